Context: an optimization exercise on an open-source flow, tuned for small area. The choices shown serve that exercise and are no tape-out recipe. Only simulation tests tie the RTL to the original design; equivalence was not proved. The runs stand in the order in which they began. Some may have run side by side, so a run need not build on the results above it, and the first need not be the original design. The series may have gaps, and a smaller design here may also do less where the tests do not look.

$ cat design/flow/config.mk
export PLATFORM = sky130hd
export DESIGN_NAME = velocity_step_boost_compensator_unit
export DESIGN_NICKNAME = velocity_step_boost_compensator_unit
export VERILOG_FILES = /design/flow/design.v
export SDC_FILE = /design/flow/constraint.sdc
export NUM_CORES = 4
export LEC_CHECK = 0
export CAP_MARGIN = 20
export CORE_MARGIN = 2
export CORE_UTILIZATION = 40
export SLEW_MARGIN = 20
$ cat design/flow/constraint.sdc
create_clock -name core_clock -period 14.0 [get_ports {clk_i}]
set_input_delay 2.8000 -clock core_clock [delete_from_list [all_inputs] [get_ports {clk_i}]]
set_output_delay 2.8000 -clock core_clock [all_outputs]
set_load 0.01 [all_outputs]
$ cat design/flow/design.v
package vsbc_pkg;
  localparam logic [1:0] REG_SPEED_LIMIT = 2'd0;
  localparam logic [1:0] REG_OFFSET_X    = 2'd1;
  localparam logic [1:0] REG_OFFSET_Y    = 2'd2;
  localparam logic [12:0] SPEED_LIMIT_RST = 13'd1229;
  localparam logic [5:0] LEFT_SHORT = 6'd8;
  localparam logic [5:0] LEFT_LONG  = 6'd20;
  localparam logic [5:0] LEFT_IDLE  = 6'h3f;
  localparam logic [3:0] PHASE_COMP_FIRST = 4'd6;
  localparam logic [3:0] PHASE_LAST       = 4'd7;
  localparam logic [15:0] RECIP5       = 16'd52429;
  localparam int          RECIP5_SHIFT = 18;
  typedef struct packed {
    logic        [12:0] limit;
    logic signed [15:0] offset;
    logic        [14:0] mag27;    
    logic signed [15:0] lvl_up;   
    logic signed [15:0] lvl_dn;   
  } axis_cfg_t;
endpackage
module vsbc_cfg #(
  parameter int FRAC_BITS = 12
) (
  input  logic                clk_i,
  input  logic                rst_ni,
  input  logic                psel,
  input  logic                penable,
  input  logic                pwrite,
  input  logic [3:0]          paddr,
  input  logic [31:0]         pwdata,
  output logic [31:0]         prdata,
  output logic                pready,
  output vsbc_pkg::axis_cfg_t axis_x_o,
  output vsbc_pkg::axis_cfg_t axis_y_o
);
  localparam int SW = (FRAC_BITS + 2 > 15) ? FRAC_BITS + 2 : 15;
  localparam int PW = 14 + SW - 1;
  localparam int QW = PW - FRAC_BITS;
  localparam logic signed [SW-1:0] One = {{(SW-1){1'b0}}, 1'b1} << FRAC_BITS;
  logic        [12:0] limit_q;
  logic signed [15:0] off_q [2];
  logic               wr_en;
  logic        [13:0] lim2;
  logic        [17:0] x27;
  logic        [32:0] prod27;
  logic        [14:0] mag27_q;
  logic signed [15:0] lvl_up_q [2];
  logic signed [15:0] lvl_dn_q [2];
  assign pready = 1'b1;
  assign wr_en  = psel & penable & pwrite;
  always_ff @(posedge clk_i or negedge rst_ni) begin
    if (!rst_ni) begin
      limit_q  <= vsbc_pkg::SPEED_LIMIT_RST;
      off_q[0] <= '0;
      off_q[1] <= '0;
    end else if (wr_en) begin
      unique case (paddr[3:2])
        vsbc_pkg::REG_SPEED_LIMIT: limit_q  <= pwdata[12:0];
        vsbc_pkg::REG_OFFSET_X:    off_q[0] <= pwdata[15:0];
        vsbc_pkg::REG_OFFSET_Y:    off_q[1] <= pwdata[15:0];
        default: ;
      endcase
    end
  end
  always_comb begin
    unique case (paddr[3:2])
      vsbc_pkg::REG_SPEED_LIMIT: prdata = {19'd0, limit_q};
      vsbc_pkg::REG_OFFSET_X:    prdata = {{16{off_q[0][15]}}, off_q[0]};
      vsbc_pkg::REG_OFFSET_Y:    prdata = {{16{off_q[1][15]}}, off_q[1]};
      default:         prdata = '0;
    endcase
  end
  assign lim2   = {limit_q, 1'b0};
  assign x27    = (18'(limit_q) << 4) + (18'(limit_q) << 3) + (18'(limit_q) << 1)
                + 18'(limit_q);
  assign prod27 = 33'(x27[17:1]) * 33'(vsbc_pkg::RECIP5);
  always_ff @(posedge clk_i) begin
    mag27_q <= prod27[vsbc_pkg::RECIP5_SHIFT +: 15];
  end
  for (genvar a = 0; a < 2; a++) begin : g_axis
    logic        [16:0]   abs_off;
    logic        [18:0]   coef5;
    logic        [12:0]   coef;
    logic signed [SW-1:0] fac;
    logic        [SW-2:0] abs_fac;
    logic        [PW-1:0] prod;
    logic        [QW:0]   qx;
    logic signed [15:0]   pos_v;
    logic signed [15:0]   neg_v;
    always_comb begin
      abs_off = off_q[a][15] ? 17'(-{off_q[a][15], off_q[a]}) : {1'b0, off_q[a]};
      coef5   = ({2'b0, abs_off} << 2) + {2'b0, abs_off};
      coef    = (coef5 >= 19'(limit_q)) ? limit_q : coef5[12:0];
      fac     = One - $signed({{(SW-13){1'b0}}, coef});
      abs_fac = fac[SW-1] ? (SW-1)'(-fac) : fac[SW-2:0];
      prod    = PW'(lim2) * PW'(abs_fac);
      qx      = {1'b0, prod[PW-1:FRAC_BITS]};
      pos_v   = (qx > (QW+1)'(32767)) ? 16'sh7fff : $signed(qx[15:0]);
      neg_v   = (qx > (QW+1)'(32768)) ? 16'sh8000 : $signed(16'(-qx[15:0]));
    end
    always_ff @(posedge clk_i) begin
      lvl_up_q[a] <= fac[SW-1] ? neg_v : pos_v;
      lvl_dn_q[a] <= fac[SW-1] ? pos_v : neg_v;
    end
  end
  assign axis_x_o = {limit_q, off_q[0], mag27_q, lvl_up_q[0], lvl_dn_q[0]};
  assign axis_y_o = {limit_q, off_q[1], mag27_q, lvl_up_q[1], lvl_dn_q[1]};
endmodule
module vsbc_axis (
  input  logic                clk_i,
  input  logic                rst_ni,
  input  logic                adv_i,
  input  logic                comp_i,
  input  logic signed [15:0]  cmd_i,
  input  vsbc_pkg::axis_cfg_t cfg_i,
  output logic signed [15:0]  out_o,
  output logic                boost_o
);
  logic signed [15:0] prev_q, prev_d;
  logic               on_q, on_d;
  logic signed [15:0] level_q, level_d;
  logic        [5:0]  left_q, left_d;
  logic signed [16:0] cmd_w, prev_w, diff, sum;
  logic        [16:0] abs_prev, jump_mag;
  logic        [18:0] d5, l4, l6;
  logic signed [15:0] pos2, neg2, p27, n27, new_level, pre_out;
  logic               try_boost, hit, short_jump, up, same_sign;
  logic               on_a;
  logic signed [15:0] level_a;
  logic        [5:0]  left_a;
  always_comb begin
    cmd_w    = {cmd_i[15], cmd_i};
    prev_w   = {prev_q[15], prev_q};
    abs_prev = prev_q[15] ? 17'(-prev_w) : prev_w;
    diff     = cmd_w - prev_w;
    jump_mag = diff[16] ? 17'(-diff) : diff;
    d5       = ({2'b0, jump_mag} << 2) + {2'b0, jump_mag};
    l4       = 19'(cfg_i.limit) << 2;
    l6       = (19'(cfg_i.limit) << 2) + (19'(cfg_i.limit) << 1);
    try_boost  = !on_q && (abs_prev != {3'b0, cfg_i.limit, 1'b0});
    hit        = d5 > l4;
    short_jump = d5 < l6;
    up         = prev_q < cmd_i;
    same_sign  = ((cmd_i > 0) && (cfg_i.offset > 0)) || ((cmd_i < 0) && (cfg_i.offset < 0));
    pos2 = $signed({2'b0, cfg_i.limit, 1'b0});
    neg2 = -pos2;
    p27  = $signed({1'b0, cfg_i.mag27});
    n27  = -p27;
    priority if (short_jump) new_level = up ? pos2 : neg2;
    else if (same_sign)      new_level = up ? p27 : n27;
    else                     new_level = up ? cfg_i.lvl_up : cfg_i.lvl_dn;
    if (try_boost && hit) begin
      on_a    = 1'b1;
      level_a = new_level;
      left_a  = short_jump ? vsbc_pkg::LEFT_SHORT : vsbc_pkg::LEFT_LONG;
    end else begin
      on_a    = on_q;
      level_a = level_q;
      left_a  = left_q;
    end
    on_d    = on_a;
    level_d = level_a;
    left_d  = left_a;
    if (on_a) begin
      if (left_a == '0) begin
        on_d    = 1'b0;
        level_d = '0;
        left_d  = vsbc_pkg::LEFT_IDLE;
      end else begin
        left_d  = left_a - 6'd1;
      end
    end
    pre_out = on_d ? level_d : cmd_i;
    sum     = {pre_out[15], pre_out} + {cfg_i.offset[15], cfg_i.offset};
    if (comp_i && !on_d) begin
      prev_d = (sum[16] != sum[15]) ? (sum[16] ? 16'sh8000 : 16'sh7fff) : sum[15:0];
    end else begin
      prev_d = pre_out;
    end
  end
  always_ff @(posedge clk_i or negedge rst_ni) begin
    if (!rst_ni) begin
      prev_q  <= '0;
      on_q    <= 1'b0;
      level_q <= '0;
      left_q  <= vsbc_pkg::LEFT_IDLE;
    end else if (adv_i) begin
      prev_q  <= prev_d;
      on_q    <= on_d;
      level_q <= level_d;
      left_q  <= left_d;
    end
  end
  assign out_o   = prev_q;
  assign boost_o = on_q;
endmodule
module velocity_step_boost_compensator_unit #(
  parameter int FRAC_BITS = 12
) (
  input  logic               clk_i,
  input  logic               rst_ni,
  input  logic               psel,
  input  logic               penable,
  input  logic               pwrite,
  input  logic [3:0]         paddr,
  input  logic [31:0]        pwdata,
  output logic [31:0]        prdata,
  output logic               pready,
  input  logic               in_valid_i,
  output logic               in_stall_o,
  input  logic signed [15:0] vel_x_i,
  input  logic signed [15:0] vel_y_i,
  output logic               out_valid_o,
  input  logic               out_stall_i,
  output logic signed [15:0] shaped_x_o,
  output logic signed [15:0] shaped_y_o,
  output logic               boosting_x_o,
  output logic               boosting_y_o
);
  vsbc_pkg::axis_cfg_t          cfg_x, cfg_y;
  logic               in_vld_q, out_vld_q;
  logic signed [15:0] vel_x_q, vel_y_q;
  logic        [2:0]  phase_q;
  logic        [3:0]  phase_nx;
  logic               adv, take_in, comp;
  vsbc_cfg #(
    .FRAC_BITS(FRAC_BITS)
  ) u_cfg (
    .clk_i    (clk_i),
    .rst_ni   (rst_ni),
    .psel     (psel),
    .penable  (penable),
    .pwrite   (pwrite),
    .paddr    (paddr),
    .pwdata   (pwdata),
    .prdata   (prdata),
    .pready   (pready),
    .axis_x_o (cfg_x),
    .axis_y_o (cfg_y)
  );
  assign adv        = in_vld_q && (!out_vld_q || !out_stall_i);
  assign in_stall_o = in_vld_q && !adv;
  assign take_in    = in_valid_i && !in_stall_o;
  assign phase_nx = {1'b0, phase_q} + 4'd1;
  assign comp     = phase_nx >= vsbc_pkg::PHASE_COMP_FIRST;
  always_ff @(posedge clk_i or negedge rst_ni) begin
    if (!rst_ni) begin
      in_vld_q  <= 1'b0;
      out_vld_q <= 1'b0;
      phase_q   <= '0;
    end else begin
      if (take_in) begin
        in_vld_q <= 1'b1;
      end else if (adv) begin
        in_vld_q <= 1'b0;
      end
      if (adv) begin
        out_vld_q <= 1'b1;
        phase_q   <= (phase_nx >= vsbc_pkg::PHASE_LAST) ? 3'd0 : phase_nx[2:0];
      end else if (!out_stall_i) begin
        out_vld_q <= 1'b0;
      end
    end
  end
  always_ff @(posedge clk_i) begin
    if (take_in) begin
      vel_x_q <= vel_x_i;
      vel_y_q <= vel_y_i;
    end
  end
  vsbc_axis u_axis_x (
    .clk_i   (clk_i),
    .rst_ni  (rst_ni),
    .adv_i   (adv),
    .comp_i  (comp),
    .cmd_i   (vel_x_q),
    .cfg_i   (cfg_x),
    .out_o   (shaped_x_o),
    .boost_o (boosting_x_o)
  );
  vsbc_axis u_axis_y (
    .clk_i   (clk_i),
    .rst_ni  (rst_ni),
    .adv_i   (adv),
    .comp_i  (comp),
    .cmd_i   (vel_y_q),
    .cfg_i   (cfg_y),
    .out_o   (shaped_y_o),
    .boost_o (boosting_y_o)
  );
  assign out_valid_o = out_vld_q;
endmodule
$ cat design/flow/run.sh
#!/bin/bash
# synth_recipe.tcl (not shown) runs the flow's synth.tcl, then flattens the netlist and writes it again
# the make line also repeats each setting of config.mk as NAME=value (left out here)
make -C /OpenROAD-flow-scripts/flow DESIGN_CONFIG=/design/flow/config.mk WORK_HOME=/design/flow/orfs CLKGATE_MAP_FILE= SYNTH_SCRIPT=/design/flow/synth_recipe.tcl finish
==> summary.md, run 1 <==
| Metric | Value |
|---|---|
| Final hold violations | `0` |
| Crit-path slowest cell | `or4b_2` |
| Worst Tran Pin Value | `1.260 ns` |
| Min setup slack post-route | `0.6519 ns` |
| Nets | `6182` |
| Max cap viols | `0` |
| Die Y | `329.7 um` |
| Top_reg_cell synth | `dfrtp_1` |
| Largest delay share family, worst path | `compound AO/OA/AOI/OAI gates` |
| Hold Startpoint | `u_axis_x.left_q[5]` |
| Req. time, crit path | `between 10 and 15 ns` |
| Clk buf depth | `3` |
| Syn avg cell area | `8.354 um^2` |
| Worst hold path type | `flip-flop to flip-flop` |
| Fmax | `74.92 MHz` |
| TritonRoute pass-1 iters | `6` |
| Initial antenna violation count | `3` |
| Critical path peak fanout | `8` |
| Skew final | `around 0.044 ns` |
| HPWL Detailed | `104400 um` |
| First-pass GRT wire length | `209000 um` |
| Worst EP arrival | `roughly 14 ns` |
| Number of synthesized register bits | `around 240` |
| Cell Area, Synth | `0.04242 mm^2` |
| Period minus WS final | `~13 ns` |
| DR WL/cell | `20.29 um` |
| Share of cells above drive strength 1 | `8.130%` |
| Worst path max stage delay | `between 0.8 and 0.9 ns` |
| Synth top cells by count | `618 x inv_1, 537 x ha_1, 463 x nand2_1` |
| Post-CTS Hold Fix Bufs | `0` |
| Setup crit start kind | `flip-flop` |
| Post-synth top area cell | `fa_1` |
| Antenna violation net count after detailed routing | `0` |
| Async S/R FF share, synth | `53.56%` |
| RD Place Congestion | `about 0.95` |
| Clk sink count | `239` |
| Clock transition at path regs | `0.06 ns` |
| Area grow syn2layout | `11.64%` |
| DRC violations left | `0` |
| Synth top area cells | `fa_1 18%, ha_1 16%, dfrtp_1 6.5%` |
| Die area | `0.1087 mm^2` |
| Cells after Synth | `5078` |
| Warnings, synthesis | `6` |
| CTS root buf | `clkbuf_16` |
| Row cnt | `119` |
| WP buf/inv | `7` |
| Sequential share of the synthesized area | `13.60%` |
| Total track usage | `24.52%` |
| Slew Limit Fails | `0` |
| I/O Pins | `between 100 and 150` |
| Post-synth EDFFs | `32` |
| Final setup fails | `0` |
| CTS tree | `built` |
| CP Class | `flip-flop to flip-flop` |
| Overflow after GRT | `0` |
| Unique masters post-synth | `106` |
| Slew HR | `14.96%` |
| Largest net degree at the start of global routing | `between 80 and 90` |
| Inserted Clock Buffers | `34` |
| Die W | `329.7 um` |
| Critical path startpoint | `u_cfg.off_q[1][5]` |
| Initial DRC count | `2797` |
| Synth top area share | `between 10% and 20%` |
| Placed cell areas | `around 0.046 mm^2` |
| Most frequent cell after synthesis | `inv_1` |
| Status | `no timing/DRC/antenna violations` |
| N_diodes | `0` |
| Drt total wl | `about 130000 um` |
| Core outline area | `0.1053 mm^2` |
| Vias in the first global route | `36040` |
| Worst Setup Slack post-DPL | `-0.01442 ns` |
| CTS H-tree lvls | `2` |
| Starting Density | `40.30%` |
| DR vias/cell | `between 5 and 6` |
| Tcrit/Tclk final | `approximately 95%` |
| Buffers on Ports | `124` |
| Crit. End Element | `flip-flop` |
| Reg-to-reg startpoint | `u_cfg.off_q[1][5]` |
| Worst skew pair latency | `slightly below 0.6 ns` |
| Finished layout cell area | `0.04736 mm^2` |
| DR vias | `36700` |
state kept, by name, indices dropped and copies added, names as in the netlist, 16 cells and up:
signal	cells
u_cfg.lvl_dn_q	32
u_cfg.lvl_up_q	32
u_cfg.off_q	32
u_axis_x.level_q	16
u_axis_x.prev_q	16
u_axis_y.level_q	16
u_axis_y.prev_q	16
vel_x_q	16
vel_y_q	16
per-stage QoR:
step | TNS [ns] | std cells | hold slack [ns] | util (%)
floorplan | 0 | 5105 | 0.4389 | -
global placement | 0 | 6531 | 0.4493 | 43.41
detailed placement | -0.01442 | 6531 | 0.4609 | 43.41
CTS | 0 | 6593 | 0.4693 | 44.49
global route | -0.4012 | 6606 | 0.4992 | 44.99
finish | 0 | 6606 | 0.4710 | 44.99
final timing paths:
| check | to | slack (ns) | cells past startpoint |
|---|---|---|---|
| worst min register to register | u_axis_x.left_q[5] | 0.47 | 2 |
| worst min-delay path | u_axis_x.left_q[5] | 0.47 | 2 |
| worst max register to register | u_cfg.lvl_up_q[1][15] | 0.65 | 52 |
| min in group asynchronous | u_axis_x.prev_q[6] | 2.32 | 1 |
| max in group asynchronous | u_cfg.limit_q[5] | 10.60 | 2 |
| worst max-delay path | u_cfg.lvl_up_q[1][15] | 0.65 | 52 |
layout make-up:
cell class | instances | area (um^2)
Sequential cell | 239 | 5777
Inverter | 629 | 2361
Fill cell | 10330 | 57910
Tap cell | 1391 | 1740
Multi-Input combinational cell | 4010 | 33970
Clock inverter | 18 | 182.7
Clock buffer | 44 | 939.7
Timing Repair Buffer | 275 | 2387
cell families after synthesis:
family                     Yosys count  synth area share, %
DFF                                239                13.60
muxes                              149                3.725
buffers and inverters              856                7.742
AOI/OAI and AO/OA                 1034                16.08
adders and majority gates          921                33.89
xor gates and xnor gates           357                7.389
and+or+nand+nor                   1520                17.56
other                                2              0.01770
cell usage in the layout, fill, tap and decap left out, types with 19 or more instances in the layout:
master	count
o21bai_1	39
buf_4	148
fa_1	380
a21oi_1	266
nor2_1	337
o211ai_1	26
and2_1	172
dfxtp_1	79
conb_1	29
a22o_1	35
o21ai_0	198
o31ai_1	22
a21boi_0	19
ha_1	533
clkdlybuf4s50_1	123
xnor2_1	247
a21o_1	68
a31oi_1	42
clkbuf_16	35
mux2_2	67
nor3_1	100
nor4_1	27
o22ai_1	25
inv_1	618
o21a_1	35
a22oi_1	32
dfrtp_1	103
or2_2	20
or3_1	46
nand3_1	88
nand4_1	39
mux2i_1	76
nand2_1	461
nor2b_1	39
edfxtp_1	32
nand2b_1	57
a211oi_1	33
xor2_1	102
and3_1	31
what timing repair did:
action / 4_1_cts / 5_1_grt
cloned: 0 / 0
gates resized for setup: 2 / 88
endpoints found under the hold margin: 0 / 0
setup buffers: 0 / 13
setup endpoints to repair: 11 / 78
pin swaps: 0 / 19
layer usage:
metal / global-route usage [%] / wire [um] / up-vias
met3: 3.321 / 8837 / 228
met4: 8.320 / 5440 / 0
met2: 39.39 / 60030 / 1113
met5: 0 / 0 / -
li1: - / - / 17510
met1: 33.89 / 59750 / 17860
worst reg2reg max path: cells and delay by family, from the launching register on:
kind	cells	cell delay, ns
AOI/OAI and AO/OA	21	4.49
and+or+nand+nor	11	3.24
buffers and inverters	7	0.58
DFF	1	0.52
adders and majority gates	9	3.66
xor gates and xnor gates	4	0.70
Power of run 1 is left out: the tool's default activity adds up to more than one toggle a clock period on the data nets, which glitch-free logic cannot reach.
==> inputs of run 2 (changes only) <==
==> design/flow/design.v (replaced) <==
package vsbc_pkg;
  localparam logic [1:0] REG_SPEED_LIMIT = 2'd0;
  localparam logic [1:0] REG_OFFSET_X    = 2'd1;
  localparam logic [1:0] REG_OFFSET_Y    = 2'd2;
  localparam logic [12:0] SPEED_LIMIT_RST = 13'd1229;
  localparam logic [4:0] LEFT_SHORT = 5'd7;
  localparam logic [4:0] LEFT_LONG  = 5'd19;
  function automatic logic [16:0] div5(input logic [16:0] y);
    logic [2:0] r;
    r = 3'd0;
    for (int i = 16; i >= 0; i--) begin
      case ({r, y[i]})
        4'b0000: begin div5[i] = 1'b0; r = 3'd0; end
        4'b0001: begin div5[i] = 1'b0; r = 3'd1; end
        4'b0010: begin div5[i] = 1'b0; r = 3'd2; end
        4'b0011: begin div5[i] = 1'b0; r = 3'd3; end
        4'b0100: begin div5[i] = 1'b0; r = 3'd4; end
        4'b0101: begin div5[i] = 1'b1; r = 3'd0; end
        4'b0110: begin div5[i] = 1'b1; r = 3'd1; end
        4'b0111: begin div5[i] = 1'b1; r = 3'd2; end
        4'b1000: begin div5[i] = 1'b1; r = 3'd3; end
        4'b1001: begin div5[i] = 1'b1; r = 3'd4; end
        default: begin div5[i] = 1'bx; r = 3'bxxx; end
      endcase
    end
  endfunction
  function automatic logic [14:0] level(input logic [12:0] lim, input logic [15:0] off);
    logic [15:0] ab;
    logic        big;
    logic [13:0] c5;
    logic [12:0] coef;
    logic [11:0] u;
    logic [24:0] p;
    ab   = off[15] ? 16'(-off) : off;
    big  = |ab[15:11];
    c5   = {1'b0, ab[10:0], 2'b0} + {3'b0, ab[10:0]};
    coef = (big || c5 >= {1'b0, lim}) ? lim : c5[12:0];
    u    = coef[12] ? coef[11:0] : 12'(-coef[11:0]);
    p    = 25'(lim) * 25'(u);
    level[14]   = coef[12] && (coef[11:0] != 12'd0);
    level[13:0] = (coef == 13'd0) ? {lim, 1'b0} : p[24:11];
  endfunction
endpackage
module vsbc_cfg (
  input  logic               clk_i,
  input  logic               rst_ni,
  input  logic               psel,
  input  logic               penable,
  input  logic               pwrite,
  input  logic [3:0]         paddr,
  input  logic [31:0]        pwdata,
  output logic [31:0]        prdata,
  output logic               pready,
  output logic [12:0]        limit_o,
  output logic signed [15:0] off_x_o,
  output logic signed [15:0] off_y_o,
  output logic [14:0]        mag27_o,
  output logic [14:0]        lvl_x_o,
  output logic [14:0]        lvl_y_o
);
  logic        [12:0] limit_q;
  logic signed [15:0] offx_q, offy_q;
  logic        [14:0] mag27_q;
  logic        [14:0] lvlx_q, lvly_q, pend_q;
  logic        [12:0] lim_stg_q;
  logic               lim_acc_q;   
  logic        [1:0]  wrote_q;   
  logic               wr_en, use_x;
  logic        [12:0] lim_in;
  logic        [15:0] off_in;
  logic        [14:0] lvl;
  logic        [17:0] x27;
  logic        [16:0] q27;
  assign pready = 1'b1;
  assign wr_en  = psel & penable & pwrite;
  always_ff @(posedge clk_i or negedge rst_ni) begin
    if (!rst_ni) begin
      limit_q <= vsbc_pkg::SPEED_LIMIT_RST;
      offx_q  <= '0;
      offy_q  <= '0;
    end else if (wr_en) begin
      case (paddr[3:2])
        vsbc_pkg::REG_SPEED_LIMIT: limit_q <= pwdata[12:0];
        vsbc_pkg::REG_OFFSET_X:    offx_q  <= pwdata[15:0];
        vsbc_pkg::REG_OFFSET_Y:    offy_q  <= pwdata[15:0];
        default: ;
      endcase
    end
  end
  always_comb begin
    case (paddr[3:2])
      vsbc_pkg::REG_SPEED_LIMIT: prdata = {19'd0, limit_q};
      vsbc_pkg::REG_OFFSET_X:    prdata = {{16{offx_q[15]}}, offx_q};
      vsbc_pkg::REG_OFFSET_Y:    prdata = {{16{offy_q[15]}}, offy_q};
      default:                   prdata = '0;
    endcase
  end
  always_ff @(posedge clk_i or negedge rst_ni) begin
    if (!rst_ni) begin
      wrote_q <= 2'd1;
    end else begin
      wrote_q <= wr_en ? paddr[3:2] + 2'd1 : 2'd0;
    end
  end
  assign x27 = 18'(limit_q) * 18'd27;
  assign q27 = vsbc_pkg::div5(x27[17:1]);
  always_ff @(posedge clk_i) begin
    mag27_q <= q27[14:0];
  end
  assign use_x  = (wrote_q == 2'd1) || (wrote_q == 2'd2);
  assign lim_in = lim_acc_q ? lim_stg_q : limit_q;
  assign off_in = use_x ? offx_q : offy_q;
  assign lvl    = vsbc_pkg::level(lim_in, off_in);
  always_ff @(posedge clk_i or negedge rst_ni) begin
    if (!rst_ni) begin
      lim_acc_q <= 1'b0;
    end else begin
      lim_acc_q <= psel && !penable && pwrite && (paddr[3:2] == vsbc_pkg::REG_SPEED_LIMIT);
    end
  end
  always_ff @(posedge clk_i) begin
    lim_stg_q <= pwdata[12:0];
    pend_q    <= lvl;
    if (use_x) begin
      lvlx_q <= lvl;
    end
    if (wrote_q == 2'd1) begin
      lvly_q <= pend_q;
    end else if (!lim_acc_q && !use_x) begin
      lvly_q <= lvl;
    end
  end
  assign limit_o = limit_q;
  assign off_x_o = offx_q;
  assign off_y_o = offy_q;
  assign mag27_o = mag27_q;
  assign lvl_x_o = lvlx_q;
  assign lvl_y_o = lvly_q;
endmodule
module vsbc_axis (
  input  logic               clk_i,
  input  logic               rst_ni,
  input  logic               adv_i,
  input  logic               comp_i,
  input  logic signed [15:0] cmd_i,
  input  logic        [12:0] limit_i,
  input  logic        [15:0] lim6_i,    
  input  logic        [15:0] nlim2_i,   
  input  logic signed [15:0] off_i,
  input  logic        [14:0] mag27_i,
  input  logic        [14:0] lvl_i,     
  output logic signed [15:0] out_o,
  output logic               boost_o
);
  logic signed [15:0] prev_q;
  logic               on_q;
  logic        [4:0]  left_q;
  logic signed [16:0] diff, sum;
  logic        [16:0] jump;
  logic        [16:0] d5;
  logic               big, hit, short_jump, up, same_sign, at_2lim, start, cont, neg;
  logic        [14:0] mag;
  logic        [15:0] lvl2, new_level, sat_sum, next_prev;
  always_comb begin
    diff       = {cmd_i[15], cmd_i} - {prev_q[15], prev_q};
    up         = !diff[16] && (diff != 17'd0);
    jump       = diff[16] ? 17'(-diff) : diff;
    big        = |jump[16:14];
    d5         = {1'b0, jump[13:0], 2'b0} + {3'b0, jump[13:0]};
    hit        = big || (d5 > {2'b0, limit_i, 2'b0});
    short_jump = !big && (d5 < {1'b0, lim6_i});
    lvl2       = {2'b0, limit_i, 1'b0};
    at_2lim    = prev_q == (prev_q[15] ? nlim2_i : lvl2);
    start      = !on_q && !at_2lim && hit;
    cont       = on_q && (left_q != 5'd0);
    same_sign  = ((cmd_i > 0) && (off_i > 0)) || ((cmd_i < 0) && (off_i < 0));
    if (short_jump) begin
      mag = lvl2[14:0];
      neg = !up;
    end else if (same_sign) begin
      mag = mag27_i;
      neg = !up;
    end else begin
      mag = {1'b0, lvl_i[13:0]};
      neg = up == lvl_i[14];
    end
    new_level = neg ? 16'(-{1'b0, mag}) : {1'b0, mag};
    sum     = {cmd_i[15], cmd_i} + (comp_i ? {off_i[15], off_i} : 17'd0);
    sat_sum = (sum[16] != sum[15]) ? (sum[16] ? 16'h8000 : 16'h7fff) : sum[15:0];
    next_prev = start ? new_level : sat_sum;
  end
  always_ff @(posedge clk_i or negedge rst_ni) begin
    if (!rst_ni) begin
      prev_q <= '0;
      on_q   <= 1'b0;
    end else if (adv_i) begin
      on_q <= start || cont;
      if (!cont) begin
        prev_q <= next_prev;
      end
    end
  end
  always_ff @(posedge clk_i) begin
    if (adv_i) begin
      left_q <= start ? (short_jump ? vsbc_pkg::LEFT_SHORT : vsbc_pkg::LEFT_LONG) : left_q - 5'd1;
    end
  end
  assign out_o   = prev_q;
  assign boost_o = on_q;
endmodule
module velocity_step_boost_compensator_unit #(
  parameter int FRAC_BITS = 12
) (
  input  logic               clk_i,
  input  logic               rst_ni,
  input  logic               psel,
  input  logic               penable,
  input  logic               pwrite,
  input  logic [3:0]         paddr,
  input  logic [31:0]        pwdata,
  output logic [31:0]        prdata,
  output logic               pready,
  input  logic               in_valid_i,
  output logic               in_stall_o,
  input  logic signed [15:0] vel_x_i,
  input  logic signed [15:0] vel_y_i,
  output logic               out_valid_o,
  input  logic               out_stall_i,
  output logic signed [15:0] shaped_x_o,
  output logic signed [15:0] shaped_y_o,
  output logic               boosting_x_o,
  output logic               boosting_y_o
);
  logic        [12:0] limit;
  logic signed [15:0] off_x, off_y;
  logic        [14:0] mag27, lvl_x, lvl_y;
  logic        [15:0] lim6, nlim2;
  logic               in_vld_q, out_vld_q;
  logic signed [15:0] vel_x_q, vel_y_q;
  logic        [2:0]  phase_q;
  logic               adv, take_in, comp;
  vsbc_cfg u_cfg (
    .clk_i   (clk_i),
    .rst_ni  (rst_ni),
    .psel    (psel),
    .penable (penable),
    .pwrite  (pwrite),
    .paddr   (paddr),
    .pwdata  (pwdata),
    .prdata  (prdata),
    .pready  (pready),
    .limit_o (limit),
    .off_x_o (off_x),
    .off_y_o (off_y),
    .mag27_o (mag27),
    .lvl_x_o (lvl_x),
    .lvl_y_o (lvl_y)
  );
  assign lim6  = {1'b0, limit, 2'b0} + {2'b0, limit, 1'b0};
  assign nlim2 = 16'(-{2'b0, limit, 1'b0});
  assign adv        = in_vld_q && (!out_vld_q || !out_stall_i);
  assign in_stall_o = in_vld_q && !adv;
  assign take_in    = in_valid_i && !in_stall_o;
  assign comp = phase_q[2] && (phase_q[1] || phase_q[0]);
  always_ff @(posedge clk_i or negedge rst_ni) begin
    if (!rst_ni) begin
      in_vld_q  <= 1'b0;
      out_vld_q <= 1'b0;
      phase_q   <= '0;
    end else begin
      if (take_in) begin
        in_vld_q <= 1'b1;
      end else if (adv) begin
        in_vld_q <= 1'b0;
      end
      if (adv) begin
        out_vld_q <= 1'b1;
        phase_q   <= (phase_q[2] && phase_q[1]) ? 3'd0 : phase_q + 3'd1;
      end else if (!out_stall_i) begin
        out_vld_q <= 1'b0;
      end
    end
  end
  always_ff @(posedge clk_i) begin
    if (take_in) begin
      vel_x_q <= vel_x_i;
      vel_y_q <= vel_y_i;
    end
  end
  vsbc_axis u_axis_x (
    .clk_i   (clk_i),
    .rst_ni  (rst_ni),
    .adv_i   (adv),
    .comp_i  (comp),
    .cmd_i   (vel_x_q),
    .limit_i (limit),
    .lim6_i  (lim6),
    .nlim2_i (nlim2),
    .off_i   (off_x),
    .mag27_i (mag27),
    .lvl_i   (lvl_x),
    .out_o   (shaped_x_o),
    .boost_o (boosting_x_o)
  );
  vsbc_axis u_axis_y (
    .clk_i   (clk_i),
    .rst_ni  (rst_ni),
    .adv_i   (adv),
    .comp_i  (comp),
    .cmd_i   (vel_y_q),
    .limit_i (limit),
    .lim6_i  (lim6),
    .nlim2_i (nlim2),
    .off_i   (off_y),
    .mag27_i (mag27),
    .lvl_i   (lvl_y),
    .out_o   (shaped_y_o),
    .boost_o (boosting_y_o)
  );
  assign out_valid_o = out_vld_q;
endmodule
==> summary.md, run 2 <==
| Metric | Value |
|---|---|
| Status | `no timing/DRC/antenna violations (unchanged)` |
| I/O Pins | `144 (unchanged)` |
| Nets | `3764 (was 6182)` |
| Drt total wl | `84740 um (was 134100 um)` |
| DR vias | `23270 (was 36700)` |
| Slew Limit Fails | `0 (unchanged)` |
| Synth top cells by count | `354 x inv_1, 298 x nand2_1, 288 x ha_1 (was 618 x inv_1, 537 x ha_1, 463 x nand2_1)` |
| Period minus WS final | `13.23 ns (was 13.35 ns)` |
| RSZ-0062 raised after global routing | `false` |
| Worst path max stage delay | `0.57 ns (was 0.82 ns)` |
| Sequential share of the synthesized area | `19.29% (was 13.60%)` |
| Tcrit/Tclk final | `94.48% (was 95.34%)` |
| CTS root buf | `clkbuf_16 (unchanged)` |
| Synth top area cells | `ha_1 13%, fa_1 10%, edfxtp_1 8.0% (was fa_1 18%, ha_1 16%, dfrtp_1 6.5%)` |
| Share of cells above drive strength 1 | `8.844% (was 8.130%)` |
| Most frequent cells in the layout | `354 x inv_1, 298 x nand2_1, 288 x ha_1 (was 618 x inv_1, 533 x ha_1, 461 x nand2_1)` |
| CTS H-tree lvls | `1 (was 2)` |
| Vias in the first global route | `22480 (was 36040)` |
| Worst Tran Pin Value | `1.145 ns (was 1.260 ns)` |
| Skew final | `0.03176 ns (was 0.04392 ns)` |
| Req. time, crit path | `14.29 ns (was 14.42 ns)` |
| Cells after Synth | `3173 (was 5078)` |
| DR vias/cell | `5.603 (was 5.556)` |
| Worst EP arrival | `13.52 ns (was 13.77 ns)` |
| TritonRoute pass-1 iters | `5 (was 6)` |
| Max cap viols | `0 (unchanged)` |
| Die Y | `263.8 um (was 329.7 um)` |
| DR top layer | `met5 (was met4)` |
| Initial DRC count | `1821 (was 2797)` |
| Core outline area | `0.06704 mm^2 (was 0.1053 mm^2)` |
| Final setup fails | `0 (unchanged)` |
| Inserted Clock Buffers | `24 (was 34)` |
| Post-Layout Cell Count | `4152 (was 6606)` |
| Worst hold path type | `flip-flop to flip-flop (unchanged)` |
| DP Cell Count | `4108 (was 6531)` |
| Area grow syn2layout | `11.27% (was 11.64%)` |
| Clk sink count | `202 (was 239)` |
| Critical path peak fanout | `15 (was 8)` |
| Unique masters post-synth | `120 (was 106)` |
| Antenna violation net count after detailed routing | `0 (unchanged)` |
| Crit-path slowest cell | `fa_1 (was or4b_2)` |
| Worst skew pair latency | `0.56 ns (was 0.58 ns)` |
| Number of synthesized register bits | `202 (was 239)` |
| Largest delay share family, worst path | `adder cells (was compound AO/OA/AOI/OAI gates)` |
| Cell Area, Synth | `0.02700 mm^2 (was 0.04242 mm^2)` |
| Min setup slack post-route | `0.7734 ns (was 0.6519 ns)` |
| CTS tree | `built (unchanged)` |
| First-pass GRT wire length | `132100 um (was 209000 um)` |
| Syn avg cell area | `8.509 um^2 (was 8.354 um^2)` |
| Reg-to-reg startpoint | `u_cfg.wrote_q[0] (was u_cfg.off_q[1][5])` |
| HPWL Detailed | `67530 um (was 104400 um)` |
| Most frequent cell after synthesis | `inv_1 (unchanged)` |
| Post-synth top area cell | `ha_1 (was fa_1)` |
| Slew HR | `23.70% (was 14.96%)` |
| Hold Startpoint | `in_vld_q (was u_axis_x.left_q[5])` |
| Crit. End Element | `flip-flop (unchanged)` |
| Total track usage | `24.08% (was 24.52%)` |
| Largest net degree at the start of global routing | `66 (was 89)` |
| Clock transition at path regs | `0.06 ns (about the same)` |
| CP Class | `flip-flop to flip-flop (unchanged)` |
| Fmax | `75.61 MHz (was 74.92 MHz)` |
| Clk buf depth | `3 (unchanged)` |
| Buffers on Ports | `124 (unchanged)` |
| Synth top area share | `13.35% (was 17.98%)` |
| Starting Density | `40.27% (was 40.30%)` |
| Most common cell after layout, fill and taps aside | `inv_1 (unchanged)` |
| Final hold violations | `0 (unchanged)` |
| DR WL met2 | `39120 um (was 60030 um)` |
| Length of routed wiring on met1 | `38150 um (was 59750 um)` |
| Routed wl met3 | `4818 um (was 8837 um)` |
| WP buf/inv | `5 (was 7)` |
| Top_reg_cell synth | `dfrtp_1 (unchanged)` |
| N_diodes | `0 (unchanged)` |
| Critical path startpoint | `u_cfg.wrote_q[0] (was u_cfg.off_q[1][5])` |
| DR WL/cell | `20.41 um (was 20.29 um)` |
| Post-synth EDFFs | `72 (was 32)` |
| Async S/R FF share, synth | `43.07% (was 53.56%)` |
| Initial antenna violation count | `6 (was 3)` |
| Finished Core Util | `44.81% (was 44.99%)` |
| Worst Setup Slack post-DPL | `0.6480 ns (was -0.01442 ns)` |
| Die area | `0.06959 mm^2 (was 0.1087 mm^2)` |
| Post-CTS Hold Fix Bufs | `0 (unchanged)` |
| Overflow after GRT | `0 (unchanged)` |
| Warnings, synthesis | `3 (was 6)` |
| Setup crit start kind | `flip-flop (unchanged)` |
| RD Place Congestion | `0.9804 (was 0.9477)` |
| Row cnt | `95 (was 119)` |
| Setup TNS | `0 ns (unchanged)` |
| Die W | `263.8 um (was 329.7 um)` |
| DRC violations left | `0 (unchanged)` |
| Setup Buffers After CTS | `0 (unchanged)` |
run 2: what timing repair did:
item | in CTS | in global routing
endpoints found under the setup margin | 0 | 8
resized for setup | 0 | 6
endpoints found under the hold margin | 0 | 0
run 2: per-stage QoR:
stage,hold WS (ns),cell area (um^2)
after CTS,0.4885,30010
after detailed placement,0.4819,29220
after floorplan,0.4564,27000
after global placement,0.4685,29220
final,0.4869,30040
after global routing,0.5220,30040
run 2: worst paths after layout:
kind / to / slack (ns) / cells after the start
setup reg to reg: u_cfg.lvly_q[13] / 0.77 / 50
hold reg to reg: out_vld_q / 0.49 / 1
setup / recovery: u_cfg.lvly_q[13] / 0.77 / 50
max in group asynchronous: u_cfg.offy_q[1] / 10.65 / 2
hold / removal: out_vld_q / 0.49 / 1
min in group asynchronous: in_vld_q / 2.15 / 1
run 2: layout make-up:
type | count | area, um^2
tap | 873 | 1092
clock inverter | 9 | 100.1
inverter | 359 | 1348
fill | 6765 | 37000
sequential | 202 | 5209
multi-input combinational | 2490 | 19920
clock buffer | 35 | 681.9
timing repair buffer | 184 | 1689
run 2: cells by family after synthesis:
logic type	count (synthesis)	synth area share [%]
fa+ha+maj	432	23.88
simple gates	942	16.72
xor+xnor	250	8.332
flops	202	19.29
buf+inv	481	7.197
compound gates	696	17.79
mux	169	6.770
other cells	1	0.01389
run 2: worst register-to-register path: cells and delay by family, from the launching register on:
kind / cells / cell delay (ns)
DFF: 1 / 0.52
AOI/OAI and AO/OA: 19 / 3.92
muxes: 3 / 1.15
adders and majority gates: 10 / 4.21
xor gates and xnor gates: 4 / 0.79
buffers and inverters: 5 / 0.70
and+or+nand+nor: 9 / 1.66
run 2: routing by layer:
metal	GRT usage, %	vias to the layer above
met5	0	-
met4	6.910	10
met2	39.79	628
li1	-	11260
met3	2.871	137
met1	33.09	11240
Power of run 2 is left out for the same reason.
==> inputs of run 3 (changes only) <==
--- a/design/flow/design.v
+++ b/design/flow/design.v
@@ -5,24 +5,48 @@
   localparam logic [12:0] SPEED_LIMIT_RST = 13'd1229;
   localparam logic [4:0] LEFT_SHORT = 5'd7;
   localparam logic [4:0] LEFT_LONG  = 5'd19;
-  function automatic logic [16:0] div5(input logic [16:0] y);
-    logic [2:0] r;
+  function automatic logic [19:0] add20(input logic [19:0] a, input logic [19:0] b,
+                                        input logic ci);
+    logic c;
+    c = ci;
+    for (int i = 0; i < 20; i++) begin
+      add20[i] = a[i] ^ b[i] ^ c;
+      c        = (a[i] & b[i]) | (c & (a[i] ^ b[i]));
+    end
+  endfunction
+  function automatic logic neg20(input logic [19:0] a, input logic [19:0] b,
+                                 input logic ci);
+    logic c;
+    c = ci;
+    for (int i = 0; i < 19; i++) begin
+      c = (a[i] & b[i]) | (c & (a[i] | b[i]));
+    end
+    neg20 = a[19] ^ b[19] ^ ((a[19] & b[19]) | (c & (a[19] | b[19])));
+  endfunction
+  function automatic logic [14:0] mag27(input logic [12:0] lim);
+    logic [2:0]  r;
+    logic [11:0] q;
+    logic [3:0]  r10;
+    logic [4:0]  t;
+    logic [19:0] q3, s1;
     r = 3'd0;
-    for (int i = 16; i >= 0; i--) begin
-      case ({r, y[i]})
-        4'b0000: begin div5[i] = 1'b0; r = 3'd0; end
-        4'b0001: begin div5[i] = 1'b0; r = 3'd1; end
-        4'b0010: begin div5[i] = 1'b0; r = 3'd2; end
-        4'b0011: begin div5[i] = 1'b0; r = 3'd3; end
-        4'b0100: begin div5[i] = 1'b0; r = 3'd4; end
-        4'b0101: begin div5[i] = 1'b1; r = 3'd0; end
-        4'b0110: begin div5[i] = 1'b1; r = 3'd1; end
-        4'b0111: begin div5[i] = 1'b1; r = 3'd2; end
-        4'b1000: begin div5[i] = 1'b1; r = 3'd3; end
-        4'b1001: begin div5[i] = 1'b1; r = 3'd4; end
-        default: begin div5[i] = 1'bx; r = 3'bxxx; end
+    for (int i = 11; i >= 0; i--) begin
+      q[i] = (r > 3'd2) || (r == 3'd2 && lim[i+1]);
+      case ({r, lim[i+1]})
+        4'b0000: r = 3'd0; 4'b0001: r = 3'd1; 4'b0010: r = 3'd2; 4'b0011: r = 3'd3;
+        4'b0100: r = 3'd4; 4'b0101: r = 3'd0; 4'b0110: r = 3'd1; 4'b0111: r = 3'd2;
+        4'b1000: r = 3'd3; 4'b1001: r = 3'd4; default: r = 3'bxxx;
       endcase
     end
+    r10 = {r, lim[0]};
+    case (r10)
+      4'd0: t = 5'd0;  4'd1: t = 5'd2;  4'd2: t = 5'd5;  4'd3: t = 5'd8;  4'd4: t = 5'd10;
+      4'd5: t = 5'd13; 4'd6: t = 5'd16; 4'd7: t = 5'd18; 4'd8: t = 5'd21; 4'd9: t = 5'd24;
+      default: t = 5'bxxxxx;
+    endcase
+    q3 = add20({7'd0, q, 1'b0}, {8'd0, q}, 1'b0);           
+    s1 = add20(q3, {15'd0, t}, 1'b0);                       
+    mag27 = 15'(add20({q3[16:0], 3'b000}, s1, 1'b0));       
   endfunction
   function automatic logic [14:0] level(input logic [12:0] lim, input logic [15:0] off);
     logic [15:0] ab;
@@ -55,8 +79,8 @@
   output logic signed [15:0] off_x_o,
   output logic signed [15:0] off_y_o,
   output logic [14:0]        mag27_o,
-  output logic [14:0]        lvl_x_o,
-  output logic [14:0]        lvl_y_o
+  output logic        [14:0] lvl_x_o,   
+  output logic        [14:0] lvl_y_o
 );
   logic        [12:0] limit_q;
   logic signed [15:0] offx_q, offy_q;
@@ -69,8 +93,6 @@
   logic        [12:0] lim_in;
   logic        [15:0] off_in;
   logic        [14:0] lvl;
-  logic        [17:0] x27;
-  logic        [16:0] q27;
   assign pready = 1'b1;
   assign wr_en  = psel & penable & pwrite;
   always_ff @(posedge clk_i or negedge rst_ni) begin
@@ -102,10 +124,8 @@
       wrote_q <= wr_en ? paddr[3:2] + 2'd1 : 2'd0;
     end
   end
-  assign x27 = 18'(limit_q) * 18'd27;
-  assign q27 = vsbc_pkg::div5(x27[17:1]);
   always_ff @(posedge clk_i) begin
-    mag27_q <= q27[14:0];
+    mag27_q <= vsbc_pkg::mag27(limit_q);
   end
   assign use_x  = (wrote_q == 2'd1) || (wrote_q == 2'd2);
   assign lim_in = lim_acc_q ? lim_stg_q : limit_q;
@@ -144,10 +164,11 @@
   input  logic               comp_i,
   input  logic signed [15:0] cmd_i,
   input  logic        [12:0] limit_i,
-  input  logic        [15:0] lim6_i,    
   input  logic        [15:0] nlim2_i,   
+  input  logic        [19:0] lim6m_i,   
   input  logic signed [15:0] off_i,
   input  logic        [14:0] mag27_i,
+  input  logic        [15:0] nmag27_i,  
   input  logic        [14:0] lvl_i,     
   output logic signed [15:0] out_o,
   output logic               boost_o
@@ -155,37 +176,32 @@
   logic signed [15:0] prev_q;
   logic               on_q;
   logic        [4:0]  left_q;
-  logic signed [16:0] diff, sum;
-  logic        [16:0] jump;
-  logic        [16:0] d5;
-  logic               big, hit, short_jump, up, same_sign, at_2lim, start, cont, neg;
-  logic        [14:0] mag;
-  logic        [15:0] lvl2, new_level, sat_sum, next_prev;
+  logic        [19:0] diff, d5, lim4;
+  logic        [16:0] sum;
+  logic               hit, short_jump, up, same_sign, at_2lim, start, cont;
+  logic        [15:0] lim2, nlvl, new_level, sat_sum, next_prev;
   always_comb begin
-    diff       = {cmd_i[15], cmd_i} - {prev_q[15], prev_q};
-    up         = !diff[16] && (diff != 17'd0);
-    jump       = diff[16] ? 17'(-diff) : diff;
-    big        = |jump[16:14];
-    d5         = {1'b0, jump[13:0], 2'b0} + {3'b0, jump[13:0]};
-    hit        = big || (d5 > {2'b0, limit_i, 2'b0});
-    short_jump = !big && (d5 < {1'b0, lim6_i});
-    lvl2       = {2'b0, limit_i, 1'b0};
-    at_2lim    = prev_q == (prev_q[15] ? nlim2_i : lvl2);
-    start      = !on_q && !at_2lim && hit;
-    cont       = on_q && (left_q != 5'd0);
-    same_sign  = ((cmd_i > 0) && (off_i > 0)) || ((cmd_i < 0) && (off_i < 0));
+    diff = vsbc_pkg::add20({{4{cmd_i[15]}}, cmd_i}, ~{{4{prev_q[15]}}, prev_q}, 1'b1);
+    d5   = vsbc_pkg::add20({diff[17:0], 2'b00}, diff, 1'b0);
+    lim4 = {5'd0, limit_i, 2'b00};
+    up   = !diff[16] && (diff[16:0] != 17'd0);
+    hit        = !vsbc_pkg::neg20(d5, ~lim4, 1'b0) || vsbc_pkg::neg20(d5, lim4, 1'b0);
+    short_jump = vsbc_pkg::neg20(d5, ~lim6m_i, 1'b0) && !vsbc_pkg::neg20(d5, lim6m_i, 1'b0);
+    lim2    = {2'b0, limit_i, 1'b0};
+    at_2lim = prev_q == (prev_q[15] ? nlim2_i : lim2);
+    start   = !on_q && !at_2lim && hit;
+    cont    = on_q && (left_q != 5'd0);
+    same_sign = ((cmd_i > 0) && (off_i > 0)) || ((cmd_i < 0) && (off_i < 0));
+    nlvl      = vsbc_pkg::add20(~{6'd0, lvl_i[13:0]}, 20'd0, 1'b1);
     if (short_jump) begin
-      mag = lvl2[14:0];
-      neg = !up;
+      new_level = up ? lim2 : nlim2_i;
     end else if (same_sign) begin
-      mag = mag27_i;
-      neg = !up;
+      new_level = up ? {1'b0, mag27_i} : nmag27_i;
     end else begin
-      mag = {1'b0, lvl_i[13:0]};
-      neg = up == lvl_i[14];
+      new_level = (up ^ lvl_i[14]) ? {2'b0, lvl_i[13:0]} : nlvl;
     end
-    new_level = neg ? 16'(-{1'b0, mag}) : {1'b0, mag};
-    sum     = {cmd_i[15], cmd_i} + (comp_i ? {off_i[15], off_i} : 17'd0);
+    sum     = vsbc_pkg::add20({{4{cmd_i[15]}}, cmd_i},
+                              comp_i ? {{4{off_i[15]}}, off_i} : 20'd0, 1'b0);
     sat_sum = (sum[16] != sum[15]) ? (sum[16] ? 16'h8000 : 16'h7fff) : sum[15:0];
     next_prev = start ? new_level : sat_sum;
   end
@@ -233,8 +249,10 @@
 );
   logic        [12:0] limit;
   logic signed [15:0] off_x, off_y;
-  logic        [14:0] mag27, lvl_x, lvl_y;
-  logic        [15:0] lim6, nlim2;
+  logic        [14:0] mag27;
+  logic        [14:0] lvl_x, lvl_y;
+  logic        [15:0] nlim2, nmag27;
+  logic        [19:0] lim6, lim6m;
   logic               in_vld_q, out_vld_q;
   logic signed [15:0] vel_x_q, vel_y_q;
   logic        [2:0]  phase_q;
@@ -256,8 +274,10 @@
     .lvl_x_o (lvl_x),
     .lvl_y_o (lvl_y)
   );
-  assign lim6  = {1'b0, limit, 2'b0} + {2'b0, limit, 1'b0};
-  assign nlim2 = 16'(-{2'b0, limit, 1'b0});
+  assign nlim2  = vsbc_pkg::add20(~{6'd0, limit, 1'b0}, 20'd0, 1'b1);
+  assign lim6   = vsbc_pkg::add20({5'd0, limit, 2'b0}, {6'd0, limit, 1'b0}, 1'b0);
+  assign lim6m  = vsbc_pkg::add20(lim6, 20'hfffff, 1'b0);
+  assign nmag27 = vsbc_pkg::add20(~{5'd0, mag27}, 20'd0, 1'b1);
   assign adv        = in_vld_q && (!out_vld_q || !out_stall_i);
   assign in_stall_o = in_vld_q && !adv;
   assign take_in    = in_valid_i && !in_stall_o;
@@ -294,10 +314,11 @@
     .comp_i  (comp),
     .cmd_i   (vel_x_q),
     .limit_i (limit),
-    .lim6_i  (lim6),
     .nlim2_i (nlim2),
+    .lim6m_i (lim6m),
     .off_i   (off_x),
     .mag27_i (mag27),
+    .nmag27_i(nmag27),
     .lvl_i   (lvl_x),
     .out_o   (shaped_x_o),
     .boost_o (boosting_x_o)
@@ -309,10 +330,11 @@
     .comp_i  (comp),
     .cmd_i   (vel_y_q),
     .limit_i (limit),
-    .lim6_i  (lim6),
     .nlim2_i (nlim2),
+    .lim6m_i (lim6m),
     .off_i   (off_y),
     .mag27_i (mag27),
+    .nmag27_i(nmag27),
     .lvl_i   (lvl_y),
     .out_o   (shaped_y_o),
     .boost_o (boosting_y_o)
--- a/design/flow/config.mk
+++ b/design/flow/config.mk
@@ -5,6 +5,7 @@
 export SDC_FILE = /design/flow/constraint.sdc
 export NUM_CORES = 4
 export LEC_CHECK = 0
+export ABC_AREA = 1
 export CAP_MARGIN = 20
 export CORE_MARGIN = 2
 export CORE_UTILIZATION = 40
==> summary.md, run 3 <==
| Metric | Value |
|---|---|
| Initial antenna violation count | `0 (was 6)` |
| Most frequent cells in the layout | `843 x nand2_1, 600 x inv_1, 249 x o21ai_0 (was 354 x inv_1, 298 x nand2_1, 288 x ha_1)` |
| Unique masters post-synth | `56 (was 120)` |
| DP Cell Count | `4023 (was 4108)` |
| Total track usage | `24.56% (was 24.08%)` |
| Number of synthesized register bits | `202 (unchanged)` |
| Setup TNS | `0 ns (unchanged)` |
| Vias in the first global route | `20450 (was 22480)` |
| Post-synthesis simple-gate area fraction | `20.93% (was 16.72%)` |
| Async S/R FF share, synth | `43.07% (unchanged)` |
| Post-synth EDFFs | `72 (unchanged)` |
| Post-synthesis xor/xnor area fraction | `1.967% (was 8.332%)` |
| Worst EP arrival | `12.26 ns (was 13.52 ns)` |
| RD Place Congestion | `0.9641 (was 0.9804)` |
| Inserted Clock Buffers | `26 (was 24)` |
| Syn avg cell area | `7.480 um^2 (was 8.509 um^2)` |
| Row cnt | `89 (was 95)` |
| CTS H-tree lvls | `1 (unchanged)` |
| Largest family of logic cells by synthesized area | `adder cells (unchanged)` |
| TritonRoute pass-1 iters | `5 (unchanged)` |
| Synth top area cells | `fa_1 20%, nand2_1 13%, ha_1 10% (was ha_1 13%, fa_1 10%, edfxtp_1 8.0%)` |
| Die Y | `249.2 um (was 263.8 um)` |
| Share of cells above drive strength 1 | `4.275% (was 8.844%)` |
| Largest net degree at the start of global routing | `76 (was 66)` |
| DR WL/cell | `18.86 um (was 20.41 um)` |
| HPWL Detailed | `61730 um (was 67530 um)` |
| Synth top area share | `20.31% (was 13.35%)` |
| Die area | `0.06210 mm^2 (was 0.06959 mm^2)` |
| Setup Buffers After CTS | `0 (unchanged)` |
| Clk sink count | `202 (unchanged)` |
| Slew HR | `23.80% (was 23.70%)` |
| Req. time, crit path | `14.30 ns (was 14.29 ns)` |
| Nets | `3789 (was 3764)` |
| Overflow after GRT | `0 (unchanged)` |
| Worst hold path type | `flip-flop to flip-flop (unchanged)` |
| Buffers on Ports | `124 (unchanged)` |
| CP Class | `flip-flop to flip-flop (unchanged)` |
| Die W | `249.2 um (was 263.8 um)` |
| DR vias | `21160 (was 23270)` |
| Cell Area, Synth | `0.02405 mm^2 (was 0.02700 mm^2)` |
| Core outline area | `0.05924 mm^2 (was 0.06704 mm^2)` |
| First-pass GRT wire length | `118600 um (was 132100 um)` |
| Tcrit/Tclk final | `85.47% (was 94.48%)` |
| DR vias/cell | `5.196 (was 5.603)` |
| Crit-path slowest cell | `xor2_1 (was fa_1)` |
| Crit. End Element | `flip-flop (unchanged)` |
| Critical path peak fanout | `33 (was 15)` |
| Final hold violations | `0 (unchanged)` |
| Status | `no timing/DRC/antenna violations (unchanged)` |
| Area share of fa/ha/maj cells after synthesis | `30.30% (was 23.88%)` |
| Slew Limit Fails | `0 (unchanged)` |
| Area grow syn2layout | `11.61% (was 11.27%)` |
| Most common cell on crit path | `nand2_1` |
| Post-CTS Hold Fix Bufs | `0 (unchanged)` |
| Final setup fails | `0 (unchanged)` |
| Worst Tran Pin Value | `1.139 ns (was 1.145 ns)` |
| Warnings, synthesis | `3 (unchanged)` |
| Clock transition at path regs | `0.06 ns (about the same)` |
| Period minus WS final | `11.97 ns (was 13.23 ns)` |
| RSZ-0062 raised after global routing | `false (unchanged)` |
| Mux contribution to synthesized area | `0% (was 6.770%)` |
| Most common cell after layout, fill and taps aside | `nand2_1 (was inv_1)` |
| CTS resizes | `0 (unchanged)` |
| Worst skew pair latency | `0.57 ns (was 0.56 ns)` |
| Skew final | `0.03518 ns (was 0.03176 ns)` |
| Drt total wl | `76780 um (was 84740 um)` |
| CTS root buf | `clkbuf_16 (unchanged)` |
| Post-Layout Cell Count | `4072 (was 4152)` |
| Clk buf depth | `3 (unchanged)` |
| Max cap viols | `0 (unchanged)` |
| Sequential share of the synthesized area | `21.66% (was 19.29%)` |
| Fmax | `83.57 MHz (was 75.61 MHz)` |
| Most frequent cell after synthesis | `nand2_1 (was inv_1)` |
| I/O Pins | `144 (unchanged)` |
| DRC violations left | `0 (unchanged)` |
| Worst path max stage delay | `0.89 ns (was 0.57 ns)` |
| Setup crit start kind | `flip-flop (unchanged)` |
| Top_reg_cell synth | `dfrtp_1 (unchanged)` |
| Post-synth top area cell | `fa_1 (was ha_1)` |
| Compound-Gate Fraction of Synth Area | `13.06% (was 17.79%)` |
| Cells after Synth | `3215 (was 3173)` |
| Synth top cells by count | `843 x nand2_1, 600 x inv_1, 250 x o21ai_0 (was 354 x inv_1, 298 x nand2_1, 288 x ha_1)` |
| Antenna violation net count after detailed routing | `0 (unchanged)` |
| Initial DRC count | `1672 (was 1821)` |
| Starting Density | `40.59% (was 40.27%)` |
| CTS tree | `built (unchanged)` |
-- run 3: changes by cell type in the layout (fill, tap and decap cells not counted), sizes merged, moves of 79 or more --
cell	previous run	this run
xnor2	174	13
nand2	299	851
nor2	253	174
o21ai	153	291
mux2	93	0
inv	359	618
fa	140	244
ha	288	192
-- run 3: metal layers --
metal,GRT usage (%),vias to the layer above,routed length (um)
met1,34.39,10050,34160
met2,39.27,681,34290
li1,-,10300,-
met3,3.197,125,5636
met4,8.003,0,2692
met5,0,-,0
-- run 3: cell families (layout without fill, tap and decap cells) --
| group | count (synthesis) | in the layout |
|---|---|---|
| other cells | 1 | 2 |
| xor+xnor | 54 | 54 |
| compound gates | 557 | 557 |
| flops | 202 | 202 |
| buf+inv | 747 | 830 |
| fa+ha+maj | 436 | 436 |
| simple gates | 1218 | 1218 |
-- run 3: layout make-up --
class                      count  area [um^2]
fill                        6114        32400
sequential                   202         5210
inverter                     630         2365
multi-input combinational   2266        15950
clock buffer                  30        686.9
tap                          773        967.2
timing repair buffer         152         1453
antenna                        1        2.502
clock inverter                18        203.9
-- run 3: worst paths after layout --
| path | startpoint | to | slack (ns) | cells after the start |
|---|---|---|---|---|
| min reg2reg | u_cfg.pend_q[9] | u_cfg.lvly_q[9] | 0.49 | 2 |
| max | u_cfg.wrote_q[0] | u_cfg.lvly_q[8] | 2.03 | 50 |
| min in group asynchronous | rst_ni | phase_q[0] | 2.06 | 1 |
| min | u_cfg.pend_q[9] | u_cfg.lvly_q[9] | 0.49 | 2 |
| max in group asynchronous | rst_ni | u_cfg.lim_acc_q | 10.86 | 2 |
| max reg2reg | u_cfg.wrote_q[0] | u_cfg.lvly_q[8] | 2.03 | 50 |
-- run 3: critical path, delay by kind of cell, from the launching register on --
kind / cells / cell delay [ns]
AO/OA/AOI/OAI: 8 / 1.66
flip-flops: 1 / 0.52
adder cells (fa/ha/maj): 11 / 4.71
AND/OR/NAND/NOR: 23 / 3.29
XOR/XNOR: 2 / 1.04
buffers and inverters: 6 / 0.49
-- run 3: per-stage QoR --
step | util (%) | cell area [um^2] | hold WS [ns] | worst slack, ns
global route | 45.30 | 26840 | 0.5160 | 1.193
floorplan | - | 24050 | 0.4665 | 3.480
finish | 45.31 | 26840 | 0.4876 | 2.035
global placement | 43.78 | 25930 | 0.4806 | 2.209
CTS | 45.28 | 26830 | 0.4941 | 2.144
detailed placement | 43.78 | 25930 | 0.4846 | 2.183
Power of run 3 is left out for the same reason.
==> inputs of run 4 (changes only) <==
==> design/flow/flow/run.sh (new file) <==
#!/bin/bash
# Standard layout, with the port buffers made from the smallest buffer cell.
set -o pipefail
export BUFFER_PORTS_ARGS="-buffer_cell sky130_fd_sc_hd__buf_1"
bash standard.sh 2>&1 | tee standard.log
==> design/flow/standard.sh (new file) <==
#!/bin/bash
# synth_recipe.tcl (not shown) runs the flow's synth.tcl, then flattens the netlist and writes it again
# the make line also repeats each setting of config.mk as NAME=value (left out here)
make -C /OpenROAD-flow-scripts/flow DESIGN_CONFIG=/design/flow/config.mk WORK_HOME=/design/flow/orfs CLKGATE_MAP_FILE= SYNTH_SCRIPT=/design/flow/synth_recipe.tcl "${@:-finish}"
removed: design/flow/run.sh
==> summary.md, run 4 <==
| Metric | Value |
|---|---|
| Max cap viols | `0 (unchanged)` |
| RSZ-0062 raised after global routing | `false (unchanged)` |
| Post-synth EDFFs | `72 (unchanged)` |
| Cells after Synth | `3215 (unchanged)` |
| Largest family of logic cells by synthesized area | `adder cells (unchanged)` |
| Clk sink count | `202 (unchanged)` |
| Req. time, crit path | `14.30 ns (about the same)` |
| Die W | `249.2 um (unchanged)` |
| Area grow syn2layout | `8.127% (was 11.61%)` |
| Most frequent cell after synthesis | `nand2_1 (unchanged)` |
| Synth top cells by count | `843 x nand2_1, 600 x inv_1, 250 x o21ai_0 (unchanged)` |
| DRC violations left | `0 (unchanged)` |
| TritonRoute pass-1 iters | `6 (was 5)` |
| Most common cell after layout, fill and taps aside | `nand2_1 (unchanged)` |
| Worst path max stage delay | `0.88 ns (was 0.89 ns)` |
| Setup Buffers After CTS | `0 (unchanged)` |
| Worst Setup Slack post-DPL | `2.160 ns (was 2.183 ns)` |
| Async S/R FF share, synth | `43.07% (unchanged)` |
| Core outline area | `0.05924 mm^2 (unchanged)` |
| N_diodes | `0 (was 1)` |
| Inserted Clock Buffers | `26 (unchanged)` |
| Die Y | `249.2 um (unchanged)` |
| Total track usage | `24.57% (was 24.56%)` |
| DP Cell Count | `4023 (unchanged)` |
| Most frequent cells in the layout | `843 x nand2_1, 600 x inv_1, 249 x o21ai_0 (unchanged)` |
| Post-synth top area cell | `fa_1 (unchanged)` |
| CTS H-tree lvls | `1 (unchanged)` |
| Starting Density | `40.59% (unchanged)` |
| Warnings, synthesis | `3 (unchanged)` |
| Status | `no timing/DRC/antenna violations (unchanged)` |
| Initial DRC count | `1754 (was 1672)` |
| DR vias | `21190 (was 21160)` |
| Setup crit start kind | `flip-flop (unchanged)` |
| Area share of fa/ha/maj cells after synthesis | `30.30% (unchanged)` |
| CTS resizes | `0 (unchanged)` |
| Synth top area share | `20.31% (unchanged)` |
| CTS tree | `built (unchanged)` |
| I/O Pins | `144 (unchanged)` |
| Post-CTS Hold Fix Bufs | `0 (unchanged)` |
| Unique masters post-synth | `56 (unchanged)` |
| Crit. End Element | `flip-flop (unchanged)` |
| Post-synthesis xor/xnor area fraction | `1.967% (unchanged)` |
| Initial antenna violation count | `1 (was 0)` |
| Crit-path slowest cell | `xor2_1 (unchanged)` |
| Share of cells above drive strength 1 | `4.124% (was 4.275%)` |
| FILL cells | `6165 (was 6114)` |
| Largest net degree at the start of global routing | `52 (was 76)` |
| Synth top area cells | `fa_1 20%, nand2_1 13%, ha_1 10% (unchanged)` |
| Top_reg_cell synth | `dfrtp_1 (unchanged)` |
| Buffers on Ports | `124 (unchanged)` |
| Tcrit/Tclk final | `84.42% (was 85.47%)` |
| Number of synthesized register bits | `202 (unchanged)` |
| Row cnt | `89 (unchanged)` |
| DR WL/cell | `18.76 um (was 18.86 um)` |
| Most common cell on crit path | `nand2_1 (unchanged)` |
| Die area | `0.06210 mm^2 (unchanged)` |
| Clk buf depth | `3 (unchanged)` |
| Slew HR | `24.77% (was 23.80%)` |
| Worst skew pair latency | `0.55 ns (was 0.57 ns)` |
| Overflow after GRT | `0 (unchanged)` |
| Worst hold path type | `flip-flop to flip-flop (unchanged)` |
| Finished Core Util | `43.89% (was 45.31%)` |
| Vias in the first global route | `20600 (was 20450)` |
| Cell Area, Synth | `0.02405 mm^2 (unchanged)` |
| Final setup fails | `0 (unchanged)` |
| Fmax | `84.61 MHz (was 83.57 MHz)` |
| Sequential share of the synthesized area | `21.66% (unchanged)` |
| Compound-Gate Fraction of Synth Area | `13.06% (unchanged)` |
| Setup TNS | `0 ns (unchanged)` |
| CTS root buf | `clkbuf_16 (unchanged)` |
| Nets | `3789 (unchanged)` |
| Final hold violations | `0 (unchanged)` |
| Min setup slack post-route | `2.181 ns (was 2.035 ns)` |
| RD Place Congestion | `0.9370 (was 0.9641)` |
| Post-synthesis simple-gate area fraction | `20.93% (unchanged)` |
| Worst EP arrival | `12.12 ns (was 12.26 ns)` |
| First-pass GRT wire length | `118300 um (was 118600 um)` |
| Drt total wl | `76390 um (was 76780 um)` |
| CP Class | `flip-flop to flip-flop (unchanged)` |
| Clock transition at path regs | `0.06 ns (about the same)` |
| Syn avg cell area | `7.480 um^2 (unchanged)` |
| Critical path peak fanout | `33 (unchanged)` |
| Mux contribution to synthesized area | `0% (unchanged)` |
| DR vias/cell | `5.204 (was 5.196)` |
| Post-Layout Cell Count | `4071 (was 4072)` |
| Worst Tran Pin Value | `1.125 ns (was 1.139 ns)` |
| Antenna violation net count after detailed routing | `0 (unchanged)` |
| HPWL Detailed | `61230 um (was 61730 um)` |
| Slew Limit Fails | `0 (unchanged)` |
| Skew final | `0.01155 ns (was 0.03518 ns)` |
| Period minus WS final | `11.82 ns (was 11.97 ns)` |
## run 4: metrics by stage
| stage | hold WS, ns | area, um^2 |
|---|---|---|
| global route | 0.5167 | 26000 |
| detailed placement | 0.4871 | 25170 |
| CTS | 0.4962 | 26000 |
| floorplan | 0.4665 | 24050 |
| finish | 0.4968 | 26000 |
| global placement | 0.4828 | 25160 |
## run 4: cell families after synthesis
logic type,after synthesis
AOI/OAI and AO/OA,557
DFF,202
buffers and inverters,747
and+or+nand+nor,1218
adders and majority gates,436
other,1
xor gates and xnor gates,54
## run 4: final cells by class
class                   count  area, um^2  area share (%)
multi-input cells        2266       15950           61.34
well taps                 773       967.2           3.720
flip-flops and latches    202        5209           20.03
repair buffers            152       679.4           2.613
clock inverters             9       82.58          0.3176
inverters                 630        2365           9.094
clock buffers              39       750.7           2.887
## run 4: path summary, 6_finish.rpt
path | start | slack (ns) | end | depth (start not counted)
max | u_cfg.wrote_q[0] | 2.18 | u_cfg.lvly_q[13] | 47
min | u_cfg.pend_q[12] | 0.50 | u_cfg.lvly_q[12] | 2
max reg2reg | u_cfg.wrote_q[0] | 2.18 | u_cfg.lvly_q[13] | 47
min reg2reg | u_cfg.pend_q[12] | 0.50 | u_cfg.lvly_q[12] | 2
max in group asynchronous | rst_ni | 10.55 | u_cfg.offx_q[4] | 2
min in group asynchronous | rst_ni | 2.31 | phase_q[0] | 1
## run 4: routing by layer
layer	up-vias	global-route usage, %	part of all wire, %
li1	10300	-	-
met1	10040	34.54	45
met2	705	38.90	44
met3	138	2.800	6.9
met4	0	9.208	4.0
met5	-	0	0
## run 4: worst max-delay path: cells and delay by family, from the launching register on
family | cells | cell delay, ns
buffers and inverters | 6 | 0.73
and+or+nand+nor | 21 | 2.37
xor gates and xnor gates | 2 | 1.01
adders and majority gates | 10 | 4.60
DFF | 1 | 0.52
AOI/OAI and AO/OA | 8 | 2.30
Power of run 4 is left out for the same reason.
==> inputs of run 5 (changes only) <==
--- a/design/flow/design.v
+++ b/design/flow/design.v
@@ -48,21 +48,66 @@
     s1 = add20(q3, {15'd0, t}, 1'b0);                       
     mag27 = 15'(add20({q3[16:0], 3'b000}, s1, 1'b0));       
   endfunction
-  function automatic logic [14:0] level(input logic [12:0] lim, input logic [15:0] off);
-    logic [15:0] ab;
-    logic        big;
-    logic [13:0] c5;
-    logic [12:0] coef;
-    logic [11:0] u;
+  function automatic logic ge20(input logic [19:0] a, input logic [19:0] b, input logic ci);
+    logic c;
+    c = ci;
+    for (int i = 0; i < 20; i++) begin
+      c = (a[i] & ~b[i]) | (c & (a[i] | ~b[i]));
+    end
+    ge20 = c;
+  endfunction
+  function automatic logic [13:0] level_a(input logic [12:0] lim, input logic [15:0] off);
+    logic        n, big, sel, sl, sc, s, ci;
+    logic [15:0] e;
+    logic [19:0] c5, u;
+    logic [11:0] x;
+    n   = off[15];
+    e   = off ^ {16{n}};
+    big = (|e[14:11]) || (n && (&e[10:0]));
+    c5  = add20({7'd0, e[10:0], n, n}, {9'd0, e[10:0]}, n);
+    sel = big || ge20(c5, {7'd0, lim}, n);
+    sl  = lim[12] && (lim[11:0] != 12'd0);
+    sc  = c5[12] && ((c5[11:0] != 12'd0) || n);
+    if (sel) begin
+      x  = lim[11:0];
+      s  = sl;
+      ci = !sl;
+      level_a[13] = lim == 13'd0;
+    end else begin
+      x  = c5[11:0];
+      s  = sc;
+      ci = !(sc ^ n);
+      level_a[13] = !n && (e[10:0] == 11'd0);
+    end
+    u = add20({8'd0, x ^ {12{!s}}}, 20'd0, ci);
+    level_a[12]   = s;
+    level_a[11:0] = u[11:0];
+  endfunction
+  function automatic logic [24:0] mul(input logic [12:0] a, input logic [11:0] b);
+    logic [24:0] s, c, pp, ns, nc;
+    logic        cy;
+    s = 25'(a & {13{b[0]}});
+    c = '0;
+    for (int j = 1; j < 12; j++) begin
+      pp = 25'(a & {13{b[j]}}) << j;
+      for (int i = 0; i < 25; i++) begin
+        ns[i] = s[i] ^ c[i] ^ pp[i];
+        nc[i] = (s[i] & c[i]) | (pp[i] & (s[i] ^ c[i]));
+      end
+      s = ns;
+      c = nc << 1;
+    end
+    cy = 1'b0;
+    for (int i = 0; i < 25; i++) begin
+      mul[i] = s[i] ^ c[i] ^ cy;
+      cy     = (s[i] & c[i]) | (cy & (s[i] ^ c[i]));
+    end
+  endfunction
+  function automatic logic [14:0] level_b(input logic [12:0] lim, input logic [13:0] zsu);
     logic [24:0] p;
-    ab   = off[15] ? 16'(-off) : off;
-    big  = |ab[15:11];
-    c5   = {1'b0, ab[10:0], 2'b0} + {3'b0, ab[10:0]};
-    coef = (big || c5 >= {1'b0, lim}) ? lim : c5[12:0];
-    u    = coef[12] ? coef[11:0] : 12'(-coef[11:0]);
-    p    = 25'(lim) * 25'(u);
-    level[14]   = coef[12] && (coef[11:0] != 12'd0);
-    level[13:0] = (coef == 13'd0) ? {lim, 1'b0} : p[24:11];
+    p = mul(lim, zsu[11:0]);
+    level_b[14]   = zsu[12];
+    level_b[13:0] = zsu[13] ? {lim, 1'b0} : p[24:11];
   endfunction
 endpackage
 module vsbc_cfg (
@@ -79,22 +124,25 @@
   output logic signed [15:0] off_x_o,
   output logic signed [15:0] off_y_o,
   output logic [14:0]        mag27_o,
-  output logic        [14:0] lvl_x_o,   
-  output logic        [14:0] lvl_y_o
+  output logic [14:0]        lvl_x_o,   
+  output logic [14:0]        lvl_y_o
 );
+  localparam logic [14:0] LVL_RST = {1'b0, 14'd2458};
   logic        [12:0] limit_q;
   logic signed [15:0] offx_q, offy_q;
   logic        [14:0] mag27_q;
   logic        [14:0] lvlx_q, lvly_q, pend_q;
-  logic        [12:0] lim_stg_q;
-  logic               lim_acc_q;   
+  logic        [15:0] wdat_q;    
+  logic        [13:0] zsu_q;     
+  logic        [1:0]  acc_q;     
   logic        [1:0]  wrote_q;   
-  logic               wr_en, use_x;
-  logic        [12:0] lim_in;
-  logic        [15:0] off_in;
+  logic               wr_en, setup_wr;
+  logic        [12:0] lim_a, lim_b;
+  logic        [15:0] off_a;
   logic        [14:0] lvl;
-  assign pready = 1'b1;
-  assign wr_en  = psel & penable & pwrite;
+  assign pready   = 1'b1;
+  assign wr_en    = psel & penable & pwrite;
+  assign setup_wr = psel & !penable & pwrite;
   always_ff @(posedge clk_i or negedge rst_ni) begin
     if (!rst_ni) begin
       limit_q <= vsbc_pkg::SPEED_LIMIT_RST;
@@ -119,35 +167,52 @@
   end
   always_ff @(posedge clk_i or negedge rst_ni) begin
     if (!rst_ni) begin
-      wrote_q <= 2'd1;
+      acc_q   <= 2'd0;
+      wrote_q <= 2'd0;
     end else begin
+      acc_q   <= setup_wr ? paddr[3:2] + 2'd1 : 2'd0;
       wrote_q <= wr_en ? paddr[3:2] + 2'd1 : 2'd0;
     end
   end
   always_ff @(posedge clk_i) begin
     mag27_q <= vsbc_pkg::mag27(limit_q);
   end
-  assign use_x  = (wrote_q == 2'd1) || (wrote_q == 2'd2);
-  assign lim_in = lim_acc_q ? lim_stg_q : limit_q;
-  assign off_in = use_x ? offx_q : offy_q;
-  assign lvl    = vsbc_pkg::level(lim_in, off_in);
-  always_ff @(posedge clk_i or negedge rst_ni) begin
-    if (!rst_ni) begin
-      lim_acc_q <= 1'b0;
+  always_comb begin
+    if (setup_wr && paddr[3:2] == vsbc_pkg::REG_SPEED_LIMIT) begin
+      lim_a = pwdata[12:0];
+    end else if (acc_q == 2'd1) begin
+      lim_a = wdat_q[12:0];
+    end else begin
+      lim_a = limit_q;
+    end
+    if (acc_q == 2'd1) begin
+      off_a = offx_q;
+    end else if (acc_q[1]) begin
+      off_a = wdat_q;
     end else begin
-      lim_acc_q <= psel && !penable && pwrite && (paddr[3:2] == vsbc_pkg::REG_SPEED_LIMIT);
+      off_a = offy_q;
     end
   end
+  assign lim_b = (acc_q == 2'd1) ? wdat_q[12:0] : limit_q;
+  assign lvl   = vsbc_pkg::level_b(lim_b, zsu_q);
   always_ff @(posedge clk_i) begin
-    lim_stg_q <= pwdata[12:0];
-    pend_q    <= lvl;
-    if (use_x) begin
-      lvlx_q <= lvl;
-    end
-    if (wrote_q == 2'd1) begin
-      lvly_q <= pend_q;
-    end else if (!lim_acc_q && !use_x) begin
-      lvly_q <= lvl;
+    wdat_q <= pwdata[15:0];
+    zsu_q  <= vsbc_pkg::level_a(lim_a, off_a);
+    pend_q <= lvl;
+  end
+  always_ff @(posedge clk_i or negedge rst_ni) begin
+    if (!rst_ni) begin
+      lvlx_q <= LVL_RST;
+      lvly_q <= LVL_RST;
+    end else begin
+      if (wrote_q == 2'd1 || wrote_q == 2'd2) begin
+        lvlx_q <= lvl;
+      end
+      if (wrote_q == 2'd1) begin
+        lvly_q <= pend_q;
+      end else if (wrote_q == 2'd3) begin
+        lvly_q <= lvl;
+      end
     end
   end
   assign limit_o = limit_q;
==> design/flow/run.sh (new file) <==
#!/bin/bash
# synth_recipe.tcl (not shown) runs the flow's synth.tcl, then flattens the netlist and writes it again
# the make line also repeats each setting of config.mk as NAME=value (left out here)
make -C /OpenROAD-flow-scripts/flow DESIGN_CONFIG=/design/flow/config.mk WORK_HOME=/design/flow/orfs CLKGATE_MAP_FILE= SYNTH_SCRIPT=/design/flow/synth_recipe.tcl finish
removed: design/flow/flow/run.sh
removed: design/flow/standard.sh
==> summary.md, run 5 <==
| Metric | Value |
|---|---|
| Slew HR | `31.28% (was 24.77%)` |
| HPWL Detailed | `62250 um (was 61230 um)` |
| CTS H-tree lvls | `1 (unchanged)` |
| Skew final | `0.01779 ns (was 0.01155 ns)` |
| Row cnt | `89 (unchanged)` |
| CP Class | `flip-flop to flip-flop (unchanged)` |
| Vias in the first global route | `20510 (was 20600)` |
| Cell Area, Synth | `0.02358 mm^2 (was 0.02405 mm^2)` |
| Synth top cells by count | `748 x nand2_1, 530 x inv_1, 265 x fa_1 (was 843 x nand2_1, 600 x inv_1, 250 x o21ai_0)` |
| Post-synth EDFFs | `42 (was 72)` |
| Overflow after GRT | `0 (unchanged)` |
| CTS tree | `built (unchanged)` |
| Crit-path slowest cell | `o21ai_1 (was xor2_1)` |
| I/O Pins | `144 (unchanged)` |
| Period minus WS final | `12.73 ns (was 11.82 ns)` |
| Nets | `3586 (was 3789)` |
| Total track usage | `25.50% (was 24.57%)` |
| Largest net degree at the start of global routing | `72 (was 52)` |
| Starting Density | `40.19% (was 40.59%)` |
| Synth top area share | `22.49% (was 20.31%)` |
| Antenna violation net count after detailed routing | `0 (unchanged)` |
| Unique masters post-synth | `56 (unchanged)` |
| RSZ-0062 raised after global routing | `false (unchanged)` |
| Clk sink count | `220 (was 202)` |
| Final hold violations | `0 (unchanged)` |
| Inserted Clock Buffers | `27 (was 26)` |
| Fmax | `78.53 MHz (was 84.61 MHz)` |
| RD Place Congestion | `0.9999 (was 0.9370)` |
| Syn avg cell area | `7.745 um^2 (was 7.480 um^2)` |
| Area grow syn2layout | `11.63% (was 8.127%)` |
| Sequential share of the synthesized area | `23.06% (was 21.66%)` |
| Max cap viols | `0 (unchanged)` |
| Final setup fails | `0 (unchanged)` |
| Slew Limit Fails | `0 (unchanged)` |
| Critical path peak fanout | `23 (was 33)` |
| Clk buf depth | `3 (unchanged)` |
| CTS resizes | `0 (unchanged)` |
| Worst hold path type | `flip-flop to flip-flop (unchanged)` |
| Clock transition at path regs | `0.06 ns (about the same)` |
| DR WL/cell | `19.74 um (was 18.76 um)` |
| Req. time, crit path | `14.44 ns (was 14.30 ns)` |
| FILL cells | `5861 (was 6165)` |
| Worst skew pair latency | `0.59 ns (was 0.55 ns)` |
| Async S/R FF share, synth | `53.64% (was 43.07%)` |
| Post-CTS Hold Fix Bufs | `0 (unchanged)` |
| Status | `no timing/DRC/antenna violations (unchanged)` |
| Die W | `246.8 um (was 249.2 um)` |
| Buffers on Ports | `124 (unchanged)` |
| Initial DRC count | `1724 (was 1754)` |
| Warnings, synthesis | `3 (unchanged)` |
| Die area | `0.06092 mm^2 (was 0.06210 mm^2)` |
| Tcrit/Tclk final | `90.96% (was 84.42%)` |
| Most frequent cell after synthesis | `nand2_1 (unchanged)` |
| Drt total wl | `76910 um (was 76390 um)` |
| Setup TNS | `0 ns (unchanged)` |
| Most common cell on crit path | `fa_1 (was nand2_1)` |
| DRC violations left | `0 (unchanged)` |
| Core outline area | `0.05869 mm^2 (was 0.05924 mm^2)` |
| DR vias | `20580 (was 21190)` |
| Setup crit start kind | `flip-flop (unchanged)` |
| CTS root buf | `clkbuf_16 (unchanged)` |
| Worst EP arrival | `13.18 ns (was 12.12 ns)` |
| First-pass GRT wire length | `118200 um (was 118300 um)` |
| Most frequent cells in the layout | `748 x nand2_1, 530 x inv_1, 265 x fa_1 (was 843 x nand2_1, 600 x inv_1, 249 x o21ai_0)` |
| DR vias/cell | `5.281 (was 5.204)` |
| Worst path max stage delay | `0.90 ns (was 0.88 ns)` |
| TritonRoute pass-1 iters | `8 (was 6)` |
| Cells after Synth | `3045 (was 3215)` |
| Share of cells above drive strength 1 | `5.764% (was 4.124%)` |
| Number of synthesized register bits | `220 (was 202)` |
| Worst Tran Pin Value | `1.024 ns (was 1.125 ns)` |
| Setup Buffers After CTS | `0 (unchanged)` |
| Crit. End Element | `flip-flop (unchanged)` |
| Post-synth top area cell | `fa_1 (unchanged)` |
| Top_reg_cell synth | `dfrtp_1 (unchanged)` |
| Initial antenna violation count | `5 (was 1)` |
| Most common cell after layout, fill and taps aside | `nand2_1 (unchanged)` |
| Die Y | `246.8 um (was 249.2 um)` |
| Synth top area cells | `fa_1 22%, nand2_1 12%, dfrtp_1 11% (was fa_1 20%, nand2_1 13%, ha_1 10%)` |
## run 5: worst paths after layout
path | cells after the start | start | to | slack [ns]
max | 40 | u_cfg.acc_q[1] | u_cfg.lvly_q[12] | 1.27
min | 0 | u_cfg.zsu_q[12] | u_cfg.pend_q[14] | 0.42
max reg2reg | 40 | u_cfg.acc_q[1] | u_cfg.lvly_q[12] | 1.27
min reg2reg | 0 | u_cfg.zsu_q[12] | u_cfg.pend_q[14] | 0.42
max in group asynchronous | 2 | rst_ni | u_cfg.lvly_q[5] | 10.59
min in group asynchronous | 1 | rst_ni | u_cfg.offx_q[13] | 2.24
## run 5: kinds of logic (layout without fill, tap and decap cells)
logic type                 count (synthesis)  count (layout)  synth area share [%]
and+or+nand+nor                         1183            1183                 21.36
buffers and inverters                    691             769                 11.62
adders and majority gates                409             409                 30.13
xor gates and xnor gates                  41              41                 1.523
other                                      1               2               0.01590
AOI/OAI and AO/OA                        500             500                 12.28
DFF                                      220             220                 23.06
## run 5: stage by stage
step | util [%] | cells | instance area (um^2) | setup slack, ns | hold WS, ns
floorplan | - | 3045 | 23580 | 2.305 | 0.3514
global route | 44.86 | 3896 | 26330 | 0.6086 | 0.4345
finish | 44.86 | 3897 | 26330 | 1.266 | 0.4194
detailed placement | 43.26 | 3845 | 25390 | 1.103 | 0.4280
global placement | 43.26 | 3845 | 25390 | 1.192 | 0.4206
CTS | 44.82 | 3895 | 26300 | 1.153 | 0.4196
## run 5: layout make-up
cell class | instances | area [um^2] | area share (%)
diodes | 1 | 2.502 | 0.009505
repair buffers | 154 | 1471 | 5.589
well taps | 773 | 967.2 | 3.674
flip-flops and latches | 220 | 5438 | 20.65
clock inverters | 9 | 93.84 | 0.3564
multi-input cells | 2134 | 15410 | 58.54
inverters | 565 | 2123 | 8.065
clock buffers | 41 | 820.8 | 3.118
## run 5: routing by layer
| layer | part of all wire (%) | up-vias | GRT usage [%] |
|---|---|---|---|
| met2 | 47 | 746 | 42.30 |
| met1 | 42 | 9940 | 33.72 |
| met3 | 8.1 | 124 | 4.450 |
| met5 | 0 | - | 0 |
| li1 | - | 9770 | - |
| met4 | 3.6 | 0 | 8.398 |
## run 5: worst max-delay path: cells and delay by family (launching register included)
family	cells	cell delay [ns]
adders and majority gates	23	9.01
AOI/OAI and AO/OA	5	2.01
buffers and inverters	10	0.80
and+or+nand+nor	2	0.40
DFF	1	0.35
Power of run 5 is left out for the same reason.
==> inputs of run 6 (changes only) <==
--- a/design/flow/design.v
+++ b/design/flow/design.v
@@ -233,7 +233,6 @@
   input  logic        [19:0] lim6m_i,   
   input  logic signed [15:0] off_i,
   input  logic        [14:0] mag27_i,
-  input  logic        [15:0] nmag27_i,  
   input  logic        [14:0] lvl_i,     
   output logic signed [15:0] out_o,
   output logic               boost_o
@@ -241,29 +240,32 @@
   logic signed [15:0] prev_q;
   logic               on_q;
   logic        [4:0]  left_q;
-  logic        [19:0] diff, d5, lim4;
+  logic        [19:0] diff, d5, lim4, nmag;
   logic        [16:0] sum;
-  logic               hit, short_jump, up, same_sign, at_2lim, start, cont;
-  logic        [15:0] lim2, nlvl, new_level, sat_sum, next_prev;
+  logic               big, hit, short_jump, up, same_sign, at_2lim, start, cont, pos;
+  logic        [14:0] mag;
+  logic        [15:0] lim2, new_level, sat_sum, next_prev;
   always_comb begin
     diff = vsbc_pkg::add20({{4{cmd_i[15]}}, cmd_i}, ~{{4{prev_q[15]}}, prev_q}, 1'b1);
-    d5   = vsbc_pkg::add20({diff[17:0], 2'b00}, diff, 1'b0);
+    big  = (diff[16:14] != 3'b000) && (diff[16:14] != 3'b111);
+    d5   = vsbc_pkg::add20({{3{diff[14]}}, diff[14:0], 2'b00}, {{5{diff[14]}}, diff[14:0]}, 1'b0);
+    d5   = {{2{d5[17]}}, d5[17:0]};
     lim4 = {5'd0, limit_i, 2'b00};
     up   = !diff[16] && (diff[16:0] != 17'd0);
-    hit        = !vsbc_pkg::neg20(d5, ~lim4, 1'b0) || vsbc_pkg::neg20(d5, lim4, 1'b0);
-    short_jump = vsbc_pkg::neg20(d5, ~lim6m_i, 1'b0) && !vsbc_pkg::neg20(d5, lim6m_i, 1'b0);
+    hit        = big || !vsbc_pkg::neg20(d5, ~lim4, 1'b0) || vsbc_pkg::neg20(d5, lim4, 1'b0);
+    short_jump = !big && vsbc_pkg::neg20(d5, ~lim6m_i, 1'b0) && !vsbc_pkg::neg20(d5, lim6m_i, 1'b0);
     lim2    = {2'b0, limit_i, 1'b0};
     at_2lim = prev_q == (prev_q[15] ? nlim2_i : lim2);
     start   = !on_q && !at_2lim && hit;
     cont    = on_q && (left_q != 5'd0);
     same_sign = ((cmd_i > 0) && (off_i > 0)) || ((cmd_i < 0) && (off_i < 0));
-    nlvl      = vsbc_pkg::add20(~{6'd0, lvl_i[13:0]}, 20'd0, 1'b1);
+    mag  = same_sign ? mag27_i : {1'b0, lvl_i[13:0]};
+    pos  = same_sign ? up : (up ^ lvl_i[14]);
+    nmag = vsbc_pkg::add20(~{5'd0, mag}, 20'd0, 1'b1);
     if (short_jump) begin
       new_level = up ? lim2 : nlim2_i;
-    end else if (same_sign) begin
-      new_level = up ? {1'b0, mag27_i} : nmag27_i;
     end else begin
-      new_level = (up ^ lvl_i[14]) ? {2'b0, lvl_i[13:0]} : nlvl;
+      new_level = pos ? {1'b0, mag} : nmag[15:0];
     end
     sum     = vsbc_pkg::add20({{4{cmd_i[15]}}, cmd_i},
                               comp_i ? {{4{off_i[15]}}, off_i} : 20'd0, 1'b0);
@@ -316,7 +318,7 @@
   logic signed [15:0] off_x, off_y;
   logic        [14:0] mag27;
   logic        [14:0] lvl_x, lvl_y;
-  logic        [15:0] nlim2, nmag27;
+  logic        [15:0] nlim2;
   logic        [19:0] lim6, lim6m;
   logic               in_vld_q, out_vld_q;
   logic signed [15:0] vel_x_q, vel_y_q;
@@ -342,7 +344,6 @@
   assign nlim2  = vsbc_pkg::add20(~{6'd0, limit, 1'b0}, 20'd0, 1'b1);
   assign lim6   = vsbc_pkg::add20({5'd0, limit, 2'b0}, {6'd0, limit, 1'b0}, 1'b0);
   assign lim6m  = vsbc_pkg::add20(lim6, 20'hfffff, 1'b0);
-  assign nmag27 = vsbc_pkg::add20(~{5'd0, mag27}, 20'd0, 1'b1);
   assign adv        = in_vld_q && (!out_vld_q || !out_stall_i);
   assign in_stall_o = in_vld_q && !adv;
   assign take_in    = in_valid_i && !in_stall_o;
@@ -383,7 +384,6 @@
     .lim6m_i (lim6m),
     .off_i   (off_x),
     .mag27_i (mag27),
-    .nmag27_i(nmag27),
     .lvl_i   (lvl_x),
     .out_o   (shaped_x_o),
     .boost_o (boosting_x_o)
@@ -399,7 +399,6 @@
     .lim6m_i (lim6m),
     .off_i   (off_y),
     .mag27_i (mag27),
-    .nmag27_i(nmag27),
     .lvl_i   (lvl_y),
     .out_o   (shaped_y_o),
     .boost_o (boosting_y_o)
==> design/flow/flow/run.sh (new file) <==
#!/bin/bash
# Standard layout, except: the port buffers are the smallest buffer cell, and
# the clock tree uses smaller clock buffers and no dummy loads.
set -o pipefail
export BUFFER_PORTS_ARGS="-buffer_cell sky130_fd_sc_hd__buf_1"
export CTS_ARGS="-sink_clustering_enable -repair_clock_nets -dont_use_dummy_load -buf_list {sky130_fd_sc_hd__clkbuf_4 sky130_fd_sc_hd__clkbuf_8}"
bash standard.sh 2>&1 | tee standard.log
==> design/flow/standard.sh (new file) <==
#!/bin/bash
# synth_recipe.tcl (not shown) runs the flow's synth.tcl, then flattens the netlist and writes it again
# the make line also repeats each setting of config.mk as NAME=value (left out here)
make -C /OpenROAD-flow-scripts/flow DESIGN_CONFIG=/design/flow/config.mk WORK_HOME=/design/flow/orfs CLKGATE_MAP_FILE= SYNTH_SCRIPT=/design/flow/synth_recipe.tcl "${@:-finish}"
removed: design/flow/run.sh
==> summary.md, run 6 <==
| Metric | Value |
|---|---|
| Status | `no timing/DRC/antenna violations (unchanged)` |
| Tcrit/Tclk final | `89.27% (was 90.96%)` |
| Crit. End Element | `flip-flop (unchanged)` |
| Cell Area, Synth | `0.02281 mm^2 (was 0.02358 mm^2)` |
| Finished layout cell area | `0.02444 mm^2 (was 0.02633 mm^2)` |
| Worst skew pair latency | `0.65 ns (was 0.59 ns)` |
| Post-synth EDFFs | `42 (unchanged)` |
| Area grow syn2layout | `7.148% (was 11.63%)` |
| Initial DRC count | `1763 (was 1724)` |
| Drt total wl | `76160 um (was 76910 um)` |
| WP buf/inv | `9 (was 10)` |
| Number of synthesized register bits | `220 (unchanged)` |
| Initial antenna violation count | `8 (was 5)` |
| Async S/R FF share, synth | `53.64% (unchanged)` |
| Nets | `3490 (was 3586)` |
| Synth top cells by count | `709 x nand2_1, 499 x inv_1, 251 x fa_1 (was 748 x nand2_1, 530 x inv_1, 265 x fa_1)` |
| Critical path peak fanout | `41 (was 23)` |
| Area share of fa/ha/maj cells after synthesis | `29.27% (was 30.13%)` |
| R2R cell count | `37 (was 40)` |
| RSZ-0062 raised after global routing | `false (unchanged)` |
| Die W | `242.8 um (was 246.8 um)` |
| TritonRoute pass-1 iters | `6 (was 8)` |
| Slew Limit Fails | `0 (unchanged)` |
| Die Y | `242.8 um (was 246.8 um)` |
| HPWL Detailed | `61670 um (was 62250 um)` |
| Vias in the first global route | `19820 (was 20510)` |
| DR vias/cell | `5.283 (was 5.281)` |
| Flop2flop setup slack | `1.50 ns (was 1.27 ns)` |
| Setup Buffers After CTS | `0 (unchanged)` |
| Most frequent cell after synthesis | `nand2_1 (unchanged)` |
| Antenna violation net count after detailed routing | `0 (unchanged)` |
| Crit-path slowest cell | `o21ai_1 (unchanged)` |
| Starting Density | `40.45% (was 40.19%)` |
| Post-synthesis xor/xnor area fraction | `1.613% (was 1.523%)` |
| Hold Startpoint | `u_cfg.zsu_q[12] (unchanged)` |
| Compound-Gate Fraction of Synth Area | `12.38% (was 12.28%)` |
| Req. time, crit path | `14.39 ns (was 14.44 ns)` |
| Top_reg_cell synth | `dfrtp_1 (unchanged)` |
| DR WL/cell | `20.12 um (was 19.74 um)` |
| Placed cell areas | `0.02387 mm^2 (was 0.02539 mm^2)` |
| Fmax | `80.02 MHz (was 78.53 MHz)` |
| N_diodes | `0 (was 1)` |
| Critical path startpoint | `u_cfg.acc_q[1] (unchanged)` |
| Buffers on Ports | `124 (unchanged)` |
| CTS resizes | `0 (unchanged)` |
| Clk sink count | `220 (unchanged)` |
| Warnings, synthesis | `3 (unchanged)` |
| Post-CTS Hold Fix Bufs | `0 (unchanged)` |
| Unique masters post-synth | `62 (was 56)` |
| Die area | `0.05894 mm^2 (was 0.06092 mm^2)` |
| Row cnt | `87 (was 89)` |
| Core outline area | `0.05639 mm^2 (was 0.05869 mm^2)` |
| Total track usage | `25.68% (was 25.50%)` |
| Most common cell after layout, fill and taps aside | `nand2_1 (unchanged)` |
| CP Depth | `37 (was 40)` |
| CP Class | `flip-flop to flip-flop (unchanged)` |
| R2r endpoint | `u_cfg.lvlx_q[12] (was u_cfg.lvly_q[12])` |
| Setup TNS | `0 ns (unchanged)` |
| I/O Pins | `144 (unchanged)` |
| Clk buf depth | `3 (unchanged)` |
| Largest delay share family, worst path | `adder cells (unchanged)` |
| Synth top area share | `22.03% (was 22.49%)` |
| Capture point of the worst path | `u_cfg.lvlx_q[12] (was u_cfg.lvly_q[12])` |
| Clock transition at path regs | `0.05 ns (was 0.06 ns)` |
| Period minus WS final | `12.50 ns (was 12.73 ns)` |
| CTS root buf | `clkbuf_8 (was clkbuf_16)` |
| DR vias | `20000 (was 20580)` |
| Setup crit start kind | `flip-flop (unchanged)` |
| Synth top area cells | `fa_1 22%, nand2_1 12%, dfrtp_1 11% (unchanged)` |
| Most common cell on crit path | `fa_1 (unchanged)` |
| Worst Tran Pin Value | `1.079 ns (was 1.024 ns)` |
| Most frequent cells in the layout | `709 x nand2_1, 499 x inv_1, 251 x fa_1 (was 748 x nand2_1, 530 x inv_1, 265 x fa_1)` |
| First-pass GRT wire length | `115800 um (was 118200 um)` |
| Overflow after GRT | `0 (unchanged)` |
| Worst EP arrival | `12.89 ns (was 13.18 ns)` |
| Min setup slack post-route | `1.503 ns (was 1.266 ns)` |
| Worst path max stage delay | `0.74 ns (was 0.90 ns)` |
| CTS tree | `built (unchanged)` |
| Skew final | `0.1096 ns (was 0.01779 ns)` |
| Reg-to-reg startpoint | `u_cfg.acc_q[1] (unchanged)` |
| Largest family of logic cells by synthesized area | `adder cells (unchanged)` |
| Final hold slack | `0.3870 ns (was 0.4194 ns)` |
| Largest net degree at the start of global routing | `80 (was 72)` |
| Max cap viols | `0 (unchanged)` |
| RD Place Congestion | `0.9631 (was 0.9999)` |
| Cells after Synth | `2958 (was 3045)` |
| Mux contribution to synthesized area | `0% (unchanged)` |
| Post-synthesis simple-gate area fraction | `21.51% (was 21.36%)` |
| Worst Setup Slack post-DPL | `1.447 ns (was 1.103 ns)` |
| Syn avg cell area | `7.710 um^2 (was 7.745 um^2)` |
| Final hold violations | `0 (unchanged)` |
| DRC violations left | `0 (unchanged)` |
| Final setup fails | `0 (unchanged)` |
| Inserted Clock Buffers | `41 (was 27)` |
| Worst hold path type | `flip-flop to flip-flop (unchanged)` |
| Share of cells above drive strength 1 | `6.370% (was 5.764%)` |
| Slew HR | `27.82% (was 31.28%)` |
| CTS H-tree lvls | `2 (was 1)` |
| Sequential share of the synthesized area | `23.84% (was 23.06%)` |
| Post-synth top area cell | `fa_1 (unchanged)` |
## run 6: changes by cell type after synthesis, sizes merged, moves of 12 or more
| cell | change |
|---|---|
| inv | -34 |
| nand2 | -23 |
| nor2 | +22 |
| a21oi | +21 |
| o211ai | -16 |
| fa | -14 |
| o221ai | -13 |
| ha | -12 |
## run 6: worst min-delay path by stage
stage / end / slack, ns / depth (start not counted)
after floorplan: u_cfg.pend_q[14] / 0.35 / 0
after global placement: u_cfg.pend_q[14] / 0.38 / 0
after detailed placement: u_cfg.pend_q[14] / 0.38 / 0
after CTS: u_cfg.pend_q[14] / 0.39 / 0
after global routing: u_cfg.pend_q[14] / 0.40 / 0
final: u_cfg.pend_q[14] / 0.39 / 0
## run 6: area by class of cell
class                           instances  area [um^2]
Inverter                              526         1982
Tap cell                              756        945.9
Fill cell                            5840        31950
Timing Repair Buffer                  158        728.2
Multi-Input combinational cell       2085        14780
Clock buffer                           41        564.3
Sequential cell                       220         5438
## run 6: per-layer routing
layer	GRT usage, %	up-vias	share of wire (%)	routed length (um)
met5	0	-	0.11	80
met4	8.192	12	3.2	2403
met3	5.296	148	7.6	5787
met2	42.76	679	47	35670
met1	33.45	9694	42	32220
li1	-	9467	-	-
## run 6: cells by family (layout without fill, tap and decap cells)
kind of cell,Yosys count,in the layout
compound gates,496,496
xor+xnor,42,42
fa+ha+maj,383,383
buf+inv,653,725
flops,220,220
other cells,1,1
simple gates,1163,1163
## run 6: stage by stage
| step | util [%] | std cells |
|---|---|---|
| floorplan | - | 2958 |
| global placement | 42.33 | 3745 |
| detailed placement | 42.33 | 3745 |
| CTS | 43.33 | 3786 |
| global route | 43.34 | 3786 |
| finish | 43.34 | 3786 |
Power of run 6 is left out for the same reason.
==> inputs of run 7 (changes only) <==
==> design/flow/flow/run.sh (replaced) <==
#!/bin/bash
# The standard layout (standard.sh), with three changes:
#  - synthesis uses an area-oriented abc script (flow/abc_area.script) in place
#    of ORFS's abc_area.script; everything else in synthesis is ORFS's own
#    scripts, copied unchanged;
#  - the port buffers are the smallest buffer cell;
#  - clock tree synthesis leaves out dummy loads.
set -o pipefail
here=$(pwd)
mkdir -p "$here/scripts"
cp -r "$FLOW_HOME/scripts/." "$here/scripts/"
cp "$here/flow/abc_area.script" "$here/scripts/abc_area.script"

SCRIPTS_DIR="$here/scripts" bash standard.sh synth 2>&1 | tee synth.log || exit 1

export BUFFER_PORTS_ARGS="-buffer_cell sky130_fd_sc_hd__buf_1"
export CTS_ARGS="-sink_clustering_enable -repair_clock_nets -dont_use_dummy_load"
bash standard.sh 2>&1 | tee standard.log
==> design/flow/flow/abc_area.script (new file) <==
strash
dc2
dch -f
amap
strash
dc2
dch -f
amap
topo
==> summary.md, run 7 <==
| Metric | Value |
|---|---|
| CP Class | `flip-flop to flip-flop (unchanged)` |
| Async S/R FF share, synth | `53.64% (unchanged)` |
| Clock transition at path regs | `0.06 ns (was 0.05 ns)` |
| Critical path peak fanout | `16 (was 41)` |
| Most common cell after layout, fill and taps aside | `clkinv_1 (was nand2_1)` |
| RD Place Congestion | `0.9680 (was 0.9631)` |
| Overflow after GRT | `0 (unchanged)` |
| Fmax | `80.12 MHz (was 80.02 MHz)` |
| TritonRoute pass-1 iters | `6 (unchanged)` |
| Area grow syn2layout | `10.80% (was 7.148%)` |
| Core outline area | `0.05130 mm^2 (was 0.05639 mm^2)` |
| Drt total wl | `71660 um (was 76160 um)` |
| Synth top area cells | `fa_1 24%, dfrtp_1 12%, ha_1 8.0% (was fa_1 22%, nand2_1 12%, dfrtp_1 11%)` |
| Unique masters post-synth | `53 (was 62)` |
| Crit. End Element | `flip-flop (unchanged)` |
| Share of cells above drive strength 1 | `3.774% (was 6.370%)` |
| Worst hold path type | `flip-flop to flip-flop (unchanged)` |
| Synth top area share | `24.24% (was 22.03%)` |
| HPWL Detailed | `57970 um (was 61670 um)` |
| Syn avg cell area | `8.958 um^2 (was 7.710 um^2)` |
| Worst path max stage delay | `0.55 ns (was 0.74 ns)` |
| Post-CTS Hold Fix Bufs | `0 (unchanged)` |
| Final setup fails | `0 (unchanged)` |
| DR WL/cell | `22.60 um (was 20.12 um)` |
| Worst skew pair latency | `0.57 ns (was 0.65 ns)` |
| DRC violations left | `0 (unchanged)` |
| Clk sink count | `220 (unchanged)` |
| Capture point of the worst path | `u_cfg.lvly_q[12] (was u_cfg.lvlx_q[12])` |
| CTS H-tree lvls | `1 (was 2)` |
| Crit-path slowest cell | `o22ai_1 (was o21ai_1)` |
| Initial DRC count | `1671 (was 1763)` |
| Clk buf depth | `3 (unchanged)` |
| Setup Buffers After CTS | `0 (unchanged)` |
| RSZ-0062 raised after global routing | `false (unchanged)` |
| Final hold violations | `0 (unchanged)` |
| Initial antenna violation count | `1 (was 8)` |
| Setup TNS | `0 ns (unchanged)` |
| Starting Density | `40.41% (was 40.45%)` |
| Sequential share of the synthesized area | `26.23% (was 23.84%)` |
| First-pass GRT wire length | `109100 um (was 115800 um)` |
| Largest net degree at the start of global routing | `71 (was 80)` |
| CTS resizes | `0 (unchanged)` |
| Total track usage | `26.84% (was 25.68%)` |
| Critical path startpoint | `u_cfg.acc_q[1] (unchanged)` |
| Cells after Synth | `2314 (was 2958)` |
| Vias in the first global route | `18310 (was 19820)` |
| DR vias/cell | `5.814 (was 5.283)` |
| Warnings, synthesis | `3 (unchanged)` |
| Synth top cells by count | `387 x clkinv_1, 317 x nor2_1, 251 x fa_1 (was 709 x nand2_1, 499 x inv_1, 251 x fa_1)` |
| Cell Area, Synth | `0.02073 mm^2 (was 0.02281 mm^2)` |
| Skew final | `0.04107 ns (was 0.1096 ns)` |
| I/O Pins | `144 (unchanged)` |
| Buffers on Ports | `124 (unchanged)` |
| Period minus WS final | `12.48 ns (was 12.50 ns)` |
| Row cnt | `83 (was 87)` |
| N_diodes | `0 (unchanged)` |
| Most frequent cell after synthesis | `clkinv_1 (was nand2_1)` |
| Most frequent cells in the layout | `387 x clkinv_1, 316 x nor2_1, 251 x fa_1 (was 709 x nand2_1, 499 x inv_1, 251 x fa_1)` |
| Tcrit/Tclk final | `89.15% (was 89.27%)` |
| Worst Tran Pin Value | `1.029 ns (was 1.079 ns)` |
| Inserted Clock Buffers | `27 (was 41)` |
| Die Y | `231.7 um (was 242.8 um)` |
| Slew Limit Fails | `0 (unchanged)` |
| CTS root buf | `clkbuf_16 (was clkbuf_8)` |
| CTS tree | `built (unchanged)` |
| Number of synthesized register bits | `220 (unchanged)` |
| Antenna violation net count after detailed routing | `0 (unchanged)` |
| R2r endpoint | `u_cfg.lvly_q[12] (was u_cfg.lvlx_q[12])` |
| R2R cell count | `45 (was 37)` |
| Die area | `0.05366 mm^2 (was 0.05894 mm^2)` |
| Status | `no timing/DRC/antenna violations (unchanged)` |
| Setup crit start kind | `flip-flop (unchanged)` |
| Die W | `231.7 um (was 242.8 um)` |
| Nets | `2951 (was 3490)` |
| Flop2flop setup slack | `1.52 ns (was 1.50 ns)` |
| Top_reg_cell synth | `dfrtp_1 (unchanged)` |
| Max cap viols | `0 (unchanged)` |
| Req. time, crit path | `14.48 ns (was 14.39 ns)` |
| Worst EP arrival | `12.96 ns (was 12.89 ns)` |
| Most common cell on crit path | `fa_1 (unchanged)` |
| Reg-to-reg startpoint | `u_cfg.acc_q[1] (unchanged)` |
| DR vias | `18440 (was 20000)` |
| Post-synth EDFFs | `42 (unchanged)` |
| Slew HR | `31.39% (was 27.82%)` |
| Post-synth top area cell | `fa_1 (unchanged)` |
| FILL cells | `5143 (was 5840)` |
-- run 7: layout make-up --
type,count,area [um^2],share of cell area (%)
Multi-Input combinational cell,1690,13740,59.82
Sequential cell,220,5438,23.67
Inverter,387,1453,6.324
Clock buffer,27,675.6,2.942
Tap cell,680,850.8,3.704
Timing Repair Buffer,167,812.0,3.535
-- run 7: routing by layer --
layer  GRT usage (%)  vias to the layer above  share of wire (%)
met5               0                        -                  0
met4           10.46                        0                4.4
met3           3.740                      142                7.8
met2           42.91                      816                 45
met1           36.90                     9074                 43
li1                -                     8404                  -
-- run 7: kinds of logic (layout without fill, tap and decap cells) --
family,count (synthesis),in the layout,synth area share [%]
AO/OA/AOI/OAI,696,696,21.20
XOR/XNOR,3,3,0.1268
adder cells (fa/ha/maj),383,383,32.21
buffers and inverters,404,581,7.623
flip-flops,220,220,26.23
other,1,1,0.01809
AND/OR/NAND/NOR,607,607,12.59
-- run 7: worst min-delay path by stage --
| stage | start | to | slack, ns | cells past startpoint |
|---|---|---|---|---|
| floorplan | u_cfg.zsu_q[12] | u_cfg.pend_q[14] | 0.36 | 0 |
| global placement | u_cfg.zsu_q[12] | u_cfg.pend_q[14] | 0.42 | 0 |
| detailed placement | u_cfg.zsu_q[12] | u_cfg.pend_q[14] | 0.42 | 0 |
| CTS | u_cfg.zsu_q[12] | u_cfg.pend_q[14] | 0.43 | 0 |
| global route | u_cfg.zsu_q[12] | u_cfg.pend_q[14] | 0.43 | 0 |
| finish | u_cfg.zsu_q[12] | u_cfg.pend_q[14] | 0.42 | 0 |
-- run 7: worst max-delay path, delay by kind of cell (launching register included) --
kind / cells / cell delay, ns
buf+inv: 13 / 1.50
simple gates: 3 / 0.23
fa+ha+maj: 23 / 8.82
compound gates: 6 / 1.49
flops: 1 / 0.34
-- run 7: stage by stage --
stage	setup WS (ns)	cells	hold WS, ns	instance area [um^2]	util, %
after floorplan	0.9006	2314	0.3553	20730	-
after global placement	1.621	3143	0.4209	22260	43.40
after detailed placement	1.434	3143	0.4201	22260	43.40
after CTS	1.440	3170	0.4271	22940	44.71
after global routing	0.8569	3171	0.4291	22970	44.77
final	1.519	3171	0.4215	22970	44.77
Power of run 7 is left out for the same reason.
==> inputs of run 8 (changes only) <==
--- a/design/flow/flow/run.sh
+++ b/design/flow/flow/run.sh
@@ -4,7 +4,7 @@
 #    of ORFS's abc_area.script; everything else in synthesis is ORFS's own
 #    scripts, copied unchanged;
 #  - the port buffers are the smallest buffer cell;
-#  - clock tree synthesis leaves out dummy loads.
+#  - clock tree synthesis uses smaller clock buffers and leaves out dummy loads.
 set -o pipefail
 here=$(pwd)
 mkdir -p "$here/scripts"
@@ -14,5 +14,5 @@
 SCRIPTS_DIR="$here/scripts" bash standard.sh synth 2>&1 | tee synth.log || exit 1
 
 export BUFFER_PORTS_ARGS="-buffer_cell sky130_fd_sc_hd__buf_1"
-export CTS_ARGS="-sink_clustering_enable -repair_clock_nets -dont_use_dummy_load"
+export CTS_ARGS="-sink_clustering_enable -repair_clock_nets -dont_use_dummy_load -buf_list {sky130_fd_sc_hd__clkbuf_4 sky130_fd_sc_hd__clkbuf_8}"
 bash standard.sh 2>&1 | tee standard.log
==> summary.md, run 8 <==
| Metric | Value |
|---|---|
| Async S/R FF share, synth | `53.64% (unchanged)` |
| Overflow after GRT | `0 (unchanged)` |
| WP buf/inv | `13 (unchanged)` |
| Post-CTS Hold Fix Bufs | `0 (unchanged)` |
| Warnings, synthesis | `3 (unchanged)` |
| RD Place Congestion | `0.9680 (unchanged)` |
| HPWL Detailed | `57970 um (unchanged)` |
| Die Y | `231.7 um (unchanged)` |
| DR vias | `18490 (was 18440)` |
| Die area | `0.05366 mm^2 (unchanged)` |
| Initial antenna violation count | `1 (unchanged)` |
| Antenna violation net count after detailed routing | `0 (unchanged)` |
| Buffers on Ports | `124 (unchanged)` |
| TritonRoute pass-1 iters | `6 (unchanged)` |
| Initial DRC count | `1773 (was 1671)` |
| CTS tree | `built (unchanged)` |
| Sequential share of the synthesized area | `26.23% (unchanged)` |
| Post-synth top area cell | `fa_1 (unchanged)` |
| Starting Density | `40.41% (unchanged)` |
| RSZ-0062 raised after global routing | `false (unchanged)` |
| Vias in the first global route | `18390 (was 18310)` |
| Nets | `2965 (was 2951)` |
| Largest net degree at the start of global routing | `71 (unchanged)` |
| Final setup fails | `0 (unchanged)` |
| Clock transition at path regs | `0.06 ns (about the same)` |
| Most common cell on crit path | `fa_1 (unchanged)` |
| Row cnt | `83 (unchanged)` |
| Crit-path slowest cell | `o22ai_1 (unchanged)` |
| Drt total wl | `71800 um (was 71660 um)` |
| Max cap viols | `0 (unchanged)` |
| Total track usage | `26.97% (was 26.84%)` |
| Crit. End Element | `flip-flop (unchanged)` |
| Largest delay share family, worst path | `adder cells (unchanged)` |
| Number of synthesized register bits | `220 (unchanged)` |
| Critical path peak fanout | `16 (unchanged)` |
| Worst Setup Slack post-DPL | `1.434 ns (unchanged)` |
| Inserted Clock Buffers | `41 (was 27)` |
| Die W | `231.7 um (unchanged)` |
| Req. time, crit path | `14.50 ns (was 14.48 ns)` |
| Synth top area cells | `fa_1 24%, dfrtp_1 12%, ha_1 8.0% (unchanged)` |
| Worst skew pair latency | `0.60 ns (was 0.57 ns)` |
| Post-synth EDFFs | `42 (unchanged)` |
| DR WL/cell | `22.54 um (was 22.60 um)` |
| CTS resizes | `0 (unchanged)` |
| DRC violations left | `0 (unchanged)` |
| Worst EP arrival | `12.99 ns (was 12.96 ns)` |
| Clk buf depth | `3 (unchanged)` |
| Slew HR | `31.14% (was 31.39%)` |
| Area grow syn2layout | `10.28% (was 10.80%)` |
| Register cell area after layout | `0.005438 mm^2 (unchanged)` |
| Worst hold path type | `flip-flop to flip-flop (unchanged)` |
| Worst Tran Pin Value | `1.033 ns (was 1.029 ns)` |
| Worst path max stage delay | `0.56 ns (was 0.55 ns)` |
| Cells after Synth | `2314 (unchanged)` |
| Clk sink count | `220 (unchanged)` |
| Skew final | `0.05569 ns (was 0.04107 ns)` |
| Setup crit start kind | `flip-flop (unchanged)` |
| Most common cell after layout, fill and taps aside | `clkinv_1 (unchanged)` |
| Most frequent cell after synthesis | `clkinv_1 (unchanged)` |
| Core outline area | `0.05130 mm^2 (unchanged)` |
| DR vias/cell | `5.803 (was 5.814)` |
| Final hold violations | `0 (unchanged)` |
| FILL cells | `5166 (was 5143)` |
| Finished Core Util | `44.56% (was 44.77%)` |
| Share of cells above drive strength 1 | `4.311% (was 3.774%)` |
| Fmax | `80.08 MHz (was 80.12 MHz)` |
| Period minus WS final | `12.49 ns (was 12.48 ns)` |
| Status | `no timing/DRC/antenna violations (unchanged)` |
| CTS H-tree lvls | `2 (was 1)` |
| Min setup slack post-route | `1.513 ns (was 1.519 ns)` |
| First-pass GRT wire length | `109200 um (was 109100 um)` |
| Unique masters post-synth | `53 (unchanged)` |
| Setup Buffers After CTS | `0 (unchanged)` |
| CTS root buf | `clkbuf_8 (was clkbuf_16)` |
| I/O Pins | `144 (unchanged)` |
| CP Class | `flip-flop to flip-flop (unchanged)` |
| Setup TNS | `0 ns (unchanged)` |
| Tcrit/Tclk final | `89.19% (was 89.15%)` |
| Area of the multi-input gates | `0.01374 mm^2 (unchanged)` |
| Flop2flop setup slack | `1.51 ns (was 1.52 ns)` |
| Synth top area share | `24.24% (unchanged)` |
| Cell Area, Synth | `0.02073 mm^2 (unchanged)` |
| Slew Limit Fails | `0 (unchanged)` |
| Syn avg cell area | `8.958 um^2 (unchanged)` |
| Top_reg_cell synth | `dfrtp_1 (unchanged)` |
| Most frequent cells in the layout | `387 x clkinv_1, 316 x nor2_1, 251 x fa_1 (unchanged)` |
| Synth top cells by count | `387 x clkinv_1, 317 x nor2_1, 251 x fa_1 (unchanged)` |
==> run 8: cell counts after synthesis <==
No cell type changed its count.
==> run 8: area by class of cell <==
class,instances,share of cell area [%]
Clock buffer,41,2.468
Antenna cell,1,0.01095
Multi-Input combinational cell,1690,60.11
Inverter,387,6.354
Tap cell,680,3.722
Sequential cell,220,23.79
Timing Repair Buffer,167,3.552
==> run 8: stage by stage <==
step | instance area, um^2 | hold WS (ns) | cells
2_1_floorplan | 20730 | 0.3553 | 2314
3_3_place_gp | 22260 | 0.4209 | 3143
3_5_place_dp | 22260 | 0.4201 | 3143
4_1_cts | 22830 | 0.4450 | 3184
5_1_grt | 22860 | 0.4458 | 3186
6_report | 22860 | 0.4435 | 3186
==> run 8: worst paths after layout <==
kind | endpoint | start | cells after the start
max in group asynchronous | u_axis_x.prev_q[8] | rst_ni | 2
max reg2reg | u_cfg.lvly_q[12] | u_cfg.acc_q[1] | 45
max | u_cfg.lvly_q[12] | u_cfg.acc_q[1] | 45
min in group asynchronous | u_cfg.offx_q[14] | rst_ni | 1
min reg2reg | u_cfg.pend_q[14] | u_cfg.zsu_q[12] | 0
min | u_cfg.pend_q[14] | u_cfg.zsu_q[12] | 0
==> run 8: cells by family after synthesis <==
kind of cell             after synthesis  share of synthesized area, %
XOR/XNOR                               3                        0.1268
AND/OR/NAND/NOR                      607                         12.59
other                                  1                       0.01809
buffers and inverters                404                         7.623
flip-flops                           220                         26.23
AO/OA/AOI/OAI                        696                         21.20
adder cells (fa/ha/maj)              383                         32.21
==> run 8: routing by layer <==
metal	track usage [%]	vias to the layer above	wire length [um]
li1	-	8432	-
met1	36.63	9111	30420
met2	43.13	799	32850
met3	4.171	146	5626
met4	10.92	0	2901
met5	0	-	0
==> run 8: worst register-to-register path: cells and delay by family, from the launching register on <==
kind | cells | cell delay (ns)
flip-flops | 1 | 0.35
AO/OA/AOI/OAI | 6 | 1.50
buffers and inverters | 13 | 1.49
adder cells (fa/ha/maj) | 23 | 8.82
AND/OR/NAND/NOR | 3 | 0.23
Power of run 8 is left out for the same reason.
==> inputs of run 9 (changes only) <==
==> design/flow/flow/run.sh (replaced) <==
#!/bin/bash
# The standard layout (standard.sh), with these changes:
#  - synthesis runs yosys synth with -noabc (no early abc -fast pass, so the
#    adder extraction sees the adders as written) and uses an area-oriented
#    abc script (flow/abc_area.script) in place of ORFS's abc_area.script;
#    everything else in synthesis is ORFS's own scripts, copied unchanged;
#  - the port buffers are the smallest buffer cell;
#  - clock tree synthesis uses smaller clock buffers and leaves out dummy loads.
set -o pipefail
here=$(pwd)
mkdir -p "$here/scripts"
cp -r "$FLOW_HOME/scripts/." "$here/scripts/"
cp "$here/flow/abc_area.script" "$here/scripts/abc_area.script"

SYNTH_ARGS="-noabc" SCRIPTS_DIR="$here/scripts" bash standard.sh synth 2>&1 | tee synth.log || exit 1

export BUFFER_PORTS_ARGS="-buffer_cell sky130_fd_sc_hd__buf_1"
export CTS_ARGS="-sink_clustering_enable -repair_clock_nets -dont_use_dummy_load -buf_list {sky130_fd_sc_hd__clkbuf_2 sky130_fd_sc_hd__clkbuf_4 sky130_fd_sc_hd__clkbuf_8}"
bash standard.sh 2>&1 | tee standard.log
==> design/flow/flow/abc_area.script (replaced) <==
strash
dc2
dch -f
amap
strash
dc2
dch -f
amap
strash
dc2
dch -f
amap
topo
==> summary.md, run 9 <==
| Metric | Value |
|---|---|
| Final hold slack | `0.3551 ns (was 0.4435 ns)` |
| Largest net degree at the start of global routing | `63 (was 71)` |
| Critical path peak fanout | `12 (was 16)` |
| Clk buf depth | `3 (unchanged)` |
| Crit-path slowest cell | `fa_1 (was o22ai_1)` |
| Worst Setup Slack post-DPL | `1.068 ns (was 1.434 ns)` |
| RD Place Congestion | `0.9564 (was 0.9680)` |
| Worst path max stage delay | `0.54 ns (was 0.56 ns)` |
| Initial DRC count | `1939 (was 1773)` |
| Synth top area cells | `fa_1 25%, dfrtp_1 12%, ha_1 8.3% (was fa_1 24%, dfrtp_1 12%, ha_1 8.0%)` |
| Post-CTS Hold Fix Bufs | `0 (unchanged)` |
| Status | `no timing/DRC/antenna violations (unchanged)` |
| Clk sink count | `220 (unchanged)` |
| Worst Tran Pin Value | `1.127 ns (was 1.033 ns)` |
| Setup Buffers After CTS | `0 (unchanged)` |
| Number of synthesized register bits | `220 (unchanged)` |
| I/O Pins | `144 (unchanged)` |
| CTS root buf | `clkbuf_8 (unchanged)` |
| Cell Area, Synth | `0.02043 mm^2 (was 0.02073 mm^2)` |
| Share of cells above drive strength 1 | `4.663% (was 4.311%)` |
| Final setup fails | `0 (unchanged)` |
| Die W | `230.0 um (was 231.7 um)` |
| Register cell area after layout | `0.005438 mm^2 (unchanged)` |
| HPWL Detailed | `56170 um (was 57970 um)` |
| Placed cell areas | `0.02200 mm^2 (was 0.02226 mm^2)` |
| RSZ-0062 raised after global routing | `false (unchanged)` |
| Die Y | `230.0 um (was 231.7 um)` |
| Vias in the first global route | `17960 (was 18390)` |
| TritonRoute pass-1 iters | `6 (unchanged)` |
| Slew Limit Fails | `0 (unchanged)` |
| Inserted Clock Buffers | `40 (was 41)` |
| Async S/R FF share, synth | `53.64% (unchanged)` |
| Initial antenna violation count | `1 (unchanged)` |
| Min setup slack post-route | `1.088 ns (was 1.513 ns)` |
| Nets | `2866 (was 2965)` |
| Warnings, synthesis | `3 (unchanged)` |
| Finished layout cell area | `0.02255 mm^2 (was 0.02286 mm^2)` |
| Cells after Synth | `2205 (was 2314)` |
| WP buf/inv | `5 (was 13)` |
| Max cap viols | `0 (unchanged)` |
| Buffers on Ports | `124 (unchanged)` |
| Antenna violation net count after detailed routing | `0 (unchanged)` |
| CP Class | `flip-flop to flip-flop (unchanged)` |
| Req. time, crit path | `14.46 ns (was 14.50 ns)` |
| Total track usage | `26.69% (was 26.97%)` |
| Drt total wl | `70470 um (was 71800 um)` |
| Slew HR | `24.59% (was 31.14%)` |
| FILL cells | `4917 (was 5166)` |
| Most frequent cell after synthesis | `nor2_1 (was clkinv_1)` |
| Starting Density | `40.64% (was 40.41%)` |
| Largest family of logic cells by synthesized area | `adder cells (unchanged)` |
| Post-synthesis xor/xnor area fraction | `0.04287% (was 0.1268%)` |
| Largest delay share family, worst path | `adder cells (unchanged)` |
| Core outline area | `0.05027 mm^2 (was 0.05130 mm^2)` |
| Crit. End Element | `flip-flop (unchanged)` |
| Compound-Gate Fraction of Synth Area | `22.51% (was 21.20%)` |
| Setup TNS | `0 ns (unchanged)` |
| Final hold violations | `0 (unchanged)` |
| Top_reg_cell synth | `dfrtp_1 (unchanged)` |
| Setup crit start kind | `flip-flop (unchanged)` |
| Worst skew pair latency | `0.60 ns (about the same)` |
| Sequential share of the synthesized area | `26.62% (was 26.23%)` |
| First-pass GRT wire length | `107800 um (was 109200 um)` |
| Fmax | `77.45 MHz (was 80.08 MHz)` |
| Unique masters post-synth | `53 (unchanged)` |
| Area share of fa/ha/maj cells after synthesis | `32.96% (was 32.21%)` |
| CTS tree | `built (unchanged)` |
| Syn avg cell area | `9.265 um^2 (was 8.958 um^2)` |
| Synth top area share | `24.69% (was 24.24%)` |
| CTS H-tree lvls | `2 (unchanged)` |
| N_diodes | `0 (was 1)` |
| Row cnt | `82 (was 83)` |
| Worst hold path type | `flip-flop to flip-flop (unchanged)` |
| Most common cell on crit path | `fa_1 (unchanged)` |
| Post-synth top area cell | `fa_1 (unchanged)` |
| DR WL/cell | `22.92 um (was 22.54 um)` |
| DR vias/cell | `5.939 (was 5.803)` |
| Skew final | `0.05773 ns (was 0.05569 ns)` |
| Clock transition at path regs | `0.06 ns (about the same)` |
| Post-synth EDFFs | `42 (unchanged)` |
| CTS resizes | `0 (unchanged)` |
| Mux contribution to synthesized area | `0% (unchanged)` |
| Most common cell after layout, fill and taps aside | `nor2_1 (was clkinv_1)` |
| Period minus WS final | `12.91 ns (was 12.49 ns)` |
| Most frequent cells in the layout | `337 x nor2_1, 311 x clkinv_1, 252 x fa_1 (was 387 x clkinv_1, 316 x nor2_1, 251 x fa_1)` |
| DR vias | `18260 (was 18490)` |
| Synth top cells by count | `338 x nor2_1, 311 x clkinv_1, 252 x fa_1 (was 387 x clkinv_1, 317 x nor2_1, 251 x fa_1)` |
| Area of the multi-input gates | `0.01371 mm^2 (was 0.01374 mm^2)` |
| Tcrit/Tclk final | `92.23% (was 89.19%)` |
| Die area | `0.05290 mm^2 (was 0.05366 mm^2)` |
| Post-synthesis simple-gate area fraction | `11.51% (was 12.59%)` |
| Area grow syn2layout | `10.39% (was 10.28%)` |
| DRC violations left | `0 (unchanged)` |
| Worst EP arrival | `13.38 ns (was 12.99 ns)` |
| Overflow after GRT | `0 (unchanged)` |
==> run 9: changes by cell type in the layout (fill, tap and decap cells not counted), moves of 7 or more <==
cell | before | now
buf_4 | 42 | 50
clkinv_1 | 387 | 311
nand2_1 | 148 | 123
nand3_1 | 13 | 6
nand4_1 | 10 | 17
nor2_1 | 316 | 337
nor2b_1 | 6 | 14
nor4_1 | 26 | 18
o211ai_1 | 2 | 16
o21a_1 | 50 | 85
o21ai_0 | 169 | 113
or2_0 | 51 | 4
or4_1 | 1 | 11
==> run 9: cell families after synthesis <==
kind of cell,count (synthesis)
buffers and inverters,328
flip-flops,220
AND/OR/NAND/NOR,562
other,1
XOR/XNOR,1
AO/OA/AOI/OAI,706
adder cells (fa/ha/maj),387
==> run 9: area by class of cell <==
type	count	area share, %
Inverter	311	5.176
Multi-Input combinational cell	1657	60.80
Clock buffer	40	2.441
Timing Repair Buffer	174	3.745
Sequential cell	220	24.11
Tap cell	672	3.728
==> run 9: layer usage <==
layer	vias to the layer above	track usage (%)	part of all wire, %
li1	8247	-	-
met1	9013	37.66	44
met2	848	41.36	45
met3	149	5.010	8.3
met4	0	8.790	3.4
met5	-	0	0
==> run 9: path summary, 6_finish.rpt <==
kind                               endpoint  cells past startpoint  slack (ns)             from
setup / recovery           u_cfg.lvlx_q[12]                     38        1.09   u_cfg.acc_q[1]
setup reg to reg           u_cfg.lvlx_q[12]                     38        1.09   u_cfg.acc_q[1]
max in group asynchronous   u_cfg.offx_q[2]                      2       10.28           rst_ni
hold reg to reg            u_cfg.pend_q[14]                      0        0.36  u_cfg.zsu_q[12]
hold / removal             u_cfg.pend_q[14]                      0        0.36  u_cfg.zsu_q[12]
min in group asynchronous        phase_q[2]                      1        2.35           rst_ni
==> run 9: metrics by stage <==
| stage | cells | utilization (%) |
|---|---|---|
| after floorplan | 2205 | - |
| after CTS | 3074 | 44.85 |
| after global placement | 3034 | 43.76 |
| after detailed placement | 3034 | 43.76 |
| after global routing | 3074 | 44.86 |
| final | 3074 | 44.86 |
Power of run 9 is left out for the same reason.
==> inputs of run 10 (changes only) <==
==> design/flow/flow/run.sh (replaced) <==
#!/bin/bash
# The standard layout (standard.sh), with these changes:
#  - synthesis runs yosys synth with -noabc (no early abc -fast pass, so the
#    adder extraction sees the adders as written) and uses an area-oriented
#    abc script (flow/abc_area.script) in place of ORFS's abc_area.script;
#    everything else in synthesis is ORFS's own scripts, copied unchanged;
#  - the port buffers are the smallest buffer cell;
#  - clock tree synthesis uses larger sink clusters, smaller clock buffers and
#    leaves out dummy loads.
set -o pipefail
here=$(pwd)
mkdir -p "$here/scripts"
cp -r "$FLOW_HOME/scripts/." "$here/scripts/"
cp "$here/flow/abc_area.script" "$here/scripts/abc_area.script"

SYNTH_ARGS="-noabc" SCRIPTS_DIR="$here/scripts" bash standard.sh synth 2>&1 | tee synth.log || exit 1

export BUFFER_PORTS_ARGS="-buffer_cell sky130_fd_sc_hd__buf_1"
export CTS_ARGS="-sink_clustering_enable -repair_clock_nets -dont_use_dummy_load -sink_clustering_size 30 -sink_clustering_max_diameter 80 -buf_list {sky130_fd_sc_hd__clkbuf_4 sky130_fd_sc_hd__clkbuf_8 sky130_fd_sc_hd__clkbuf_16}"
bash standard.sh 2>&1 | tee standard.log
==> design/flow/flow/abc_area.script (replaced) <==
strash
&get -n
&deepsyn -T 150
&put
dch -f
amap
strash
dc2
dch -f
amap
strash
dc2
dch -f
amap
topo
==> summary.md, run 10 <==
| Metric | Value |
|---|---|
| Buffers on Ports | `124 (unchanged)` |
| Status | `no timing/DRC/antenna violations (unchanged)` |
| Die W | `229.3 um (was 230.0 um)` |
| RSZ-0062 raised after global routing | `false (unchanged)` |
| Initial DRC count | `2000 (was 1939)` |
| CTS H-tree lvls | `1 (was 2)` |
| First-pass GRT wire length | `110000 um (was 107800 um)` |
| Drt total wl | `72850 um (was 70470 um)` |
| Starting Density | `40.48% (was 40.64%)` |
| HPWL Detailed | `59290 um (was 56170 um)` |
| Fmax | `74.61 MHz (was 77.45 MHz)` |
| Post-synth EDFFs | `42 (unchanged)` |
| Synth top area cells | `fa_1 25%, dfrtp_1 12%, ha_1 8.3% (unchanged)` |
| M2 GR Usage | `44.46% (was 41.36%)` |
| Antenna violation net count after detailed routing | `0 (unchanged)` |
| Post-synth top area cell | `fa_1 (unchanged)` |
| Setup TNS | `0 ns (unchanged)` |
| Max cap viols | `0 (unchanged)` |
| Hold Startpoint | `u_cfg.pend_q[8] (was u_cfg.zsu_q[12])` |
| CTS root buf | `clkbuf_16 (was clkbuf_8)` |
| DR WL/cell | `23.99 um (was 22.92 um)` |
| Most common cell on crit path | `fa_1 (unchanged)` |
| Largest net degree at the start of global routing | `63 (unchanged)` |
| Clock transition at path regs | `0.11 ns (was 0.06 ns)` |
| Inserted Clock Buffers | `17 (was 40)` |
| Slew HR | `22.13% (was 24.59%)` |
| Syn avg cell area | `9.247 um^2 (was 9.265 um^2)` |
| Cell Area, Synth | `0.02031 mm^2 (was 0.02043 mm^2)` |
| Nets | `2829 (was 2866)` |
| GR Util met1 | `37.21% (was 37.66%)` |
| Async S/R FF share, synth | `53.64% (unchanged)` |
| Final setup fails | `0 (unchanged)` |
| Vias in the first global route | `18160 (was 17960)` |
| Row cnt | `82 (unchanged)` |
| RD Place Congestion | `0.9815 (was 0.9564)` |
| Grt peak-use layer | `met2 (unchanged)` |
| Worst Setup Slack post-DPL | `0.4146 ns (was 1.068 ns)` |
| Final hold violations | `0 (unchanged)` |
| Core outline area | `0.05017 mm^2 (was 0.05027 mm^2)` |
| Die area | `0.05259 mm^2 (was 0.05290 mm^2)` |
| Crit. End Element | `flip-flop (unchanged)` |
| Most common cell after layout, fill and taps aside | `nor2_1 (unchanged)` |
| Overflow after GRT | `0 (unchanged)` |
| Slew Limit Fails | `0 (unchanged)` |
| I/O Pins | `144 (unchanged)` |
| CTS tree | `built (unchanged)` |
| Worst skew pair latency | `0.56 ns (was 0.60 ns)` |
| Area grow syn2layout | `9.698% (was 10.39%)` |
| Tcrit/Tclk final | `95.73% (was 92.23%)` |
| Share of cells above drive strength 1 | `3.594% (was 4.663%)` |
| Warnings, synthesis | `3 (unchanged)` |
| Cells after Synth | `2196 (was 2205)` |
| Critical path startpoint | `u_cfg.acc_q[1] (unchanged)` |
| Setup Buffers After CTS | `0 (unchanged)` |
| DRC violations left | `0 (unchanged)` |
| Top_reg_cell synth | `dfrtp_1 (unchanged)` |
| Reg-to-reg startpoint | `u_cfg.acc_q[1] (unchanged)` |
| Skew final | `0.09329 ns (was 0.05773 ns)` |
| Worst EP arrival | `13.81 ns (was 13.38 ns)` |
| Met3 Use GR | `4.619% (was 5.010%)` |
| Setup crit start kind | `flip-flop (unchanged)` |
| Number of synthesized register bits | `220 (unchanged)` |
| Clk buf depth | `3 (unchanged)` |
| Critical path peak fanout | `12 (unchanged)` |
| DR vias/cell | `5.980 (was 5.939)` |
| Req. time, crit path | `14.41 ns (was 14.46 ns)` |
| CP Class | `flip-flop to flip-flop (unchanged)` |
| Synth top area share | `24.84% (was 24.69%)` |
| TritonRoute pass-1 iters | `6 (unchanged)` |
| Worst hold path type | `flip-flop to flip-flop (unchanged)` |
| N_diodes | `0 (unchanged)` |
| Most frequent cells in the layout | `383 x nor2_1, 365 x clkinv_1, 252 x fa_1 (was 337 x nor2_1, 311 x clkinv_1, 252 x fa_1)` |
| Synth top cells by count | `383 x nor2_1, 366 x clkinv_1, 252 x fa_1 (was 338 x nor2_1, 311 x clkinv_1, 252 x fa_1)` |
| Unique masters post-synth | `53 (unchanged)` |
| Crit-path slowest cell | `fa_1 (unchanged)` |
| Sequential share of the synthesized area | `26.78% (was 26.62%)` |
| Period minus WS final | `13.40 ns (was 12.91 ns)` |
| Worst path max stage delay | `0.55 ns (was 0.54 ns)` |
| Min setup slack post-route | `0.5974 ns (was 1.088 ns)` |
| Die Y | `229.3 um (was 230.0 um)` |
| Most frequent cell after synthesis | `nor2_1 (unchanged)` |
| DR vias | `18160 (was 18260)` |
| Total track usage | `27.57% (was 26.69%)` |
| Initial antenna violation count | `3 (was 1)` |
| Clk sink count | `220 (unchanged)` |
| Worst Tran Pin Value | `1.168 ns (was 1.127 ns)` |
==> run 10: cell types whose count changed in the layout (fill, tap and decap cells not counted), sizes merged, moves of 27 or more <==
cell | previous run | this run
o21ai | 113 | 86
clkinv | 311 | 365
o221ai | 20 | 48
o21a | 85 | 29
nor2 | 338 | 383
a21oi | 121 | 86
nand2 | 123 | 88
==> run 10: final timing paths <==
check,depth (start not counted),slack (ns),endpoint
worst min-delay path,2,0.39,u_cfg.lvly_q[8]
min in group asynchronous,1,2.39,u_cfg.offx_q[1]
worst max register to register,37,0.60,u_cfg.lvly_q[13]
max in group asynchronous,2,10.16,u_cfg.lvly_q[0]
worst min register to register,2,0.39,u_cfg.lvly_q[8]
worst max-delay path,37,0.60,u_cfg.lvly_q[13]
==> run 10: stage by stage <==
step | utilization [%] | std cells | hold WS [ns] | cell area, um^2
6_report | 44.40 | 3037 | 0.3940 | 22280
5_1_grt | 44.40 | 3037 | 0.4100 | 22280
4_1_cts | 44.37 | 3037 | 0.4012 | 22260
3_5_place_dp | 43.52 | 3020 | 0.3871 | 21830
3_3_place_gp | 43.52 | 3020 | 0.3846 | 21830
2_1_floorplan | - | 2196 | 0.3380 | 20310
==> run 10: cells by family (layout without fill, tap and decap cells) <==
group | after synthesis | in the layout | synth area share (%)
AOI/OAI and AO/OA | 618 | 618 | 20.62
and+or+nand+nor | 586 | 586 | 11.99
adders and majority gates | 387 | 387 | 33.16
buffers and inverters | 383 | 552 | 7.394
DFF | 220 | 220 | 26.78
other | 1 | 1 | 0.01847
xor gates and xnor gates | 1 | 1 | 0.04314
==> run 10: metal layers <==
metal  wire length [um]  vias to the layer above
met2              33420                      893
met5                 44                        -
met3               6201                      170
met1              30150                     9002
met4               3029                        6
li1                   -                     8091
==> run 10: layout make-up <==
type / count / area, um^2
Inverter: 366 / 1378
Timing Repair Buffer: 169 / 807.0
Clock buffer: 17 / 425.4
Sequential cell: 220 / 5438
Fill cell: 4994 / 27890
Tap cell: 672 / 840.8
Multi-Input combinational cell: 1593 / 13390
==> run 10: what timing repair did <==
| action | 4_1_cts | 5_1_grt |
|---|---|---|
| setup endpoints to repair | 0 | 2 |
| hold buffers | 0 | 0 |
| resized for setup | 0 | 2 |
==> run 10: worst max-delay path, delay by kind of cell, from the launching register on <==
family,cells,cell delay (ns)
fa+ha+maj,23,9.90
buf+inv,6,1.37
compound gates,4,0.94
simple gates,4,0.54
flops,1,0.53
Power of run 10 is left out for the same reason.
==> inputs of run 11 (changes only) <==
--- a/design/flow/design.v
+++ b/design/flow/design.v
@@ -240,20 +240,23 @@
   logic signed [15:0] prev_q;
   logic               on_q;
   logic        [4:0]  left_q;
-  logic        [19:0] diff, d5, lim4, nmag;
+  logic        [19:0] diff, f4, lim4, nmag;
+  logic        [13:0] e;
+  logic               n;
   logic        [16:0] sum;
   logic               big, hit, short_jump, up, same_sign, at_2lim, start, cont, pos;
   logic        [14:0] mag;
   logic        [15:0] lim2, new_level, sat_sum, next_prev;
   always_comb begin
     diff = vsbc_pkg::add20({{4{cmd_i[15]}}, cmd_i}, ~{{4{prev_q[15]}}, prev_q}, 1'b1);
+    n    = diff[16];
     big  = (diff[16:14] != 3'b000) && (diff[16:14] != 3'b111);
-    d5   = vsbc_pkg::add20({{3{diff[14]}}, diff[14:0], 2'b00}, {{5{diff[14]}}, diff[14:0]}, 1'b0);
-    d5   = {{2{d5[17]}}, d5[17:0]};
+    e    = diff[13:0] ^ {14{n}};
+    f4   = vsbc_pkg::add20({4'd0, e, n, n}, {6'd0, e}, n);
     lim4 = {5'd0, limit_i, 2'b00};
-    up   = !diff[16] && (diff[16:0] != 17'd0);
-    hit        = big || !vsbc_pkg::neg20(d5, ~lim4, 1'b0) || vsbc_pkg::neg20(d5, lim4, 1'b0);
-    short_jump = !big && vsbc_pkg::neg20(d5, ~lim6m_i, 1'b0) && !vsbc_pkg::neg20(d5, lim6m_i, 1'b0);
+    up   = !n && (diff[16:0] != 17'd0);
+    hit        = big || !vsbc_pkg::neg20(f4, ~lim4, n);
+    short_jump = !big && vsbc_pkg::neg20(f4, ~lim6m_i, n);
     lim2    = {2'b0, limit_i, 1'b0};
     at_2lim = prev_q == (prev_q[15] ? nlim2_i : lim2);
     start   = !on_q && !at_2lim && hit;
@@ -319,7 +322,7 @@
   logic        [14:0] mag27;
   logic        [14:0] lvl_x, lvl_y;
   logic        [15:0] nlim2;
-  logic        [19:0] lim6, lim6m;
+  logic        [19:0] lim6m;
   logic               in_vld_q, out_vld_q;
   logic signed [15:0] vel_x_q, vel_y_q;
   logic        [2:0]  phase_q;
@@ -342,8 +345,7 @@
     .lvl_y_o (lvl_y)
   );
   assign nlim2  = vsbc_pkg::add20(~{6'd0, limit, 1'b0}, 20'd0, 1'b1);
-  assign lim6   = vsbc_pkg::add20({5'd0, limit, 2'b0}, {6'd0, limit, 1'b0}, 1'b0);
-  assign lim6m  = vsbc_pkg::add20(lim6, 20'hfffff, 1'b0);
+  assign lim6m  = vsbc_pkg::add20({4'd0, limit, 3'b0}, ~{6'd0, limit, 1'b0}, 1'b0);
   assign adv        = in_vld_q && (!out_vld_q || !out_stall_i);
   assign in_stall_o = in_vld_q && !adv;
   assign take_in    = in_valid_i && !in_stall_o;
==> design/flow/flow/run.sh (replaced) <==
#!/bin/bash
# The standard layout (standard.sh), with these changes:
#  - synthesis runs yosys synth with -noabc (no early abc -fast pass), maps
#    no full/half adder cells (ADDER_MAP_FILE empty, so abc maps the adders
#    with the rest of the logic) and uses an area-oriented abc script
#    (flow/abc_area.script) in place of ORFS's abc_area.script; everything
#    else in synthesis is ORFS's own scripts, copied unchanged;
#  - the port buffers are the smallest buffer cell;
#  - clock tree synthesis uses larger sink clusters, no clock buffers above
#    clkbuf_16 or below clkbuf_8, and
#    leaves out dummy loads.
set -o pipefail
here=$(pwd)
mkdir -p "$here/scripts"
cp -r "$FLOW_HOME/scripts/." "$here/scripts/"
cp "$here/flow/abc_area.script" "$here/scripts/abc_area.script"

ADDER_MAP_FILE= SYNTH_ARGS="-noabc" SCRIPTS_DIR="$here/scripts" bash standard.sh synth 2>&1 | tee synth.log || exit 1

export BUFFER_PORTS_ARGS="-buffer_cell sky130_fd_sc_hd__buf_1"
export CTS_ARGS="-sink_clustering_enable -repair_clock_nets -dont_use_dummy_load -sink_clustering_size 20 -sink_clustering_max_diameter 60 -buf_list {sky130_fd_sc_hd__clkbuf_8 sky130_fd_sc_hd__clkbuf_16}"
bash standard.sh 2>&1 | tee standard.log
==> summary.md, run 11 <==
| Metric | Value |
|---|---|
| Tcrit/Tclk final | `86.61% (was 95.73%)` |
| Post-synth EDFFs | `42 (unchanged)` |
| RD Place Congestion | `0.9790 (was 0.9815)` |
| DR top layer | `met4 (was met5)` |
| Unique masters post-synth | `52 (was 53)` |
| Slew Limit Fails | `0 (unchanged)` |
| Sequential share of the synthesized area | `28.13% (was 26.78%)` |
| Worst hold path type | `flip-flop to flip-flop (unchanged)` |
| Post-synthesis simple-gate area fraction | `25.63% (was 11.99%)` |
| Reg-to-reg startpoint | `u_cfg.limit_q[11] (was u_cfg.acc_q[1])` |
| Crit. End Element | `flip-flop (unchanged)` |
| Area share of fa/ha/maj cells after synthesis | `0% (was 33.16%)` |
| Total track usage | `28.76% (was 27.57%)` |
| Synth top area cells | `nor2_1 13%, dfrtp_1 13%, o21ai_0 13% (was fa_1 25%, dfrtp_1 12%, ha_1 8.3%)` |
| Largest family of logic cells by synthesized area | `compound AO/OA/AOI/OAI gates (was adder cells)` |
| Buffers on Ports | `124 (unchanged)` |
| Nets | `3338 (was 2829)` |
| Initial DRC count | `1663 (was 2000)` |
| Row cnt | `80 (was 82)` |
| Core outline area | `0.04775 mm^2 (was 0.05017 mm^2)` |
| Cells after Synth | `3089 (was 2196)` |
| CTS resizes | `0 (unchanged)` |
| Vias in the first global route | `20150 (was 18160)` |
| Clock transition at path regs | `0.08 ns (was 0.11 ns)` |
| Most frequent cells in the layout | `668 x nor2_1, 494 x o21ai_0, 426 x a21oi_1 (was 383 x nor2_1, 365 x clkinv_1, 252 x fa_1)` |
| Setup crit start kind | `flip-flop (unchanged)` |
| Setup Buffers After CTS | `0 (unchanged)` |
| Inserted Clock Buffers | `24 (was 17)` |
| Status | `no timing/DRC/antenna violations (unchanged)` |
| Antenna violation net count after detailed routing | `0 (unchanged)` |
| Synth top area share | `12.99% (was 24.84%)` |
| Worst EP arrival | `12.54 ns (was 13.81 ns)` |
| N_diodes | `0 (unchanged)` |
| Fmax | `82.47 MHz (was 74.61 MHz)` |
| Clk buf depth | `3 (unchanged)` |
| Area grow syn2layout | `10.60% (was 9.698%)` |
| Synth top cells by count | `669 x nor2_1, 497 x o21ai_0, 427 x a21oi_1 (was 383 x nor2_1, 366 x clkinv_1, 252 x fa_1)` |
| Async S/R FF share, synth | `53.64% (unchanged)` |
| Syn avg cell area | `6.258 um^2 (was 9.247 um^2)` |
| Die area | `0.05010 mm^2 (was 0.05259 mm^2)` |
| Most common cell on crit path | `nor2_1 (was fa_1)` |
| Cell Area, Synth | `0.01933 mm^2 (was 0.02031 mm^2)` |
| Post-synthesis xor/xnor area fraction | `0% (was 0.04313%)` |
| Crit-path slowest cell | `dfrtp_2 (was fa_1)` |
| CTS root buf | `clkbuf_16 (unchanged)` |
| Worst Tran Pin Value | `1.100 ns (was 1.168 ns)` |
| Largest net degree at the start of global routing | `75 (was 63)` |
| Final hold violations | `0 (unchanged)` |
| Overflow after GRT | `0 (unchanged)` |
| Compound-Gate Fraction of Synth Area | `40.24% (was 20.62%)` |
| Flop2flop setup slack | `1.87 ns (was 0.60 ns)` |
| Setup TNS | `0 ns (unchanged)` |
| I/O Pins | `144 (unchanged)` |
| DR WL/cell | `18.95 um (was 23.99 um)` |
| CTS H-tree lvls | `1 (unchanged)` |
| Die W | `223.8 um (was 229.3 um)` |
| Drt total wl | `73450 um (was 72850 um)` |
| RSZ-0062 raised after global routing | `false (unchanged)` |
| DR vias/cell | `5.784 (was 5.980)` |
| Worst skew pair latency | `0.57 ns (was 0.56 ns)` |
| CP Class | `flip-flop to flip-flop (unchanged)` |
| Post-CTS Hold Fix Bufs | `0 (unchanged)` |
| Number of synthesized register bits | `220 (unchanged)` |
| Skew final | `0.07677 ns (was 0.09329 ns)` |
| Max cap viols | `0 (unchanged)` |
| Share of cells above drive strength 1 | `2.791% (was 3.594%)` |
| Req. time, crit path | `14.41 ns (about the same)` |
| HPWL Detailed | `57710 um (was 59290 um)` |
| Hold Startpoint | `u_cfg.zsu_q[12] (was u_cfg.pend_q[8])` |
| Warnings, synthesis | `3 (unchanged)` |
| Die Y | `223.8 um (was 229.3 um)` |
| Routed wl met3 | `4098 um (was 6201 um)` |
| Period minus WS final | `12.13 ns (was 13.40 ns)` |
| Slew HR | `26.64% (was 22.13%)` |
| Worst path max stage delay | `0.62 ns (was 0.55 ns)` |
| Final setup fails | `0 (unchanged)` |
| Most common cell after layout, fill and taps aside | `nor2_1 (unchanged)` |
| TritonRoute pass-1 iters | `7 (was 6)` |
| DR vias | `22420 (was 18160)` |
| DRC violations left | `0 (unchanged)` |
| Starting Density | `40.48% (about the same)` |
| First-pass GRT wire length | `112300 um (was 110000 um)` |
| Clk sink count | `220 (unchanged)` |
| Top_reg_cell synth | `dfrtp_1 (unchanged)` |
| Critical path peak fanout | `13 (was 12)` |
| DR WL met2 | `34670 um (was 33420 um)` |
| Initial antenna violation count | `0 (was 3)` |
| Critical path startpoint | `u_cfg.limit_q[11] (was u_cfg.acc_q[1])` |
| Most frequent cell after synthesis | `nor2_1 (unchanged)` |
| Post-synth top area cell | `nor2_1 (was fa_1)` |
| Length of routed wiring on met1 | `30780 um (was 30150 um)` |
| CTS tree | `built (unchanged)` |
| Mux contribution to synthesized area | `0% (unchanged)` |
## run 11: changes by cell type after synthesis, moves of 51 or more
| cell | previous run | this run |
|---|---|---|
| nand2_1 | 88 | 407 |
| a21oi_1 | 86 | 427 |
| clkinv_1 | 366 | 274 |
| o21a_1 | 29 | 80 |
| nor2_1 | 383 | 669 |
| fa_1 | 252 | 0 |
| ha_1 | 135 | 0 |
| o22ai_1 | 202 | 135 |
| o21ai_0 | 86 | 497 |
## run 11: final cells by class
class / count / area (um^2)
sequential: 220 / 5439
clock buffer: 24 / 600.6
fill: 5043 / 26370
timing repair buffer: 165 / 780.7
multi-input combinational: 2578 / 12760
inverter: 274 / 1032
tap: 615 / 769.5
## run 11: per-stage QoR
step,std cells,utilization (%),area (um^2),setup slack [ns],hold WS [ns]
after global routing,3876,44.78,21380,0.2136,0.3915
after detailed placement,3852,43.49,20770,1.627,0.4076
final,3876,44.78,21380,1.874,0.3729
after global placement,3852,43.49,20770,1.841,0.4004
after CTS,3876,44.75,21370,1.514,0.3857
after floorplan,3089,-,19330,3.720,0.3505
## run 11: cell families (layout without fill, tap and decap cells)
kind of cell | Yosys count | after routing
AOI/OAI and AO/OA | 1347 | 1347
buffers and inverters | 291 | 463
DFF | 220 | 220
other | 1 | 1
and+or+nand+nor | 1230 | 1230
## run 11: path summary, 6_finish.rpt
check                                     endpoint  depth (start not counted)
worst min-delay path              u_cfg.pend_q[14]                          0
max in group asynchronous       u_axis_x.prev_q[6]                          2
worst min register to register    u_cfg.pend_q[14]                          0
min in group asynchronous          u_cfg.offy_q[8]                          1
worst max-delay path             u_cfg.mag27_q[13]                         71
worst max register to register   u_cfg.mag27_q[13]                         71
## run 11: critical path: cells and delay by family (launching register included)
kind	cells	cell delay [ns]
compound gates	33	6.35
simple gates	33	3.71
buf+inv	5	1.22
flops	1	0.62
## run 11: metal layers
metal	GRT usage, %	vias up
met2	49.83	745
met1	36.41	10060
met4	13.12	0
met5	0	-
met3	2.427	154
li1	-	11460
Power of run 11 is left out for the same reason.
==> inputs of run 12 (changes only) <==
--- a/design/flow/design.v
+++ b/design/flow/design.v
@@ -132,7 +132,7 @@
   logic signed [15:0] offx_q, offy_q;
   logic        [14:0] mag27_q;
   logic        [14:0] lvlx_q, lvly_q, pend_q;
-  logic        [15:0] wdat_q;    
+  logic        [12:0] wlim_q;    
   logic        [13:0] zsu_q;     
   logic        [1:0]  acc_q;     
   logic        [1:0]  wrote_q;   
@@ -178,25 +178,23 @@
     mag27_q <= vsbc_pkg::mag27(limit_q);
   end
   always_comb begin
-    if (setup_wr && paddr[3:2] == vsbc_pkg::REG_SPEED_LIMIT) begin
+    if (psel && pwrite && paddr[3:2] == vsbc_pkg::REG_SPEED_LIMIT) begin
       lim_a = pwdata[12:0];
-    end else if (acc_q == 2'd1) begin
-      lim_a = wdat_q[12:0];
     end else begin
       lim_a = limit_q;
     end
     if (acc_q == 2'd1) begin
       off_a = offx_q;
     end else if (acc_q[1]) begin
-      off_a = wdat_q;
+      off_a = pwdata[15:0];
     end else begin
       off_a = offy_q;
     end
   end
-  assign lim_b = (acc_q == 2'd1) ? wdat_q[12:0] : limit_q;
+  assign lim_b = (acc_q == 2'd1) ? wlim_q : limit_q;
   assign lvl   = vsbc_pkg::level_b(lim_b, zsu_q);
   always_ff @(posedge clk_i) begin
-    wdat_q <= pwdata[15:0];
+    wlim_q <= pwdata[12:0];
     zsu_q  <= vsbc_pkg::level_a(lim_a, off_a);
     pend_q <= lvl;
   end
==> summary.md, run 12 <==
| Metric | Value |
|---|---|
| DR WL met2 | `31970 um (was 34670 um)` |
| CP Class | `flip-flop to flip-flop (unchanged)` |
| Tcrit/Tclk final | `86.48% (was 86.61%)` |
| Overflow after GRT | `0 (unchanged)` |
| Hold Startpoint | `u_cfg.pend_q[11] (was u_cfg.zsu_q[12])` |
| Nets | `3297 (was 3338)` |
| CTS tree | `built (unchanged)` |
| Vias in the first global route | `19920 (was 20150)` |
| Post-CTS Hold Fix Bufs | `0 (unchanged)` |
| Hold EP | `u_cfg.lvly_q[11] (was u_cfg.pend_q[14])` |
| Finished layout cell area | `0.02134 mm^2 (was 0.02138 mm^2)` |
| Most frequent cells in the layout | `576 x nor2_1, 542 x o21ai_0, 423 x nand2_1 (was 668 x nor2_1, 494 x o21ai_0, 426 x a21oi_1)` |
| Fmax | `82.60 MHz (was 82.47 MHz)` |
| Clk sink count | `217 (was 220)` |
| Die area | `0.04998 mm^2 (was 0.05010 mm^2)` |
| DR vias | `22410 (was 22420)` |
| TritonRoute pass-1 iters | `6 (was 7)` |
| Worst hold path type | `flip-flop to flip-flop (unchanged)` |
| Clk buf depth | `3 (unchanged)` |
| Hold depth | `2 (was 0)` |
| Row cnt | `80 (unchanged)` |
| Initial antenna violation count | `0 (unchanged)` |
| Length of routed wiring on met1 | `32730 um (was 30780 um)` |
| Die Y | `223.6 um (was 223.8 um)` |
| Largest delay share family, worst path | `compound AO/OA/AOI/OAI gates (unchanged)` |
| Reg-to-reg startpoint | `u_cfg.acc_q[0] (was u_cfg.limit_q[11])` |
| DR top layer | `met4 (unchanged)` |
| Max cap viols | `0 (unchanged)` |
| N_diodes | `0 (unchanged)` |
| Core outline area | `0.04765 mm^2 (was 0.04775 mm^2)` |
| Antenna violation net count after detailed routing | `0 (unchanged)` |
| Critical path peak fanout | `17 (was 13)` |
| Total track usage | `28.24% (was 28.76%)` |
| Status | `no timing/DRC/antenna violations (unchanged)` |
| Setup Buffers After CTS | `0 (unchanged)` |
| Cell Area, Synth | `0.01928 mm^2 (was 0.01933 mm^2)` |
| WP buf/inv | `2 (was 5)` |
| DRC violations left | `0 (unchanged)` |
| Placed cell areas | `0.02068 mm^2 (was 0.02077 mm^2)` |
| Async S/R FF share, synth | `54.38% (was 53.64%)` |
| Most common cell after layout, fill and taps aside | `nor2_1 (unchanged)` |
| Worst skew pair latency | `0.55 ns (was 0.57 ns)` |
| Req. time, crit path | `14.40 ns (was 14.41 ns)` |
| Crit. End Element | `flip-flop (unchanged)` |
| Warnings, synthesis | `3 (unchanged)` |
| HPWL Detailed | `57060 um (was 57710 um)` |
| CTS root buf | `clkbuf_16 (unchanged)` |
| Largest net degree at the start of global routing | `47 (was 75)` |
| Worst path max stage delay | `0.93 ns (was 0.62 ns)` |
| Starting Density | `40.47% (was 40.48%)` |
| R2R cell count | `59 (was 71)` |
| Sequential share of the synthesized area | `27.89% (was 28.13%)` |
| Area grow syn2layout | `10.66% (was 10.60%)` |
| Unique masters post-synth | `45 (was 52)` |
| CTS H-tree lvls | `1 (unchanged)` |
| Syn avg cell area | `6.316 um^2 (was 6.258 um^2)` |
| CTS resizes | `0 (unchanged)` |
| Final hold violations | `0 (unchanged)` |
| First-pass GRT wire length | `111400 um (was 112300 um)` |
| Flop2flop setup slack | `1.89 ns (was 1.87 ns)` |
| Post-synth top area cell | `o21ai_0 (was nor2_1)` |
| Number of synthesized register bits | `217 (was 220)` |
| Synth top area share | `14.17% (was 12.99%)` |
| Die W | `223.6 um (was 223.8 um)` |
| Final hold slack | `0.4465 ns (was 0.3729 ns)` |
| Drt total wl | `72050 um (was 73450 um)` |
| Most frequent cell after synthesis | `nor2_1 (unchanged)` |
| RSZ-0062 raised after global routing | `false (unchanged)` |
| Final setup fails | `0 (unchanged)` |
| Share of cells above drive strength 1 | `2.578% (was 2.791%)` |
| Synth top area cells | `o21ai_0 14%, dfrtp_1 13%, nor2_1 11% (was nor2_1 13%, dfrtp_1 13%, o21ai_0 13%)` |
| Skew final | `0.04272 ns (was 0.07677 ns)` |
| Clock transition at path regs | `0.07 ns (was 0.08 ns)` |
| Crit-path slowest cell | `nor2_1 (was dfrtp_2)` |
| Routed wl met3 | `4743 um (was 4098 um)` |
| Buffers on Ports | `124 (unchanged)` |
| Slew HR | `33.29% (was 26.64%)` |
| Worst EP arrival | `12.50 ns (was 12.54 ns)` |
| Top_reg_cell synth | `dfrtp_1 (unchanged)` |
| Setup crit start kind | `flip-flop (unchanged)` |
| Most common cell on crit path | `nor2_1 (unchanged)` |
| R2r endpoint | `u_cfg.lvly_q[13] (was u_cfg.mag27_q[13])` |
| Post-synth EDFFs | `42 (unchanged)` |
| Synth top cells by count | `576 x nor2_1, 546 x o21ai_0, 423 x nand2_1 (was 669 x nor2_1, 497 x o21ai_0, 427 x a21oi_1)` |
| Worst Tran Pin Value | `0.9754 ns (was 1.100 ns)` |
| DR WL/cell | `18.79 um (was 18.95 um)` |
| DR vias/cell | `5.844 (was 5.784)` |
| Slew Limit Fails | `0 (unchanged)` |
| RD Place Congestion | `0.9769 (was 0.9790)` |
| Inserted Clock Buffers | `25 (was 24)` |
| I/O Pins | `144 (unchanged)` |
| Period minus WS final | `12.11 ns (was 12.13 ns)` |
| Initial DRC count | `2057 (was 1663)` |
| Setup TNS | `0 ns (unchanged)` |
| Cells after Synth | `3053 (was 3089)` |
[run 12: final cells by class]
cell class | count | area [um^2]
timing repair buffer | 159 | 752.0
tap | 615 | 769.5
sequential | 217 | 5378
clock buffer | 25 | 625.6
inverter | 318 | 1194
fill | 5058 | 26310
multi-input combinational | 2501 | 12620
[run 12: cells by family after synthesis]
kind of cell,share of synthesized area [%]
compound gates,42.13
simple gates,23.07
buf+inv,6.852
flops,27.89
xor+xnor,0.04543
other cells,0.01945
[run 12: metal layers]
metal / up-vias / track usage, %
met1: 10160 / 38.42
met2: 746 / 45.70
met3: 131 / 4.066
met5: - / 0
li1: 11370 / -
met4: 0 / 10.19
[run 12: worst register-to-register path: cells and delay by family, from the launching register on]
kind / cells / cell delay [ns]
and+or+nand+nor: 31 / 4.52
AOI/OAI and AO/OA: 26 / 5.44
DFF: 1 / 0.76
buffers and inverters: 2 / 1.26
[run 12: how the worst max path moves through the flow]
stage	start	end	slack, ns	cells past startpoint
floorplan	u_axis_x.prev_q[1]	u_axis_x.prev_q[1]	3.22	64
global placement	u_cfg.acc_q[0]	u_cfg.lvly_q[13]	2.51	61
detailed placement	u_cfg.acc_q[0]	u_cfg.lvly_q[13]	2.22	61
CTS	u_cfg.acc_q[0]	u_cfg.lvly_q[13]	2.18	61
global route	u_cfg.acc_q[0]	u_cfg.lvly_q[13]	0.26	59
finish	u_cfg.acc_q[0]	u_cfg.lvly_q[13]	1.89	59
[run 12: through the flow]
stage                     utilization, %  std cells  setup slack (ns)
after CTS                          44.72       3834             2.180
after floorplan                        -       3053             3.223
final                              44.79       3835             1.893
after global routing               44.79       3835            0.2566
after detailed placement           43.40       3809             2.224
after global placement             43.40       3809             2.506
Power of run 12 is left out for the same reason.
==> inputs of run 13 (changes only) <==
--- a/design/flow/design.v
+++ b/design/flow/design.v
@@ -132,7 +132,6 @@
   logic signed [15:0] offx_q, offy_q;
   logic        [14:0] mag27_q;
   logic        [14:0] lvlx_q, lvly_q, pend_q;
-  logic        [12:0] wlim_q;    
   logic        [13:0] zsu_q;     
   logic        [1:0]  acc_q;     
   logic        [1:0]  wrote_q;   
@@ -191,10 +190,9 @@
       off_a = offy_q;
     end
   end
-  assign lim_b = (acc_q == 2'd1) ? wlim_q : limit_q;
+  assign lim_b = (acc_q == 2'd1) ? pwdata[12:0] : limit_q;
   assign lvl   = vsbc_pkg::level_b(lim_b, zsu_q);
   always_ff @(posedge clk_i) begin
-    wlim_q <= pwdata[12:0];
     zsu_q  <= vsbc_pkg::level_a(lim_a, off_a);
     pend_q <= lvl;
   end
==> summary.md, run 13 <==
| Metric | Value |
|---|---|
| Worst hold path type | `flip-flop to flip-flop (unchanged)` |
| Most common cell on crit path | `nor2_1 (unchanged)` |
| Final hold violations | `0 (unchanged)` |
| Synth top area share | `14.22% (was 14.17%)` |
| Die area | `0.04956 mm^2 (was 0.04998 mm^2)` |
| I/O Pins | `144 (unchanged)` |
| Worst skew pair latency | `0.56 ns (was 0.55 ns)` |
| Setup TNS | `0 ns (unchanged)` |
| Initial antenna violation count | `0 (unchanged)` |
| Fmax | `82.83 MHz (was 82.60 MHz)` |
| Crit. End Element | `flip-flop (unchanged)` |
| Slew HR | `27.92% (was 33.29%)` |
| N_diodes | `0 (unchanged)` |
| Largest delay share family, worst path | `compound AO/OA/AOI/OAI gates (unchanged)` |
| CTS root buf | `clkbuf_16 (unchanged)` |
| Critical path peak fanout | `11 (was 17)` |
| WP buf/inv | `9 (was 2)` |
| Initial DRC count | `2074 (was 2057)` |
| R2r endpoint | `u_cfg.mag27_q[14] (was u_cfg.lvly_q[13])` |
| Top_reg_cell synth | `dfrtp_1 (unchanged)` |
| Area grow syn2layout | `10.72% (was 10.66%)` |
| R2R cell count | `59 (unchanged)` |
| Flop2flop setup slack | `1.93 ns (was 1.89 ns)` |
| Final setup fails | `0 (unchanged)` |
| Unique masters post-synth | `48 (was 45)` |
| Tcrit/Tclk final | `86.24% (was 86.48%)` |
| Async S/R FF share, synth | `57.84% (was 54.38%)` |
| DR WL/cell | `18.16 um (was 18.79 um)` |
| First-pass GRT wire length | `108700 um (was 111400 um)` |
| Hold Startpoint | `u_cfg.pend_q[11] (unchanged)` |
| Nets | `3305 (was 3297)` |
| CTS tree | `built (unchanged)` |
| Share of cells above drive strength 1 | `2.695% (was 2.578%)` |
| Hold EP | `u_cfg.lvly_q[11] (unchanged)` |
| Most frequent cell after synthesis | `nor2_1 (unchanged)` |
| DP Cell Count | `3818 (was 3809)` |
| Clock transition at path regs | `0.08 ns (was 0.07 ns)` |
| Warnings, synthesis | `3 (unchanged)` |
| Routed wl met3 | `5007 um (was 4743 um)` |
| Worst path max stage delay | `0.79 ns (was 0.93 ns)` |
| Most common cell after layout, fill and taps aside | `nor2_1 (unchanged)` |
| Vias in the first global route | `19700 (was 19920)` |
| Post-CTS Hold Fix Bufs | `0 (unchanged)` |
| Sequential share of the synthesized area | `26.77% (was 27.89%)` |
| Hold depth | `2 (unchanged)` |
| Cells after Synth | `3057 (was 3053)` |
| DRC violations left | `0 (unchanged)` |
| Post-synth EDFFs | `42 (unchanged)` |
| Clk sink count | `204 (was 217)` |
| Core outline area | `0.04745 mm^2 (was 0.04765 mm^2)` |
| Most frequent cells in the layout | `602 x nor2_1, 537 x o21ai_0, 441 x nand2_1 (was 576 x nor2_1, 542 x o21ai_0, 423 x nand2_1)` |
| CP Class | `flip-flop to flip-flop (unchanged)` |
| RSZ-0062 raised after global routing | `false (unchanged)` |
| CTS resizes | `0 (unchanged)` |
| Post-synth top area cell | `o21ai_0 (unchanged)` |
| Number of synthesized register bits | `204 (was 217)` |
| Overflow after GRT | `0 (unchanged)` |
| Worst EP arrival | `12.42 ns (was 12.50 ns)` |
| Starting Density | `40.29% (was 40.47%)` |
| Crit-path slowest cell | `a2111oi_0 (was nor2_1)` |
| Buffers on Ports | `124 (unchanged)` |
| Inserted Clock Buffers | `22 (was 25)` |
| Max cap viols | `0 (unchanged)` |
| DR WL met2 | `30590 um (was 31970 um)` |
| Length of routed wiring on met1 | `31590 um (was 32730 um)` |
| Reg-to-reg startpoint | `u_cfg.limit_q[10] (was u_cfg.acc_q[0])` |
| Total track usage | `27.46% (was 28.24%)` |
| Req. time, crit path | `14.35 ns (was 14.40 ns)` |
| DR top layer | `met4 (unchanged)` |
| HPWL Detailed | `55420 um (was 57060 um)` |
| Finished layout cell area | `0.02117 mm^2 (was 0.02134 mm^2)` |
| Antenna violation net count after detailed routing | `0 (unchanged)` |
| Setup Buffers After CTS | `0 (unchanged)` |
| Period minus WS final | `12.07 ns (was 12.11 ns)` |
| Worst Tran Pin Value | `1.070 ns (was 0.9754 ns)` |
| Clk buf depth | `3 (unchanged)` |
| Slew Limit Fails | `0 (unchanged)` |
| Setup crit start kind | `flip-flop (unchanged)` |
| DR vias | `22440 (was 22410)` |
| Die W | `222.6 um (was 223.6 um)` |
| Placed cell areas | `0.02055 mm^2 (was 0.02068 mm^2)` |
| Synth top area cells | `o21ai_0 14%, dfrtp_1 13%, nor2_1 12% (was o21ai_0 14%, dfrtp_1 13%, nor2_1 11%)` |
| Post-Layout Cell Count | `3843 (was 3835)` |
| Largest net degree at the start of global routing | `64 (was 47)` |
| Cell Area, Synth | `0.01912 mm^2 (was 0.01928 mm^2)` |
| TritonRoute pass-1 iters | `5 (was 6)` |
| Row cnt | `80 (unchanged)` |
| CTS H-tree lvls | `1 (unchanged)` |
| RD Place Congestion | `0.9925 (was 0.9769)` |
| Synth top cells by count | `603 x nor2_1, 543 x o21ai_0, 441 x nand2_1 (was 576 x nor2_1, 546 x o21ai_0, 423 x nand2_1)` |
| Syn avg cell area | `6.253 um^2 (was 6.316 um^2)` |
| Status | `no timing/DRC/antenna violations (unchanged)` |
| DR vias/cell | `5.840 (was 5.844)` |
| Skew final | `0.06383 ns (was 0.04272 ns)` |
| Drt total wl | `69790 um (was 72050 um)` |
| Die Y | `222.6 um (was 223.6 um)` |
==> run 13: cell types whose count changed in the layout (fill, tap and decap cells not counted), moves of 6 or more <==
cell and change:
a21oi_1 -36, nor2_1 +26, nand2_1 +18, dfxtp_1 -13
o221a_1 +11, o22ai_1 +10, nand2b_1 +8, o21a_1 -8
buf_4 +6, nor2b_1 +6, o221ai_1 +6, o31ai_1 -6
or2_0 +6
==> run 13: final cells by class <==
cell class	instances	area, um^2
Clock buffer	22	550.5
Fill cell	5050	26280
Tap cell	615	769.5
Inverter	313	1175
Timing Repair Buffer	166	824.5
Sequential cell	204	5117
Multi-Input combinational cell	2523	12730
==> run 13: worst register-to-register path, delay by kind of cell, from the launching register on <==
kind                   cells  cell delay [ns]
AOI/OAI and AO/OA         24             6.12
DFF                        1             0.70
buffers and inverters      9             1.82
and+or+nand+nor           26             3.23
==> run 13: cell families (layout without fill, tap and decap cells) <==
kind of cell | Yosys count | after routing | share of synthesized area, %
other | 1 | 1 | 0.01962
AND/OR/NAND/NOR | 1170 | 1170 | 24.45
flip-flops | 204 | 204 | 26.77
buffers and inverters | 330 | 501 | 6.814
XOR/XNOR | 1 | 1 | 0.04583
AO/OA/AOI/OAI | 1351 | 1351 | 41.90
==> run 13: metal layers <==
metal | vias to the layer above | GRT usage (%)
met5 | - | 0
met4 | 0 | 9.786
met3 | 113 | 3.716
met2 | 763 | 43.82
met1 | 10180 | 37.96
li1 | 11390 | -
==> run 13: worst max-delay path by stage <==
stage	startpoint	endpoint	slack (ns)	cells after the start
after floorplan	u_axis_x.prev_q[1]	u_axis_x.prev_q[1]	3.17	64
after global routing	u_cfg.limit_q[10]	u_cfg.mag27_q[14]	0.68	59
after detailed placement	u_cfg.limit_q[10]	u_cfg.mag27_q[14]	2.41	59
after global placement	u_cfg.limit_q[10]	u_cfg.mag27_q[14]	2.63	59
final	u_cfg.limit_q[10]	u_cfg.mag27_q[14]	1.93	59
after CTS	u_cfg.limit_q[10]	u_cfg.mag27_q[14]	2.29	59
==> run 13: through the flow <==
step	hold WS, ns	setup slack (ns)	util [%]
after floorplan	0.3505	3.173	-
after global placement	0.4227	2.626	43.31
after detailed placement	0.4259	2.409	43.31
after CTS	0.4320	2.286	44.47
after global routing	0.4672	0.6799	44.61
final	0.4358	1.926	44.61
Power of run 13 is left out for the same reason.
==> inputs of run 14 (changes only) <==
==> design/flow/flow/run.sh (replaced) <==
#!/bin/bash
# The standard layout (standard.sh), with these changes:
#  - synthesis runs yosys synth with -noabc (no early abc -fast pass), maps
#    no full/half adder cells (ADDER_MAP_FILE empty, so abc maps the adders
#    with the rest of the logic) and uses an area-oriented abc script
#    (flow/abc_area.script) in place of ORFS's abc_area.script; everything
#    else in synthesis is ORFS's own scripts, copied unchanged;
#  - the port buffers are the smallest buffer cell;
#  - clock tree synthesis uses larger sink clusters, only clkbuf_8 clock
#    buffers, and
#    leaves out dummy loads.
set -o pipefail
here=$(pwd)
mkdir -p "$here/scripts"
cp -r "$FLOW_HOME/scripts/." "$here/scripts/"
cp "$here/flow/abc_area.script" "$here/scripts/abc_area.script"

ADDER_MAP_FILE= SYNTH_ARGS="-noabc" SCRIPTS_DIR="$here/scripts" bash standard.sh synth 2>&1 | tee synth.log || exit 1

export BUFFER_PORTS_ARGS="-buffer_cell sky130_fd_sc_hd__buf_1"
export CTS_ARGS="-sink_clustering_enable -repair_clock_nets -dont_use_dummy_load -sink_clustering_size 20 -sink_clustering_max_diameter 60 -buf_list {sky130_fd_sc_hd__clkbuf_8}"
bash standard.sh 2>&1 | tee standard.log
==> summary.md, run 14 <==
| Metric | Value |
|---|---|
| Reg-to-reg startpoint | `u_cfg.limit_q[10] (unchanged)` |
| Post-Layout Cell Count | `3842 (was 3843)` |
| Worst skew pair latency | `0.62 ns (was 0.56 ns)` |
| Critical path startpoint | `u_cfg.limit_q[10] (unchanged)` |
| Compound-Gate Fraction of Synth Area | `41.90% (unchanged)` |
| Post-synthesis simple-gate area fraction | `24.45% (unchanged)` |
| Setup TNS | `0 ns (unchanged)` |
| Req. time, crit path | `14.39 ns (was 14.35 ns)` |
| Area grow syn2layout | `9.399% (was 10.72%)` |
| Share of cells above drive strength 1 | `2.696% (was 2.695%)` |
| Worst EP arrival | `12.47 ns (was 12.42 ns)` |
| Number of synthesized register bits | `204 (unchanged)` |
| DP Cell Count | `3818 (unchanged)` |
| Period minus WS final | `12.07 ns (about the same)` |
| Final hold violations | `0 (unchanged)` |
| N_diodes | `0 (unchanged)` |
| Total track usage | `27.44% (was 27.46%)` |
| Synth top area cells | `o21ai_0 14%, dfrtp_1 13%, nor2_1 12% (unchanged)` |
| Cells after Synth | `3057 (unchanged)` |
| Inserted Clock Buffers | `22 (unchanged)` |
| Post-synth EDFFs | `42 (unchanged)` |
| Nets | `3304 (was 3305)` |
| CTS H-tree lvls | `1 (unchanged)` |
| Vias in the first global route | `19700 (about the same)` |
| Most frequent cell after synthesis | `nor2_1 (unchanged)` |
| Die W | `222.6 um (unchanged)` |
| Worst path max stage delay | `0.79 ns (about the same)` |
| Final setup fails | `0 (unchanged)` |
| Die Y | `222.6 um (unchanged)` |
| Warnings, synthesis | `3 (unchanged)` |
| Starting Density | `40.29% (unchanged)` |
| RD Place Congestion | `0.9925 (unchanged)` |
| Most common cell after layout, fill and taps aside | `nor2_1 (unchanged)` |
| DR vias/cell | `5.828 (was 5.840)` |
| Largest family of logic cells by synthesized area | `compound AO/OA/AOI/OAI gates (unchanged)` |
| DR vias | `22390 (was 22440)` |
| CTS resizes | `0 (unchanged)` |
| Flop2flop setup slack | `1.93 ns (about the same)` |
| CTS tree | `built (unchanged)` |
| Critical path peak fanout | `11 (unchanged)` |
| Setup Buffers After CTS | `0 (unchanged)` |
| Crit. End Element | `flip-flop (unchanged)` |
| Initial DRC count | `2200 (was 2074)` |
| Synth top area share | `14.22% (unchanged)` |
| Unique masters post-synth | `48 (unchanged)` |
| Core outline area | `0.04745 mm^2 (unchanged)` |
| Skew final | `0.08269 ns (was 0.06383 ns)` |
| Hold depth | `2 (unchanged)` |
| Most common cell on crit path | `nor2_1 (unchanged)` |
| First-pass GRT wire length | `108700 um (about the same)` |
| Setup crit start kind | `flip-flop (unchanged)` |
| Most frequent cells in the layout | `601 x nor2_1, 537 x o21ai_0, 441 x nand2_1 (was 602 x nor2_1, 537 x o21ai_0, 441 x nand2_1)` |
| Largest net degree at the start of global routing | `64 (unchanged)` |
| Worst Tran Pin Value | `1.037 ns (was 1.070 ns)` |
| Sequential share of the synthesized area | `26.77% (unchanged)` |
| FILL cells | `5081 (was 5050)` |
| Clock transition at path regs | `0.11 ns (was 0.08 ns)` |
| Tcrit/Tclk final | `86.24% (about the same)` |
| DRC violations left | `0 (unchanged)` |
| Cell Area, Synth | `0.01912 mm^2 (unchanged)` |
| Async S/R FF share, synth | `57.84% (unchanged)` |
| Syn avg cell area | `6.253 um^2 (unchanged)` |
| Status | `no timing/DRC/antenna violations (unchanged)` |
| Clk buf depth | `3 (unchanged)` |
| R2R cell count | `59 (unchanged)` |
| Area share of fa/ha/maj cells after synthesis | `0% (unchanged)` |
| Slew Limit Fails | `0 (unchanged)` |
| Antenna violation net count after detailed routing | `0 (unchanged)` |
| Drt total wl | `69940 um (was 69790 um)` |
| HPWL Detailed | `55420 um (unchanged)` |
| CTS root buf | `clkbuf_8 (was clkbuf_16)` |
| Clk sink count | `204 (unchanged)` |
| Slew HR | `30.12% (was 27.92%)` |
| DR WL/cell | `18.20 um (was 18.16 um)` |
| Mux contribution to synthesized area | `0% (unchanged)` |
| Synth top cells by count | `603 x nor2_1, 543 x o21ai_0, 441 x nand2_1 (unchanged)` |
| I/O Pins | `144 (unchanged)` |
| Die area | `0.04956 mm^2 (unchanged)` |
| Top_reg_cell synth | `dfrtp_1 (unchanged)` |
| Max cap viols | `0 (unchanged)` |
| Fmax | `82.82 MHz (was 82.83 MHz)` |
| TritonRoute pass-1 iters | `7 (was 5)` |
| CP Class | `flip-flop to flip-flop (unchanged)` |
| Initial antenna violation count | `1 (was 0)` |
| Overflow after GRT | `0 (unchanged)` |
| Post-synthesis xor/xnor area fraction | `0.04582% (unchanged)` |
| Worst hold path type | `flip-flop to flip-flop (unchanged)` |
| Post-CTS Hold Fix Bufs | `0 (unchanged)` |
| Post-synth top area cell | `o21ai_0 (unchanged)` |
| Capture point of the worst path | `u_cfg.mag27_q[14] (unchanged)` |
| R2r endpoint | `u_cfg.mag27_q[14] (unchanged)` |
| Row cnt | `80 (unchanged)` |
| RSZ-0062 raised after global routing | `false (unchanged)` |
| Crit-path slowest cell | `a2111oi_0 (unchanged)` |
| Buffers on Ports | `124 (unchanged)` |
[run 14: logic make-up after synthesis]
family          count (synthesis)
compound gates               1351
simple gates                 1170
buf+inv                       330
flops                         204
xor+xnor                        1
other cells                     1
[run 14: how the worst min path moves through the flow]
stage / from / to / slack, ns
final: u_cfg.pend_q[11] / u_cfg.lvly_q[11] / 0.44
after global routing: u_cfg.pend_q[11] / u_cfg.lvly_q[11] / 0.48
after CTS: u_cfg.pend_q[11] / u_cfg.lvly_q[11] / 0.42
after detailed placement: u_cfg.pend_q[8] / u_cfg.lvly_q[8] / 0.43
after global placement: u_cfg.pend_q[10] / u_cfg.lvly_q[10] / 0.42
after floorplan: u_cfg.zsu_q[12] / u_cfg.pend_q[14] / 0.35
[run 14: routing by layer]
layer	share of wire (%)	GRT usage, %	up-vias
met5	0.017	0	-
met4	3.7	9.526	2
met3	6.8	3.835	105
met2	44	43.85	714
met1	46	37.88	10190
li1	-	-	11380
[run 14: stage by stage]
step           worst slack (ns)  hold slack, ns  area [um^2]  util, %
2_1_floorplan             3.173          0.3505        19120        -
4_1_cts                   2.260          0.4241        20850    43.95
5_1_grt                  0.6473          0.4761        20910    44.08
6_report                  1.926          0.4376        20910    44.08
3_3_place_gp              2.626          0.4227        20550    43.31
3_5_place_dp              2.409          0.4259        20550    43.31
[run 14: worst max-delay path: cells and delay by family, from the launching register on]
family,cells,cell delay [ns]
and+or+nand+nor,26,3.21
buffers and inverters,9,1.81
DFF,1,0.72
AOI/OAI and AO/OA,24,6.08
[run 14: area by class of cell]
class	count	area [um^2]	area share, %
Clock buffer	22	302.8	1.448
Inverter	313	1175	5.618
Multi-Input combinational cell	2523	12730	60.88
Sequential cell	204	5117	24.47
Tap cell	615	769.5	3.680
Timing Repair Buffer	165	817.0	3.907
Power of run 14 is left out for the same reason.
==> inputs of run 15 (changes only) <==
--- a/design/flow/design.v
+++ b/design/flow/design.v
@@ -103,13 +103,16 @@
       cy     = (s[i] & c[i]) | (cy & (s[i] ^ c[i]));
     end
   endfunction
-  function automatic logic [14:0] level_b(input logic [12:0] lim, input logic [13:0] zsu);
-    logic [24:0] p;
-    p = mul(lim, zsu[11:0]);
-    level_b[14]   = zsu[12];
-    level_b[13:0] = zsu[13] ? {lim, 1'b0} : p[24:11];
-  endfunction
 endpackage
+module vsbc_mul (
+  input  logic [12:0] a_i,
+  input  logic [11:0] b_i,
+  output logic [13:0] p_o
+);
+  logic [24:0] p;
+  assign p   = vsbc_pkg::mul(a_i, b_i);
+  assign p_o = p[24:11];
+endmodule
 module vsbc_cfg (
   input  logic               clk_i,
   input  logic               rst_ni,
@@ -133,12 +136,14 @@
   logic        [14:0] mag27_q;
   logic        [14:0] lvlx_q, lvly_q, pend_q;
   logic        [13:0] zsu_q;     
+  logic        [12:0] wlim_q;    
   logic        [1:0]  acc_q;     
   logic        [1:0]  wrote_q;   
   logic               wr_en, setup_wr;
   logic        [12:0] lim_a, lim_b;
   logic        [15:0] off_a;
   logic        [14:0] lvl;
+  logic        [13:0] prod;
   assign pready   = 1'b1;
   assign wr_en    = psel & penable & pwrite;
   assign setup_wr = psel & !penable & pwrite;
@@ -190,9 +195,15 @@
       off_a = offy_q;
     end
   end
-  assign lim_b = (acc_q == 2'd1) ? pwdata[12:0] : limit_q;
-  assign lvl   = vsbc_pkg::level_b(lim_b, zsu_q);
+  assign lim_b = (acc_q == 2'd1) ? wlim_q : limit_q;
+  vsbc_mul u_mul (
+    .a_i (lim_b),
+    .b_i (zsu_q[11:0]),
+    .p_o (prod)
+  );
+  assign lvl = {zsu_q[12], zsu_q[13] ? {lim_b, 1'b0} : prod};
   always_ff @(posedge clk_i) begin
+    wlim_q <= pwdata[12:0];
     zsu_q  <= vsbc_pkg::level_a(lim_a, off_a);
     pend_q <= lvl;
   end
==> design/flow/flow/run.sh (replaced) <==
#!/bin/bash
# The standard layout (standard.sh), with these changes:
#  - synthesis runs yosys synth with -noabc (no early abc -fast pass) and uses
#    an area-oriented abc script (flow/abc_area.script) in place of ORFS's
#    abc_area.script;
#  - full-adder cells are extracted only in the multiplier module vsbc_mul,
#    which is kept as its own module until the final flatten
#    (SYNTH_KEEP_MODULES); elsewhere abc maps the adders with the other logic.
#    For this, ORFS's synth.tcl is copied with its extract_fa call given a
#    selection; the rest of synthesis is ORFS's own scripts, copied unchanged;
#  - the port buffers are the smallest buffer cell;
#  - clock tree synthesis uses larger sink clusters, clkbuf_8 and clkbuf_16 clock buffers,
#    and leaves out dummy loads.
set -o pipefail
here=$(pwd)
mkdir -p "$here/scripts"
cp -r "$FLOW_HOME/scripts/." "$here/scripts/"
cp "$here/flow/abc_area.script" "$here/scripts/abc_area.script"
sed -i 's/^  extract_fa {\*}\[dont_use_extract_fa_args\]$/  extract_fa {*}[dont_use_extract_fa_args] -fa vsbc_mul/' "$here/scripts/synth.tcl"
grep -q 'extract_fa {\*}\[dont_use_extract_fa_args\] -fa vsbc_mul' "$here/scripts/synth.tcl" || { echo "synth.tcl patch failed"; exit 1; }

SYNTH_KEEP_MODULES=vsbc_mul SYNTH_ARGS="-noabc" SCRIPTS_DIR="$here/scripts" bash standard.sh synth 2>&1 | tee synth.log || exit 1

export BUFFER_PORTS_ARGS="-buffer_cell sky130_fd_sc_hd__buf_1"
export CTS_ARGS="-sink_clustering_enable -repair_clock_nets -dont_use_dummy_load -sink_clustering_size 20 -sink_clustering_max_diameter 60 -buf_list {sky130_fd_sc_hd__clkbuf_8 sky130_fd_sc_hd__clkbuf_16}"
bash standard.sh 2>&1 | tee standard.log
==> summary.md, run 15 <==
| Metric | Value |
|---|---|
| Warnings, synthesis | `4 (was 3)` |
| Reg-to-reg startpoint | `u_cfg.acc_q[1] (was u_cfg.limit_q[10])` |
| Die W | `221.3 um (was 222.6 um)` |
| Final setup fails | `0 (unchanged)` |
| First-pass GRT wire length | `105300 um (was 108700 um)` |
| Row cnt | `79 (was 80)` |
| Drt total wl | `68840 um (was 69940 um)` |
| Async S/R FF share, synth | `54.38% (was 57.84%)` |
| Area grow syn2layout | `10.90% (was 9.399%)` |
| Top_reg_cell synth | `dfrtp_1 (unchanged)` |
| Period minus WS final | `13.16 ns (was 12.07 ns)` |
| Inserted Clock Buffers | `25 (was 22)` |
| N_diodes | `0 (unchanged)` |
| Req. time, crit path | `14.48 ns (was 14.39 ns)` |
| Core outline area | `0.04656 mm^2 (was 0.04745 mm^2)` |
| Hold depth | `2 (unchanged)` |
| Flop2flop setup slack | `0.84 ns (was 1.93 ns)` |
| CTS H-tree lvls | `1 (unchanged)` |
| Clk sink count | `217 (was 204)` |
| FILL cells | `4772 (was 5081)` |
| Syn avg cell area | `7.222 um^2 (was 6.253 um^2)` |
| Die Y | `221.3 um (was 222.6 um)` |
| CTS tree | `built (unchanged)` |
| Slew Limit Fails | `0 (unchanged)` |
| Setup TNS | `0 ns (unchanged)` |
| I/O Pins | `144 (unchanged)` |
| Unique masters post-synth | `44 (was 48)` |
| Post-synth EDFFs | `42 (unchanged)` |
| Fmax | `75.98 MHz (was 82.82 MHz)` |
| Status | `no timing/DRC/antenna violations (unchanged)` |
| Number of synthesized register bits | `217 (was 204)` |
| Synth top area share | `13.25% (was 14.22%)` |
| CTS resizes | `0 (unchanged)` |
| Hold EP | `u_cfg.lvly_q[1] (was u_cfg.lvly_q[11])` |
| Sequential share of the synthesized area | `28.47% (was 26.77%)` |
| Buffers on Ports | `124 (unchanged)` |
| DR WL/cell | `20.28 um (was 18.20 um)` |
| Hold Startpoint | `u_cfg.pend_q[1] (was u_cfg.pend_q[11])` |
| Most common cell on crit path | `fa_1 (was nor2_1)` |
| RSZ-0062 raised after global routing | `false (unchanged)` |
| Initial antenna violation count | `0 (was 1)` |
| Synth top cells by count | `562 x nor2_1, 387 x o21ai_0, 310 x clkinv_1 (was 603 x nor2_1, 543 x o21ai_0, 441 x nand2_1)` |
| Setup Buffers After CTS | `0 (unchanged)` |
| Synth top area cells | `dfrtp_1 13%, fa_1 13%, nor2_1 11% (was o21ai_0 14%, dfrtp_1 13%, nor2_1 12%)` |
| Most frequent cells in the layout | `561 x nor2_1, 382 x o21ai_0, 310 x clkinv_1 (was 601 x nor2_1, 537 x o21ai_0, 441 x nand2_1)` |
| Final hold slack | `0.4444 ns (was 0.4376 ns)` |
| DR vias | `19940 (was 22390)` |
| Worst Tran Pin Value | `1.164 ns (was 1.037 ns)` |
| TritonRoute pass-1 iters | `8 (was 7)` |
| Worst hold path type | `flip-flop to flip-flop (unchanged)` |
| Largest net degree at the start of global routing | `80 (was 64)` |
| Overflow after GRT | `0 (unchanged)` |
| DRC violations left | `0 (unchanged)` |
| Setup crit start kind | `flip-flop (unchanged)` |
| Clk buf depth | `3 (unchanged)` |
| Most common cell after layout, fill and taps aside | `nor2_1 (unchanged)` |
| Slew HR | `22.23% (was 30.12%)` |
| Nets | `2987 (was 3304)` |
| Finished Core Util | `44.99% (was 44.08%)` |
| Antenna violation net count after detailed routing | `0 (unchanged)` |
| R2R cell count | `33 (was 59)` |
| Post-synth top area cell | `dfrtp_1 (was o21ai_0)` |
| Share of cells above drive strength 1 | `3.228% (was 2.696%)` |
| R2r endpoint | `u_cfg.lvly_q[12] (was u_cfg.mag27_q[14])` |
| Max cap viols | `0 (unchanged)` |
| Total track usage | `27.38% (was 27.44%)` |
| Crit-path slowest cell | `dfrtp_1 (was a2111oi_0)` |
| Die area | `0.04897 mm^2 (was 0.04956 mm^2)` |
| Critical path peak fanout | `16 (was 11)` |
| Worst EP arrival | `13.64 ns (was 12.47 ns)` |
| Vias in the first global route | `18540 (was 19700)` |
| RD Place Congestion | `0.9858 (was 0.9925)` |
| Cells after Synth | `2615 (was 3057)` |
| Worst path max stage delay | `0.59 ns (was 0.79 ns)` |
| Starting Density | `40.57% (was 40.29%)` |
| Worst skew pair latency | `0.56 ns (was 0.62 ns)` |
| CP Class | `flip-flop to flip-flop (unchanged)` |
| Crit. End Element | `flip-flop (unchanged)` |
| Final hold violations | `0 (unchanged)` |
| Tcrit/Tclk final | `94.01% (was 86.24%)` |
| Initial DRC count | `1683 (was 2200)` |
| CTS root buf | `clkbuf_16 (was clkbuf_8)` |
| Clock transition at path regs | `0.08 ns (was 0.11 ns)` |
| Cell Area, Synth | `0.01889 mm^2 (was 0.01912 mm^2)` |
| Most frequent cell after synthesis | `nor2_1 (unchanged)` |
| Skew final | `0.04576 ns (was 0.08269 ns)` |
| DR vias/cell | `5.873 (was 5.828)` |
| Post-CTS Hold Fix Bufs | `0 (unchanged)` |
| HPWL Detailed | `53830 um (was 55420 um)` |
run 15: cell count changes in the layout (fill, tap and decap cells not counted), sizes merged, moves of 10 or more:
cell   delta
a21o     -18
a21oi    -38
and2     -14
dfxtp    +13
fa      +122
nand2   -189
nor2     -41
o21a     -74
o21ai   -156
o22ai    -23
o32ai    -10
or2      -12
run 15: worst max-delay path by stage:
stage / from / slack (ns) / to
floorplan: u_cfg.acc_q[1] / 1.95 / u_cfg.lvly_q[12]
global route: u_cfg.acc_q[1] / 0.20 / u_cfg.lvly_q[12]
global placement: u_cfg.acc_q[1] / 1.16 / u_cfg.lvly_q[12]
detailed placement: u_cfg.acc_q[1] / 0.87 / u_cfg.lvly_q[12]
finish: u_cfg.acc_q[1] / 0.84 / u_cfg.lvly_q[12]
CTS: u_cfg.acc_q[1] / 0.91 / u_cfg.lvly_q[12]
run 15: cell families (layout without fill, tap and decap cells):
logic type	Yosys count	in the layout	share of synthesized area [%]
adder cells (fa/ha/maj)	122	122	12.93
AO/OA/AOI/OAI	1043	1043	32.71
flip-flops	217	217	28.47
buffers and inverters	327	500	6.837
AND/OR/NAND/NOR	905	905	19.03
other	1	1	0.01986
run 15: routing by layer:
layer  share of wire (%)  global-route usage, %  up-vias  routed length, um
li1                    -                      -     9668                  -
met1                  41                  34.52     9455              28030
met2                  48                  47.33      670              33300
met3                 6.0                  2.603      145               4146
met4                 4.9                  12.73        0               3355
met5                   0                      0        -                  0
run 15: layout make-up:
cell class | count | area (um^2) | area share (%)
multi-input combinational | 2071 | 12240 | 58.44
sequential | 217 | 5378 | 25.68
inverter | 310 | 1164 | 5.556
timing repair buffer | 165 | 777.0 | 3.710
tap | 607 | 759.5 | 3.626
clock buffer | 25 | 625.6 | 2.987
run 15: stage by stage:
step           cell area [um^2]  worst slack, ns  std cells
6_report                  20940           0.8384       3395
5_1_grt                   20940           0.2033       3395
4_1_cts                   20940           0.9090       3395
3_5_place_dp              20310           0.8737       3370
3_3_place_gp              20310            1.158       3370
2_1_floorplan             18890            1.953       2615
run 15: per-module statistics from Yosys (local to each module, per instance):
module                                cells  flip-flops and latches  times used
vsbc_mul                                326                       0           1
velocity_step_boost_compensator_unit   2289                     217           1
run 15: critical path, delay by kind of cell, from the launching register on:
family | cells | cell delay (ns)
AOI/OAI and AO/OA | 2 | 0.73
adders and majority gates | 21 | 9.33
buffers and inverters | 4 | 1.27
DFF | 1 | 0.59
and+or+nand+nor | 6 | 1.15
Power of run 15 is left out for the same reason.
==> inputs of run 16 (changes only) <==
--- a/design/flow/flow/run.sh
+++ b/design/flow/flow/run.sh
@@ -9,7 +9,7 @@
 #    For this, ORFS's synth.tcl is copied with its extract_fa call given a
 #    selection; the rest of synthesis is ORFS's own scripts, copied unchanged;
 #  - the port buffers are the smallest buffer cell;
-#  - clock tree synthesis uses larger sink clusters, clkbuf_8 and clkbuf_16 clock buffers,
+#  - clock tree synthesis uses larger sink clusters, only clkbuf_8 clock buffers,
 #    and leaves out dummy loads.
 set -o pipefail
 here=$(pwd)
@@ -22,5 +22,5 @@
 SYNTH_KEEP_MODULES=vsbc_mul SYNTH_ARGS="-noabc" SCRIPTS_DIR="$here/scripts" bash standard.sh synth 2>&1 | tee synth.log || exit 1
 
 export BUFFER_PORTS_ARGS="-buffer_cell sky130_fd_sc_hd__buf_1"
-export CTS_ARGS="-sink_clustering_enable -repair_clock_nets -dont_use_dummy_load -sink_clustering_size 20 -sink_clustering_max_diameter 60 -buf_list {sky130_fd_sc_hd__clkbuf_8 sky130_fd_sc_hd__clkbuf_16}"
+export CTS_ARGS="-sink_clustering_enable -repair_clock_nets -dont_use_dummy_load -sink_clustering_size 14 -sink_clustering_max_diameter 50 -buf_list {sky130_fd_sc_hd__clkbuf_8}"
 bash standard.sh 2>&1 | tee standard.log
==> summary.md, run 16 <==
| Metric | Value |
|---|---|
| Status | `no timing/DRC/antenna violations (unchanged)` |
| DR WL/cell | `20.31 um (was 20.28 um)` |
| Syn avg cell area | `7.222 um^2 (unchanged)` |
| Clock transition at path regs | `0.09 ns (was 0.08 ns)` |
| Initial antenna violation count | `0 (unchanged)` |
| Area of the multi-input gates | `0.01224 mm^2 (unchanged)` |
| Clk sink count | `217 (unchanged)` |
| CTS root buf | `clkbuf_8 (was clkbuf_16)` |
| Synth top area cells | `dfrtp_1 13%, fa_1 13%, nor2_1 11% (unchanged)` |
| Async S/R FF share, synth | `54.38% (unchanged)` |
| Overflow after GRT | `0 (unchanged)` |
| Setup TNS | `0 ns (unchanged)` |
| Period minus WS final | `13.22 ns (was 13.16 ns)` |
| Slew HR | `21.58% (was 22.23%)` |
| DRC violations left | `0 (unchanged)` |
| CTS resizes | `0 (unchanged)` |
| Total track usage | `27.38% (about the same)` |
| Final setup fails | `0 (unchanged)` |
| Warnings, synthesis | `4 (unchanged)` |
| CP Class | `flip-flop to flip-flop (unchanged)` |
| Hold Startpoint | `u_cfg.pend_q[5] (was u_cfg.pend_q[1])` |
| Cell Area, Synth | `0.01889 mm^2 (unchanged)` |
| Critical path peak fanout | `16 (unchanged)` |
| Worst Tran Pin Value | `1.174 ns (was 1.164 ns)` |
| Slew Limit Fails | `0 (unchanged)` |
| Worst skew pair latency | `0.67 ns (was 0.56 ns)` |
| Buffers on Ports | `124 (unchanged)` |
| First-pass GRT wire length | `105400 um (was 105300 um)` |
| Fmax | `75.62 MHz (was 75.98 MHz)` |
| DR vias/cell | `5.885 (was 5.873)` |
| Inserted Clock Buffers | `31 (was 25)` |
| Tcrit/Tclk final | `94.45% (was 94.01%)` |
| Row cnt | `79 (unchanged)` |
| RSZ-0062 raised after global routing | `false (unchanged)` |
| CTS tree | `built (unchanged)` |
| Req. time, crit path | `14.58 ns (was 14.48 ns)` |
| TritonRoute pass-1 iters | `7 (was 8)` |
| Number of synthesized register bits | `217 (unchanged)` |
| Clk buf depth | `3 (unchanged)` |
| Area grow syn2layout | `9.858% (was 10.90%)` |
| Die area | `0.04897 mm^2 (unchanged)` |
| Most frequent cells in the layout | `561 x nor2_1, 382 x o21ai_0, 310 x clkinv_1 (unchanged)` |
| Core outline area | `0.04656 mm^2 (unchanged)` |
| Final hold violations | `0 (unchanged)` |
| Most common cell on crit path | `fa_1 (unchanged)` |
| Synth top area share | `13.25% (unchanged)` |
| Top_reg_cell synth | `dfrtp_1 (unchanged)` |
| Cells after Synth | `2615 (unchanged)` |
| Post-synth EDFFs | `42 (unchanged)` |
| Vias in the first global route | `18620 (was 18540)` |
| Drt total wl | `69080 um (was 68840 um)` |
| Skew final | `0.08917 ns (was 0.04576 ns)` |
| WP buf/inv | `4 (unchanged)` |
| DR vias | `20020 (was 19940)` |
| Setup crit start kind | `flip-flop (unchanged)` |
| RD Place Congestion | `0.9858 (unchanged)` |
| Post-synth top area cell | `dfrtp_1 (unchanged)` |
| Reg-to-reg startpoint | `u_cfg.acc_q[1] (unchanged)` |
| Max cap viols | `0 (unchanged)` |
| HPWL Detailed | `53830 um (unchanged)` |
| Setup Buffers After CTS | `0 (unchanged)` |
| Post-CTS Hold Fix Bufs | `0 (unchanged)` |
| CTS H-tree lvls | `1 (unchanged)` |
| Initial DRC count | `1870 (was 1683)` |
| Critical path startpoint | `u_cfg.acc_q[1] (unchanged)` |
| FILL cells | `4812 (was 4772)` |
| Synth top cells by count | `562 x nor2_1, 387 x o21ai_0, 310 x clkinv_1 (unchanged)` |
| Unique masters post-synth | `44 (unchanged)` |
| Most frequent cell after synthesis | `nor2_1 (unchanged)` |
| I/O Pins | `144 (unchanged)` |
| Worst EP arrival | `13.80 ns (was 13.64 ns)` |
| Sequential share of the synthesized area | `28.47% (unchanged)` |
| Antenna violation net count after detailed routing | `0 (unchanged)` |
| Crit-path slowest cell | `dfrtp_1 (unchanged)` |
| Starting Density | `40.57% (unchanged)` |
| Die W | `221.3 um (unchanged)` |
| Largest net degree at the start of global routing | `80 (unchanged)` |
| Die Y | `221.3 um (unchanged)` |
| Worst hold path type | `flip-flop to flip-flop (unchanged)` |
| Crit. End Element | `flip-flop (unchanged)` |
| Nets | `2993 (was 2987)` |
| Share of cells above drive strength 1 | `3.436% (was 3.228%)` |
| Most common cell after layout, fill and taps aside | `nor2_1 (unchanged)` |
| Worst path max stage delay | `0.61 ns (was 0.59 ns)` |
| Largest delay share family, worst path | `adder cells (unchanged)` |
| Register cell area after layout | `0.005378 mm^2 (unchanged)` |
run 16: cell counts after synthesis:
No cell type changed its count.
run 16: worst paths after layout:
kind	end	slack [ns]	cells after the start
setup / recovery	u_cfg.lvly_q[12]	0.78	33
hold / removal	u_cfg.lvly_q[5]	0.44	2
setup reg to reg	u_cfg.lvly_q[12]	0.78	33
hold reg to reg	u_cfg.lvly_q[5]	0.44	2
max in group asynchronous	u_cfg.lvly_q[14]	10.19	2
min in group asynchronous	u_axis_x.prev_q[6]	2.23	1
run 16: layer usage:
layer | GRT usage (%) | vias to the layer above | share of wire, %
met4 | 13.01 | 0 | 5.2
met3 | 2.563 | 159 | 5.9
met1 | 34.53 | 9504 | 41
met2 | 47.24 | 699 | 48
li1 | - | 9659 | -
met5 | 0 | - | 0
run 16: cells by family after synthesis:
family / count (synthesis) / share of synthesized area, %
AO/OA/AOI/OAI: 1043 / 32.71
AND/OR/NAND/NOR: 905 / 19.03
buffers and inverters: 327 / 6.837
flip-flops: 217 / 28.47
adder cells (fa/ha/maj): 122 / 12.93
other: 1 / 0.01986
run 16: cell type report:
type	instances	area share [%]
inverters	310	5.609
well taps	607	3.661
repair buffers	165	3.745
flip-flops and latches	217	25.92
multi-input cells	2071	59.00
clock buffers	31	2.056
diodes	1	0.01206
run 16: stage by stage:
step	util [%]	instance area [um^2]	setup slack (ns)	instances	hold slack, ns
3_5_place_dp	43.62	20310	0.8737	3370	0.4316
5_1_grt	44.56	20740	0.1903	3401	0.4437
4_1_cts	44.54	20740	0.8879	3401	0.4369
6_report	44.56	20750	0.7764	3402	0.4396
2_1_floorplan	-	18890	1.953	2615	0.3513
3_3_place_gp	43.62	20310	1.158	3370	0.4221
run 16: Yosys stat by module, one instance, submodules excluded:
module | flip-flops and latches | area, um^2
velocity_step_boost_compensator_unit | 217 | 15610
vsbc_mul | 0 | 3274
run 16: tightest hold or removal path, delay by kind of cell, from the launching register on:
family / cells / cell delay (ns)
flops: 1 / 0.31
compound gates: 2 / 0.11
Power of run 16 is left out for the same reason.
==> inputs of run 17 (changes only) <==
--- a/design/flow/config.mk
+++ b/design/flow/config.mk
@@ -8,5 +8,6 @@
 export ABC_AREA = 1
 export CAP_MARGIN = 20
 export CORE_MARGIN = 2
-export CORE_UTILIZATION = 40
+export CORE_UTILIZATION = 60
+export PLACE_DENSITY = 0.7
 export SLEW_MARGIN = 20
==> summary.md, run 17 <==
| Metric | Value |
|---|---|
| Crit-path slowest cell | `a21oi_1 (was dfrtp_1)` |
| Clock transition at path regs | `0.08 ns (was 0.09 ns)` |
| Most frequent cell after synthesis | `nor2_1 (unchanged)` |
| CTS root buf | `clkbuf_8 (unchanged)` |
| Async S/R FF share, synth | `54.38% (unchanged)` |
| Clk sink count | `217 (unchanged)` |
| Most common cell on crit path | `fa_1 (unchanged)` |
| Skew final | `0.08258 ns (was 0.08917 ns)` |
| Worst hold path type | `flip-flop to flip-flop (unchanged)` |
| RD Place Congestion | `1.010 (was 0.9858)` |
| CTS resizes | `0 (unchanged)` |
| Most common cell after layout, fill and taps aside | `nor2_1 (unchanged)` |
| R2R cell count | `33 (unchanged)` |
| Antenna violation net count after detailed routing | `0 (unchanged)` |
| First-pass GRT wire length | `98580 um (was 105400 um)` |
| Final hold violations | `0 (unchanged)` |
| Nets | `2976 (was 2993)` |
| Crit. End Element | `flip-flop (unchanged)` |
| Setup crit start kind | `flip-flop (unchanged)` |
| Starting Density | `61.26% (was 40.57%)` |
| DR WL met2 | `29200 um (was 33220 um)` |
| Core outline area | `0.03083 mm^2 (was 0.04656 mm^2)` |
| Tcrit/Tclk final | `92.98% (was 94.45%)` |
| Hold EP | `u_cfg.lvly_q[3] (was u_cfg.lvly_q[5])` |
| Syn avg cell area | `7.222 um^2 (unchanged)` |
| Most frequent cells in the layout | `562 x nor2_1, 382 x o21ai_0, 310 x clkinv_1 (was 561 x nor2_1, 382 x o21ai_0, 310 x clkinv_1)` |
| Critical path peak fanout | `17 (was 16)` |
| Reg-to-reg startpoint | `u_cfg.acc_q[1] (unchanged)` |
| Synth top area cells | `dfrtp_1 13%, fa_1 13%, nor2_1 11% (unchanged)` |
| Clk buf depth | `3 (unchanged)` |
| Post-synth top area cell | `dfrtp_1 (unchanged)` |
| Largest net degree at the start of global routing | `64 (was 80)` |
| CTS H-tree lvls | `1 (unchanged)` |
| Hold Startpoint | `u_cfg.pend_q[3] (was u_cfg.pend_q[5])` |
| CTS tree | `built (unchanged)` |
| DR vias | `20170 (was 20020)` |
| Max cap viols | `0 (unchanged)` |
| Req. time, crit path | `14.51 ns (was 14.58 ns)` |
| DR vias/cell | `6.356 (was 5.885)` |
| Worst path max stage delay | `0.62 ns (was 0.61 ns)` |
| Cells after Synth | `2615 (unchanged)` |
| Initial DRC count | `1926 (was 1870)` |
| Number of synthesized register bits | `217 (unchanged)` |
| CP Class | `flip-flop to flip-flop (unchanged)` |
| FILL cells | `2775 (was 4812)` |
| Overflow after GRT | `0 (unchanged)` |
| Share of cells above drive strength 1 | `2.773% (was 3.436%)` |
| WP buf/inv | `4 (unchanged)` |
| Worst Tran Pin Value | `1.099 ns (was 1.174 ns)` |
| TritonRoute pass-1 iters | `6 (was 7)` |
| Inserted Clock Buffers | `30 (was 31)` |
| Unique masters post-synth | `44 (unchanged)` |
| Slew HR | `26.47% (was 21.58%)` |
| Total track usage | `38.11% (was 27.38%)` |
| Setup Buffers After CTS | `0 (unchanged)` |
| Die Y | `181.4 um (was 221.3 um)` |
| Period minus WS final | `13.02 ns (was 13.22 ns)` |
| Worst EP arrival | `13.52 ns (was 13.80 ns)` |
| Slew Limit Fails | `0 (unchanged)` |
| Initial antenna violation count | `0 (unchanged)` |
| Worst skew pair latency | `0.63 ns (was 0.67 ns)` |
| DR WL/cell | `20.04 um (was 20.31 um)` |
| Fmax | `76.82 MHz (was 75.62 MHz)` |
| Synth top cells by count | `562 x nor2_1, 387 x o21ai_0, 310 x clkinv_1 (unchanged)` |
| Row cnt | `64 (was 79)` |
| DRC violations left | `0 (unchanged)` |
| Flop2flop setup slack | `0.98 ns (was 0.78 ns)` |
| Area grow syn2layout | `7.692% (was 9.858%)` |
| Status | `no timing/DRC/antenna violations (unchanged)` |
| RSZ-0062 raised after global routing | `false (unchanged)` |
| Post-CTS Hold Fix Bufs | `0 (unchanged)` |
| Drt total wl | `63590 um (was 69080 um)` |
| Synth top area share | `13.25% (unchanged)` |
| I/O Pins | `144 (unchanged)` |
| R2r endpoint | `u_cfg.lvly_q[12] (unchanged)` |
| DR top layer | `met4 (unchanged)` |
| Length of routed wiring on met1 | `24150 um (was 28170 um)` |
| N_diodes | `0 (was 1)` |
| Buffers on Ports | `124 (unchanged)` |
| Cell Area, Synth | `0.01889 mm^2 (unchanged)` |
| Largest delay share family, worst path | `adder cells (unchanged)` |
| Die area | `0.03291 mm^2 (was 0.04897 mm^2)` |
| Hold depth | `2 (unchanged)` |
| Vias in the first global route | `18690 (was 18620)` |
| Top_reg_cell synth | `dfrtp_1 (unchanged)` |
| Setup TNS | `0 ns (unchanged)` |
| Post-synth EDFFs | `42 (unchanged)` |
| Warnings, synthesis | `4 (unchanged)` |
| Sequential share of the synthesized area | `28.47% (unchanged)` |
| Final setup fails | `0 (unchanged)` |
| Routed wl met3 | `6248 um (was 4098 um)` |
| Die W | `181.4 um (was 221.3 um)` |
| HPWL Detailed | `49860 um (was 53830 um)` |
[run 17: cell counts after synthesis]
No cell type changed its count.
[run 17: kinds of logic (layout without fill, tap and decap cells)]
family                     Yosys count  in the layout  share of synthesized area, %
AOI/OAI and AO/OA                 1043           1043                         32.71
adders and majority gates          122            122                         12.93
buffers and inverters              327            489                         6.837
DFF                                217            217                         28.47
other                                1              1                       0.01986
and+or+nand+nor                    905            905                         19.03
[run 17: area by class of cell]
class	count	area, um^2	area share [%]
clock buffer	30	412.9	2.030
inverter	310	1164	5.721
multi-input combinational	2071	12230	60.14
sequential	217	5378	26.44
tap	396	495.5	2.436
timing repair buffer	149	656.9	3.230
[run 17: worst min-delay path, cell delays in order (launching register included)]
cell and delay [ns]:
dfxtp_1 0.31, nor2_1 0.09, nor3_1 0.05
[run 17: worst max path at each step]
| stage | startpoint | endpoint | slack [ns] | cells after the start |
|---|---|---|---|---|
| 6_report | u_cfg.acc_q[1] | u_cfg.lvly_q[12] | 0.98 | 33 |
| 5_1_grt | u_cfg.acc_q[1] | u_cfg.lvly_q[12] | 0.32 | 34 |
| 4_1_cts | u_cfg.acc_q[1] | u_cfg.lvly_q[12] | 1.03 | 33 |
| 3_5_place_dp | u_cfg.acc_q[1] | u_cfg.lvly_q[12] | 1.02 | 33 |
| 3_3_place_gp | u_cfg.acc_q[1] | u_cfg.lvly_q[12] | 1.25 | 33 |
| 2_1_floorplan | u_cfg.acc_q[1] | u_cfg.lvly_q[12] | 1.95 | 33 |
[run 17: modules after synthesis (local to each module, per instance)]
module,cells,times used,area [um^2],flops+latches
velocity_step_boost_compensator_unit,2289,1,15610,217
vsbc_mul,326,1,3274,0
[run 17: per-stage QoR]
stage / hold WS (ns) / area (um^2) / setup WS (ns) / utilization, % / instances
floorplan: 0.3513 / 18890 / 1.953 / - / 2615
global placement: 0.4206 / 19920 / 1.254 / 64.61 / 3142
detailed placement: 0.4329 / 19920 / 1.020 / 64.61 / 3142
CTS: 0.4531 / 20330 / 1.034 / 65.95 / 3172
global route: 0.4585 / 20340 / 0.3186 / 65.97 / 3173
finish: 0.4480 / 20340 / 0.9827 / 65.97 / 3173
[run 17: layer usage]
layer	up-vias	GRT usage, %
li1	9632	-
met5	-	0
met2	1006	63.48
met4	0	20.26
met3	246	7.722
met1	9285	46.87
Power of run 17 is left out for the same reason.
==> inputs of run 18 (changes only) <==
--- a/design/flow/design.v
+++ b/design/flow/design.v
@@ -136,7 +136,6 @@
   logic        [14:0] mag27_q;
   logic        [14:0] lvlx_q, lvly_q, pend_q;
   logic        [13:0] zsu_q;     
-  logic        [12:0] wlim_q;    
   logic        [1:0]  acc_q;     
   logic        [1:0]  wrote_q;   
   logic               wr_en, setup_wr;
@@ -195,7 +194,7 @@
       off_a = offy_q;
     end
   end
-  assign lim_b = (acc_q == 2'd1) ? wlim_q : limit_q;
+  assign lim_b = (acc_q == 2'd1) ? pwdata[12:0] : limit_q;
   vsbc_mul u_mul (
     .a_i (lim_b),
     .b_i (zsu_q[11:0]),
@@ -203,7 +202,6 @@
   );
   assign lvl = {zsu_q[12], zsu_q[13] ? {lim_b, 1'b0} : prod};
   always_ff @(posedge clk_i) begin
-    wlim_q <= pwdata[12:0];
     zsu_q  <= vsbc_pkg::level_a(lim_a, off_a);
     pend_q <= lvl;
   end
--- a/design/flow/config.mk
+++ b/design/flow/config.mk
@@ -8,6 +8,5 @@
 export ABC_AREA = 1
 export CAP_MARGIN = 20
 export CORE_MARGIN = 2
-export CORE_UTILIZATION = 60
-export PLACE_DENSITY = 0.7
+export CORE_UTILIZATION = 40
 export SLEW_MARGIN = 20
==> summary.md, run 18 <==
| Metric | Value |
|---|---|
| Share of cells above drive strength 1 | `5.074% (was 2.773%)` |
| First-pass GRT wire length | `113400 um (was 98580 um)` |
| Worst path max stage delay | `0.59 ns (was 0.62 ns)` |
| N_diodes | `0 (unchanged)` |
| DR vias | `20720 (was 20170)` |
| Period minus WS final | `13.43 ns (was 13.02 ns)` |
| Die Y | `220.6 um (was 181.4 um)` |
| Number of synthesized register bits | `204 (was 217)` |
| DR WL/cell | `22.44 um (was 20.04 um)` |
| Status | `no timing/DRC/antenna violations (unchanged)` |
| Worst hold path type | `flip-flop to flip-flop (unchanged)` |
| R2R cell count | `34 (was 33)` |
| Area grow syn2layout | `11.83% (was 7.692%)` |
| Capture point of the worst path | `u_cfg.lvly_q[12] (unchanged)` |
| Clk sink count | `204 (was 217)` |
| Warnings, synthesis | `4 (unchanged)` |
| Critical path startpoint | `pwdata[7] (was u_cfg.acc_q[1])` |
| CTS H-tree lvls | `1 (unchanged)` |
| Fmax | `74.45 MHz (was 76.82 MHz)` |
| Total track usage | `30.82% (was 38.11%)` |
| Unique masters post-synth | `55 (was 44)` |
| DR vias/cell | `6.119 (was 6.356)` |
| DRC violations left | `0 (unchanged)` |
| RD Place Congestion | `0.9683 (was 1.010)` |
| Slew Limit Fails | `0 (unchanged)` |
| Most common cell after layout, fill and taps aside | `nor2_1 (unchanged)` |
| Routed wl met3 | `6822 um (was 6248 um)` |
| Flop2flop setup slack | `1.34 ns (was 0.98 ns)` |
| Initial DRC count | `2238 (was 1926)` |
| Post-synth EDFFs | `42 (unchanged)` |
| R2r endpoint | `u_cfg.lvly_q[12] (unchanged)` |
| CTS tree | `built (unchanged)` |
| Most frequent cells in the layout | `569 x nor2_1, 314 x clkinv_1, 233 x o21ai_0 (was 562 x nor2_1, 382 x o21ai_0, 310 x clkinv_1)` |
| I/O Pins | `144 (unchanged)` |
| Inserted Clock Buffers | `30 (unchanged)` |
| Crit-path slowest cell | `fa_1 (was a21oi_1)` |
| Largest net degree at the start of global routing | `79 (was 64)` |
| Drt total wl | `75980 um (was 63590 um)` |
| Largest delay share family, worst path | `adder cells (unchanged)` |
| CP Depth | `33 (unchanged)` |
| Slew HR | `27.96% (was 26.47%)` |
| Setup Buffers After CTS | `0 (unchanged)` |
| Setup TNS | `0 ns (unchanged)` |
| Sequential share of the synthesized area | `27.28% (was 28.47%)` |
| Antenna violation net count after detailed routing | `0 (unchanged)` |
| Synth top area cells | `dfrtp_1 13%, fa_1 13%, nor2_1 11% (unchanged)` |
| WP buf/inv | `4 (unchanged)` |
| Skew final | `0.08231 ns (was 0.08258 ns)` |
| Post-CTS Hold Fix Bufs | `0 (unchanged)` |
| DR top layer | `met4 (unchanged)` |
| Die W | `220.6 um (was 181.4 um)` |
| Starting Density | `40.39% (was 61.26%)` |
| Initial antenna violation count | `0 (unchanged)` |
| Req. time, crit path | `14.53 ns (was 14.51 ns)` |
| DR WL met2 | `34340 um (was 29200 um)` |
| Worst Tran Pin Value | `1.077 ns (was 1.099 ns)` |
| Most frequent cell after synthesis | `nor2_1 (unchanged)` |
| Most common cell on crit path | `fa_1 (unchanged)` |
| Core outline area | `0.04646 mm^2 (was 0.03083 mm^2)` |
| Worst skew pair latency | `0.66 ns (was 0.63 ns)` |
| Worst EP arrival | `13.96 ns (was 13.52 ns)` |
| Clk buf depth | `3 (unchanged)` |
| Cell Area, Synth | `0.01876 mm^2 (was 0.01889 mm^2)` |
| CP Class | `input pin to flip-flop (was flip-flop to flip-flop)` |
| Top_reg_cell synth | `dfrtp_1 (unchanged)` |
| Setup crit start kind | `input pin (was flip-flop)` |
| Crit. End Element | `flip-flop (unchanged)` |
| Row cnt | `79 (was 64)` |
| Hold Startpoint | `u_cfg.pend_q[1] (was u_cfg.pend_q[3])` |
| Clock transition at path regs | `0.09 ns (was 0.08 ns)` |
| RSZ-0062 raised after global routing | `false (unchanged)` |
| Critical path peak fanout | `4 (was 17)` |
| TritonRoute pass-1 iters | `7 (was 6)` |
| Cells after Synth | `2555 (was 2615)` |
| Tcrit/Tclk final | `95.95% (was 92.98%)` |
| Syn avg cell area | `7.343 um^2 (was 7.222 um^2)` |
| Post-synth top area cell | `dfrtp_1 (unchanged)` |
| Async S/R FF share, synth | `57.84% (was 54.38%)` |
| Buffers on Ports | `124 (unchanged)` |
| Overflow after GRT | `0 (unchanged)` |
| Final hold violations | `0 (unchanged)` |
| Final setup fails | `0 (unchanged)` |
| Nets | `2978 (was 2976)` |
| Final hold slack | `0.4411 ns (was 0.4480 ns)` |
| Die area | `0.04865 mm^2 (was 0.03291 mm^2)` |
| Length of routed wiring on met1 | `30840 um (was 24150 um)` |
| Synth top cells by count | `570 x nor2_1, 314 x clkinv_1, 235 x o21ai_0 (was 562 x nor2_1, 387 x o21ai_0, 310 x clkinv_1)` |
| HPWL Detailed | `59680 um (was 49860 um)` |
| Vias in the first global route | `19550 (was 18690)` |
| Synth top area share | `13.34% (was 13.25%)` |
| CTS root buf | `clkbuf_8 (unchanged)` |
| Reg-to-reg startpoint | `u_cfg.acc_q[1] (unchanged)` |
| Max cap viols | `0 (unchanged)` |
| CTS resizes | `0 (unchanged)` |
[run 18: how the worst min path moves through the flow]
stage,cells after the start,endpoint,slack [ns]
CTS,2,u_cfg.lvly_q[1],0.44
detailed placement,2,u_cfg.lvly_q[1],0.43
floorplan,0,u_cfg.pend_q[14],0.35
global placement,2,u_cfg.lvly_q[1],0.42
finish,2,u_cfg.lvly_q[1],0.44
global route,2,u_cfg.lvly_q[1],0.47
[run 18: logic make-up after synthesis]
logic type	count (synthesis)	share of synthesized area [%]
AO/OA/AOI/OAI	960	32.32
AND/OR/NAND/NOR	937	20.40
buffers and inverters	331	6.962
flip-flops	204	27.28
adder cells (fa/ha/maj)	122	13.02
other	1	0.01999
[run 18: per-layer routing]
metal  GRT usage [%]  vias up
met5               0        -
met4           13.89        0
met3           5.375      230
met2           50.45     1008
met1           39.87     9840
li1                -     9640
[run 18: metrics by stage]
step | cell area, um^2 | setup slack (ns) | util, % | instances
finish | 20980 | 0.5674 | 45.16 | 3386
global route | 20980 | 0.1136 | 45.16 | 3386
CTS | 20940 | 0.5948 | 45.07 | 3385
detailed placement | 20530 | 0.005700 | 44.18 | 3355
global placement | 20530 | 0.02539 | 44.18 | 3355
floorplan | 18760 | 0.4575 | - | 2555
[run 18: worst register-to-register path: cells and delay by family, from the launching register on]
kind | cells | cell delay (ns)
DFF | 1 | 0.57
adders and majority gates | 21 | 9.50
buffers and inverters | 5 | 1.11
and+or+nand+nor | 6 | 0.82
AOI/OAI and AO/OA | 2 | 0.56
[run 18: modules after synthesis (local to each module, per instance)]
module | flip-flops and latches | area, um^2 | cells inside | times used
velocity_step_boost_compensator_unit | 204 | 15490 | 2229 | 1
vsbc_mul | 0 | 3274 | 326 | 1
[run 18: cell type report]
| type | instances | area [um^2] |
|---|---|---|
| clock buffers | 30 | 412.9 |
| fillers | 4813 | 25480 |
| inverters | 314 | 1179 |
| multi-input cells | 2020 | 12370 |
| flip-flops and latches | 204 | 5117 |
| well taps | 607 | 759.5 |
| repair buffers | 211 | 1142 |
Power of run 18 is left out for the same reason.
==> inputs of run 19 (changes only) <==
--- a/design/flow/design.v
+++ b/design/flow/design.v
@@ -136,6 +136,7 @@
   logic        [14:0] mag27_q;
   logic        [14:0] lvlx_q, lvly_q, pend_q;
   logic        [13:0] zsu_q;     
+  logic        [12:0] wlim_q;    
   logic        [1:0]  acc_q;     
   logic        [1:0]  wrote_q;   
   logic               wr_en, setup_wr;
@@ -194,7 +195,7 @@
       off_a = offy_q;
     end
   end
-  assign lim_b = (acc_q == 2'd1) ? pwdata[12:0] : limit_q;
+  assign lim_b = (acc_q == 2'd1) ? wlim_q : limit_q;
   vsbc_mul u_mul (
     .a_i (lim_b),
     .b_i (zsu_q[11:0]),
@@ -202,6 +203,7 @@
   );
   assign lvl = {zsu_q[12], zsu_q[13] ? {lim_b, 1'b0} : prod};
   always_ff @(posedge clk_i) begin
+    wlim_q <= pwdata[12:0];
     zsu_q  <= vsbc_pkg::level_a(lim_a, off_a);
     pend_q <= lvl;
   end
--- a/design/flow/config.mk
+++ b/design/flow/config.mk
@@ -8,5 +8,6 @@
 export ABC_AREA = 1
 export CAP_MARGIN = 20
 export CORE_MARGIN = 2
-export CORE_UTILIZATION = 40
+export CORE_UTILIZATION = 70
+export PLACE_DENSITY = 0.8
 export SLEW_MARGIN = 20
==> summary.md, run 19 <==
| Metric | Value |
|---|---|
| Clk sink count | `217 (was 204)` |
| Worst Tran Pin Value | `1.155 ns (was 1.077 ns)` |
| Post-synthesis xor/xnor area fraction | `0% (unchanged)` |
| TritonRoute pass-1 iters | `12 (was 7)` |
| Async S/R FF share, synth | `54.38% (was 57.84%)` |
| RD Place Congestion | `1.031 (was 0.9683)` |
| Hold EP | `u_cfg.lvly_q[8] (was u_cfg.lvly_q[1])` |
| Synth top area cells | `dfrtp_1 13%, fa_1 13%, nor2_1 11% (unchanged)` |
| Period minus WS final | `13.44 ns (was 13.43 ns)` |
| Sequential share of the synthesized area | `28.47% (was 27.28%)` |
| Flop2flop setup slack | `0.56 ns (was 1.34 ns)` |
| Largest net degree at the start of global routing | `82 (was 79)` |
| Reg-to-reg startpoint | `u_cfg.acc_q[1] (unchanged)` |
| R2R cell count | `33 (was 34)` |
| DR vias | `20790 (was 20720)` |
| Die Y | `168.3 um (was 220.6 um)` |
| Row cnt | `60 (was 79)` |
| Drt total wl | `64600 um (was 75980 um)` |
| Finished Core Util | `75.68% (was 45.16%)` |
| Largest family of logic cells by synthesized area | `compound AO/OA/AOI/OAI gates (unchanged)` |
| Initial antenna violation count | `0 (unchanged)` |
| Area share of fa/ha/maj cells after synthesis | `12.93% (was 13.02%)` |
| Antenna violation net count after detailed routing | `0 (unchanged)` |
| Crit. End Element | `flip-flop (unchanged)` |
| Final hold slack | `0.4557 ns (was 0.4411 ns)` |
| Hold Startpoint | `u_cfg.pend_q[8] (was u_cfg.pend_q[1])` |
| Final hold violations | `0 (unchanged)` |
| N_diodes | `0 (unchanged)` |
| Worst path max stage delay | `0.64 ns (was 0.59 ns)` |
| Worst skew pair latency | `0.60 ns (was 0.66 ns)` |
| CP Class | `flip-flop to flip-flop (was input pin to flip-flop)` |
| Clock transition at path regs | `0.09 ns (about the same)` |
| WP buf/inv | `4 (unchanged)` |
| Final setup fails | `0 (unchanged)` |
| Slew Limit Fails | `0 (unchanged)` |
| DR vias/cell | `6.675 (was 6.119)` |
| Setup Buffers After CTS | `0 (unchanged)` |
| Skew final | `0.06844 ns (was 0.08231 ns)` |
| R2r endpoint | `u_cfg.lvly_q[12] (unchanged)` |
| Most frequent cell after synthesis | `nor2_1 (unchanged)` |
| Unique masters post-synth | `44 (was 55)` |
| Req. time, crit path | `14.47 ns (was 14.53 ns)` |
| Post-CTS Hold Fix Bufs | `0 (unchanged)` |
| Most common cell after layout, fill and taps aside | `nor2_1 (unchanged)` |
| Overflow after GRT | `0 (unchanged)` |
| Most common cell on crit path | `fa_1 (unchanged)` |
| Synth top area share | `13.25% (was 13.34%)` |
| Post-synth EDFFs | `42 (unchanged)` |
| Register cell area after layout | `0.005378 mm^2 (was 0.005117 mm^2)` |
| HPWL Detailed | `49770 um (was 59680 um)` |
| Core outline area | `0.02673 mm^2 (was 0.04646 mm^2)` |
| Total track usage | `45.46% (was 30.82%)` |
| Crit-path slowest cell | `dfrtp_1 (was fa_1)` |
| Worst hold path type | `flip-flop to flip-flop (unchanged)` |
| Cell Area, Synth | `0.01889 mm^2 (was 0.01876 mm^2)` |
| Share of cells above drive strength 1 | `2.704% (was 5.074%)` |
| Setup crit start kind | `flip-flop (was input pin)` |
| CTS H-tree lvls | `1 (unchanged)` |
| Clk buf depth | `3 (unchanged)` |
| Most frequent cells in the layout | `562 x nor2_1, 382 x o21ai_0, 310 x clkinv_1 (was 569 x nor2_1, 314 x clkinv_1, 233 x o21ai_0)` |
| Area grow syn2layout | `7.095% (was 11.83%)` |
| Tcrit/Tclk final | `96.02% (was 95.95%)` |
| Buffers on Ports | `124 (unchanged)` |
| Largest delay share family, worst path | `adder cells (unchanged)` |
| First-pass GRT wire length | `100900 um (was 113400 um)` |
| Nets | `2973 (was 2978)` |
| Syn avg cell area | `7.222 um^2 (was 7.343 um^2)` |
| Vias in the first global route | `19710 (was 19550)` |
| Synth top cells by count | `562 x nor2_1, 387 x o21ai_0, 310 x clkinv_1 (was 570 x nor2_1, 314 x clkinv_1, 235 x o21ai_0)` |
| Mux contribution to synthesized area | `0% (unchanged)` |
| Starting Density | `70.66% (was 40.39%)` |
| Slew HR | `22.85% (was 27.96%)` |
| Post-synth top area cell | `dfrtp_1 (unchanged)` |
| Post-synthesis simple-gate area fraction | `19.03% (was 20.40%)` |
| CTS resizes | `0 (unchanged)` |
| DRC violations left | `0 (unchanged)` |
| CTS root buf | `clkbuf_8 (unchanged)` |
| Critical path peak fanout | `16 (was 4)` |
| RSZ-0062 raised after global routing | `false (unchanged)` |
| Die W | `168.3 um (was 220.6 um)` |
| Post-Layout Cell Count | `3115 (was 3386)` |
| Cells after Synth | `2615 (was 2555)` |
| Area of the multi-input gates | `0.01224 mm^2 (was 0.01237 mm^2)` |
| Setup TNS | `0 ns (unchanged)` |
| CTS tree | `built (unchanged)` |
| DP Cell Count | `3090 (was 3355)` |
| Max cap viols | `0 (unchanged)` |
| FILL cells | `2087 (was 4813)` |
| Worst EP arrival | `13.91 ns (was 13.96 ns)` |
| Compound-Gate Fraction of Synth Area | `32.71% (was 32.32%)` |
| Inserted Clock Buffers | `25 (was 30)` |
| Number of synthesized register bits | `217 (was 204)` |
| DR WL/cell | `20.74 um (was 22.44 um)` |
| Die area | `0.02831 mm^2 (was 0.04865 mm^2)` |
| Fmax | `74.39 MHz (was 74.45 MHz)` |
| Status | `no timing/DRC/antenna violations (unchanged)` |
| I/O Pins | `144 (unchanged)` |
| Warnings, synthesis | `4 (unchanged)` |
| Hold depth | `2 (unchanged)` |
| Initial DRC count | `2518 (was 2238)` |
| Top_reg_cell synth | `dfrtp_1 (unchanged)` |
==> run 19: cell types whose count changed after synthesis, moves of 17 or more <==
cell / change
o21ai_0: +152
a22oi_1: +50
nand2_1: +37
nor3_1: -36
o21a_1: -24
o22a_1: -24
a222oi_1: -21
a211oi_1: -19
a21o_1: -17
==> run 19: per-stage QoR <==
step | instance area, um^2 | setup slack (ns)
after detailed placement | 19870 | 0.8544
after global placement | 19870 | 1.212
final | 20230 | 0.5577
after floorplan | 18890 | 1.953
after global routing | 20230 | 0.1840
after CTS | 20220 | 0.7621
==> run 19: area by class of cell <==
cell class                 instances  area share (%)
multi-input combinational       2071           60.51
sequential                       217           26.59
inverter                         310           5.753
timing repair buffer             151           3.341
tap                              341           2.109
clock buffer                      25           1.701
==> run 19: worst register-to-register path, delay by kind of cell (launching register included) <==
| kind | cells | cell delay [ns] |
|---|---|---|
| adders and majority gates | 21 | 9.34 |
| buffers and inverters | 4 | 1.38 |
| and+or+nand+nor | 6 | 1.20 |
| AOI/OAI and AO/OA | 2 | 0.77 |
| DFF | 1 | 0.64 |
==> run 19: how the worst max path moves through the flow <==
stage / start / endpoint / slack (ns) / cells past startpoint
3_5_place_dp: u_cfg.acc_q[1] / u_cfg.lvly_q[12] / 0.85 / 30
2_1_floorplan: u_cfg.acc_q[1] / u_cfg.lvly_q[12] / 1.95 / 33
4_1_cts: u_cfg.acc_q[1] / u_cfg.lvly_q[12] / 0.76 / 33
5_1_grt: u_cfg.acc_q[1] / u_cfg.lvly_q[12] / 0.18 / 33
6_report: u_cfg.acc_q[1] / u_cfg.lvly_q[12] / 0.56 / 33
3_3_place_gp: u_cfg.acc_q[1] / u_cfg.lvly_q[12] / 1.21 / 33
==> run 19: cells by family (layout without fill, tap and decap cells) <==
logic type,count (synthesis),after routing
simple gates,905,905
fa+ha+maj,122,122
other cells,1,1
compound gates,1043,1043
flops,217,217
buf+inv,327,486
==> run 19: per-layer routing <==
metal  track usage, %  wire length, um  vias up
met5                0                0        -
met4            32.65             5568        0
met3            10.86             7540      372
met2            72.89            29040     1330
met1            53.93            22450     9477
li1                 -                -     9615
==> run 19: modules after synthesis (local to each module, per instance) <==
| module | flops+latches | cells inside |
|---|---|---|
| vsbc_mul | 0 | 326 |
| velocity_step_boost_compensator_unit | 217 | 2289 |
Power of run 19 is left out for the same reason.
==> inputs of run 20 (changes only) <==
--- a/design/flow/config.mk
+++ b/design/flow/config.mk
@@ -8,6 +8,6 @@
 export ABC_AREA = 1
 export CAP_MARGIN = 20
 export CORE_MARGIN = 2
-export CORE_UTILIZATION = 70
-export PLACE_DENSITY = 0.8
+export CORE_UTILIZATION = 80
+export PLACE_DENSITY = 0.88
 export SLEW_MARGIN = 20
==> summary.md, run 20 <==
| Metric | Value |
|---|---|
| Status | `no timing/DRC/antenna violations (unchanged)` |
| Share of cells above drive strength 1 | `2.461% (was 2.704%)` |
| Period minus WS final | `13.44 ns (about the same)` |
| Die W | `157.6 um (was 168.3 um)` |
| Critical path peak fanout | `26 (was 16)` |
| Cells after Synth | `2615 (unchanged)` |
| Top_reg_cell synth | `dfrtp_1 (unchanged)` |
| Crit-path slowest cell | `a21oi_1 (was dfrtp_1)` |
| Largest delay share family, worst path | `adder cells (unchanged)` |
| Die Y | `157.6 um (was 168.3 um)` |
| Most frequent cell after synthesis | `nor2_1 (unchanged)` |
| Mux contribution to synthesized area | `0% (unchanged)` |
| Worst skew pair latency | `0.62 ns (was 0.60 ns)` |
| Most common cell after layout, fill and taps aside | `nor2_1 (unchanged)` |
| Drt total wl | `65680 um (was 64600 um)` |
| Post-Layout Cell Count | `3082 (was 3115)` |
| Max cap viols | `0 (unchanged)` |
| CP Class | `flip-flop to flip-flop (unchanged)` |
| Most common cell on crit path | `fa_1 (unchanged)` |
| Sequential share of the synthesized area | `28.47% (unchanged)` |
| FILL cells | `1419 (was 2087)` |
| Clk buf depth | `3 (unchanged)` |
| Die area | `0.02485 mm^2 (was 0.02831 mm^2)` |
| Antenna violation net count after detailed routing | `0 (unchanged)` |
| Slew Limit Fails | `0 (unchanged)` |
| Final setup fails | `0 (unchanged)` |
| Total track usage | `52.82% (was 45.46%)` |
| Area grow syn2layout | `6.566% (was 7.095%)` |
| Setup crit start kind | `flip-flop (unchanged)` |
| First-pass GRT wire length | `101200 um (was 100900 um)` |
| Crit. End Element | `flip-flop (unchanged)` |
| Post-synthesis xor/xnor area fraction | `0% (unchanged)` |
| RSZ-0062 raised after global routing | `false (unchanged)` |
| CTS H-tree lvls | `1 (unchanged)` |
| Core outline area | `0.02333 mm^2 (was 0.02673 mm^2)` |
| Post-CTS Hold Fix Bufs | `0 (unchanged)` |
| Worst hold path type | `flip-flop to flip-flop (unchanged)` |
| Synth top area cells | `dfrtp_1 13%, fa_1 13%, nor2_1 11% (unchanged)` |
| CTS resizes | `0 (unchanged)` |
| Synth top cells by count | `562 x nor2_1, 387 x o21ai_0, 310 x clkinv_1 (unchanged)` |
| Warnings, synthesis | `4 (unchanged)` |
| Fmax | `74.41 MHz (was 74.39 MHz)` |
| Initial antenna violation count | `2 (was 0)` |
| Row cnt | `56 (was 60)` |
| N_diodes | `0 (unchanged)` |
| TritonRoute pass-1 iters | `12 (unchanged)` |
| Inserted Clock Buffers | `26 (was 25)` |
| Worst Tran Pin Value | `1.130 ns (was 1.155 ns)` |
| Overflow after GRT | `0 (unchanged)` |
| DR WL/cell | `21.31 um (was 20.74 um)` |
| Clk sink count | `217 (unchanged)` |
| Register cell area after layout | `0.005378 mm^2 (unchanged)` |
| Area of the multi-input gates | `0.01225 mm^2 (was 0.01224 mm^2)` |
| DRC violations left | `0 (unchanged)` |
| Post-synth top area cell | `dfrtp_1 (unchanged)` |
| Setup Buffers After CTS | `0 (unchanged)` |
| Worst path max stage delay | `0.65 ns (was 0.64 ns)` |
| Compound-Gate Fraction of Synth Area | `32.71% (unchanged)` |
| Setup TNS | `0 ns (unchanged)` |
| Number of synthesized register bits | `217 (unchanged)` |
| Clock transition at path regs | `0.08 ns (was 0.09 ns)` |
| Async S/R FF share, synth | `54.38% (unchanged)` |
| Syn avg cell area | `7.222 um^2 (unchanged)` |
| RD Place Congestion | `1.147 (was 1.031)` |
| Buffers on Ports | `124 (unchanged)` |
| Unique masters post-synth | `44 (unchanged)` |
| Nets | `2962 (was 2973)` |
| Worst EP arrival | `13.94 ns (was 13.91 ns)` |
| WP buf/inv | `4 (unchanged)` |
| Initial DRC count | `3910 (was 2518)` |
| Post-synth EDFFs | `42 (unchanged)` |
| DR vias | `21750 (was 20790)` |
| HPWL Detailed | `49090 um (was 49770 um)` |
| Largest net degree at the start of global routing | `64 (was 82)` |
| Cell Area, Synth | `0.01889 mm^2 (unchanged)` |
| Synth top area share | `13.25% (unchanged)` |
| DR vias/cell | `7.058 (was 6.675)` |
| Vias in the first global route | `20090 (was 19710)` |
| Req. time, crit path | `14.50 ns (was 14.47 ns)` |
| Area share of fa/ha/maj cells after synthesis | `12.93% (unchanged)` |
| CTS tree | `built (unchanged)` |
| I/O Pins | `144 (unchanged)` |
| Largest family of logic cells by synthesized area | `compound AO/OA/AOI/OAI gates (unchanged)` |
| Final hold violations | `0 (unchanged)` |
| Most frequent cells in the layout | `560 x nor2_1, 379 x o21ai_0, 309 x clkinv_1 (was 562 x nor2_1, 382 x o21ai_0, 310 x clkinv_1)` |
| Slew HR | `24.54% (was 22.85%)` |
| DP Cell Count | `3056 (was 3090)` |
| Starting Density | `80.94% (was 70.66%)` |
| Post-synthesis simple-gate area fraction | `19.03% (unchanged)` |
| Tcrit/Tclk final | `96.00% (was 96.02%)` |
| CTS root buf | `clkbuf_8 (unchanged)` |
| Skew final | `0.08017 ns (was 0.06844 ns)` |
[run 20: cell counts after synthesis]
No cell type changed its count.
[run 20: modules after synthesis, one instance, submodules excluded]
module                                area, um^2  flops+latches  cells inside
velocity_step_boost_compensator_unit       15610            217          2289
vsbc_mul                                    3274              0           326
[run 20: kinds of logic (layout without fill, tap and decap cells)]
logic type / count (synthesis) / count (layout)
DFF: 217 / 217
AOI/OAI and AO/OA: 1043 / 1043
other: 1 / 1
adders and majority gates: 122 / 122
buffers and inverters: 327 / 475
and+or+nand+nor: 905 / 905
[run 20: worst register-to-register path: cells and delay by family (launching register included)]
| kind | cells | cell delay, ns |
|---|---|---|
| compound gates | 2 | 0.83 |
| buf+inv | 4 | 1.08 |
| simple gates | 7 | 1.16 |
| flops | 1 | 0.57 |
| fa+ha+maj | 21 | 9.72 |
[run 20: area by class of cell]
cell class / instances / area share [%]
sequential: 217 / 26.72
inverter: 310 / 5.782
multi-input combinational: 2071 / 60.85
clock buffer: 26 / 1.778
timing repair buffer: 139 / 2.891
tap: 319 / 1.983
[run 20: final timing paths]
check	start	end	slack, ns	cells past startpoint
worst max-delay path	u_cfg.acc_q[1]	u_cfg.lvly_q[12]	0.56	34
worst min-delay path	u_cfg.pend_q[8]	u_cfg.lvly_q[8]	0.44	2
worst max register to register	u_cfg.acc_q[1]	u_cfg.lvly_q[12]	0.56	34
worst min register to register	u_cfg.pend_q[8]	u_cfg.lvly_q[8]	0.44	2
min in group asynchronous	rst_ni	u_axis_x.prev_q[12]	2.31	1
max in group asynchronous	rst_ni	u_axis_y.prev_q[1]	10.33	2
[run 20: layer usage]
layer  vias up  part of all wire (%)  GRT usage, %
met5         -                 0.040             0
met4         4                    10         42.81
met3       609                    15         18.18
met2      1873                    43         81.93
met1      9675                    32         59.15
li1       9592                     -             -
[run 20: metrics by stage]
stage	utilization [%]	area (um^2)	setup WS [ns]	hold WS (ns)
after floorplan	-	18890	1.953	0.3513
final	86.26	20130	0.5601	0.4420
after CTS	86.20	20110	0.4674	0.4436
after global placement	84.66	19750	1.187	0.4164
after detailed placement	84.66	19750	0.4787	0.4316
after global routing	86.26	20130	0.1764	0.4771
Power of run 20 is left out for the same reason.

separate check: timing with driven ports:
Ports are ideal in the flow. The routed layouts listed here were re-timed in OpenROAD. Step 1: set_driving_cell puts a clkbuf_16 on clk_i and a buf_2 on each other input, an assumption about the parent block. Step 2 also shifts input and output timing later by t, the mid clock arrival at the registers, as if the neighbouring blocks saw the same clock. Three values: ideal, step 1, step 2; two values: the first two.
run	t (ns)	slack for setup (ns)	worst hold slack (ns)	cell pins on the clock port's net
run 1	0.629	0.652 / 0.652 / 0.652	0.471 / 0.471 / 0.471	1
run 2	0.607	0.773 / 0.773 / 0.773	0.487 / 0.487 / 0.487	1
run 3	0.609	2.035 / 2.035 / 2.035	0.488 / 0.488 / 0.488	1
run 4	0.593	2.181 / 2.181 / 2.181	0.497 / 0.497 / 0.497	1
run 5	0.641	1.266 / 1.266 / 1.266	0.419 / 0.419 / 0.419	1
run 6	0.648	1.503 / 1.503 / 1.503	0.387 / 0.387 / 0.387	1
run 7	0.607	1.519 / 1.519 / 1.519	0.422 / 0.422 / 0.422	1
run 8	0.627	1.513 / 1.513 / 1.513	0.443 / 0.443 / 0.443	1
run 9	0.628	1.088 / 1.088 / 1.088	0.355 / 0.355 / 0.355	1
run 10	0.565	0.597 / 0.597 / 0.597	0.394 / 0.394 / 0.394	1
run 11	0.593	1.874 / 1.874 / 1.874	0.373 / 0.373 / 0.373	1
run 12	0.585	1.893 / 1.893 / 1.893	0.446 / 0.446 / 0.446	1
run 13	0.584	1.926 / 1.926 / 1.926	0.436 / 0.436 / 0.436	1
run 14	0.631	1.926 / 1.926 / 1.926	0.438 / 0.438 / 0.438	1
run 15	0.590	0.838 / 0.838 / 0.838	0.444 / 0.444 / 0.444	1
run 16	0.669	0.776 / 0.776 / 0.776	0.440 / 0.440 / 0.440	1
run 17	0.640	0.983 / 0.983 / 0.983	0.448 / 0.448 / 0.448	1
run 18	0.672	0.567 / 0.602 / -0.070	0.441 / 0.441 / 0.441	1
run 19	0.617	0.558 / 0.558 / 0.558	0.456 / 0.456 / 0.456	1
run 20	0.639	0.560 / 0.560 / 0.560	0.442 / 0.442 / 0.442	1
With both steps, setup timing fails in run 18, where it was met with ideal ports. The setup slack of run 18, which loses most, moves by +0.035 ns with the drivers and by -0.637 ns with both steps.
